Context: an optimization exercise on an open-source flow, tuned for small area, a short achievable clock period and few clock cycles per item. The choices shown serve that exercise and are no tape-out recipe. The RTL was checked by simulation tests, not by an equivalence proof against the original design. Runs are listed by start time; runs that overlapped did not see each other's results, and the first one shown may already differ from the original design. The series may have gaps, and a smaller design here may also do less where the tests do not look.

[design/flow/run.sh]
#!/bin/bash
# synth_recipe.tcl (not shown) runs the flow's synth.tcl, then flattens the netlist and writes it again
# the make line also repeats each setting of config.mk as NAME=value (left out here)
make -C /OpenROAD-flow-scripts/flow DESIGN_CONFIG=/design/flow/config.mk WORK_HOME=/design/flow/orfs CLKGATE_MAP_FILE= SYNTH_SCRIPT=/design/flow/synth_recipe.tcl finish
[design/flow/config.mk]
export PLATFORM = sky130hd
export DESIGN_NAME = lenet_top
export DESIGN_NICKNAME = lenet_top
export VERILOG_FILES = /design/flow/design.v
export SDC_FILE = /design/flow/constraint.sdc
export NUM_CORES = 4
export LEC_CHECK = 0
export CAP_MARGIN = 20
export CORE_MARGIN = 2
export CORE_UTILIZATION = 40
export SLEW_MARGIN = 20
[design/flow/constraint.sdc]
create_clock -name core_clock -period 11.0 [get_ports {clk}]
set_input_delay 2.2000 -clock core_clock [delete_from_list [all_inputs] [get_ports {clk}]]
set_output_delay 2.2000 -clock core_clock [all_outputs]
set_load 0.01 [all_outputs]
[design/flow/design.v]
package lenet_pkg;
    localparam int IMG_DIM  = 8;
    localparam int KER_DIM  = 3;
    localparam int CONV_DIM = IMG_DIM - KER_DIM + 1;
    localparam int POOL_DIM = CONV_DIM / 2;
    localparam int TAP_NUM  = KER_DIM * KER_DIM;   
    localparam int IMG_AW  = $clog2(IMG_DIM);
    localparam int CONV_AW = $clog2(CONV_DIM);
    localparam int POOL_AW = $clog2(POOL_DIM);
    localparam int PIX_W     = 16;
    localparam int FRAC_BITS = 8;    
    localparam int ACC_W     = 36;   
    typedef logic signed [PIX_W-1:0] pixel_t;
    typedef struct packed {
        pixel_t [IMG_DIM-1:0] pix;
    } img_row_t;
    typedef struct packed {
        pixel_t [CONV_DIM-1:0] pix;
    } conv_row_t;
    typedef struct packed {
        pixel_t [POOL_DIM-1:0] pix;
    } pool_row_t;
    typedef struct packed {
        logic [$clog2(TAP_NUM+1)-1:0] tap;
        pixel_t                       value;
    } ker_wr_t;
    typedef enum logic [1:0] {S_IDLE, S_CONV, S_POOL, S_DONE} layer_state_t;
endpackage
`timescale 1ns/10ps
module fm_ram #(
    parameter int  DEPTH = 8,
    parameter int  WIDTH = 1
) (
    input  logic                     clk,
    input  logic                     wr_en,
    input  logic [$clog2(DEPTH)-1:0] wr_idx,
    input  logic [WIDTH-1:0]         wr_row,
    input  logic [$clog2(DEPTH)-1:0] rd_idx,
    output logic [WIDTH-1:0]         rd_row
);
    logic [WIDTH-1:0] mem [DEPTH];
    always_ff @(posedge clk)
    begin
        if (wr_en)
            mem[wr_idx] <= wr_row;
    end
    always_ff @(posedge clk)
    begin
        rd_row <= mem[rd_idx];   
    end
endmodule
`timescale 1ns/10ps
module layer_sequencer (
    input  logic clk,
    input  logic rst,
    input  logic start,
    input  logic conv_finish,
    input  logic pool_finish,
    output logic conv_en,
    output logic pool_en,
    output logic busy,
    output logic done
);
    lenet_pkg::layer_state_t state;
    lenet_pkg::layer_state_t state_nxt;
    always_comb
    begin
        state_nxt = state;
        case (state)
            lenet_pkg::S_IDLE: if (start) state_nxt = lenet_pkg::S_CONV;   
            lenet_pkg::S_CONV: if (conv_finish) state_nxt = lenet_pkg::S_POOL;
            lenet_pkg::S_POOL: if (pool_finish) state_nxt = lenet_pkg::S_DONE;
            lenet_pkg::S_DONE: state_nxt = lenet_pkg::S_IDLE;
            default: state_nxt = lenet_pkg::S_IDLE;
        endcase
    end
    always_ff @(posedge clk)
    begin
        if (rst)
            state <= lenet_pkg::S_IDLE;
        else
            state <= state_nxt;
    end
    assign conv_en = (state == lenet_pkg::S_CONV);
    assign pool_en = (state == lenet_pkg::S_POOL);
    assign done = (state == lenet_pkg::S_DONE);
    assign busy = (state != lenet_pkg::S_IDLE);
endmodule
`timescale 1ns/10ps
module conv_engine (
    input  logic               clk,
    input  logic               rst,
    input  logic               conv_en,
    input  logic               ker_wr_en,
    input  lenet_pkg::ker_wr_t            ker_wr,
    output logic [lenet_pkg::IMG_AW-1:0]  img_rd_idx,
    input  lenet_pkg::img_row_t           img_rd_row,
    output logic               conv_wr_en,
    output logic [lenet_pkg::CONV_AW-1:0] conv_wr_idx,
    output lenet_pkg::conv_row_t          conv_wr_row,
    output logic               conv_finish
);
    typedef enum logic [2:0] {C_IDLE, C_FETCH, C_MAC, C_WRITE, C_HOLD} conv_state_t;
    conv_state_t        state;
    logic [3:0]         cnt;       
    logic [lenet_pkg::CONV_AW-1:0] row_cnt;
    logic [1:0]         tap_row;
    logic [1:0]         tap_col;
    lenet_pkg::pixel_t             ker [lenet_pkg::TAP_NUM];
    lenet_pkg::pixel_t             bias;
    logic [lenet_pkg::IMG_DIM*lenet_pkg::PIX_W-1:0] win [lenet_pkg::KER_DIM];   
    lenet_pkg::img_row_t           win_row;                    
    always_ff @(posedge clk)
    begin
        if (ker_wr_en)
        begin
            if (ker_wr.tap == lenet_pkg::TAP_NUM)
                bias <= ker_wr.value;
            else if (ker_wr.tap < lenet_pkg::TAP_NUM)
                ker[ker_wr.tap] <= ker_wr.value;
        end
    end
    always_ff @(posedge clk)
    begin
        if (rst)
        begin
            state   <= C_IDLE;
            cnt     <= '0;
            row_cnt <= '0;
        end
        else
        begin
            case (state)
                C_IDLE:
                begin
                    cnt     <= '0;
                    row_cnt <= '0;
                    if (conv_en)
                        state <= C_FETCH;
                end
                C_FETCH:
                begin
                    if (cnt == 4'(lenet_pkg::KER_DIM))   
                    begin
                        cnt   <= '0;
                        state <= C_MAC;
                    end
                    else
                        cnt <= cnt + 1'b1;
                end
                C_MAC:
                begin
                    if (cnt == 4'(lenet_pkg::TAP_NUM - 1))
                    begin
                        cnt   <= '0;
                        state <= C_WRITE;
                    end
                    else
                        cnt <= cnt + 1'b1;
                end
                C_WRITE:
                begin
                    if (row_cnt == lenet_pkg::CONV_AW'(lenet_pkg::CONV_DIM - 1))
                        state <= C_HOLD;
                    else
                    begin
                        row_cnt <= row_cnt + 1'b1;
                        state   <= C_FETCH;
                    end
                end
                C_HOLD: if (!conv_en) state <= C_IDLE;   
                default: state <= C_IDLE;
            endcase
        end
    end
    always_ff @(posedge clk)
    begin
        if (state == C_FETCH && cnt != 4'd0)
            win[2'(cnt - 1'b1)] <= img_rd_row;
    end
    assign img_rd_idx  = lenet_pkg::IMG_AW'(row_cnt + cnt);
    assign tap_row     = 2'(cnt / lenet_pkg::KER_DIM);
    assign tap_col     = 2'(cnt % lenet_pkg::KER_DIM);
    assign conv_wr_en  = (state == C_WRITE);
    assign conv_wr_idx = row_cnt;
    assign conv_finish = conv_wr_en && (row_cnt == lenet_pkg::CONV_AW'(lenet_pkg::CONV_DIM - 1));
    assign win_row = win[tap_row];
    for (genvar l = 0; l < lenet_pkg::CONV_DIM; l++)
    begin : g_lane
        lenet_pkg::pixel_t                    tap_pix;
        lenet_pkg::pixel_t                    sat;
        logic signed [2*lenet_pkg::PIX_W-1:0] prod;
        logic signed [lenet_pkg::ACC_W-1:0]   acc;
        logic signed [lenet_pkg::ACC_W-1:0]   scaled;
        assign tap_pix = win_row.pix[l + tap_col];
        assign prod    = tap_pix * ker[cnt];
        assign scaled  = acc >>> lenet_pkg::FRAC_BITS;   
        always_ff @(posedge clk)
        begin
            if (state == C_FETCH)   
                acc <= {{(lenet_pkg::ACC_W-lenet_pkg::PIX_W-lenet_pkg::FRAC_BITS){bias[lenet_pkg::PIX_W-1]}}, bias, {lenet_pkg::FRAC_BITS{1'b0}}};
            else if (state == C_MAC)
                acc <= acc + lenet_pkg::ACC_W'(prod);
        end
        always_comb
        begin
            if (scaled > 32767)
                sat = 16'sh7fff;
            else if (scaled < -32768)
                sat = 16'sh8000;
            else
                sat = lenet_pkg::pixel_t'(scaled);
        end
        assign conv_wr_row.pix[l] = sat;
    end
endmodule
`timescale 1ns/10ps
module pool_engine (
    input  logic               clk,
    input  logic               rst,
    input  logic               pool_en,
    output logic [lenet_pkg::CONV_AW-1:0] conv_rd_idx,
    input  lenet_pkg::conv_row_t          conv_rd_row,
    output logic               pool_wr_en,
    output logic [lenet_pkg::POOL_AW-1:0] pool_wr_idx,
    output lenet_pkg::pool_row_t          pool_wr_row,
    output logic               pool_finish
);
    typedef enum logic [1:0] {P_IDLE, P_READ, P_WRITE, P_HOLD} pool_state_t;
    pool_state_t        state;
    logic [1:0]         cnt;
    logic [lenet_pkg::POOL_AW-1:0] row_cnt;
    lenet_pkg::conv_row_t          top_row;
    lenet_pkg::conv_row_t          bot_row;
    function automatic lenet_pkg::pixel_t max2(input lenet_pkg::pixel_t a, input lenet_pkg::pixel_t b);
        max2 = (a > b) ? a : b;   
    endfunction
    always_ff @(posedge clk)
    begin
        if (rst)
        begin
            state   <= P_IDLE;
            cnt     <= '0;
            row_cnt <= '0;
        end
        else
        begin
            case (state)
                P_IDLE:
                begin
                    cnt     <= '0;
                    row_cnt <= '0;
                    if (pool_en)
                        state <= P_READ;
                end
                P_READ:
                begin
                    if (cnt == 2'd2)
                    begin
                        cnt   <= '0;
                        state <= P_WRITE;
                    end
                    else
                        cnt <= cnt + 1'b1;
                end
                P_WRITE:
                begin
                    if (row_cnt == lenet_pkg::POOL_AW'(lenet_pkg::POOL_DIM - 1))
                        state <= P_HOLD;
                    else
                    begin
                        row_cnt <= row_cnt + 1'b1;
                        state   <= P_READ;
                    end
                end
                P_HOLD: if (!pool_en) state <= P_IDLE;
                default: state <= P_IDLE;
            endcase
        end
    end
    always_ff @(posedge clk)
    begin
        if (state == P_READ && cnt == 2'd1)
            top_row <= conv_rd_row;
        if (state == P_READ && cnt == 2'd2)
            bot_row <= conv_rd_row;
    end
    assign conv_rd_idx = lenet_pkg::CONV_AW'(2 * row_cnt + cnt);
    assign pool_wr_en  = (state == P_WRITE);
    assign pool_wr_idx = row_cnt;
    assign pool_finish = pool_wr_en && (row_cnt == lenet_pkg::POOL_AW'(lenet_pkg::POOL_DIM - 1));
    for (genvar c = 0; c < lenet_pkg::POOL_DIM; c++)
    begin : g_max
        assign pool_wr_row.pix[c] = max2(max2(top_row.pix[2*c], top_row.pix[2*c+1]),
                                         max2(bot_row.pix[2*c], bot_row.pix[2*c+1]));
    end
endmodule
`timescale 1ns/10ps
module lenet_top (
    input  logic               clk,
    input  logic               rst,
    input  logic               start,
    input  logic               load_en,
    input  logic [lenet_pkg::IMG_AW-1:0]  load_row_idx,
    input  lenet_pkg::img_row_t           load_row,
    input  logic               ker_wr_en,
    input  lenet_pkg::ker_wr_t            ker_wr,
    input  logic [lenet_pkg::POOL_AW-1:0] rd_row_idx,
    output lenet_pkg::pool_row_t          rd_row,
    output logic               busy,
    output logic               done
);
    logic               conv_en;
    logic               pool_en;
    logic               conv_finish;
    logic               pool_finish;
    logic [lenet_pkg::IMG_AW-1:0]  img_rd_idx;
    lenet_pkg::img_row_t           img_rd_row;
    logic               conv_wr_en;
    logic [lenet_pkg::CONV_AW-1:0] conv_wr_idx;
    lenet_pkg::conv_row_t          conv_wr_row;
    logic [lenet_pkg::CONV_AW-1:0] conv_rd_idx;
    lenet_pkg::conv_row_t          conv_rd_row;
    logic               pool_wr_en;
    logic [lenet_pkg::POOL_AW-1:0] pool_wr_idx;
    lenet_pkg::pool_row_t          pool_wr_row;
    layer_sequencer u_layer_sequencer (
        .clk         (clk),
        .rst         (rst),
        .start       (start),
        .conv_finish (conv_finish),
        .pool_finish (pool_finish),
        .conv_en     (conv_en),
        .pool_en     (pool_en),
        .busy        (busy),
        .done        (done)
    );
    fm_ram #(.DEPTH(lenet_pkg::IMG_DIM), .WIDTH(lenet_pkg::IMG_DIM * lenet_pkg::PIX_W)) img_ram (
        .clk    (clk),
        .wr_en  (load_en),
        .wr_idx (load_row_idx),
        .wr_row (load_row),
        .rd_idx (img_rd_idx),
        .rd_row (img_rd_row)
    );
    fm_ram #(.DEPTH(lenet_pkg::CONV_DIM), .WIDTH(lenet_pkg::CONV_DIM * lenet_pkg::PIX_W)) conv_ram (
        .clk    (clk),
        .wr_en  (conv_wr_en),
        .wr_idx (conv_wr_idx),
        .wr_row (conv_wr_row),
        .rd_idx (conv_rd_idx),
        .rd_row (conv_rd_row)
    );
    fm_ram #(.DEPTH(lenet_pkg::POOL_DIM), .WIDTH(lenet_pkg::POOL_DIM * lenet_pkg::PIX_W)) pool_ram (
        .clk    (clk),
        .wr_en  (pool_wr_en),
        .wr_idx (pool_wr_idx),
        .wr_row (pool_wr_row),
        .rd_idx (rd_row_idx),   
        .rd_row (rd_row)
    );
    conv_engine u_conv_engine (
        .clk         (clk),
        .rst         (rst),
        .conv_en     (conv_en),
        .ker_wr_en   (ker_wr_en),
        .ker_wr      (ker_wr),
        .img_rd_idx  (img_rd_idx),
        .img_rd_row  (img_rd_row),
        .conv_wr_en  (conv_wr_en),
        .conv_wr_idx (conv_wr_idx),
        .conv_wr_row (conv_wr_row),
        .conv_finish (conv_finish)
    );
    pool_engine u_pool_engine (
        .clk         (clk),
        .rst         (rst),
        .pool_en     (pool_en),
        .conv_rd_idx (conv_rd_idx),
        .conv_rd_row (conv_rd_row),
        .pool_wr_en  (pool_wr_en),
        .pool_wr_idx (pool_wr_idx),
        .pool_wr_row (pool_wr_row),
        .pool_finish (pool_finish)
    );
endmodule
==> results of run 1 <==
## stage by stage
step,instance area [µm²],instances
after global placement,195000,20100
final,206000,20700
after CTS,205000,20700
after global routing,206000,20700
after detailed placement,195000,20100
after floorplan,183000,14000
## registers in the layout (all words and copies together) (netlist names), named ones only
register	count
img_ram.mem	1024
conv_ram.mem	576
u_conv_engine.win	384
u_conv_engine.g_lane.acc	216
pool_ram.mem	144
u_conv_engine.ker	144
img_ram.rd_row	128
conv_ram.rd_row	96
u_pool_engine.bot_row	96
u_pool_engine.top_row	96
pool_ram.rd_row	48
u_conv_engine.bias	16
u_conv_engine.cnt	4
u_conv_engine.row_cnt	3
u_conv_engine.state	3
u_layer_sequencer.state	2
u_pool_engine.cnt	2
u_pool_engine.row_cnt	2
u_pool_engine.state	2
## kinds of logic after synthesis
logic type	Yosys count	share of synthesized area, %
buffers and inverters	3026	6.26
flip-flops	2990	47.2
adder cells (fa/ha/maj)	2695	26.2
AND/OR/NAND/NOR	2657	6.08
AO/OA/AOI/OAI	1300	4.36
multiplexers	1101	8.82
XOR/XNOR	221	1.06
## layout make-up
type | instances | share of cell area [%]
Multi-Input combinational cell | 7974 | 41.7
Clock inverter | 167 | 0.887
Tap cell | 6000 | 3.65
Inverter | 2500 | 4.57
Timing Repair Buffer | 658 | 2.86
Antenna cell | 27 | 0.0329
Sequential cell | 2990 | 42.0
Clock buffer | 427 | 4.27
## routing by layer
metal | global-route usage (%) | share of wire, %
met1 | 28.8 | 43
met2 | 33.8 | 46
met3 | 4.02 | 7.3
met4 | 6.49 | 3.5
met5 | 0 | 0.066
## cells in the final DEF (no fill, tap or decap), drive strengths merged, types with 114 or more instances in the layout
cell type      instances
dfxtp                342
nand2               1127
clkdlybuf4s50        205
buf                  452
nand2b               129
o21a                 162
xnor2                134
clkinv               114
o21ai                530
clkbuf               428
nor2                1053
ha                   810
edfxtp              2648
fa                  1885
mux4                 392
a21oi                257
mux2i                569
mux2                 140
inv                 2521
## what timing repair did
item	in CTS	in global routing
setup buffers	0	5
setup endpoints to repair	4	67
gates resized for setup	2	77
pin swaps	0	1
cloned	0	1
hold endpoints to repair	0	0
## path summary, 6_finish.rpt
path | from | to | slack (ns)
max reg2reg | u_conv_engine.cnt[3] | u_conv_engine.g_lane[4].acc[35] | 0.35
max | u_conv_engine.cnt[3] | u_conv_engine.g_lane[4].acc[35] | 0.35
min reg2reg | conv_ram.rd_row[49] | u_pool_engine.bot_row[49] | 0.41
min | conv_ram.rd_row[49] | u_pool_engine.bot_row[49] | 0.41
==> results by group, run 1 <==
Outcome
  • Status: complete, no violations

CTS
  • CTS tree: done
  • CTS Buffer Depth: 4
  • H-tree depth: 5
  • Clock tree sinks: roughly 3,000
  • Worst-path clk slew: about 0.06 ns
  • Clock latency of the later-clocked register in the worst-skew pair: between 0.9 and 1 ns
  • CTS root buf: clkbuf_16
  • Hold_buf cts: 0
  • CTS Buf Count: 322

Global route
  • First-pass GRT wire length: between 700 and 800 mm
  • Initial antenna violation count: 60
  • Vias in the first global route: around 110k
  • Largest net degree at the start of global routing: 173
  • GR Util All Layers: between 20% and 30%
  • Grt ovf: 0

Routing
  • Vias: roughly 110k
  • Drt first-iter violations: ~9,000
  • Drt pass-1 iters: 8
  • Drt wl/cell: 23.4 µm
  • DR vias/cell: ~5.2
  • Routed WL: just under 500 mm
  • Remaining DRCs: 0
  • ANT nets after route: 0

Logic synthesis
  • Netlist cell types: 84
  • Dominant cell type by area after synthesis: edfxtp_1
  • Flops & latches, synth: between 2,000 and 3,000
  • Synthesis warning total: 6
  • Primary FF master, synth: edfxtp_1
  • Async set-reset flop share out of synthesis: 0%
  • Syn avg cell area: approximately 13 µm²
  • Count leader, synth: edfxtp_1
  • Post-synth EDFFs: 2,648
  • Most frequent cells after synthesis: edfxtp_1, inv_1, fa_1
  • Post-Synthesis Cells: 14,000
  • Syn Std Cell Area: 183,000 µm²
  • Synth top area share: between 40% and 50%
  • Register area share after synthesis: a little under half
  • Synth area leaders: edfxtp_1, fa_1, ha_1
  • Net Count, Synth: 16,800

Place
  • Dpl ws: 0.0446 ns
  • Final Wtd Congestion: ~0.95
  • # port buffers: approximately 210
  • HPWL after detailed placement: around 360 mm

Floorplan
  • FP Rows: 248
  • Initial Util: between 40 and 50%
  • Core Region: 456,000 µm²
  • Die span in y: slightly below 700 µm
  • Die Width: a little under 700 µm
  • Die area: ~460,000 µm²
  • IO Pins: between 200 and 250

Setup path
  • CP delay by family, top: adder cells
  • Top fanout value on the critical path: 53
  • CP Data Required Time: approximately 12 ns
  • Data arrival, critical path: ~11 ns
  • Slowest cell on crit path: fa_1
  • Crit Path Category: reg -> reg
  • Crit-path max cell delay: ~0.57 ns
  • Critical path depth in cells: 36
  • Worst Setup Start Kind: flip-flop
  • Buf/Inv on CP: 8
  • Most frequent CP cell: fa_1
  • Critical Path Sink Type: flip-flop
  • Worst reg-to-reg path cell count: 36

STA
  • Relative slew margins: between 20% and 30%
  • Period utilization: about 97%
  • Worst Skew: 0.0894 ns
  • Worst setup margin: between 0.3 and 0.4 ns
  • Final setup violation count: 0
  • Final Hold Viols: 0
  • Final Critical Period: about 11 ns
  • Pins Over Slew Limit: 0
  • F_max: approximately 94 MHz
  • Min Hold Slack: slightly above 0.4 ns
  • Setup TNS: 0 ns
  • Least-Margin Pin Slew: 1.18 ns

Run
  • Max-cap viol count: 0

Cells and area
  • NumNets Final: 17,300
  • Area Growth Syn to Fin: 12.5%
  • Layout cell share with drive strength beyond 1: between 10% and 20%
  • Fillers: roughly 41,000
  • Multi-input logic area: around 86,000 µm²
  • Final Util: a little under half
  • Register area: 86,400 µm²

Worst hold path
  • Hold depth: 0
  • Worst hold path class: reg -> reg
Testbench counts, summed over its fixed seeds: cycles 10,424, images 96.
Power of run 1 is not shown: default switching activity piles up to over one toggle a cycle in this logic, so the estimate is an artifact.
==> run 2, diff against run 1 <==
==> design/flow/design.v (replaced) <==
`timescale 1ns/10ps
module lenet_top (
    input  logic         clk,
    input  logic         rst,
    input  logic         start,
    input  logic         load_en,
    input  logic [2:0]   load_row_idx,
    input  logic [127:0] load_row,
    input  logic         ker_wr_en,
    input  logic [19:0]  ker_wr,
    input  logic [1:0]   rd_row_idx,
    output logic [47:0]  rd_row,
    output logic         busy,
    output logic         done
);
    logic [127:0] img [8];
    logic [7:0]   row_nar;           
    logic [15:0]  ker [9];
    logic [15:0]  bias;
    logic [47:0]  res [3];           
    function automatic logic pix_narrow(input logic [15:0] p);
        pix_narrow = (p[15:10] == 6'h00) || (p[15:10] == 6'h3f);
    endfunction
    function automatic logic w_narrow(input logic [15:0] w);
        w_narrow = (w[15:7] == 9'h000) || (w[15:7] == 9'h1ff);
    endfunction
    logic load_nar;
    always_comb
    begin
        load_nar = 1'b1;
        for (int c = 0; c < 8; c++)
            if (!pix_narrow(load_row[16*c +: 16]))
                load_nar = 1'b0;
    end
    for (genvar j = 0; j < 8; j++)
    begin : g_img
        always_ff @(posedge clk)
        begin
            if (load_en && load_row_idx == 3'(j))
            begin
                img[j]     <= load_row;
                row_nar[j] <= load_nar;
            end
        end
    end
    for (genvar t = 0; t < 9; t++)
    begin : g_ker
        always_ff @(posedge clk)
        begin
            if (ker_wr_en && ker_wr[19:16] == 4'(t))
                ker[t] <= ker_wr[15:0];
        end
    end
    always_ff @(posedge clk)
    begin
        if (ker_wr_en && ker_wr[19:16] == 4'd9)
            bias <= ker_wr[15:0];
    end
    logic [2:0] krow_nar;
    for (genvar r = 0; r < 3; r++)
    begin : g_knar
        assign krow_nar[r] = w_narrow(ker[3*r]) && w_narrow(ker[3*r+1]) && w_narrow(ker[3*r+2]);
    end
    logic       wq_img;
    logic [2:0] wq_idx;
    logic       wq_ker;
    always_ff @(posedge clk)
    begin
        wq_img <= load_en;
        wq_idx <= load_row_idx;
        wq_ker <= ker_wr_en && (ker_wr[19:16] <= 4'd9);
    end
    logic busy_r;
    logic done_r;
    logic start_acc;
    logic go;                
    logic [2:0] fc;          
    logic       f2_ok;
    logic [2:0] he_row;      
    logic       v1, v2, v3, v4;
    logic [2:0] row1, row2, row3, row4;
    assign start_acc = start && !busy_r;
    assign go        = busy_r || start_acc;
    always_ff @(posedge clk)
    begin
        if (rst)
        begin
            busy_r <= 1'b0;
            done_r <= 1'b0;
        end
        else
        begin
            if (start_acc)
                busy_r <= 1'b1;
            else if (done_r)
                busy_r <= 1'b0;
            done_r <= busy_r && !done_r && (fc == 3'd6 || (f2_ok && row4 == 3'd5));
        end
    end
    assign busy = busy_r;
    assign done = done_r;
    logic [2:0] cr;
    logic [1:0] rr;
    logic       pa;
    logic       pb;
    logic       park;
    logic [2:0] rsel;
    logic       pw;
    logic       ww;
    logic       issue;
    logic       p_first;
    logic       p_last;
    assign rsel    = cr + 3'(rr);
    assign pw      = !row_nar[rsel];
    assign ww      = !krow_nar[rr];
    assign issue   = (cr != 3'd6) && (!park || go);
    assign p_first = (rr == 2'd0) && !pa && !pb;
    assign p_last  = (rr == 2'd2) && (pa == pw) && (pb == ww);
    logic       first1, first2;
    logic       last1, last2;
    logic [1:0] sh1, sh2;
    logic       rb;
    logic [2:0] tgt;
    logic       rb_w;
    logic [2:0] tgt_w;
    logic       rb_park;
    logic       issued_any;
    assign issued_any = (cr != 3'd0) || (rr != 2'd0) || pa || pb;
    always_comb
    begin
        logic [2:0] lo;
        logic [2:0] d;
        rb_w  = 1'b0;
        tgt_w = 3'd7;
        d     = 3'd0;
        lo    = (wq_idx < 3'd2) ? 3'd0 : wq_idx - 3'd2;
        if (wq_img)
        begin
            if (lo < cr)
            begin
                rb_w  = 1'b1;
                tgt_w = lo;
            end
            else if (cr <= wq_idx && cr != 3'd6)
            begin
                d = wq_idx - cr;   
                if (d < 3'(rr) || (d == 3'(rr) && (pa || pb)))
                begin
                    rb_w  = 1'b1;
                    tgt_w = cr;
                end
            end
        end
        if (wq_ker && issued_any)
        begin
            rb_w  = 1'b1;
            tgt_w = 3'd0;
        end
    end
    assign rb_park = v4 && row4[0] && !go;
    always_comb
    begin
        logic [2:0] t;
        t  = tgt_w;
        if (rb_park && row4 < t)
            t = row4;
        rb = rb_w || rb_park;
        if (t[0] && fc >= t && he_row != t - 3'd1)
            t = t - 3'd1;
        tgt = t;
    end
    always_ff @(posedge clk)
    begin
        if (rst)
        begin
            cr   <= 3'd0;
            rr   <= 2'd0;
            pa   <= 1'b0;
            pb   <= 1'b0;
            park <= 1'b0;
        end
        else
        begin
            if (rb)
            begin
                cr <= tgt;
                rr <= 2'd0;
                pa <= 1'b0;
                pb <= 1'b0;
            end
            else if (issue)
            begin
                if (pb != ww)
                    pb <= 1'b1;
                else
                begin
                    pb <= 1'b0;
                    if (pa != pw)
                        pa <= 1'b1;
                    else
                    begin
                        pa <= 1'b0;
                        if (rr == 2'd2)
                        begin
                            rr <= 2'd0;
                            cr <= cr + 3'd1;
                        end
                        else
                            rr <= rr + 2'd1;
                    end
                end
            end
            if (rb_w || go)
                park <= 1'b0;
            else if (rb_park)
                park <= 1'b1;
        end
    end
    logic [127:0] rrow;
    logic [10:0]  opa_n [8];
    logic [15:0]  kw    [3];
    logic [8:0]   kx    [3];
    logic [10:0]  opa   [8];
    logic [2:0]   b_one [3][4];
    logic [2:0]   b_two [3][4];
    logic [2:0]   b_neg [3][4];
    logic [1:0]   neg3;
    assign rrow = img[rsel];
    for (genvar c = 0; c < 8; c++)
    begin : g_opa
        logic [15:0] p;
        assign p = rrow[16*c +: 16];
        always_comb
        begin
            if (!pw)
                opa_n[c] = p[10:0];
            else if (!pa)
                opa_n[c] = {3'b000, p[7:0]};
            else
                opa_n[c] = {{3{p[15]}}, p[15:8]};
        end
    end
    logic [3:0] b1_n [3];
    logic [3:0] b2_n [3];
    logic [3:0] bn_n [3];
    for (genvar c = 0; c < 3; c++)
    begin : g_booth
        always_comb
        begin
            case (rr)
                2'd0:    kw[c] = ker[c];
                2'd1:    kw[c] = ker[3 + c];
                default: kw[c] = ker[6 + c];
            endcase
            kx[c] = pb ? kw[c][15:7] : {kw[c][7:0], 1'b0};
            for (int k = 0; k < 4; k++)
            begin
                logic x2, x1, x0;
                x2 = kx[c][2*k+2];
                x1 = kx[c][2*k+1];
                x0 = kx[c][2*k];
                b1_n[c][k] = x1 ^ x0;
                b2_n[c][k] = (x2 && !x1 && !x0) || (!x2 && x1 && x0);
                bn_n[c][k] = x2 && !(x1 && x0);
            end
        end
    end
    logic [10:0] opa_r [8];
    logic [3:0]  b1_r [3];
    logic [3:0]  b2_r [3];
    logic [3:0]  bn_r [3];
    logic [1:0]  n3_r;
    always_ff @(posedge clk)
    begin
        for (int c = 0; c < 8; c++)
            opa_r[c] <= opa_n[c];
        for (int c = 0; c < 3; c++)
        begin
            b1_r[c] <= b1_n[c];
            b2_r[c] <= b2_n[c];
            bn_r[c] <= bn_n[c];
        end
        n3_r <= 2'(bn_n[0][3]) + 2'(bn_n[1][3]) + 2'(bn_n[2][3]);
        row1   <= cr;
        first1 <= p_first;
        last1  <= p_last;
        sh1    <= 2'(pa) + 2'(pb);
    end
    always_ff @(posedge clk)
    begin
        if (rst)
            v1 <= 1'b0;
        else
            v1 <= issue && !rb;
    end
    localparam logic [35:0] KCONST = 36'hFFFF80800;
    logic [35:0] ss_n [6];
    logic [35:0] sc_n [6];
    for (genvar l = 0; l < 6; l++)
    begin : g_mstage
        logic [35:0] rows [13];
        for (genvar c = 0; c < 3; c++)
        begin : g_prod
            logic [10:0] a;
            assign a = opa_r[l + c];
            for (genvar k = 0; k < 4; k++)
            begin : g_dig
                logic [11:0] m;
                logic [11:0] v;
                assign m = ({12{b1_r[c][k]}} & {a[10], a}) | ({12{b2_r[c][k]}} & {a, 1'b0});
                assign v = m ^ {12{bn_r[c][k]}};
                if (k == 0)
                begin : g_r0
                    assign rows[4*c+k] = 36'({~v[11], v[10:0]});
                end
                else
                begin : g_rk
                    assign rows[4*c+k] = (36'({~v[11], v[10:0]}) << (2*k)) | (36'(bn_r[c][k-1]) << (2*k-2));
                end
            end
        end
        assign rows[12] = KCONST | (36'(n3_r) << 6);
        logic [35:0] t1 [9];
        logic [35:0] t2 [6];
        logic [35:0] t3 [4];
        logic [35:0] t4 [3];
        for (genvar g = 0; g < 4; g++)
        begin : g_l1
            assign t1[2*g]   = rows[3*g] ^ rows[3*g+1] ^ rows[3*g+2];
            assign t1[2*g+1] = ((rows[3*g] & rows[3*g+1]) | (rows[3*g] & rows[3*g+2]) | (rows[3*g+1] & rows[3*g+2])) << 1;
        end
        assign t1[8] = rows[12];
        for (genvar g = 0; g < 3; g++)
        begin : g_l2
            assign t2[2*g]   = t1[3*g] ^ t1[3*g+1] ^ t1[3*g+2];
            assign t2[2*g+1] = ((t1[3*g] & t1[3*g+1]) | (t1[3*g] & t1[3*g+2]) | (t1[3*g+1] & t1[3*g+2])) << 1;
        end
        for (genvar g = 0; g < 2; g++)
        begin : g_l3
            assign t3[2*g]   = t2[3*g] ^ t2[3*g+1] ^ t2[3*g+2];
            assign t3[2*g+1] = ((t2[3*g] & t2[3*g+1]) | (t2[3*g] & t2[3*g+2]) | (t2[3*g+1] & t2[3*g+2])) << 1;
        end
        assign t4[0] = t3[0] ^ t3[1] ^ t3[2];
        assign t4[1] = ((t3[0] & t3[1]) | (t3[0] & t3[2]) | (t3[1] & t3[2])) << 1;
        assign t4[2] = t3[3];
        assign ss_n[l] = t4[0] ^ t4[1] ^ t4[2];
        assign sc_n[l] = ((t4[0] & t4[1]) | (t4[0] & t4[2]) | (t4[1] & t4[2])) << 1;
    end
    logic [35:0] ss_r [6];
    logic [35:0] sc_r [6];
    always_ff @(posedge clk)
    begin
        for (int l = 0; l < 6; l++)
        begin
            ss_r[l] <= ss_n[l];
            sc_r[l] <= sc_n[l];
        end
        row2   <= row1;
        first2 <= first1;
        last2  <= last1;
        sh2    <= sh1;
    end
    always_ff @(posedge clk)
    begin
        if (rst)
            v2 <= 1'b0;
        else
            v2 <= v1 && !(rb && row1 >= tgt);
    end
    logic [35:0] acc [6];
    logic [35:0] bias_sc;
    assign bias_sc = {{12{bias[15]}}, bias, 8'h00};
    always_ff @(posedge clk)
    begin
        if (v2)
        begin
            for (int l = 0; l < 6; l++)
            begin
                logic [35:0] base;
                logic [35:0] xs;
                logic [35:0] xc;
                base = first2 ? bias_sc : acc[l];
                case (sh2)
                    2'd0:    begin xs = ss_r[l];        xc = sc_r[l];        end
                    2'd1:    begin xs = ss_r[l] << 8;   xc = sc_r[l] << 8;   end
                    default: begin xs = ss_r[l] << 16;  xc = sc_r[l] << 16;  end
                endcase
                acc[l] <= base + xs + xc;
            end
        end
        row3 <= row2;
    end
    always_ff @(posedge clk)
    begin
        if (rst)
            v3 <= 1'b0;
        else
            v3 <= v2 && last2 && !(rb && row2 >= tgt);
    end
    function automatic logic [15:0] sat_conv(input logic [35:0] a);
        if (a[35:23] == 13'h0000 || a[35:23] == 13'h1fff)
            sat_conv = a[23:8];
        else
            sat_conv = a[35] ? 16'h8000 : 16'h7fff;
    endfunction
    function automatic logic [15:0] smax(input logic signed [15:0] a, input logic signed [15:0] b);
        smax = (a > b) ? a : b;
    endfunction
    logic [47:0] h4;
    always_ff @(posedge clk)
    begin
        for (int c = 0; c < 3; c++)
            h4[16*c +: 16] <= smax(sat_conv(acc[2*c]), sat_conv(acc[2*c+1]));
        row4 <= row3;
    end
    always_ff @(posedge clk)
    begin
        if (rst)
            v4 <= 1'b0;
        else
            v4 <= v3 && !(rb && row3 >= tgt);
    end
    logic [47:0] h_even;
    assign f2_ok = v4 && !(rb && row4 >= tgt);
    always_ff @(posedge clk)
    begin
        if (f2_ok && !row4[0])
        begin
            h_even <= h4;
            he_row <= row4;
        end
        for (int p = 0; p < 3; p++)
            if (f2_ok && row4[0] && row4[2:1] == 2'(p))
                for (int c = 0; c < 3; c++)
                    res[p][16*c +: 16] <= smax(h_even[16*c +: 16], h4[16*c +: 16]);
    end
    always_ff @(posedge clk)
    begin
        if (rst)
            fc <= 3'd0;
        else if (rb && fc > tgt)
            fc <= tgt;
        else if (f2_ok)
            fc <= row4 + 3'd1;
    end
    always_ff @(posedge clk)
    begin
        case (rd_row_idx)
            2'd0:    rd_row <= res[0];
            2'd1:    rd_row <= res[1];
            default: rd_row <= res[2];
        endcase
    end
endmodule
==> results by group, run 2 <==
Outcome
  • Status: complete, no violations

CTS
  • H-tree depth: 4 (-1)
  • CTS Buffer Depth: 4 (unchanged)
  • CTS root buf: clkbuf_16
  • Clock tree sinks: 2,089 (-30%)
  • Hold_buf cts: 0 (unchanged)
  • Cts repair resizes: 0 (-2)
  • CTS Buf Count: 225 (-30%)
  • Clock latency of the later-clocked register in the worst-skew pair: 0.95 ns (-0.03 ns)
  • Post-CTS Setup Bufs: 0 (unchanged)
  • Worst-path clk slew: 0.06 ns (about the same)
  • CTS tree: done

Setup path
  • R2r setup slk: 2.99 ns (+2.64 ns)
  • Top fanout value on the critical path: 48 (-9.4%)
  • Critical Path Sink Type: flip-flop
  • Data arrival, critical path: 8.49 ns (-2.83 ns)
  • RR Startpoint: cr[0]
  • Most frequent CP cell: ha_1
  • Crit Path Category: reg -> reg
  • Worst Setup Start Kind: flip-flop
  • Slowest cell on crit path: buf_4
  • Reg2reg end: res[2][12]
  • Setup crit end: res[2][12]
  • CP Data Required Time: 11.48 ns (-0.18 ns)
  • Crit-path max cell delay: 0.55 ns (-0.02 ns)
  • Worst reg-to-reg path cell count: 29 (-19%)
  • Worst Setup SP: cr[0]

Global route
  • Initial antenna violation count: 55 (-8.3%)
  • Vias in the first global route: 95,200 (-14%)
  • First-pass GRT wire length: 621 mm (-15%)
  • Largest net degree at the start of global routing: 111 (-36%)
  • Grt ovf: 0 (unchanged)
  • GR Util All Layers: 24.3% (+3.3 points)

Worst hold path
  • Hold depth: 0 (unchanged)
  • Worst hold start: first1
  • Worst hold path class: reg -> reg

Logic synthesis
  • Post-synth EDFFs: 1,603 (-39%)
  • Syn avg cell area: 11.2 µm² (-15%)
  • Register area share after synthesis: 43.4% (-3.8 points)
  • Syn Std Cell Area: 133,000 µm² (-27%)
  • Dominant cell type by area after synthesis: edfxtp_1
  • Async set-reset flop share out of synthesis: 0% (unchanged)
  • Flops & latches, synth: 2,089 (-30%)
  • Most frequent cells after synthesis: edfxtp_1, inv_1, nand2_1
  • Net Count, Synth: 13,600 (-19%)
  • Post-Synthesis Cells: 11,900 (-15%)
  • Synthesis warning total: 49 (+43)
  • Synth area leaders: edfxtp_1, fa_1, dfxtp_1
  • Netlist cell types: 90 (+7.1%)
  • Count leader, synth: edfxtp_1
  • Primary FF master, synth: edfxtp_1
  • Synth top area share: 36.1% (-7.4 points)

STA
  • Final setup violation count: 0 (unchanged)
  • Least-Margin Pin Slew: 1.26 ns (+0.0795 ns)
  • Period utilization: 72.8% (-24 points)
  • Pins Over Slew Limit: 0 (unchanged)
  • RSZ-0062 raised after global routing: no
  • Relative slew margins: 16.1% (-5.3 points)
  • Worst Skew: 0.119 ns (+0.0298 ns)
  • Setup TNS: 0 ns (unchanged)
  • Worst setup margin: 2.99 ns (+2.64 ns)
  • Final Critical Period: 8.01 ns (-2.64 ns)
  • Final Hold Viols: 0 (unchanged)
  • F_max: 125 MHz (+33%)

Cells and area
  • NumNets Final: 13,400 (-22%)
  • Layout cell share with drive strength beyond 1: 8.07% (-3.2 points)
  • Final Util: 44.5% (-0.58 points)
  • Biggest regs: img x1024, acc x216
  • Top reg by flops: img
  • Commonest non-fill, non-tap cell in the layout: edfxtp_1
  • Area Growth Syn to Fin: 10.6%
  • Finished Layout Cells: 16,300 (-21%)
  • Commonest non-fill, non-tap cells in the layout: edfxtp_1, inv_1, nand2_1
  • Max reg flops: 1,024 (unchanged)

Routing
  • Drt wl/cell: 25.7 µm (+9.7%)
  • Routed WL: 420 mm (-14%)
  • Drt first-iter violations: 10,200 (+12%)
  • Drt pass-1 iters: 6 (-2)
  • Remaining DRCs: 0 (unchanged)
  • ANT nets after route: 0 (unchanged)
  • DR vias/cell: 5.73 (+11%)
  • Vias: 93,500 (-13%)

Place
  • HPWL after detailed placement: 279 mm (-22%)
  • Dpl ws: 2.69 ns (+2.64 ns)
  • Final Wtd Congestion: 0.941 (-0.47%)
  • Placed insts: 15,900 (-21%)
  • # port buffers: 207 (unchanged)

Floorplan
  • Die Width: 581 µm (-15%)
  • Core Region: 331,000 µm² (-27%)
  • Die span in y: 581 µm (-15%)
  • IO Pins: 208 (unchanged)
  • Initial Util: 40.3% (+0.16 points)
  • FP Rows: 211 (-15%)
  • Die area: 338,000 µm² (-27%)

Run
  • Max-cap viol count: 0 (unchanged)
[run 2: cell count changes after synthesis, sizes merged, moves of 562 or more]
| cell | before | now |
|---|---|---|
| nor2 | 1053 | 456 |
| fa | 1885 | 897 |
| a22oi | 14 | 736 |
| inv | 2500 | 1376 |
| xnor2 | 134 | 696 |
| edfxtp | 2648 | 1603 |
[run 2: per-layer routing]
layer / up-vias / wire length, µm / global-route usage [%]
li1: 41100 / - / -
met1: 46800 / 177000 / 33.3
met2: 4601 / 185000 / 37.9
met3: 921 / 40800 / 5.48
met4: 42 / 16000 / 8.37
met5: - / 264 / 0
[run 2: stage by stage]
step                instance area [µm²]  hold slack (ns)
floorplan                        133000            0.310
global placement                 140000            0.315
detailed placement               140000            0.320
CTS                              147000            0.336
global route                     147000            0.345
finish                           147000            0.333
[run 2: cell type report]
cell class,count,area (µm²)
fillers,30500,184000
clock buffers,298,6380
diodes,14,35.0
well taps,4366,5460
inverters,1378,5180
clock inverters,127,1440
repair buffers,396,3550
flip-flops and latches,2089,58000
multi-input cells,7651,67400
[run 2: worst min path at each step]
stage / endpoint
floorplan: first2
global placement: last2
detailed placement: last2
CTS: first2
global route: first2
finish: first2
[run 2: kinds of logic after synthesis]
family / Yosys count / share of synthesized area, %
and+or+nand+nor: 2117 / 7.13
adders and majority gates: 1538 / 19.5
AOI/OAI and AO/OA: 2451 / 12.2
buffers and inverters: 2192 / 6.20
DFF: 2089 / 43.4
muxes: 481 / 4.55
xor gates and xnor gates: 1064 / 6.99
[run 2: critical path, delay by kind of cell (launching register included)]
family,cells,cell delay (ns)
compound gates,8,1.47
xor+xnor,1,0.13
fa+ha+maj,6,1.89
buf+inv,2,0.61
flops,1,0.52
mux,2,0.60
simple gates,10,2.28
Testbench counts for the RTL of run 2, summed over its fixed seeds: cycles 2,552, images 96.
Power of run 2 is left out for the same reason.
==> run 3, diff against run 2 <==
--- a/design/flow/design.v
+++ b/design/flow/design.v
@@ -70,17 +70,22 @@
         wq_idx <= load_row_idx;
         wq_ker <= ker_wr_en && (ker_wr[19:16] <= 4'd9);
     end
-    logic busy_r;
-    logic done_r;
-    logic start_acc;
-    logic go;                
+    logic       busy_r;
+    logic       done_r;
+    logic       start_acc;
     logic [2:0] fc;          
-    logic       f2_ok;
     logic [2:0] he_row;      
     logic       v1, v2, v3, v4;
     logic [2:0] row1, row2, row3, row4;
+    logic       rbq;         
+    logic [2:0] tgt_q;       
+    logic       pk;          
+    logic       fl;          
+    logic       f2_we;
     assign start_acc = start && !busy_r;
-    assign go        = busy_r || start_acc;
+    assign pk    = v4 && row4[0] && !busy_r && !rbq;
+    assign fl    = rbq || pk;
+    assign f2_we = v4 && !rbq && (!row4[0] || busy_r);
     always_ff @(posedge clk)
     begin
         if (rst)
@@ -94,7 +99,7 @@
                 busy_r <= 1'b1;
             else if (done_r)
                 busy_r <= 1'b0;
-            done_r <= busy_r && !done_r && (fc == 3'd6 || (f2_ok && row4 == 3'd5));
+            done_r <= busy_r && !done_r && !rbq && (fc == 3'd6 || (f2_we && row4 == 3'd5));
         end
     end
     assign busy = busy_r;
@@ -103,71 +108,71 @@
     logic [1:0] rr;
     logic       pa;
     logic       pb;
+    logic [2:0] rs;          
     logic       park;
-    logic [2:0] rsel;
     logic       pw;
     logic       ww;
     logic       issue;
     logic       p_first;
     logic       p_last;
-    assign rsel    = cr + 3'(rr);
-    assign pw      = !row_nar[rsel];
+    assign pw      = !row_nar[rs];
     assign ww      = !krow_nar[rr];
-    assign issue   = (cr != 3'd6) && (!park || go);
+    assign issue   = (cr != 3'd6) && (!park || busy_r);
     assign p_first = (rr == 2'd0) && !pa && !pb;
     assign p_last  = (rr == 2'd2) && (pa == pw) && (pb == ww);
     logic       first1, first2;
     logic       last1, last2;
     logic [1:0] sh1, sh2;
-    logic       rb;
-    logic [2:0] tgt;
-    logic       rb_w;
-    logic [2:0] tgt_w;
-    logic       rb_park;
-    logic       issued_any;
-    assign issued_any = (cr != 3'd0) || (rr != 2'd0) || pa || pb;
+    logic       rb_n;
+    logic [2:0] tgt_n;
+    logic [2:0] cr_e;
+    logic [1:0] rr_e;
+    logic       pab_e;
+    logic [2:0] fc_e;
+    assign cr_e  = rbq ? tgt_q : (pk ? row4 : cr);
+    assign rr_e  = fl ? 2'd0 : rr;
+    assign pab_e = !fl && (pa || pb);
+    assign fc_e  = rbq ? tgt_q : fc;
     always_comb
     begin
         logic [2:0] lo;
         logic [2:0] d;
-        rb_w  = 1'b0;
-        tgt_w = 3'd7;
-        d     = 3'd0;
-        lo    = (wq_idx < 3'd2) ? 3'd0 : wq_idx - 3'd2;
+        logic [2:0] t;
+        rb_n = 1'b0;
+        t    = 3'd7;
+        d    = wq_idx - cr_e;   
+        lo   = (wq_idx < 3'd2) ? 3'd0 : wq_idx - 3'd2;
         if (wq_img)
         begin
-            if (lo < cr)
+            if (lo < cr_e)
             begin
-                rb_w  = 1'b1;
-                tgt_w = lo;
+                rb_n = 1'b1;
+                t    = lo;
             end
-            else if (cr <= wq_idx && cr != 3'd6)
+            else if (cr_e <= wq_idx && cr_e != 3'd6 && (d < 3'(rr_e) || (d == 3'(rr_e) && pab_e)))
             begin
-                d = wq_idx - cr;   
-                if (d < 3'(rr) || (d == 3'(rr) && (pa || pb)))
-                begin
-                    rb_w  = 1'b1;
-                    tgt_w = cr;
-                end
+                rb_n = 1'b1;
+                t    = cr_e;
             end
         end
-        if (wq_ker && issued_any)
+        if (wq_ker && (cr_e != 3'd0 || rr_e != 2'd0 || pab_e))
         begin
-            rb_w  = 1'b1;
-            tgt_w = 3'd0;
+            rb_n = 1'b1;
+            t    = 3'd0;
         end
+        if (fc_e < t)
+            t = fc_e;
+        if (t[0] && fc_e > t)
+            t = t - 3'd1;
+        tgt_n = t;
     end
-    assign rb_park = v4 && row4[0] && !go;
-    always_comb
+    always_ff @(posedge clk)
     begin
-        logic [2:0] t;
-        t  = tgt_w;
-        if (rb_park && row4 < t)
-            t = row4;
-        rb = rb_w || rb_park;
-        if (t[0] && fc >= t && he_row != t - 3'd1)
-            t = t - 3'd1;
-        tgt = t;
+        if (rst)
+            rbq <= 1'b0;
+        else
+            rbq <= rb_n;
+        tgt_q <= tgt_n;
     end
     always_ff @(posedge clk)
     begin
@@ -177,13 +182,15 @@
             rr   <= 2'd0;
             pa   <= 1'b0;
             pb   <= 1'b0;
+            rs   <= 3'd0;
             park <= 1'b0;
         end
         else
         begin
-            if (rb)
+            if (fl)
             begin
-                cr <= tgt;
+                cr <= rbq ? tgt_q : row4;
+                rs <= rbq ? tgt_q : row4;
                 rr <= 2'd0;
                 pa <= 1'b0;
                 pb <= 1'b0;
@@ -204,15 +211,19 @@
                         begin
                             rr <= 2'd0;
                             cr <= cr + 3'd1;
+                            rs <= rs - 3'd1;
                         end
                         else
+                        begin
                             rr <= rr + 2'd1;
+                            rs <= rs + 3'd1;
+                        end
                     end
                 end
             end
-            if (rb_w || go)
+            if (rbq || busy_r)
                 park <= 1'b0;
-            else if (rb_park)
+            else if (pk)
                 park <= 1'b1;
         end
     end
@@ -225,7 +236,7 @@
     logic [2:0]   b_two [3][4];
     logic [2:0]   b_neg [3][4];
     logic [1:0]   neg3;
-    assign rrow = img[rsel];
+    assign rrow = img[rs];
     for (genvar c = 0; c < 8; c++)
     begin : g_opa
         logic [15:0] p;
@@ -291,7 +302,7 @@
         if (rst)
             v1 <= 1'b0;
         else
-            v1 <= issue && !rb;
+            v1 <= issue && !fl;
     end
     localparam logic [35:0] KCONST = 36'hFFFF80800;
     logic [35:0] ss_n [6];
@@ -365,14 +376,13 @@
         if (rst)
             v2 <= 1'b0;
         else
-            v2 <= v1 && !(rb && row1 >= tgt);
+            v2 <= v1 && !fl;
     end
     logic [35:0] acc [6];
     logic [35:0] bias_sc;
     assign bias_sc = {{12{bias[15]}}, bias, 8'h00};
     always_ff @(posedge clk)
     begin
-        if (v2)
         begin
             for (int l = 0; l < 6; l++)
             begin
@@ -395,7 +405,7 @@
         if (rst)
             v3 <= 1'b0;
         else
-            v3 <= v2 && last2 && !(rb && row2 >= tgt);
+            v3 <= v2 && last2 && !fl;
     end
     function automatic logic [15:0] sat_conv(input logic [35:0] a);
         if (a[35:23] == 13'h0000 || a[35:23] == 13'h1fff)
@@ -418,19 +428,18 @@
         if (rst)
             v4 <= 1'b0;
         else
-            v4 <= v3 && !(rb && row3 >= tgt);
+            v4 <= v3 && !fl;
     end
     logic [47:0] h_even;
-    assign f2_ok = v4 && !(rb && row4 >= tgt);
     always_ff @(posedge clk)
     begin
-        if (f2_ok && !row4[0])
+        if (f2_we && !row4[0])
         begin
             h_even <= h4;
             he_row <= row4;
         end
         for (int p = 0; p < 3; p++)
-            if (f2_ok && row4[0] && row4[2:1] == 2'(p))
+            if (f2_we && row4[0] && row4[2:1] == 2'(p))
                 for (int c = 0; c < 3; c++)
                     res[p][16*c +: 16] <= smax(h_even[16*c +: 16], h4[16*c +: 16]);
     end
@@ -438,9 +447,9 @@
     begin
         if (rst)
             fc <= 3'd0;
-        else if (rb && fc > tgt)
-            fc <= tgt;
-        else if (f2_ok)
+        else if (rbq)
+            fc <= tgt_q;
+        else if (f2_we)
             fc <= row4 + 3'd1;
     end
     always_ff @(posedge clk)
--- a/design/flow/config.mk
+++ b/design/flow/config.mk
@@ -8,4 +8,5 @@
 export CAP_MARGIN = 20
 export CORE_MARGIN = 2
 export CORE_UTILIZATION = 40
+export SETUP_SLACK_MARGIN = 5
 export SLEW_MARGIN = 20
==> results by group, run 3 <==
Cells and area
  • Fillers: 29,200 (-4.3%)
  • Finished Layout Cells: 15,500 (-4.8%)
  • Area Growth Syn to Fin: 10.7% (about the same)
  • NumNets Final: 12,800 (-4.5%)
  • Top reg by flops: img
  • Max reg flops: 1,024 (unchanged)
  • Post-route cell area: 142,000 µm² (-3.9%)
  • Commonest non-fill, non-tap cells in the layout: edfxtp_1, inv_1, fa_1
  • Biggest regs: img x1024, acc x216
  • Layout cell share with drive strength beyond 1: 8.42% (+0.35 points)
  • Commonest non-fill, non-tap cell in the layout: edfxtp_1

Worst hold path
  • Hold EP: sh2[1]
  • Worst hold start: sh1[1]
  • Worst hold path class: reg -> reg
  • Hold depth: 0 (unchanged)

Floorplan
  • Die Width: 570 µm (-2.0%)
  • Initial Util: 40.2% (-0.041 points)
  • FP Rows: 207 (-1.9%)
  • Die area: 324,000 µm² (-4.0%)
  • Die span in y: 570 µm (-2.0%)
  • Core Region: 318,000 µm² (-3.9%)
  • IO Pins: 208 (unchanged)

Logic synthesis
  • Post-synthesis mux area share: 3.81% (-0.74 points)
  • XOR/XNOR share of the synthesized area: 7.26% (+0.27 points)
  • Primary FF master, synth: edfxtp_1
  • Simple-gate portion of the synthesized area: 6.01% (-1.1 points)
  • Dominant cell type by area after synthesis: edfxtp_1
  • Most frequent cells after synthesis: edfxtp_1, inv_1, fa_1
  • Synth area leaders: edfxtp_1, fa_1, dfxtp_1
  • Count leader, synth: edfxtp_1
  • Synthesis warning total: 49 (unchanged)
  • Netlist cell types: 87 (-3.3%)
  • Post-Synthesis Cells: 11,300 (-5.1%)
  • Adder-cell share of the synthesized area: 20.2% (+0.70 points)
  • Synth top area share: 32.5% (-3.6 points)
  • Async set-reset flop share out of synthesis: 0% (unchanged)
  • Main combinational cell family by area after synthesis: adder cells
  • Register area share after synthesis: 43.6% (+0.17 points)
  • Syn Std Cell Area: 128,000 µm² (-4.0%)
  • Compound-Gate Fraction of Synth Area: 12.8% (+0.60 points)
  • Net Count, Synth: 13,000 (-4.5%)
  • Flops & latches, synth: 2,093 (+0.19%)
  • Post-synth EDFFs: 1,384 (-14%)
  • Syn avg cell area: 11.3 µm² (+1.1%)

Setup path
  • CP Data Required Time: 11.80 ns (+0.32 ns)
  • Worst Setup Start Kind: flip-flop
  • Top fanout value on the critical path: 150 (+210%)
  • Critical Path Sink Type: flip-flop
  • Slowest cell on crit path: dfxtp_4
  • Worst reg-to-reg path cell count: 14 (-52%)
  • Crit Path Category: reg -> reg
  • Buf/Inv on CP: 1 (-1)
  • CP delay by family, top: compound AO/OA/AOI/OAI gates
  • RR Startpoint: sh2[0]
  • R2r setup slk: 5.35 ns (+2.36 ns)
  • Cell chain of the critical path: buf_12 > nor2b_1 > a22o_1 > fa_1 > ha_1 > and4_1 > and2_1 > o31a_1 > a211oi_1 > a211oi_1 > a22o_1 > a41oi_1 > nor2b_1 > xnor2_1
  • Data arrival, critical path: 6.45 ns (-2.04 ns)
  • Reg2reg end: acc[2][32]
  • Critical path depth in cells: 14 (-52%)
  • Crit-path max cell delay: 0.86 ns (+0.31 ns)

CTS
  • CTS tree: done
  • CTS root buf: clkbuf_16
  • Clock latency of the later-clocked register in the worst-skew pair: 0.95 ns (about the same)
  • CTS Buffer Depth: 4 (unchanged)
  • H-tree depth: 4 (unchanged)
  • Worst-path clk slew: 0.06 ns (about the same)
  • Clock tree sinks: 2,093 (+0.19%)
  • CTS Buf Count: 229 (+1.8%)

STA
  • Period utilization: 51.4% (-21 points)
  • Final Hold Viols: 0 (unchanged)
  • Least-Margin Pin Slew: 1.36 ns (+0.0998 ns)
  • Final Critical Period: 5.65 ns (-2.36 ns)
  • Min Hold Slack: 0.324 ns (-0.00853 ns)
  • Final setup violation count: 0 (unchanged)
  • Worst Skew: 0.105 ns (-0.0138 ns)
  • RSZ-0062 raised after global routing: no
  • Relative slew margins: 9.45% (-6.7 points)
  • F_max: 177 MHz (+42%)
  • Setup TNS: 0 ns (unchanged)
  • Pins Over Slew Limit: 0 (unchanged)

Routing
  • ANT nets after route: 0 (unchanged)
  • Remaining DRCs: 0 (unchanged)
  • DR vias/cell: 5.78 (+0.78%)
  • Drt first-iter violations: 9,333 (-8.5%)
  • Vias: 89,800 (-4.0%)
  • Routed WL: 412 mm (-1.8%)
  • Drt pass-1 iters: 7 (+1)
  • Drt wl/cell: 26.5 µm (+3.1%)

Place
  • HPWL after detailed placement: 276 mm (-1.1%)
  • Placed insts: 15,100 (-4.9%)
  • # port buffers: 207 (unchanged)
  • Post-DP Area: 134,000 µm² (-4.0%)
  • Final Wtd Congestion: 0.941 (about the same)

Global route
  • Global-route track usage on met1: 33.4% (+0.099 points)
  • Largest net degree at the start of global routing: 205 (+85%)
  • Initial antenna violation count: 66 (+20%)
  • GR Util All Layers: 24.9% (+0.62 points)
  • Grt ovf: 0 (unchanged)
  • M3 GR Usage: 5.90% (+0.42 points)
  • Vias in the first global route: 91,300 (-4.2%)
  • Most Crowded Layer GR: met2
  • Met2 usage: 39.4% (+1.5 points)
  • First-pass GRT wire length: 606 mm (-2.5%)

Run
  • Max-cap viol count: 0 (unchanged)

Outcome
  • Status: complete, no violations
[run 3: changes by cell type after synthesis, sizes merged, moves of 99 or more]
cell / previous run / this run
mux2i: 244 / 145
nor2: 456 / 292
mux2: 152 / 264
dfxtp: 486 / 709
a22oi: 736 / 885
a222oi: 1 / 128
a21oi: 544 / 409
nand2: 961 / 810
edfxtp: 1603 / 1384
[run 3: cell type report]
type                            count  area [µm²]  share of cell area (%)
Tap cell                         4180        5230                    3.69
Antenna cell                       11        27.5                  0.0194
Inverter                         1371        5150                    3.64
Multi-Input combinational cell   7086       64300                    45.4
Timing Repair Buffer              373        3420                    2.42
Clock buffer                      292        6240                    4.41
Clock inverter                    136        1330                   0.941
Sequential cell                  2093       55900                    39.5
[run 3: cell families after synthesis]
group | after synthesis
XOR/XNOR | 1060
flip-flops | 2093
adder cells (fa/ha/maj) | 1527
AO/OA/AOI/OAI | 2388
buffers and inverters | 2145
AND/OR/NAND/NOR | 1682
multiplexers | 429
[run 3: timing repair]
action                                  CTS  global route
hold buffers                              0             0
setup buffers                             0             0
resized for setup                         0             2
endpoints found under the setup margin    0             2
[run 3: worst max path at each step]
stage	startpoint	endpoint	slack, ns
detailed placement	sh2[0]	acc[1][35]	5.32
finish	sh2[0]	acc[2][32]	5.35
global placement	sh2[0]	acc[1][35]	5.34
CTS	sh2[0]	acc[1][35]	5.33
global route	sh2[0]	acc[1][35]	5.05
floorplan	load_row_idx[2]	img[1][0]	4.73
[run 3: per-stage QoR]
step,worst slack (ns),util (%)
final,5.35,44.5
after global placement,5.34,42.1
after CTS,5.33,44.5
after global routing,5.05,44.5
after detailed placement,5.32,42.1
after floorplan,4.73,-
[run 3: per-layer routing]
| layer | part of all wire (%) | wire, µm | vias to the layer above |
|---|---|---|---|
| met2 | 45 | 184000 | 4509 |
| met5 | 0.091 | 376 | - |
| met4 | 3.9 | 16200 | 60 |
| li1 | - | - | 39100 |
| met1 | 41 | 169000 | 45100 |
| met3 | 10 | 41400 | 930 |
Testbench counts for the RTL of run 3, summed over its fixed seeds: cycles 2,664, images 96.
Power of run 3 is left out for the same reason.
==> run 4, diff against run 3 <==
--- a/design/flow/design.v
+++ b/design/flow/design.v
@@ -75,17 +75,17 @@
     logic       start_acc;
     logic [2:0] fc;          
     logic [2:0] he_row;      
-    logic       v1, v2, v3, v4;
-    logic [2:0] row1, row2, row3, row4;
-    logic       rbq;         
-    logic [2:0] tgt_q;       
+    logic       v1, v2, v3;
+    logic [2:0] row1, row2, row3;
+    logic       rb;          
+    logic [2:0] tgt;         
     logic       pk;          
     logic       fl;          
-    logic       f2_we;
+    logic       f_we;
     assign start_acc = start && !busy_r;
-    assign pk    = v4 && row4[0] && !busy_r && !rbq;
-    assign fl    = rbq || pk;
-    assign f2_we = v4 && !rbq && (!row4[0] || busy_r);
+    assign pk    = v3 && row3[0] && !busy_r && !rb;
+    assign fl    = rb || pk;
+    assign f_we = v3 && !rb && (!row3[0] || busy_r);
     always_ff @(posedge clk)
     begin
         if (rst)
@@ -99,7 +99,7 @@
                 busy_r <= 1'b1;
             else if (done_r)
                 busy_r <= 1'b0;
-            done_r <= busy_r && !done_r && !rbq && (fc == 3'd6 || (f2_we && row4 == 3'd5));
+            done_r <= busy_r && !done_r && (fc == 3'd6 || (v2 && last2 && row2 == 3'd5 && !fl));
         end
     end
     assign busy = busy_r;
@@ -123,56 +123,38 @@
     logic       first1, first2;
     logic       last1, last2;
     logic [1:0] sh1, sh2;
-    logic       rb_n;
-    logic [2:0] tgt_n;
-    logic [2:0] cr_e;
-    logic [1:0] rr_e;
-    logic       pab_e;
-    logic [2:0] fc_e;
-    assign cr_e  = rbq ? tgt_q : (pk ? row4 : cr);
-    assign rr_e  = fl ? 2'd0 : rr;
-    assign pab_e = !fl && (pa || pb);
-    assign fc_e  = rbq ? tgt_q : fc;
     always_comb
     begin
         logic [2:0] lo;
         logic [2:0] d;
         logic [2:0] t;
-        rb_n = 1'b0;
-        t    = 3'd7;
-        d    = wq_idx - cr_e;   
-        lo   = (wq_idx < 3'd2) ? 3'd0 : wq_idx - 3'd2;
+        rb = 1'b0;
+        t  = 3'd7;
+        d  = wq_idx - cr;   
+        lo = (wq_idx < 3'd2) ? 3'd0 : wq_idx - 3'd2;
         if (wq_img)
         begin
-            if (lo < cr_e)
+            if (lo < cr)
             begin
-                rb_n = 1'b1;
-                t    = lo;
+                rb = 1'b1;
+                t  = lo;
             end
-            else if (cr_e <= wq_idx && cr_e != 3'd6 && (d < 3'(rr_e) || (d == 3'(rr_e) && pab_e)))
+            else if (cr <= wq_idx && cr != 3'd6 && (d < 3'(rr) || (d == 3'(rr) && (pa || pb))))
             begin
-                rb_n = 1'b1;
-                t    = cr_e;
+                rb = 1'b1;
+                t  = cr;
             end
         end
-        if (wq_ker && (cr_e != 3'd0 || rr_e != 2'd0 || pab_e))
+        if (wq_ker && (cr != 3'd0 || rr != 2'd0 || pa || pb))
         begin
-            rb_n = 1'b1;
-            t    = 3'd0;
+            rb = 1'b1;
+            t  = 3'd0;
         end
-        if (fc_e < t)
-            t = fc_e;
-        if (t[0] && fc_e > t)
+        if (fc < t)
+            t = fc;
+        if (t[0] && fc > t)
             t = t - 3'd1;
-        tgt_n = t;
-    end
-    always_ff @(posedge clk)
-    begin
-        if (rst)
-            rbq <= 1'b0;
-        else
-            rbq <= rb_n;
-        tgt_q <= tgt_n;
+        tgt = t;
     end
     always_ff @(posedge clk)
     begin
@@ -189,8 +171,8 @@
         begin
             if (fl)
             begin
-                cr <= rbq ? tgt_q : row4;
-                rs <= rbq ? tgt_q : row4;
+                cr <= rb ? tgt : row3;
+                rs <= rb ? tgt : row3;
                 rr <= 2'd0;
                 pa <= 1'b0;
                 pb <= 1'b0;
@@ -221,7 +203,7 @@
                     end
                 end
             end
-            if (rbq || busy_r)
+            if (rb || busy_r)
                 park <= 1'b0;
             else if (pk)
                 park <= 1'b1;
@@ -416,48 +398,48 @@
     function automatic logic [15:0] smax(input logic signed [15:0] a, input logic signed [15:0] b);
         smax = (a > b) ? a : b;
     endfunction
-    logic [47:0] h4;
-    always_ff @(posedge clk)
+    logic [47:0] h_even;
+    logic [47:0] hrow;
+    always_comb
     begin
         for (int c = 0; c < 3; c++)
-            h4[16*c +: 16] <= smax(sat_conv(acc[2*c]), sat_conv(acc[2*c+1]));
-        row4 <= row3;
+            hrow[16*c +: 16] = smax(sat_conv(acc[2*c]), sat_conv(acc[2*c+1]));
     end
-    always_ff @(posedge clk)
+    logic [47:0] prow;
+    always_comb
     begin
-        if (rst)
-            v4 <= 1'b0;
-        else
-            v4 <= v3 && !fl;
+        for (int c = 0; c < 3; c++)
+            prow[16*c +: 16] = smax(h_even[16*c +: 16], hrow[16*c +: 16]);
     end
-    logic [47:0] h_even;
     always_ff @(posedge clk)
     begin
-        if (f2_we && !row4[0])
+        if (f_we && !row3[0])
         begin
-            h_even <= h4;
-            he_row <= row4;
+            h_even <= hrow;
+            he_row <= row3;
         end
         for (int p = 0; p < 3; p++)
-            if (f2_we && row4[0] && row4[2:1] == 2'(p))
-                for (int c = 0; c < 3; c++)
-                    res[p][16*c +: 16] <= smax(h_even[16*c +: 16], h4[16*c +: 16]);
+            if (f_we && row3[0] && row3[2:1] == 2'(p))
+                res[p] <= prow;
     end
     always_ff @(posedge clk)
     begin
         if (rst)
             fc <= 3'd0;
-        else if (rbq)
-            fc <= tgt_q;
-        else if (f2_we)
-            fc <= row4 + 3'd1;
+        else if (rb)
+            fc <= tgt;
+        else if (f_we)
+            fc <= row3 + 3'd1;
     end
     always_ff @(posedge clk)
     begin
-        case (rd_row_idx)
-            2'd0:    rd_row <= res[0];
-            2'd1:    rd_row <= res[1];
-            default: rd_row <= res[2];
-        endcase
+        if (f_we && row3[0] && row3[2:1] == rd_row_idx)
+            rd_row <= prow;
+        else
+            case (rd_row_idx)
+                2'd0:    rd_row <= res[0];
+                2'd1:    rd_row <= res[1];
+                default: rd_row <= res[2];
+            endcase
     end
 endmodule
==> results by group, run 4 <==
Worst hold path
  • Worst hold path class: reg -> reg

STA
  • RSZ-0062 raised after global routing: yes
  • Final Critical Period: 5.84 ns (+0.187 ns)
  • Final setup violation count: 0 (unchanged)
  • Period utilization: 53.1% (+1.7 points)
  • Least-Margin Pin Slew: 1.25 ns (-0.112 ns)
  • Pins Over Slew Limit: 0 (unchanged)
  • F_max: 171 MHz (-3.2%)
  • Relative slew margins: 16.0% (+6.6 points)
  • Setup TNS: 0 ns (unchanged)
  • Worst Skew: 0.0955 ns (-0.00996 ns)
  • Final Hold Viols: 0 (unchanged)

Cells and area
  • Layout cell share with drive strength beyond 1: 9.39% (+0.97 points)
  • Finished Layout Cells: 15,700 (+0.71%)
  • Max reg flops: 1,024 (unchanged)
  • Top reg by flops: img
  • Area Growth Syn to Fin: 11.3%
  • Post-route cell area: 142,000 µm² (+0.48%)
  • Biggest regs: img x1024, acc x216
  • Commonest non-fill, non-tap cell in the layout: edfxtp_1
  • NumNets Final: 13,000 (+0.96%)
  • Commonest non-fill, non-tap cells in the layout: edfxtp_1, inv_1, fa_1

Setup path
  • Critical Path Sink Type: flip-flop
  • Slowest cell on crit path: o31ai_4
  • Data arrival, critical path: 6.41 ns (-0.04 ns)
  • Worst Setup Start Kind: flip-flop
  • Crit-path max cell delay: 0.35 ns (-0.51 ns)
  • Top fanout value on the critical path: 7 (-95%)
  • Crit Path Category: reg -> reg
  • CP Data Required Time: 11.57 ns (-0.23 ns)

Outcome
  • Status: complete, no violations

Floorplan
  • IO Pins: 208 (unchanged)
  • Initial Util: 40.2% (about the same)
  • Die Width: 569 µm (about the same)
  • FP Rows: 207 (unchanged)
  • Die span in y: 569 µm (about the same)
  • Die area: 324,000 µm² (about the same)
  • Core Region: 318,000 µm² (unchanged)

Global route
  • Initial antenna violation count: 50 (-24%)
  • First-pass GRT wire length: 607 mm (+0.27%)
  • GR Util All Layers: 24.9% (-0.048 points)
  • Vias in the first global route: 92,100 (+0.90%)
  • Largest net degree at the start of global routing: 165 (-20%)
  • Grt ovf: 0 (unchanged)

Logic synthesis
  • Primary FF master, synth: edfxtp_1
  • Synth area leaders: edfxtp_1, fa_1, dfxtp_1
  • Register area share after synthesis: 42.7% (-0.85 points)
  • Post-synth EDFFs: 1,384 (unchanged)
  • Synthesis warning total: 49 (unchanged)
  • Syn Std Cell Area: 128,000 µm² (about the same)
  • Post-Synthesis Cells: 11,400 (+0.60%)
  • Synth top area share: 32.5% (about the same)
  • Flops & latches, synth: 2,037 (-2.7%)
  • Net Count, Synth: 13,100 (+0.53%)
  • Count leader, synth: edfxtp_1
  • Syn avg cell area: 11.2 µm² (-0.67%)
  • Dominant cell type by area after synthesis: edfxtp_1
  • Most frequent cells after synthesis: edfxtp_1, inv_1, fa_1
  • Async set-reset flop share out of synthesis: 0% (unchanged)
  • Netlist cell types: 111 (+28%)

Place
  • # port buffers: 207 (unchanged)
  • HPWL after detailed placement: 271 mm (-1.8%)
  • Placed insts: 15,200 (+0.52%)
  • Final Wtd Congestion: 0.936 (-0.55%)
  • Post-DP Area: 134,000 µm² (about the same)

CTS
  • CTS Buffer Depth: 4 (unchanged)
  • Clock tree sinks: 2,037 (-2.7%)
  • Hold_buf cts: 0 (unchanged)
  • Clock latency of the later-clocked register in the worst-skew pair: 0.91 ns (-0.04 ns)
  • Worst-path clk slew: 0.06 ns (about the same)
  • CTS root buf: clkbuf_16
  • H-tree depth: 4 (unchanged)
  • CTS Buf Count: 224 (-2.2%)
  • CTS tree: done

Routing
  • Drt pass-1 iters: 9 (+2)
  • Routed WL: 411 mm (-0.26%)
  • Drt wl/cell: 26.2 µm (-0.96%)
  • Remaining DRCs: 0 (unchanged)
  • Drt first-iter violations: 10,300 (+11%)
  • Vias: 90,600 (+0.89%)
  • ANT nets after route: 0 (unchanged)
  • DR vias/cell: 5.79 (+0.18%)

Run
  • Max-cap viol count: 0 (unchanged)
## run 4: cell types whose count changed after synthesis, sizes merged, moves of 23 or more
cell,before,now
a21oi,409,438
a22oi,885,862
dfxtp,709,653
mux2,264,292
nor2,292,320
xnor2,698,674
## run 4: kinds of logic after synthesis
| family | share of synthesized area [%] |
|---|---|
| compound gates | 13.0 |
| xor+xnor | 7.25 |
| fa+ha+maj | 20.2 |
| buf+inv | 6.38 |
| flops | 42.7 |
| mux | 4.20 |
| simple gates | 6.19 |
## run 4: worst paths after layout
path	from	slack, ns	cells after the start	end
min reg2reg	row1[1]	0.31	0	row2[1]
max	acc[5][24]	5.16	29	res[0][41]
max reg2reg	acc[5][24]	5.16	29	res[0][41]
min	row1[1]	0.31	0	row2[1]
## run 4: layout make-up
cell class | instances | area (µm²)
Antenna cell | 14 | 35.0
Clock buffer | 279 | 6070
Clock inverter | 129 | 1420
Fill cell | 29200 | 176000
Inverter | 1387 | 5210
Multi-Input combinational cell | 7198 | 65600
Sequential cell | 2037 | 54700
Tap cell | 4180 | 5230
Timing Repair Buffer | 428 | 3960
## run 4: critical path, delay by kind of cell (launching register included)
family,cells,cell delay (ns)
AOI/OAI and AO/OA,11,2.02
muxes,2,0.63
and+or+nand+nor,7,1.01
xor gates and xnor gates,1,0.22
buffers and inverters,6,0.77
adders and majority gates,2,0.49
DFF,1,0.34
## run 4: layer usage
layer	global-route usage (%)	share of wire, %	up-vias	wire length (µm)
met5	0	0.079	-	324
met4	7.75	3.3	50	13700
met3	5.60	10	857	42200
met2	38.9	45	4571	183000
met1	34.3	42	45600	172000
li1	-	-	39500	-
## run 4: per-stage QoR
step / util (%) / hold slack [ns] / worst slack [ns]
after global placement: 42.1 / 0.312 / 3.58
after global routing: 44.7 / 0.311 / 4.89
after CTS: 44.5 / 0.305 / 5.00
after floorplan: - / 0.310 / 4.93
after detailed placement: 42.1 / 0.312 / 3.77
final: 44.7 / 0.311 / 5.16
## run 4: repair_timing
item | CTS | global route
setup buffers | 9 | 34
endpoints found under the setup margin | 192 | 212
resized for setup | 16 | 67
pin swaps | 2 | 19
cloned | 1 | 4
Testbench counts for the RTL of run 4, summed over its fixed seeds: cycles 2,360, images 96.
Power of run 4 is left out for the same reason.
==> run 5, diff against run 4 <==
--- a/design/flow/design.v
+++ b/design/flow/design.v
@@ -75,17 +75,17 @@
     logic       start_acc;
     logic [2:0] fc;          
     logic [2:0] he_row;      
-    logic       v1, v2, v3;
-    logic [2:0] row1, row2, row3;
+    logic       v1, v2, v3, v4;
+    logic [2:0] row1, row2, row3, row4;
     logic       rb;          
     logic [2:0] tgt;         
     logic       pk;          
     logic       fl;          
     logic       f_we;
     assign start_acc = start && !busy_r;
-    assign pk    = v3 && row3[0] && !busy_r && !rb;
+    assign pk    = v4 && row4[0] && !busy_r && !rb;
     assign fl    = rb || pk;
-    assign f_we = v3 && !rb && (!row3[0] || busy_r);
+    assign f_we = v4 && !rb && (!row4[0] || busy_r);
     always_ff @(posedge clk)
     begin
         if (rst)
@@ -99,7 +99,7 @@
                 busy_r <= 1'b1;
             else if (done_r)
                 busy_r <= 1'b0;
-            done_r <= busy_r && !done_r && (fc == 3'd6 || (v2 && last2 && row2 == 3'd5 && !fl));
+            done_r <= busy_r && !done_r && (fc == 3'd6 || (v3 && row3 == 3'd5 && !fl));
         end
     end
     assign busy = busy_r;
@@ -122,7 +122,8 @@
     assign p_last  = (rr == 2'd2) && (pa == pw) && (pb == ww);
     logic       first1, first2;
     logic       last1, last2;
-    logic [1:0] sh1, sh2;
+    logic [1:0] sh1;
+    logic [2:0] sh2 [6];     
     always_comb
     begin
         logic [2:0] lo;
@@ -171,8 +172,8 @@
         begin
             if (fl)
             begin
-                cr <= rb ? tgt : row3;
-                rs <= rb ? tgt : row3;
+                cr <= rb ? tgt : row4;
+                rs <= rb ? tgt : row4;
                 rr <= 2'd0;
                 pa <= 1'b0;
                 pb <= 1'b0;
@@ -351,7 +352,8 @@
         row2   <= row1;
         first2 <= first1;
         last2  <= last1;
-        sh2    <= sh1;
+        for (int l = 0; l < 6; l++)
+            sh2[l] <= {sh1 == 2'd2, sh1 == 2'd1, sh1 == 2'd0};
     end
     always_ff @(posedge clk)
     begin
@@ -372,11 +374,8 @@
                 logic [35:0] xs;
                 logic [35:0] xc;
                 base = first2 ? bias_sc : acc[l];
-                case (sh2)
-                    2'd0:    begin xs = ss_r[l];        xc = sc_r[l];        end
-                    2'd1:    begin xs = ss_r[l] << 8;   xc = sc_r[l] << 8;   end
-                    default: begin xs = ss_r[l] << 16;  xc = sc_r[l] << 16;  end
-                endcase
+                xs = ({36{sh2[l][0]}} & ss_r[l]) | ({36{sh2[l][1]}} & (ss_r[l] << 8)) | ({36{sh2[l][2]}} & (ss_r[l] << 16));
+                xc = ({36{sh2[l][0]}} & sc_r[l]) | ({36{sh2[l][1]}} & (sc_r[l] << 8)) | ({36{sh2[l][2]}} & (sc_r[l] << 16));
                 acc[l] <= base + xs + xc;
             end
         end
@@ -395,31 +394,54 @@
         else
             sat_conv = a[35] ? 16'h8000 : 16'h7fff;
     endfunction
-    function automatic logic [15:0] smax(input logic signed [15:0] a, input logic signed [15:0] b);
-        smax = (a > b) ? a : b;
+    function automatic logic sgt(input logic [15:0] a, input logic [15:0] b);
+        logic [15:0] ua, ub;
+        logic [15:0] g, e;
+        ua = {~a[15], a[14:0]};
+        ub = {~b[15], b[14:0]};
+        g  = ua & ~ub;
+        e  = ~(ua ^ ub);
+        for (int w = 1; w < 16; w = 2 * w)
+            for (int i = 0; i < 16; i = i + 2 * w)
+            begin
+                g[i] = g[i + w] | (e[i + w] & g[i]);
+                e[i] = e[i + w] & e[i];
+            end
+        sgt = g[0];
     endfunction
-    logic [47:0] h_even;
-    logic [47:0] hrow;
-    always_comb
+    function automatic logic [15:0] smax(input logic [15:0] a, input logic [15:0] b);
+        smax = sgt(a, b) ? a : b;
+    endfunction
+    logic [47:0] h4;
+    always_ff @(posedge clk)
     begin
         for (int c = 0; c < 3; c++)
-            hrow[16*c +: 16] = smax(sat_conv(acc[2*c]), sat_conv(acc[2*c+1]));
+            h4[16*c +: 16] <= smax(sat_conv(acc[2*c]), sat_conv(acc[2*c+1]));
+        row4 <= row3;
     end
+    always_ff @(posedge clk)
+    begin
+        if (rst)
+            v4 <= 1'b0;
+        else
+            v4 <= v3 && !fl;
+    end
+    logic [47:0] h_even;
     logic [47:0] prow;
     always_comb
     begin
         for (int c = 0; c < 3; c++)
-            prow[16*c +: 16] = smax(h_even[16*c +: 16], hrow[16*c +: 16]);
+            prow[16*c +: 16] = smax(h_even[16*c +: 16], h4[16*c +: 16]);
     end
     always_ff @(posedge clk)
     begin
-        if (f_we && !row3[0])
+        if (f_we && !row4[0])
         begin
-            h_even <= hrow;
-            he_row <= row3;
+            h_even <= h4;
+            he_row <= row4;
         end
         for (int p = 0; p < 3; p++)
-            if (f_we && row3[0] && row3[2:1] == 2'(p))
+            if (f_we && row4[0] && row4[2:1] == 2'(p))
                 res[p] <= prow;
     end
     always_ff @(posedge clk)
@@ -429,11 +451,11 @@
         else if (rb)
             fc <= tgt;
         else if (f_we)
-            fc <= row3 + 3'd1;
+            fc <= row4 + 3'd1;
     end
     always_ff @(posedge clk)
     begin
-        if (f_we && row3[0] && row3[2:1] == rd_row_idx)
+        if (f_we && row4[0] && row4[2:1] == rd_row_idx)
             rd_row <= prow;
         else
             case (rd_row_idx)
==> results by group, run 5 <==
Global route
  • Vias in the first global route: 91,400 (-0.73%)
  • Initial antenna violation count: 62 (+24%)
  • First-pass GRT wire length: 614 mm (+1.2%)
  • Grt ovf: 0 (unchanged)
  • GR Util All Layers: 25.4% (+0.51 points)
  • Largest net degree at the start of global routing: 150 (-9.1%)

STA
  • RSZ-0062 raised after global routing: no
  • Setup TNS: 0 ns (unchanged)
  • Least-Margin Pin Slew: 1.23 ns (-0.0121 ns)
  • Final Critical Period: 5.67 ns (-0.171 ns)
  • Final Hold Viols: 0 (unchanged)
  • Pins Over Slew Limit: 0 (unchanged)
  • Final setup violation count: 0 (unchanged)
  • Worst Skew: 0.133 ns (+0.0373 ns)
  • Worst setup margin: 5.33 ns (+0.171 ns)
  • Min Hold Slack: 0.323 ns (+0.0118 ns)
  • Relative slew margins: 17.6% (+1.6 points)
  • F_max: 176 MHz (+3.0%)
  • Period utilization: 51.5% (-1.6 points)

Logic synthesis
  • Syn avg cell area: 11.4 µm² (+1.9%)
  • Net Count, Synth: 12,900 (-1.6%)
  • Most frequent cells after synthesis: edfxtp_1, inv_1, a22oi_1
  • Synth area leaders: edfxtp_1, fa_1, dfxtp_1
  • Synthesis warning total: 50 (+2.0%)
  • Post-synth EDFFs: 1,384 (unchanged)
  • Async set-reset flop share out of synthesis: 0% (unchanged)
  • Flops & latches, synth: 2,090 (+2.6%)
  • Count leader, synth: edfxtp_1
  • Register area share after synthesis: 43.6% (+0.81 points)
  • Syn Std Cell Area: 128,000 µm² (about the same)
  • Post-Synthesis Cells: 11,200 (-1.8%)
  • Dominant cell type by area after synthesis: edfxtp_1
  • Synth top area share: 32.5% (about the same)
  • Netlist cell types: 92 (-17%)
  • Primary FF master, synth: edfxtp_1

Cells and area
  • NumNets Final: 12,700 (-2.1%)
  • Commonest non-fill, non-tap cell in the layout: edfxtp_1
  • Top reg by flops: img
  • Commonest non-fill, non-tap cells in the layout: edfxtp_1, inv_1, a22oi_1
  • Layout cell share with drive strength beyond 1: 7.52% (-1.9 points)
  • Max reg flops: 1,024 (unchanged)
  • Area Growth Syn to Fin: 10.6%
  • Biggest regs: img x1024, acc x216

Run
  • Max-cap viol count: 0 (unchanged)

CTS
  • CTS tree: done
  • Post-CTS Setup Bufs: 0 (-9)
  • Clock tree sinks: 2,090 (+2.6%)
  • Cts repair resizes: 0 (-16)
  • CTS Buffer Depth: 4 (unchanged)
  • H-tree depth: 4 (unchanged)
  • Worst-path clk slew: 0.06 ns (about the same)
  • Clock latency of the later-clocked register in the worst-skew pair: 0.95 ns (+0.04 ns)
  • CTS root buf: clkbuf_16
  • CTS Buf Count: 227 (+1.3%)
  • Hold_buf cts: 0 (unchanged)

Floorplan
  • Core Region: 318,000 µm² (unchanged)
  • FP Rows: 207 (unchanged)
  • Die Width: 569 µm (about the same)
  • Die span in y: 569 µm (about the same)
  • IO Pins: 208 (unchanged)
  • Initial Util: 40.2% (about the same)
  • Die area: 324,000 µm² (about the same)

Routing
  • ANT nets after route: 0 (unchanged)
  • Remaining DRCs: 0 (unchanged)
  • Drt first-iter violations: 10,900 (+5.5%)
  • Vias: 90,400 (-0.20%)
  • Drt pass-1 iters: 10 (+1)
  • DR vias/cell: 5.87 (+1.5%)
  • Routed WL: 420 mm (+2.2%)
  • Drt wl/cell: 27.2 µm (+3.8%)

Setup path
  • Worst Setup Start Kind: flip-flop
  • Crit-path max cell delay: 0.74 ns (+0.39 ns)
  • Cell chain of the critical path: buf_4 > inv_4 > buf_4 > nand2_1 > fa_1 > inv_1 > fa_1 > a21oi_1 > o21ai_1 > a2111oi_0 > or3_1 > o21ai_1 > a21oi_1 > a41o_1 > o21bai_1 > mux2i_1 > nand4_1
  • Data arrival, critical path: 6.39 ns (-0.02 ns)
  • Slowest cell on crit path: a2111oi_0
  • CP Data Required Time: 11.72 ns (+0.15 ns)
  • Crit Path Category: reg -> reg
  • Top fanout value on the critical path: 55 (+48)
  • Critical Path Sink Type: flip-flop

Place
  • HPWL after detailed placement: 281 mm (+3.5%)
  • Dpl ws: 5.43 ns (+1.67 ns)
  • Final Wtd Congestion: 0.930 (-0.66%)
  • # port buffers: 207 (unchanged)

Worst hold path
  • Worst hold path class: reg -> reg

Outcome
  • Status: complete, no violations
run 5: changes by cell type in the layout (fill, tap and decap cells not counted), moves of 41 or more:
| cell | previous run | this run |
|---|---|---|
| nand2_1 | 824 | 657 |
| nor2_1 | 308 | 163 |
| mux2_2 | 265 | 163 |
| o21ai_1 | 29 | 120 |
| a22o_1 | 14 | 83 |
| dfxtp_1 | 603 | 647 |
| buf_4 | 199 | 158 |
| mux2_1 | 15 | 56 |
run 5: final cells by class:
type | instances | area, µm²
flip-flops and latches | 2090 | 55800
well taps | 4180 | 5230
clock buffers | 294 | 6250
clock inverters | 118 | 1230
diodes | 25 | 62.6
multi-input cells | 6975 | 64400
fillers | 29000 | 177000
repair buffers | 375 | 3460
inverters | 1340 | 5030
run 5: critical path, delay by kind of cell, from the launching register on:
| family | cells | cell delay [ns] |
|---|---|---|
| DFF | 1 | 0.31 |
| AOI/OAI and AO/OA | 7 | 2.10 |
| buffers and inverters | 4 | 1.50 |
| muxes | 1 | 0.18 |
| and+or+nand+nor | 3 | 0.45 |
| adders and majority gates | 2 | 0.92 |
run 5: final timing paths:
kind,start,to,slack (ns),cells past startpoint
hold reg to reg,row2[2],row3[2],0.32,0
hold / removal,row2[2],row3[2],0.32,0
setup / recovery,first2,acc[4][35],5.33,17
setup reg to reg,first2,acc[4][35],5.33,17
run 5: logic make-up (layout without fill, tap and decap cells):
group	after synthesis	in the layout	share of synthesized area, %
xor gates and xnor gates	1061	1061	7.27
DFF	2090	2090	43.6
adders and majority gates	1522	1522	20.2
buffers and inverters	2120	2127	6.27
and+or+nand+nor	1440	1440	5.37
muxes	374	374	3.37
AOI/OAI and AO/OA	2578	2578	14.0
other	0	25	0
run 5: metal layers:
| metal | part of all wire (%) | global-route usage, % | vias up |
|---|---|---|---|
| li1 | - | - | 39100 |
| met1 | 40 | 34.0 | 45500 |
| met4 | 3.7 | 8.59 | 60 |
| met5 | 0.094 | 0 | - |
| met3 | 11 | 6.31 | 918 |
| met2 | 45 | 40.0 | 4836 |
run 5: metrics by stage:
step	utilization, %	cell area [µm²]	cells
after detailed placement	42.1	134000	15000
after CTS	44.4	141000	15400
after global routing	44.5	141000	15400
after floorplan	-	128000	11200
final	44.5	141000	15400
after global placement	42.1	134000	15000
Testbench counts for the RTL of run 5, summed over its fixed seeds: cycles 2,456, images 96.
Power of run 5 is left out for the same reason.
==> run 6, diff against run 5 <==
--- a/design/flow/design.v
+++ b/design/flow/design.v
@@ -24,21 +24,40 @@
     function automatic logic w_narrow(input logic [15:0] w);
         w_narrow = (w[15:7] == 9'h000) || (w[15:7] == 9'h1ff);
     endfunction
+    logic         wq_img;
+    logic [2:0]   wq_idx;
+    logic [127:0] wq_row;
+    logic         wq_kw;
+    logic [3:0]   wq_tap;
+    logic [15:0]  wq_val;
+    logic         wq_ker;
+    logic [2:0]   wq_lo;     
+    always_ff @(posedge clk)
+    begin
+        wq_img <= load_en;
+        wq_idx <= load_row_idx;
+        wq_lo  <= (load_row_idx < 3'd2) ? 3'd0 : load_row_idx - 3'd2;
+        wq_row <= load_row;
+        wq_kw  <= ker_wr_en;
+        wq_tap <= ker_wr[19:16];
+        wq_val <= ker_wr[15:0];
+    end
+    assign wq_ker = wq_kw && (wq_tap <= 4'd9);
     logic load_nar;
     always_comb
     begin
         load_nar = 1'b1;
         for (int c = 0; c < 8; c++)
-            if (!pix_narrow(load_row[16*c +: 16]))
+            if (!pix_narrow(wq_row[16*c +: 16]))
                 load_nar = 1'b0;
     end
     for (genvar j = 0; j < 8; j++)
     begin : g_img
         always_ff @(posedge clk)
         begin
-            if (load_en && load_row_idx == 3'(j))
+            if (wq_img && wq_idx == 3'(j))
             begin
-                img[j]     <= load_row;
+                img[j]     <= wq_row;
                 row_nar[j] <= load_nar;
             end
         end
@@ -47,45 +66,36 @@
     begin : g_ker
         always_ff @(posedge clk)
         begin
-            if (ker_wr_en && ker_wr[19:16] == 4'(t))
-                ker[t] <= ker_wr[15:0];
+            if (wq_kw && wq_tap == 4'(t))
+                ker[t] <= wq_val;
         end
     end
     always_ff @(posedge clk)
     begin
-        if (ker_wr_en && ker_wr[19:16] == 4'd9)
-            bias <= ker_wr[15:0];
+        if (wq_kw && wq_tap == 4'd9)
+            bias <= wq_val;
     end
     logic [2:0] krow_nar;
     for (genvar r = 0; r < 3; r++)
     begin : g_knar
         assign krow_nar[r] = w_narrow(ker[3*r]) && w_narrow(ker[3*r+1]) && w_narrow(ker[3*r+2]);
     end
-    logic       wq_img;
-    logic [2:0] wq_idx;
-    logic       wq_ker;
-    always_ff @(posedge clk)
-    begin
-        wq_img <= load_en;
-        wq_idx <= load_row_idx;
-        wq_ker <= ker_wr_en && (ker_wr[19:16] <= 4'd9);
-    end
     logic       busy_r;
     logic       done_r;
     logic       start_acc;
     logic [2:0] fc;          
     logic [2:0] he_row;      
-    logic       v1, v2, v3, v4;
-    logic [2:0] row1, row2, row3, row4;
+    logic       v1, v2, v3;
+    logic [2:0] row1, row2, row3;
     logic       rb;          
     logic [2:0] tgt;         
     logic       pk;          
     logic       fl;          
     logic       f_we;
     assign start_acc = start && !busy_r;
-    assign pk    = v4 && row4[0] && !busy_r && !rb;
+    assign pk    = v3 && row3[0] && !busy_r && !rb;
     assign fl    = rb || pk;
-    assign f_we = v4 && !rb && (!row4[0] || busy_r);
+    assign f_we = v3 && (!row3[0] || busy_r);
     always_ff @(posedge clk)
     begin
         if (rst)
@@ -99,7 +109,7 @@
                 busy_r <= 1'b1;
             else if (done_r)
                 busy_r <= 1'b0;
-            done_r <= busy_r && !done_r && (fc == 3'd6 || (v3 && row3 == 3'd5 && !fl));
+            done_r <= busy_r && !done_r && (fc == 3'd6 || (v2 && last2 && row2 == 3'd5 && !fl));
         end
     end
     assign busy = busy_r;
@@ -109,13 +119,14 @@
     logic       pa;
     logic       pb;
     logic [2:0] rs;          
+    logic [7:0] rs_oh;       
     logic       park;
     logic       pw;
     logic       ww;
     logic       issue;
     logic       p_first;
     logic       p_last;
-    assign pw      = !row_nar[rs];
+    assign pw      = |(rs_oh & ~row_nar);
     assign ww      = !krow_nar[rr];
     assign issue   = (cr != 3'd6) && (!park || busy_r);
     assign p_first = (rr == 2'd0) && !pa && !pb;
@@ -123,39 +134,21 @@
     logic       first1, first2;
     logic       last1, last2;
     logic [1:0] sh1;
-    logic [2:0] sh2 [6];     
+    logic [2:0] sh2;         
+    logic [3:0] hr;          
     always_comb
     begin
-        logic [2:0] lo;
-        logic [2:0] d;
-        logic [2:0] t;
-        rb = 1'b0;
-        t  = 3'd7;
-        d  = wq_idx - cr;   
-        lo = (wq_idx < 3'd2) ? 3'd0 : wq_idx - 3'd2;
-        if (wq_img)
-        begin
-            if (lo < cr)
-            begin
-                rb = 1'b1;
-                t  = lo;
-            end
-            else if (cr <= wq_idx && cr != 3'd6 && (d < 3'(rr) || (d == 3'(rr) && (pa || pb))))
-            begin
-                rb = 1'b1;
-                t  = cr;
-            end
-        end
-        if (wq_ker && (cr != 3'd0 || rr != 2'd0 || pa || pb))
-        begin
-            rb = 1'b1;
-            t  = 3'd0;
-        end
-        if (fc < t)
-            t = fc;
-        if (t[0] && fc > t)
-            t = t - 3'd1;
-        tgt = t;
+        logic rb_img;
+        logic rb_ker;
+        rb_img = wq_img && (({1'b0, wq_idx} < hr) || (issue && rs == wq_idx));
+        rb_ker = wq_ker && (hr != 4'd0 || issue);
+        rb     = rb_img || rb_ker;
+        if (rb_ker)
+            tgt = 3'd0;
+        else if (wq_lo < fc)
+            tgt = {wq_lo[2:1], 1'b0};
+        else
+            tgt = fc;
     end
     always_ff @(posedge clk)
     begin
@@ -166,20 +159,29 @@
             pa   <= 1'b0;
             pb   <= 1'b0;
             rs   <= 3'd0;
+            rs_oh <= 8'h01;
+            hr   <= 4'd0;
             park <= 1'b0;
         end
         else
         begin
             if (fl)
             begin
-                cr <= rb ? tgt : row4;
-                rs <= rb ? tgt : row4;
+                cr <= rb ? tgt : row3;
+                rs <= rb ? tgt : row3;
+                rs_oh <= 8'h01 << (rb ? tgt : row3);
+                if (rb && tgt == 3'd0)
+                    hr <= 4'd0;
+                else
+                    hr <= {1'b0, rb ? tgt : row3} + 4'd2;
                 rr <= 2'd0;
                 pa <= 1'b0;
                 pb <= 1'b0;
             end
             else if (issue)
             begin
+                if ({1'b0, rs} >= hr)
+                    hr <= {1'b0, rs} + 4'd1;
                 if (pb != ww)
                     pb <= 1'b1;
                 else
@@ -195,11 +197,13 @@
                             rr <= 2'd0;
                             cr <= cr + 3'd1;
                             rs <= rs - 3'd1;
+                            rs_oh <= {rs_oh[0], rs_oh[7:1]};
                         end
                         else
                         begin
                             rr <= rr + 2'd1;
                             rs <= rs + 3'd1;
+                            rs_oh <= {rs_oh[6:0], rs_oh[7]};
                         end
                     end
                 end
@@ -219,7 +223,12 @@
     logic [2:0]   b_two [3][4];
     logic [2:0]   b_neg [3][4];
     logic [1:0]   neg3;
-    assign rrow = img[rs];
+    always_comb
+    begin
+        rrow = '0;
+        for (int j = 0; j < 8; j++)
+            rrow = rrow | ({128{rs_oh[j]}} & img[j]);
+    end
     for (genvar c = 0; c < 8; c++)
     begin : g_opa
         logic [15:0] p;
@@ -352,8 +361,7 @@
         row2   <= row1;
         first2 <= first1;
         last2  <= last1;
-        for (int l = 0; l < 6; l++)
-            sh2[l] <= {sh1 == 2'd2, sh1 == 2'd1, sh1 == 2'd0};
+        sh2    <= {sh1 == 2'd2, sh1 == 2'd1, sh1 == 2'd0};
     end
     always_ff @(posedge clk)
     begin
@@ -374,8 +382,8 @@
                 logic [35:0] xs;
                 logic [35:0] xc;
                 base = first2 ? bias_sc : acc[l];
-                xs = ({36{sh2[l][0]}} & ss_r[l]) | ({36{sh2[l][1]}} & (ss_r[l] << 8)) | ({36{sh2[l][2]}} & (ss_r[l] << 16));
-                xc = ({36{sh2[l][0]}} & sc_r[l]) | ({36{sh2[l][1]}} & (sc_r[l] << 8)) | ({36{sh2[l][2]}} & (sc_r[l] << 16));
+                xs = ({36{sh2[0]}} & ss_r[l]) | ({36{sh2[1]}} & (ss_r[l] << 8)) | ({36{sh2[2]}} & (ss_r[l] << 16));
+                xc = ({36{sh2[0]}} & sc_r[l]) | ({36{sh2[1]}} & (sc_r[l] << 8)) | ({36{sh2[2]}} & (sc_r[l] << 16));
                 acc[l] <= base + xs + xc;
             end
         end
@@ -412,36 +420,37 @@
     function automatic logic [15:0] smax(input logic [15:0] a, input logic [15:0] b);
         smax = sgt(a, b) ? a : b;
     endfunction
-    logic [47:0] h4;
-    always_ff @(posedge clk)
-    begin
-        for (int c = 0; c < 3; c++)
-            h4[16*c +: 16] <= smax(sat_conv(acc[2*c]), sat_conv(acc[2*c+1]));
-        row4 <= row3;
-    end
-    always_ff @(posedge clk)
-    begin
-        if (rst)
-            v4 <= 1'b0;
-        else
-            v4 <= v3 && !fl;
-    end
     logic [47:0] h_even;
-    logic [47:0] prow;
+    logic [47:0] hrow;       
+    logic [47:0] prow;       
     always_comb
     begin
         for (int c = 0; c < 3; c++)
-            prow[16*c +: 16] = smax(h_even[16*c +: 16], h4[16*c +: 16]);
+        begin
+            logic [15:0] sa, sb, he;
+            logic        gab, gah, gbh;
+            sa  = sat_conv(acc[2*c]);
+            sb  = sat_conv(acc[2*c+1]);
+            he  = h_even[16*c +: 16];
+            gab = sgt(sa, sb);
+            gah = sgt(sa, he);
+            gbh = sgt(sb, he);
+            hrow[16*c +: 16] = gab ? sa : sb;
+            if (gab)
+                prow[16*c +: 16] = gah ? sa : he;
+            else
+                prow[16*c +: 16] = gbh ? sb : he;
+        end
     end
     always_ff @(posedge clk)
     begin
-        if (f_we && !row4[0])
+        if (f_we && !row3[0])
         begin
-            h_even <= h4;
-            he_row <= row4;
+            h_even <= hrow;
+            he_row <= row3;
         end
         for (int p = 0; p < 3; p++)
-            if (f_we && row4[0] && row4[2:1] == 2'(p))
+            if (f_we && row3[0] && row3[2:1] == 2'(p))
                 res[p] <= prow;
     end
     always_ff @(posedge clk)
@@ -451,17 +460,19 @@
         else if (rb)
             fc <= tgt;
         else if (f_we)
-            fc <= row4 + 3'd1;
+            fc <= row3 + 3'd1;
     end
+    logic [1:0] rd_idx_q;
     always_ff @(posedge clk)
     begin
-        if (f_we && row4[0] && row4[2:1] == rd_row_idx)
-            rd_row <= prow;
-        else
-            case (rd_row_idx)
-                2'd0:    rd_row <= res[0];
-                2'd1:    rd_row <= res[1];
-                default: rd_row <= res[2];
-            endcase
+        rd_idx_q <= rd_row_idx;
+    end
+    always_comb
+    begin
+        case (rd_idx_q)
+            2'd0:    rd_row = res[0];
+            2'd1:    rd_row = res[1];
+            default: rd_row = res[2];
+        endcase
     end
 endmodule
==> design/flow/flow/run.sh (new file) <==
#!/bin/bash
set -euo pipefail
bash standard.sh SETUP_SLACK_MARGIN=6.5 finish > flow_make.log 2>&1
==> design/flow/standard.sh (new file) <==
#!/bin/bash
# synth_recipe.tcl (not shown) runs the flow's synth.tcl, then flattens the netlist and writes it again
# the make line also repeats each setting of config.mk as NAME=value (left out here)
make -C /OpenROAD-flow-scripts/flow DESIGN_CONFIG=/design/flow/config.mk WORK_HOME=/design/flow/orfs CLKGATE_MAP_FILE= SYNTH_SCRIPT=/design/flow/synth_recipe.tcl "${@:-finish}"
removed: design/flow/run.sh
==> results by group, run 6 <==
Cells and area
  • Commonest non-fill, non-tap cells in the layout: inv_1, edfxtp_1, a22oi_1
  • Register area: 57,200 µm² (+2.5%)
  • Commonest non-fill, non-tap cell in the layout: inv_1
  • Max reg flops: 1,024 (unchanged)
  • NumNets Final: 12,900 (+1.7%)
  • Fillers: 29,200 (+0.68%)
  • Biggest regs: img x1024, acc x216
  • Top reg by flops: img
  • Layout cell share with drive strength beyond 1: 7.93% (+0.40 points)
  • Multi-input logic area: 63,800 µm² (-0.85%)
  • Area Growth Syn to Fin: 12.7%

Floorplan
  • Die Width: 571 µm (+0.26%)
  • Initial Util: 40.1% (-0.085 points)
  • Die span in y: 571 µm (+0.26%)
  • Core Region: 320,000 µm² (+0.73%)
  • IO Pins: 208 (unchanged)
  • Die area: 326,000 µm² (+0.51%)
  • FP Rows: 208 (+0.48%)

Worst hold path
  • Worst hold path class: reg -> reg
  • Hold EP: row2[1]
  • Worst hold start: row1[1]
  • Hold depth: 0 (unchanged)

Routing
  • ANT nets after route: 0 (unchanged)
  • DR vias/cell: 5.87 (about the same)
  • Drt wl/cell: 27.5 µm (+0.92%)
  • Drt pass-1 iters: 11 (+1)
  • Drt first-iter violations: 11,000 (+1.2%)
  • Remaining DRCs: 0 (unchanged)
  • Vias: 92,200 (+2.0%)
  • Routed WL: 432 mm (+2.9%)

Setup path
  • R2r setup slk: 6.40 ns (+1.07 ns)
  • Critical Path Sink Type: flip-flop
  • CP delay by family, top: adder cells
  • Crit-path max cell delay: 0.69 ns (-0.05 ns)
  • Worst reg-to-reg path cell count: 11 (-6)
  • Most frequent CP cell: fa_1
  • Slowest cell on crit path: fa_1
  • Cell chain of the critical path: buf_8 > or2_2 > nand2_1 > xor2_1 > ha_1 > inv_1 > fa_1 > fa_1 > fa_1 > inv_1 > fa_1
  • Worst Setup Start Kind: flip-flop
  • Data arrival, critical path: 5.33 ns (-1.06 ns)
  • Buf/Inv on CP: 3 (-1)
  • RR Startpoint: b2_r[0][1]
  • Crit Path Category: reg -> reg
  • Reg2reg end: ss_r[3][13]
  • CP Data Required Time: 11.73 ns (about the same)
  • Top fanout value on the critical path: 39 (-29%)

Global route
  • Vias in the first global route: 92,800 (+1.5%)
  • Met2 usage: 40.3% (+0.30 points)
  • Grt ovf: 0 (unchanged)
  • Initial antenna violation count: 21 (-66%)
  • Largest net degree at the start of global routing: 118 (-21%)
  • GR Util All Layers: 25.8% (+0.38 points)
  • M3 GR Usage: 5.78% (-0.52 points)
  • Global-route track usage on met1: 34.7% (+0.61 points)
  • Most Crowded Layer GR: met2
  • First-pass GRT wire length: 623 mm (+1.5%)

CTS
  • CTS Buf Count: 228 (+0.44%)
  • Clock latency of the later-clocked register in the worst-skew pair: 0.94 ns (about the same)
  • H-tree depth: 4 (unchanged)
  • CTS root buf: clkbuf_16
  • Worst-path clk slew: 0.06 ns (about the same)
  • CTS tree: done
  • CTS Buffer Depth: 4 (unchanged)
  • Clock tree sinks: 2,155 (+3.1%)

Logic synthesis
  • Netlist cell types: 94 (+2.2%)
  • Net Count, Synth: 13,000 (+1.1%)
  • Post-synth EDFFs: 1,384 (unchanged)
  • Synth top area share: 32.3% (-0.17 points)
  • Count leader, synth: inv_1
  • Async set-reset flop share out of synthesis: 0% (unchanged)
  • Synth area leaders: edfxtp_1, fa_1, dfxtp_1
  • Syn Std Cell Area: 129,000 µm² (+0.52%)
  • Dominant cell type by area after synthesis: edfxtp_1
  • Syn avg cell area: 11.4 µm² (-0.41%)
  • Post-Synthesis Cells: 11,300 (+0.93%)
  • Register area share after synthesis: 44.3% (+0.79 points)
  • Flops & latches, synth: 2,155 (+3.1%)
  • Most frequent cells after synthesis: inv_1, edfxtp_1, a22oi_1
  • Synthesis warning total: 49 (-2.0%)
  • Primary FF master, synth: edfxtp_1

STA
  • RSZ-0062 raised after global routing: yes
  • Period utilization: 41.8% (-9.7 points)
  • Worst Skew: 0.103 ns (-0.0299 ns)
  • F_max: 217 MHz (+23%)
  • Setup TNS: 0 ns (unchanged)
  • Final Hold Viols: 0 (unchanged)
  • Final Critical Period: 4.60 ns (-1.07 ns)
  • Final setup violation count: 0 (unchanged)
  • Pins Over Slew Limit: 0 (unchanged)
  • Least-Margin Pin Slew: 1.11 ns (-0.127 ns)
  • Relative slew margins: 26.1% (+8.5 points)

Run
  • Max-cap viol count: 0 (unchanged)

Place
  • # port buffers: 207 (unchanged)
  • HPWL after detailed placement: 276 mm (-1.4%)
  • Final Wtd Congestion: 0.965 (+3.8%)

Outcome
  • Status: complete, no violations
## run 6: cell count changes in the layout (fill, tap and decap cells not counted), moves of 128 or more
cell      delta
mux2_2     -156
a222oi_1   -128
a22oi_1    +320
nand2_1    -156
o21ai_0    -136
a21oi_1    +142
## run 6: worst register-to-register path: stages, from the launching register on
cell     delay (ns)
dfxtp_4        0.62
buf_8          0.39
or2_2          0.53
nand2_1        0.13
xor2_1         0.18
ha_1           0.29
inv_1          0.05
fa_1           0.49
fa_1           0.45
fa_1           0.52
inv_1          0.06
fa_1           0.70
## run 6: layer usage
metal  share of wire [%]  wire length [µm]
met3                  10             45300
met4                 4.8             20700
met2                  44            191000
met1                  41            175000
met5               0.011                47
## run 6: per-stage QoR
stage	hold slack, ns	cells	utilization (%)	area, µm²	setup slack [ns]
finish	0.326	15700	45.2	145000	6.40
CTS	0.326	15700	44.9	144000	6.35
global placement	0.313	15200	42.0	135000	5.21
detailed placement	0.312	15200	42.0	135000	5.31
floorplan	0.310	11300	-	129000	4.46
global route	0.336	15700	45.2	145000	6.44
## run 6: final cells by class
cell class / instances / share of cell area [%]
multi-input cells: 6899 / 44.1
flip-flops and latches: 2155 / 39.5
clock buffers: 285 / 4.23
inverters: 1461 / 3.80
well taps: 4305 / 3.72
repair buffers: 447 / 3.59
clock inverters: 144 / 1.09
diodes: 8 / 0.0138
repair inverters: 2 / 0.0121
## run 6: worst max path at each step
stage / start / to / slack (ns) / depth (start not counted)
after floorplan: wq_idx[1] / img[7][0] / 4.46 / 2
after global placement: first2 / acc[0][35] / 5.21 / 18
after detailed placement: sh2[0] / acc[4][35] / 5.31 / 16
after CTS: rd_idx_q[0] / rd_row[16] / 6.35 / 5
after global routing: rd_idx_q[0] / rd_row[3] / 6.44 / 5
final: b2_r[0][1] / ss_r[3][13] / 6.40 / 11
## run 6: timing repair
| item | 4_1_cts | 5_1_grt |
|---|---|---|
| gates cloned | 18 | 6 |
| resized for setup | 250 | 177 |
| endpoints found under the setup margin | 487 | 248 |
| pin swaps | 10 | 49 |
| endpoints found under the hold margin | 0 | 0 |
| hold buffers | 0 | 0 |
| setup buffers | 32 | 31 |
## run 6: logic make-up (layout without fill, tap and decap cells)
logic type | count (synthesis) | after routing | synth area share [%]
DFF | 2155 | 2155 | 44.3
other | 0 | 8 | 0
xor gates and xnor gates | 1074 | 1074 | 7.32
and+or+nand+nor | 1351 | 1353 | 5.04
muxes | 125 | 125 | 1.19
AOI/OAI and AO/OA | 2791 | 2792 | 15.1
buffers and inverters | 2238 | 2339 | 6.62
adders and majority gates | 1555 | 1555 | 20.4
Testbench counts for the RTL of run 6, summed over its fixed seeds: cycles 2,376, images 96.
Power of run 6 is left out for the same reason.
==> run 7, diff against run 6 <==
--- a/design/flow/design.v
+++ b/design/flow/design.v
@@ -1,4 +1,601 @@
 `timescale 1ns/10ps
+module lane_csa (
+    input  logic [143:0] r,
+    input  logic [8:0]   nb,
+    input  logic [1:0]   n3,
+    output logic [35:0]  ss,
+    output logic [35:0]  sc
+);
+    logic c2;
+    logic c4;
+    logic c6;
+    logic c8;
+    logic c10;
+    logic c12;
+    logic c14;
+    logic c16;
+    logic c18;
+    logic c20;
+    logic c22;
+    logic c24;
+    logic c26;
+    logic c28;
+    logic c30;
+    logic c32;
+    logic c34;
+    logic c36;
+    logic c38;
+    logic c40;
+    logic c42;
+    logic c44;
+    logic c46;
+    logic c48;
+    logic c50;
+    logic c52;
+    logic c54;
+    logic c56;
+    logic c58;
+    logic c60;
+    logic c62;
+    logic c64;
+    logic c66;
+    logic c68;
+    logic c70;
+    logic c72;
+    logic c74;
+    logic c76;
+    logic c78;
+    logic c80;
+    logic c82;
+    logic c84;
+    logic c86;
+    logic c88;
+    logic c90;
+    logic c92;
+    logic c94;
+    logic c96;
+    logic c98;
+    logic c100;
+    logic c102;
+    logic c104;
+    logic c106;
+    logic c108;
+    logic c110;
+    logic c112;
+    logic c114;
+    logic c116;
+    logic c118;
+    logic c120;
+    logic c122;
+    logic c124;
+    logic c126;
+    logic c128;
+    logic c130;
+    logic c132;
+    logic c134;
+    logic c136;
+    logic c138;
+    logic c140;
+    logic c142;
+    logic c144;
+    logic c146;
+    logic c148;
+    logic c150;
+    logic c152;
+    logic c154;
+    logic c156;
+    logic c158;
+    logic c160;
+    logic c162;
+    logic c164;
+    logic c166;
+    logic c168;
+    logic c170;
+    logic c172;
+    logic c174;
+    logic c176;
+    logic c178;
+    logic c180;
+    logic c182;
+    logic c184;
+    logic c186;
+    logic c188;
+    logic c190;
+    logic c192;
+    logic c194;
+    logic c196;
+    logic c198;
+    logic c200;
+    logic c202;
+    logic c204;
+    logic c206;
+    logic c208;
+    logic c210;
+    logic c212;
+    logic c214;
+    logic c216;
+    logic c218;
+    logic c220;
+    logic c222;
+    logic c224;
+    logic c226;
+    logic c228;
+    logic c230;
+    logic c232;
+    logic c234;
+    logic c236;
+    logic c238;
+    logic c240;
+    logic c242;
+    logic c244;
+    logic c246;
+    logic c248;
+    logic c250;
+    logic c252;
+    logic c254;
+    logic c256;
+    logic c258;
+    logic s1;
+    logic s3;
+    logic s5;
+    logic s7;
+    logic s9;
+    logic s11;
+    logic s13;
+    logic s15;
+    logic s17;
+    logic s19;
+    logic s21;
+    logic s23;
+    logic s25;
+    logic s27;
+    logic s29;
+    logic s31;
+    logic s33;
+    logic s35;
+    logic s37;
+    logic s39;
+    logic s41;
+    logic s43;
+    logic s45;
+    logic s47;
+    logic s49;
+    logic s51;
+    logic s53;
+    logic s55;
+    logic s57;
+    logic s59;
+    logic s61;
+    logic s63;
+    logic s65;
+    logic s67;
+    logic s69;
+    logic s71;
+    logic s73;
+    logic s75;
+    logic s77;
+    logic s79;
+    logic s81;
+    logic s83;
+    logic s85;
+    logic s87;
+    logic s89;
+    logic s91;
+    logic s93;
+    logic s95;
+    logic s97;
+    logic s99;
+    logic s101;
+    logic s103;
+    logic s105;
+    logic s107;
+    logic s109;
+    logic s111;
+    logic s113;
+    logic s115;
+    logic s117;
+    logic s119;
+    logic s121;
+    logic s123;
+    logic s125;
+    logic s127;
+    logic s129;
+    logic s131;
+    logic s133;
+    logic s135;
+    logic s137;
+    logic s139;
+    logic s141;
+    logic s143;
+    logic s145;
+    logic s147;
+    logic s149;
+    logic s151;
+    logic s153;
+    logic s155;
+    logic s157;
+    logic s159;
+    logic s161;
+    logic s163;
+    logic s165;
+    logic s167;
+    logic s169;
+    logic s171;
+    logic s173;
+    logic s175;
+    logic s177;
+    logic s179;
+    logic s181;
+    logic s183;
+    logic s185;
+    logic s187;
+    logic s189;
+    logic s191;
+    logic s193;
+    logic s195;
+    logic s197;
+    logic s199;
+    logic s201;
+    logic s203;
+    logic s205;
+    logic s207;
+    logic s209;
+    logic s211;
+    logic s213;
+    logic s215;
+    logic s217;
+    logic s219;
+    logic s221;
+    logic s223;
+    logic s225;
+    logic s227;
+    logic s229;
+    logic s231;
+    logic s233;
+    logic s235;
+    logic s237;
+    logic s239;
+    logic s241;
+    logic s243;
+    logic s245;
+    logic s247;
+    logic s249;
+    logic s251;
+    logic s253;
+    logic s255;
+    logic s257;
+    assign s1 = r[4] ^ r[14] ^ r[24];
+    assign c2 = (r[4] & r[14]) | (r[4] & r[24]) | (r[14] & r[24]);
+    assign s3 = nb[2] ^ r[52];
+    assign c4 = nb[2] & r[52];
+    assign s5 = r[5] ^ r[15] ^ r[25];
+    assign c6 = (r[5] & r[15]) | (r[5] & r[25]) | (r[15] & r[25]);
+    assign s7 = r[6] ^ r[16] ^ r[26];
+    assign c8 = (r[6] & r[16]) | (r[6] & r[26]) | (r[16] & r[26]);
+    assign s9 = r[36] ^ r[54] ^ r[64];
+    assign c10 = (r[36] & r[54]) | (r[36] & r[64]) | (r[54] & r[64]);
+    assign s11 = r[74] ^ r[84];
+    assign c12 = r[74] & r[84];
+    assign s13 = r[7] ^ r[17] ^ r[27];
+    assign c14 = (r[7] & r[17]) | (r[7] & r[27]) | (r[17] & r[27]);
+    assign s15 = r[37] ^ r[55] ^ r[65];
+    assign c16 = (r[37] & r[55]) | (r[37] & r[65]) | (r[55] & r[65]);
+    assign s17 = r[75] ^ r[85] ^ r[103];
+    assign c18 = (r[75] & r[85]) | (r[75] & r[103]) | (r[85] & r[103]);
+    assign s19 = r[113] ^ r[123];
+    assign c20 = r[113] & r[123];
+    assign s21 = r[8] ^ r[18] ^ r[28];
+    assign c22 = (r[8] & r[18]) | (r[8] & r[28]) | (r[18] & r[28]);
+    assign s23 = r[38] ^ r[56] ^ r[66];
+    assign c24 = (r[38] & r[56]) | (r[38] & r[66]) | (r[56] & r[66]);
+    assign s25 = r[76] ^ r[86] ^ r[104];
+    assign c26 = (r[76] & r[86]) | (r[76] & r[104]) | (r[86] & r[104]);
+    assign s27 = r[114] ^ r[124];
+    assign c28 = r[114] & r[124];
+    assign s29 = r[9] ^ r[19] ^ r[29];
+    assign c30 = (r[9] & r[19]) | (r[9] & r[29]) | (r[19] & r[29]);
+    assign s31 = r[39] ^ r[57] ^ r[67];
+    assign c32 = (r[39] & r[57]) | (r[39] & r[67]) | (r[57] & r[67]);
+    assign s33 = r[77] ^ r[87] ^ r[105];
+    assign c34 = (r[77] & r[87]) | (r[77] & r[105]) | (r[87] & r[105]);
+    assign s35 = r[115] ^ r[125];
+    assign c36 = r[115] & r[125];
+    assign s37 = r[10] ^ r[20] ^ r[30];
+    assign c38 = (r[10] & r[20]) | (r[10] & r[30]) | (r[20] & r[30]);
+    assign s39 = r[40] ^ r[58] ^ r[68];
+    assign c40 = (r[40] & r[58]) | (r[40] & r[68]) | (r[58] & r[68]);
+    assign s41 = r[78] ^ r[88] ^ r[106];
+    assign c42 = (r[78] & r[88]) | (r[78] & r[106]) | (r[88] & r[106]);
+    assign s43 = r[116] ^ r[126];
+    assign c44 = r[116] & r[126];
+    assign s45 = r[11] ^ r[21] ^ r[31];
+    assign c46 = (r[11] & r[21]) | (r[11] & r[31]) | (r[21] & r[31]);
+    assign s47 = r[41] ^ r[59] ^ r[69];
+    assign c48 = (r[41] & r[59]) | (r[41] & r[69]) | (r[59] & r[69]);
+    assign s49 = r[79] ^ r[89] ^ r[107];
+    assign c50 = (r[79] & r[89]) | (r[79] & r[107]) | (r[89] & r[107]);
+    assign s51 = r[117] ^ r[127] ^ r[137];
+    assign c52 = (r[117] & r[127]) | (r[117] & r[137]) | (r[127] & r[137]);
+    assign s53 = r[22] ^ r[32] ^ r[42];
+    assign c54 = (r[22] & r[32]) | (r[22] & r[42]) | (r[32] & r[42]);
+    assign s55 = r[70] ^ r[80] ^ r[90];
+    assign c56 = (r[70] & r[80]) | (r[70] & r[90]) | (r[80] & r[90]);
+    assign s57 = r[23] ^ r[33] ^ r[43];
+    assign c58 = (r[23] & r[33]) | (r[23] & r[43]) | (r[33] & r[43]);
+    assign s59 = r[2] ^ r[12] ^ nb[1];
+    assign c60 = (r[2] & r[12]) | (r[2] & nb[1]) | (r[12] & nb[1]);
+    assign s61 = r[50] ^ r[60];
+    assign c62 = r[50] & r[60];
+    assign s63 = r[3] ^ r[13] ^ r[51];
+    assign c64 = (r[3] & r[13]) | (r[3] & r[51]) | (r[13] & r[51]);
+    assign s65 = r[62] ^ r[72] ^ nb[5];
+    assign c66 = (r[62] & r[72]) | (r[62] & nb[5]) | (r[72] & nb[5]);
+    assign s67 = r[100] ^ r[110] ^ r[120];
+    assign c68 = (r[100] & r[110]) | (r[100] & r[120]) | (r[110] & r[120]);
+    assign s69 = r[53] ^ r[63] ^ r[73];
+    assign c70 = (r[53] & r[63]) | (r[53] & r[73]) | (r[63] & r[73]);
+    assign s71 = r[101] ^ r[111] ^ r[121];
+    assign c72 = (r[101] & r[111]) | (r[101] & r[121]) | (r[111] & r[121]);
+    assign s73 = s5 ^ c2;
+    assign c74 = s5 & c2;
+    assign s75 = r[102] ^ r[112] ^ r[122];
+    assign c76 = (r[102] & r[112]) | (r[102] & r[122]) | (r[112] & r[122]);
+    assign s77 = r[132] ^ n3[0] ^ s7;
+    assign c78 = (r[132] & n3[0]) | (r[132] & s7) | (n3[0] & s7);
+    assign s79 = s9 ^ s11 ^ c6;
+    assign c80 = (s9 & s11) | (s9 & c6) | (s11 & c6);
+    assign s81 = r[133] ^ n3[1] ^ s13;
+    assign c82 = (r[133] & n3[1]) | (r[133] & s13) | (n3[1] & s13);
+    assign s83 = s15 ^ s17 ^ s19;
+    assign c84 = (s15 & s17) | (s15 & s19) | (s17 & s19);
+    assign s85 = c8 ^ c10 ^ c12;
+    assign c86 = (c8 & c10) | (c8 & c12) | (c10 & c12);
+    assign s87 = r[134] ^ s21 ^ s23;
+    assign c88 = (r[134] & s21) | (r[134] & s23) | (s21 & s23);
+    assign s89 = s25 ^ s27 ^ c14;
+    assign c90 = (s25 & s27) | (s25 & c14) | (s27 & c14);
+    assign s91 = c16 ^ c18 ^ c20;
+    assign c92 = (c16 & c18) | (c16 & c20) | (c18 & c20);
+    assign s93 = r[135] ^ s29 ^ s31;
+    assign c94 = (r[135] & s29) | (r[135] & s31) | (s29 & s31);
+    assign s95 = s33 ^ s35 ^ c22;
+    assign c96 = (s33 & s35) | (s33 & c22) | (s35 & c22);
+    assign s97 = c24 ^ c26 ^ c28;
+    assign c98 = (c24 & c26) | (c24 & c28) | (c26 & c28);
+    assign s99 = r[136] ^ s37 ^ s39;
+    assign c100 = (r[136] & s37) | (r[136] & s39) | (s37 & s39);
+    assign s101 = s41 ^ s43 ^ c30;
+    assign c102 = (s41 & s43) | (s41 & c30) | (s43 & c30);
+    assign s103 = c32 ^ c34 ^ c36;
+    assign c104 = (c32 & c34) | (c32 & c36) | (c34 & c36);
+    assign s105 = 1'b1 ^ s45 ^ s47;
+    assign c106 = (1'b1 & s45) | (1'b1 & s47) | (s45 & s47);
+    assign s107 = s49 ^ s51 ^ c38;
+    assign c108 = (s49 & s51) | (s49 & c38) | (s51 & c38);
+    assign s109 = c40 ^ c42 ^ c44;
+    assign c110 = (c40 & c42) | (c40 & c44) | (c42 & c44);
+    assign s111 = r[118] ^ r[128] ^ r[138];
+    assign c112 = (r[118] & r[128]) | (r[118] & r[138]) | (r[128] & r[138]);
+    assign s113 = s53 ^ s55 ^ c46;
+    assign c114 = (s53 & s55) | (s53 & c46) | (s55 & c46);
+    assign s115 = c48 ^ c50 ^ c52;
+    assign c116 = (c48 & c50) | (c48 & c52) | (c50 & c52);
+    assign s117 = r[71] ^ r[81] ^ r[91];
+    assign c118 = (r[71] & r[81]) | (r[71] & r[91]) | (r[81] & r[91]);
+    assign s119 = r[119] ^ r[129] ^ r[139];
+    assign c120 = (r[119] & r[129]) | (r[119] & r[139]) | (r[129] & r[139]);
+    assign s121 = s57 ^ c54 ^ c56;
+    assign c122 = (s57 & c54) | (s57 & c56) | (c54 & c56);
+    assign s123 = r[34] ^ r[44] ^ r[82];
+    assign c124 = (r[34] & r[44]) | (r[34] & r[82]) | (r[44] & r[82]);
+    assign s125 = r[92] ^ r[130] ^ r[140];
+    assign c126 = (r[92] & r[130]) | (r[92] & r[140]) | (r[130] & r[140]);
+    assign s127 = r[35] ^ r[45] ^ r[83];
+    assign c128 = (r[35] & r[45]) | (r[35] & r[83]) | (r[45] & r[83]);
+    assign s129 = r[0] ^ nb[0] ^ r[48];
+    assign c130 = (r[0] & nb[0]) | (r[0] & r[48]) | (nb[0] & r[48]);
+    assign s131 = nb[4] ^ r[98] ^ r[108];
+    assign c132 = (nb[4] & r[98]) | (nb[4] & r[108]) | (r[98] & r[108]);
+    assign s133 = r[61] ^ r[99] ^ r[109];
+    assign c134 = (r[61] & r[99]) | (r[61] & r[109]) | (r[99] & r[109]);
+    assign s135 = s63 ^ c60;
+    assign c136 = s63 & c60;
+    assign s137 = nb[8] ^ s1 ^ s3;
+    assign c138 = (nb[8] & s1) | (nb[8] & s3) | (s1 & s3);
+    assign s139 = s65 ^ s67 ^ c64;
+    assign c140 = (s65 & s67) | (s65 & c64) | (s67 & c64);
+    assign s141 = c4 ^ s69 ^ s71;
+    assign c142 = (c4 & s69) | (c4 & s71) | (s69 & s71);
+    assign s143 = s73 ^ c66 ^ c68;
+    assign c144 = (s73 & c66) | (s73 & c68) | (c66 & c68);
+    assign s145 = s75 ^ s77 ^ s79;
+    assign c146 = (s75 & s77) | (s75 & s79) | (s77 & s79);
+    assign s147 = c70 ^ c72 ^ c74;
+    assign c148 = (c70 & c72) | (c70 & c74) | (c72 & c74);
+    assign s149 = s81 ^ s83 ^ s85;
+    assign c150 = (s81 & s83) | (s81 & s85) | (s83 & s85);
+    assign s151 = c76 ^ c78 ^ c80;
+    assign c152 = (c76 & c78) | (c76 & c80) | (c78 & c80);
+    assign s153 = s87 ^ s89 ^ s91;
+    assign c154 = (s87 & s89) | (s87 & s91) | (s89 & s91);
+    assign s155 = c82 ^ c84 ^ c86;
+    assign c156 = (c82 & c84) | (c82 & c86) | (c84 & c86);
+    assign s157 = s93 ^ s95 ^ s97;
+    assign c158 = (s93 & s95) | (s93 & s97) | (s95 & s97);
+    assign s159 = c88 ^ c90 ^ c92;
+    assign c160 = (c88 & c90) | (c88 & c92) | (c90 & c92);
+    assign s161 = s99 ^ s101 ^ s103;
+    assign c162 = (s99 & s101) | (s99 & s103) | (s101 & s103);
+    assign s163 = c94 ^ c96 ^ c98;
+    assign c164 = (c94 & c96) | (c94 & c98) | (c96 & c98);
+    assign s165 = s105 ^ s107 ^ s109;
+    assign c166 = (s105 & s107) | (s105 & s109) | (s107 & s109);
+    assign s167 = c100 ^ c102 ^ c104;
+    assign c168 = (c100 & c102) | (c100 & c104) | (c102 & c104);
+    assign s169 = s111 ^ s113 ^ s115;
+    assign c170 = (s111 & s113) | (s111 & s115) | (s113 & s115);
+    assign s171 = c106 ^ c108 ^ c110;
+    assign c172 = (c106 & c108) | (c106 & c110) | (c108 & c110);
+    assign s173 = s117 ^ s119 ^ s121;
+    assign c174 = (s117 & s119) | (s117 & s121) | (s119 & s121);
+    assign s175 = c112 ^ c114 ^ c116;
+    assign c176 = (c112 & c114) | (c112 & c116) | (c114 & c116);
+    assign s177 = c58 ^ s123 ^ s125;
+    assign c178 = (c58 & s123) | (c58 & s125) | (s123 & s125);
+    assign s179 = c118 ^ c120 ^ c122;
+    assign c180 = (c118 & c120) | (c118 & c122) | (c120 & c122);
+    assign s181 = r[93] ^ r[131] ^ r[141];
+    assign c182 = (r[93] & r[131]) | (r[93] & r[141]) | (r[131] & r[141]);
+    assign s183 = s127 ^ c124 ^ c126;
+    assign c184 = (s127 & c124) | (s127 & c126) | (c124 & c126);
+    assign s185 = r[46] ^ r[94] ^ r[142];
+    assign c186 = (r[46] & r[94]) | (r[46] & r[142]) | (r[94] & r[142]);
+    assign s187 = nb[3] ^ r[96];
+    assign c188 = nb[3] & r[96];
+    assign s189 = r[1] ^ r[49] ^ r[97];
+    assign c190 = (r[1] & r[49]) | (r[1] & r[97]) | (r[49] & r[97]);
+    assign s191 = nb[7] ^ s59 ^ s61;
+    assign c192 = (nb[7] & s59) | (nb[7] & s61) | (s59 & s61);
+    assign s193 = c62 ^ s133 ^ s135;
+    assign c194 = (c62 & s133) | (c62 & s135) | (s133 & s135);
+    assign s195 = s137 ^ s139 ^ c134;
+    assign c196 = (s137 & s139) | (s137 & c134) | (s139 & c134);
+    assign s197 = s141 ^ s143 ^ c138;
+    assign c198 = (s141 & s143) | (s141 & c138) | (s143 & c138);
+    assign s199 = s145 ^ s147 ^ c142;
+    assign c200 = (s145 & s147) | (s145 & c142) | (s147 & c142);
+    assign s201 = s149 ^ s151 ^ c146;
+    assign c202 = (s149 & s151) | (s149 & c146) | (s151 & c146);
+    assign s203 = s153 ^ s155 ^ c150;
+    assign c204 = (s153 & s155) | (s153 & c150) | (s155 & c150);
+    assign s205 = s157 ^ s159 ^ c154;
+    assign c206 = (s157 & s159) | (s157 & c154) | (s159 & c154);
+    assign s207 = s161 ^ s163 ^ c158;
+    assign c208 = (s161 & s163) | (s161 & c158) | (s163 & c158);
+    assign s209 = s165 ^ s167 ^ c162;
+    assign c210 = (s165 & s167) | (s165 & c162) | (s167 & c162);
+    assign s211 = s169 ^ s171 ^ c166;
+    assign c212 = (s169 & s171) | (s169 & c166) | (s171 & c166);
+    assign s213 = s173 ^ s175 ^ c170;
+    assign c214 = (s173 & s175) | (s173 & c170) | (s175 & c170);
+    assign s215 = s177 ^ s179 ^ c174;
+    assign c216 = (s177 & s179) | (s177 & c174) | (s179 & c174);
+    assign s217 = s181 ^ s183 ^ c178;
+    assign c218 = (s181 & s183) | (s181 & c178) | (s183 & c178);
+    assign s219 = c128 ^ s185 ^ c182;
+    assign c220 = (c128 & s185) | (c128 & c182) | (s185 & c182);
+    assign s221 = r[47] ^ r[95] ^ r[143];
+    assign c222 = (r[47] & r[95]) | (r[47] & r[143]) | (r[95] & r[143]);
+    assign s223 = nb[6] ^ s129;
+    assign c224 = nb[6] & s129;
+    assign s225 = c130 ^ s189 ^ c188;
+    assign c226 = (c130 & s189) | (c130 & c188) | (s189 & c188);
+    assign s227 = s131 ^ s191 ^ c190;
+    assign c228 = (s131 & s191) | (s131 & c190) | (s191 & c190);
+    assign s229 = c132 ^ s193 ^ c192;
+    assign c230 = (c132 & s193) | (c132 & c192) | (s193 & c192);
+    assign s231 = c136 ^ s195 ^ c194;
+    assign c232 = (c136 & s195) | (c136 & c194) | (s195 & c194);
+    assign s233 = c140 ^ s197 ^ c196;
+    assign c234 = (c140 & s197) | (c140 & c196) | (s197 & c196);
+    assign s235 = c144 ^ s199 ^ c198;
+    assign c236 = (c144 & s199) | (c144 & c198) | (s199 & c198);
+    assign s237 = c148 ^ s201 ^ c200;
+    assign c238 = (c148 & s201) | (c148 & c200) | (s201 & c200);
+    assign s239 = c152 ^ s203 ^ c202;
+    assign c240 = (c152 & s203) | (c152 & c202) | (s203 & c202);
+    assign s241 = c156 ^ s205 ^ c204;
+    assign c242 = (c156 & s205) | (c156 & c204) | (s205 & c204);
+    assign s243 = c160 ^ s207 ^ c206;
+    assign c244 = (c160 & s207) | (c160 & c206) | (s207 & c206);
+    assign s245 = c164 ^ s209 ^ c208;
+    assign c246 = (c164 & s209) | (c164 & c208) | (s209 & c208);
+    assign s247 = c168 ^ s211 ^ c210;
+    assign c248 = (c168 & s211) | (c168 & c210) | (s211 & c210);
+    assign s249 = c172 ^ s213 ^ c212;
+    assign c250 = (c172 & s213) | (c172 & c212) | (s213 & c212);
+    assign s251 = c176 ^ s215 ^ c214;
+    assign c252 = (c176 & s215) | (c176 & c214) | (s215 & c214);
+    assign s253 = c180 ^ s217 ^ c216;
+    assign c254 = (c180 & s217) | (c180 & c216) | (s217 & c216);
+    assign s255 = c184 ^ s219 ^ c218;
+    assign c256 = (c184 & s219) | (c184 & c218) | (s219 & c218);
+    assign s257 = c186 ^ s221 ^ c220;
+    assign c258 = (c186 & s221) | (c186 & c220) | (s221 & c220);
+    assign ss[0] = s187;
+    assign sc[0] = s223;
+    assign ss[1] = s225;
+    assign sc[1] = c224;
+    assign ss[2] = s227;
+    assign sc[2] = c226;
+    assign ss[3] = s229;
+    assign sc[3] = c228;
+    assign ss[4] = s231;
+    assign sc[4] = c230;
+    assign ss[5] = s233;
+    assign sc[5] = c232;
+    assign ss[6] = s235;
+    assign sc[6] = c234;
+    assign ss[7] = s237;
+    assign sc[7] = c236;
+    assign ss[8] = s239;
+    assign sc[8] = c238;
+    assign ss[9] = s241;
+    assign sc[9] = c240;
+    assign ss[10] = s243;
+    assign sc[10] = c242;
+    assign ss[11] = s245;
+    assign sc[11] = c244;
+    assign ss[12] = s247;
+    assign sc[12] = c246;
+    assign ss[13] = s249;
+    assign sc[13] = c248;
+    assign ss[14] = s251;
+    assign sc[14] = c250;
+    assign ss[15] = s253;
+    assign sc[15] = c252;
+    assign ss[16] = s255;
+    assign sc[16] = c254;
+    assign ss[17] = s257;
+    assign sc[17] = c256;
+    assign ss[18] = c222;
+    assign sc[18] = c258;
+    assign ss[19] = 1'b1;
+    assign sc[19] = 1'b0;
+    assign ss[20] = 1'b1;
+    assign sc[20] = 1'b0;
+    assign ss[21] = 1'b1;
+    assign sc[21] = 1'b0;
+    assign ss[22] = 1'b1;
+    assign sc[22] = 1'b0;
+    assign ss[23] = 1'b1;
+    assign sc[23] = 1'b0;
+    assign ss[24] = 1'b1;
+    assign sc[24] = 1'b0;
+    assign ss[25] = 1'b1;
+    assign sc[25] = 1'b0;
+    assign ss[26] = 1'b1;
+    assign sc[26] = 1'b0;
+    assign ss[27] = 1'b1;
+    assign sc[27] = 1'b0;
+    assign ss[28] = 1'b1;
+    assign sc[28] = 1'b0;
+    assign ss[29] = 1'b1;
+    assign sc[29] = 1'b0;
+    assign ss[30] = 1'b1;
+    assign sc[30] = 1'b0;
+    assign ss[31] = 1'b1;
+    assign sc[31] = 1'b0;
+    assign ss[32] = 1'b1;
+    assign sc[32] = 1'b0;
+    assign ss[33] = 1'b1;
+    assign sc[33] = 1'b0;
+    assign ss[34] = 1'b1;
+    assign sc[34] = 1'b0;
+    assign ss[35] = 1'b1;
+    assign sc[35] = 1'b0;
+endmodule
+`timescale 1ns/10ps
 module lenet_top (
     input  logic         clk,
     input  logic         rst,
@@ -24,40 +621,21 @@
     function automatic logic w_narrow(input logic [15:0] w);
         w_narrow = (w[15:7] == 9'h000) || (w[15:7] == 9'h1ff);
     endfunction
-    logic         wq_img;
-    logic [2:0]   wq_idx;
-    logic [127:0] wq_row;
-    logic         wq_kw;
-    logic [3:0]   wq_tap;
-    logic [15:0]  wq_val;
-    logic         wq_ker;
-    logic [2:0]   wq_lo;     
-    always_ff @(posedge clk)
-    begin
-        wq_img <= load_en;
-        wq_idx <= load_row_idx;
-        wq_lo  <= (load_row_idx < 3'd2) ? 3'd0 : load_row_idx - 3'd2;
-        wq_row <= load_row;
-        wq_kw  <= ker_wr_en;
-        wq_tap <= ker_wr[19:16];
-        wq_val <= ker_wr[15:0];
-    end
-    assign wq_ker = wq_kw && (wq_tap <= 4'd9);
     logic load_nar;
     always_comb
     begin
         load_nar = 1'b1;
         for (int c = 0; c < 8; c++)
-            if (!pix_narrow(wq_row[16*c +: 16]))
+            if (!pix_narrow(load_row[16*c +: 16]))
                 load_nar = 1'b0;
     end
     for (genvar j = 0; j < 8; j++)
     begin : g_img
         always_ff @(posedge clk)
         begin
-            if (wq_img && wq_idx == 3'(j))
+            if (load_en && load_row_idx == 3'(j))
             begin
-                img[j]     <= wq_row;
+                img[j]     <= load_row;
                 row_nar[j] <= load_nar;
             end
         end
@@ -66,14 +644,14 @@
     begin : g_ker
         always_ff @(posedge clk)
         begin
-            if (wq_kw && wq_tap == 4'(t))
-                ker[t] <= wq_val;
+            if (ker_wr_en && ker_wr[19:16] == 4'(t))
+                ker[t] <= ker_wr[15:0];
         end
     end
     always_ff @(posedge clk)
     begin
-        if (wq_kw && wq_tap == 4'd9)
-            bias <= wq_val;
+        if (ker_wr_en && ker_wr[19:16] == 4'd9)
+            bias <= ker_wr[15:0];
     end
     logic [2:0] krow_nar;
     for (genvar r = 0; r < 3; r++)
@@ -140,13 +718,15 @@
     begin
         logic rb_img;
         logic rb_ker;
-        rb_img = wq_img && (({1'b0, wq_idx} < hr) || (issue && rs == wq_idx));
-        rb_ker = wq_ker && (hr != 4'd0 || issue);
+        logic [2:0] lo;
+        lo     = (load_row_idx < 3'd2) ? 3'd0 : load_row_idx - 3'd2;
+        rb_img = load_en && (({1'b0, load_row_idx} < hr) || (issue && rs == load_row_idx));
+        rb_ker = ker_wr_en && (ker_wr[19:16] <= 4'd9) && (hr != 4'd0 || issue);
         rb     = rb_img || rb_ker;
         if (rb_ker)
             tgt = 3'd0;
-        else if (wq_lo < fc)
-            tgt = {wq_lo[2:1], 1'b0};
+        else if (lo < fc)
+            tgt = {lo[2:1], 1'b0};
         else
             tgt = fc;
     end
@@ -296,12 +876,12 @@
         else
             v1 <= issue && !fl;
     end
-    localparam logic [35:0] KCONST = 36'hFFFF80800;
     logic [35:0] ss_n [6];
     logic [35:0] sc_n [6];
     for (genvar l = 0; l < 6; l++)
     begin : g_mstage
-        logic [35:0] rows [13];
+        logic [143:0] rows;
+        logic [8:0]   nb;
         for (genvar c = 0; c < 3; c++)
         begin : g_prod
             logic [10:0] a;
@@ -312,42 +892,17 @@
                 logic [11:0] v;
                 assign m = ({12{b1_r[c][k]}} & {a[10], a}) | ({12{b2_r[c][k]}} & {a, 1'b0});
                 assign v = m ^ {12{bn_r[c][k]}};
-                if (k == 0)
-                begin : g_r0
-                    assign rows[4*c+k] = 36'({~v[11], v[10:0]});
-                end
-                else
-                begin : g_rk
-                    assign rows[4*c+k] = (36'({~v[11], v[10:0]}) << (2*k)) | (36'(bn_r[c][k-1]) << (2*k-2));
-                end
+                assign rows[12*(4*c+k) +: 12] = {~v[11], v[10:0]};
             end
+            assign nb[3*c +: 3] = bn_r[c][2:0];
         end
-        assign rows[12] = KCONST | (36'(n3_r) << 6);
-        logic [35:0] t1 [9];
-        logic [35:0] t2 [6];
-        logic [35:0] t3 [4];
-        logic [35:0] t4 [3];
-        for (genvar g = 0; g < 4; g++)
-        begin : g_l1
-            assign t1[2*g]   = rows[3*g] ^ rows[3*g+1] ^ rows[3*g+2];
-            assign t1[2*g+1] = ((rows[3*g] & rows[3*g+1]) | (rows[3*g] & rows[3*g+2]) | (rows[3*g+1] & rows[3*g+2])) << 1;
-        end
-        assign t1[8] = rows[12];
-        for (genvar g = 0; g < 3; g++)
-        begin : g_l2
-            assign t2[2*g]   = t1[3*g] ^ t1[3*g+1] ^ t1[3*g+2];
-            assign t2[2*g+1] = ((t1[3*g] & t1[3*g+1]) | (t1[3*g] & t1[3*g+2]) | (t1[3*g+1] & t1[3*g+2])) << 1;
-        end
-        for (genvar g = 0; g < 2; g++)
-        begin : g_l3
-            assign t3[2*g]   = t2[3*g] ^ t2[3*g+1] ^ t2[3*g+2];
-            assign t3[2*g+1] = ((t2[3*g] & t2[3*g+1]) | (t2[3*g] & t2[3*g+2]) | (t2[3*g+1] & t2[3*g+2])) << 1;
-        end
-        assign t4[0] = t3[0] ^ t3[1] ^ t3[2];
-        assign t4[1] = ((t3[0] & t3[1]) | (t3[0] & t3[2]) | (t3[1] & t3[2])) << 1;
-        assign t4[2] = t3[3];
-        assign ss_n[l] = t4[0] ^ t4[1] ^ t4[2];
-        assign sc_n[l] = ((t4[0] & t4[1]) | (t4[0] & t4[2]) | (t4[1] & t4[2])) << 1;
+        lane_csa u_csa (
+            .r  (rows),
+            .nb (nb),
+            .n3 (n3_r),
+            .ss (ss_n[l]),
+            .sc (sc_n[l])
+        );
     end
     logic [35:0] ss_r [6];
     logic [35:0] sc_r [6];
@@ -462,17 +1017,15 @@
         else if (f_we)
             fc <= row3 + 3'd1;
     end
-    logic [1:0] rd_idx_q;
     always_ff @(posedge clk)
     begin
-        rd_idx_q <= rd_row_idx;
-    end
-    always_comb
-    begin
-        case (rd_idx_q)
-            2'd0:    rd_row = res[0];
-            2'd1:    rd_row = res[1];
-            default: rd_row = res[2];
-        endcase
+        if (f_we && row3[0] && row3[2:1] == rd_row_idx)
+            rd_row <= prow;
+        else
+            case (rd_row_idx)
+                2'd0:    rd_row <= res[0];
+                2'd1:    rd_row <= res[1];
+                default: rd_row <= res[2];
+            endcase
     end
 endmodule
==> results by group, run 7 <==
CTS
  • Clock tree sinks: 2,051 (-4.8%)
  • Hold_buf cts: 0 (unchanged)
  • CTS root buf: clkbuf_16
  • H-tree depth: 4 (unchanged)
  • CTS Buf Count: 219 (-3.9%)
  • CTS tree: done
  • Clock latency of the later-clocked register in the worst-skew pair: 0.95 ns (about the same)
  • Worst-path clk slew: 0.06 ns (about the same)
  • CTS Buffer Depth: 4 (unchanged)

Logic synthesis
  • Syn avg cell area: 11.4 µm² (about the same)
  • Synthesis warning total: 35 (-29%)
  • Post-synth EDFFs: 1,384 (unchanged)
  • Dominant cell type by area after synthesis: edfxtp_1
  • Post-Synthesis Cells: 10,900 (-3.7%)
  • Synth area leaders: edfxtp_1, fa_1, dfxtp_1
  • Flops & latches, synth: 2,051 (-4.8%)
  • Primary FF master, synth: edfxtp_1
  • Count leader, synth: edfxtp_1
  • Netlist cell types: 92 (-2.1%)
  • Syn Std Cell Area: 124,000 µm² (-3.8%)
  • Register area share after synthesis: 44.4% (+0.052 points)
  • Net Count, Synth: 12,400 (-4.9%)
  • Synth top area share: 33.6% (+1.3 points)
  • Most frequent cells after synthesis: edfxtp_1, a22oi_1, inv_1
  • Async set-reset flop share out of synthesis: 0% (unchanged)

Cells and area
  • NumNets Final: 12,200 (-5.3%)
  • Max reg flops: 1,024 (unchanged)
  • Commonest non-fill, non-tap cells in the layout: edfxtp_1, a22oi_1, inv_1
  • Layout cell share with drive strength beyond 1: 8.06% (+0.13 points)
  • Biggest regs: img x1024, acc x216
  • Multi-input logic area: 62,000 µm² (-2.9%)
  • Top reg by flops: img
  • Area Growth Syn to Fin: 12.3%
  • Fillers: 28,300 (-3.1%)
  • Register area: 55,100 µm² (-3.7%)
  • Commonest non-fill, non-tap cell in the layout: edfxtp_1

Routing
  • Drt wl/cell: 27.7 µm (+0.76%)
  • ANT nets after route: 0 (unchanged)
  • Remaining DRCs: 0 (unchanged)
  • Vias: 89,600 (-2.9%)
  • Routed WL: 417 mm (-3.5%)
  • Drt pass-1 iters: 12 (+1)
  • DR vias/cell: 5.95 (+1.4%)
  • Drt first-iter violations: 10,800 (-1.9%)

Global route
  • First-pass GRT wire length: 604 mm (-3.1%)
  • Largest net degree at the start of global routing: 116 (-1.7%)
  • Grt ovf: 0 (unchanged)
  • GR Util All Layers: 25.6% (-0.19 points)
  • Vias in the first global route: 91,100 (-1.8%)
  • Initial antenna violation count: 57 (+170%)

Worst hold path
  • Worst hold path class: reg -> reg

Floorplan
  • FP Rows: 204 (-1.9%)
  • Die Width: 560 µm (-1.9%)
  • Die span in y: 560 µm (-1.9%)
  • Initial Util: 40.1% (about the same)
  • IO Pins: 208 (unchanged)
  • Core Region: 308,000 µm² (-3.8%)
  • Die area: 314,000 µm² (-3.7%)

Outcome
  • Status: complete, no violations

STA
  • Pins Over Slew Limit: 0 (unchanged)
  • F_max: 222 MHz (+1.9%)
  • Worst Skew: 0.0945 ns (-0.00832 ns)
  • Period utilization: 41.0% (-0.80 points)
  • Final Critical Period: 4.51 ns (-0.0879 ns)
  • Setup TNS: 0 ns (unchanged)
  • RSZ-0062 raised after global routing: yes
  • Final Hold Viols: 0 (unchanged)
  • Relative slew margins: 24.6% (-1.5 points)
  • Final setup violation count: 0 (unchanged)
  • Least-Margin Pin Slew: 1.13 ns (+0.0205 ns)

Setup path
  • Slowest cell on crit path: fa_1
  • Most frequent CP cell: fa_1
  • Worst Setup Start Kind: flip-flop
  • CP Data Required Time: 11.75 ns (+0.02 ns)
  • Critical Path Sink Type: flip-flop
  • Cell chain of the critical path: buf_8 > buf_12 > xor2_1 > fa_1 > fa_1 > fa_1 > fa_1 > inv_1 > fa_1
  • Top fanout value on the critical path: 34 (-13%)
  • Crit-path max cell delay: 0.71 ns (+0.02 ns)
  • Crit Path Category: reg -> reg
  • Data arrival, critical path: 5.26 ns (-0.07 ns)

Place
  • # port buffers: 207 (unchanged)
  • HPWL after detailed placement: 264 mm (-4.5%)
  • Final Wtd Congestion: 0.937 (-3.0%)

Run
  • Max-cap viol count: 0 (unchanged)
-- run 7: changes by cell type after synthesis, sizes merged, moves of 18 or more --
cell / before / now
a21oi: 563 / 498
a21o: 161 / 128
nor2: 283 / 326
nand2: 505 / 609
mux2: 9 / 41
inv: 1461 / 1181
ha: 659 / 436
o21a: 32 / 52
dfxtp: 771 / 667
o31ai: 16 / 34
xnor2: 738 / 477
xor2: 336 / 589
clkbuf: 631 / 657
-- run 7: routing by layer --
layer  global-route usage (%)  routed length [µm]
met5                        0                 165
met4                     10.0               18600
met3                     7.00               46300
met2                     39.5              184000
met1                     34.1              168000
-- run 7: final cells by class --
class / count / area share (%)
multi-input combinational: 6832 / 44.6
sequential: 2051 / 39.6
clock buffer: 290 / 4.30
tap: 4120 / 3.71
timing repair buffer: 437 / 3.57
inverter: 1181 / 3.21
clock inverter: 117 / 0.895
antenna: 20 / 0.0360
timing repair inverter: 2 / 0.0144
-- run 7: worst max-delay path, delay by kind of cell, from the launching register on --
family                     cells  cell delay, ns
adders and majority gates      5            2.65
buffers and inverters          3            0.79
DFF                            1            0.56
xor gates and xnor gates       1            0.25
-- run 7: cells by family (layout without fill, tap and decap cells) --
logic type | count (synthesis) | count (layout) | synth area share (%)
AO/OA/AOI/OAI | 2772 | 2773 | 15.7
flip-flops | 2051 | 2051 | 44.4
buffers and inverters | 1986 | 2027 | 6.08
AND/OR/NAND/NOR | 1487 | 1489 | 5.65
adder cells (fa/ha/maj) | 1338 | 1338 | 19.0
XOR/XNOR | 1066 | 1066 | 7.55
multiplexers | 166 | 166 | 1.60
other | 0 | 20 | 0
-- run 7: per-stage QoR --
step	util (%)	setup WS (ns)	hold slack [ns]	instances	cell area, µm²
floorplan	-	5.07	0.310	10900	124000
global placement	42.0	4.65	0.310	14500	129000
detailed placement	42.0	4.74	0.313	14600	129000
CTS	44.7	6.50	0.327	15000	138000
global route	45.1	6.40	0.331	15000	139000
finish	45.1	6.49	0.324	15100	139000
-- run 7: final timing paths --
| check | from | to | slack [ns] | cells after the start |
|---|---|---|---|---|
| worst max-delay path | bn_r[2][3] | ss_r[2][12] | 6.49 | 9 |
| worst min-delay path | first1 | first2 | 0.32 | 0 |
| worst max register to register | bn_r[2][3] | ss_r[2][12] | 6.49 | 9 |
| worst min register to register | first1 | first2 | 0.32 | 0 |
-- run 7: timing repair --
| item | 4_1_cts | 5_1_grt |
|---|---|---|
| endpoints found under the setup margin | 467 | 293 |
| gates cloned | 7 | 11 |
| setup buffers | 31 | 24 |
| pin swaps | 9 | 23 |
| resized for setup | 153 | 166 |
Testbench counts for the RTL of run 7, summed over its fixed seeds: cycles 2,280, images 96.
Power of run 7 is left out for the same reason.
==> run 8, diff against run 7 <==
--- a/design/flow/config.mk
+++ b/design/flow/config.mk
@@ -7,6 +7,6 @@
 export LEC_CHECK = 0
 export CAP_MARGIN = 20
 export CORE_MARGIN = 2
-export CORE_UTILIZATION = 40
+export CORE_UTILIZATION = 60
 export SETUP_SLACK_MARGIN = 5
 export SLEW_MARGIN = 20
==> results by group, run 8 <==
STA
  • Worst Skew: 0.0710 ns (-0.0235 ns)
  • Final Hold Viols: 0 (unchanged)
  • F_max: 223 MHz (+0.74%)
  • Final Critical Period: 4.48 ns (-0.0329 ns)
  • Least-Margin Pin Slew: 1.11 ns (-0.0181 ns)
  • Period utilization: 40.7% (-0.30 points)
  • Relative slew margins: 25.9% (+1.3 points)
  • RSZ-0062 raised after global routing: yes
  • Final setup violation count: 0 (unchanged)
  • Pins Over Slew Limit: 0 (unchanged)
  • Setup TNS: 0 ns (unchanged)

Setup path
  • Critical Path Sink Type: flip-flop
  • CP Data Required Time: 11.73 ns (-0.02 ns)
  • Worst reg-to-reg path cell count: 11 (+2)
  • Data arrival, critical path: 5.21 ns (-0.05 ns)
  • Reg2reg end: ss_r[3][13]
  • Slowest cell on crit path: fa_1
  • Most frequent CP cell: fa_1
  • Cell chain of the critical path: buf_8 > a22oi_1 > xor2_1 > fa_1 > fa_1 > inv_1 > fa_1 > inv_1 > fa_1 > inv_1 > fa_1
  • RR Startpoint: b1_r[1][2]
  • Worst Setup Start Kind: flip-flop
  • R2r setup slk: 6.52 ns (+0.03 ns)
  • Crit-path max cell delay: 0.64 ns (-0.07 ns)
  • Top fanout value on the critical path: 44 (+29%)
  • Crit Path Category: reg -> reg

Routing
  • Drt pass-1 iters: 10 (-2)
  • ANT nets after route: 0 (unchanged)
  • Routed WL: 400 mm (-4.1%)
  • Remaining DRCs: 0 (unchanged)
  • Drt wl/cell: 29.4 µm (+6.1%)
  • DR vias/cell: 6.61 (+11%)
  • Vias: 90,000 (+0.39%)
  • Drt first-iter violations: 10,900 (+0.80%)

Global route
  • Grt ovf: 0 (unchanged)
  • GR Util All Layers: 37.6% (+12 points)
  • Vias in the first global route: 90,800 (-0.29%)
  • Initial antenna violation count: 26 (-54%)
  • Largest net degree at the start of global routing: 120 (+3.4%)
  • First-pass GRT wire length: 589 mm (-2.6%)

CTS
  • Clock latency of the later-clocked register in the worst-skew pair: 0.89 ns (-0.06 ns)
  • H-tree depth: 4 (unchanged)
  • CTS Buf Count: 210 (-4.1%)
  • CTS root buf: clkbuf_16
  • Worst-path clk slew: 0.06 ns (about the same)
  • Clock tree sinks: 2,051 (unchanged)
  • CTS Buffer Depth: 3 (-1)
  • CTS tree: done

Floorplan
  • Core Region: 205,000 µm² (-34%)
  • IO Pins: 208 (unchanged)
  • Die span in y: 458 µm (-18%)
  • Initial Util: 60.4% (+20 points)
  • Die area: 210,000 µm² (-33%)
  • Die Width: 458 µm (-18%)
  • FP Rows: 166 (-19%)

Cells and area
  • Biggest regs: img x1024, acc x216
  • Layout cell share with drive strength beyond 1: 7.98% (-0.078 points)
  • Top reg by flops: img
  • Commonest non-fill, non-tap cells in the layout: edfxtp_1, a22oi_1, inv_1
  • Commonest non-fill, non-tap cell in the layout: edfxtp_1
  • Max reg flops: 1,024 (unchanged)
  • NumNets Final: 12,200 (+0.23%)
  • Area Growth Syn to Fin: 10.6%

Place
  • Final Wtd Congestion: 0.971 (+3.6%)
  • # port buffers: 207 (unchanged)
  • HPWL after detailed placement: 256 mm (-2.9%)

Logic synthesis
  • Post-synth EDFFs: 1,384 (unchanged)
  • Async set-reset flop share out of synthesis: 0% (unchanged)
  • Synth top area share: 33.6% (unchanged)
  • Most frequent cells after synthesis: edfxtp_1, a22oi_1, inv_1
  • Net Count, Synth: 12,400 (unchanged)
  • Synth area leaders: edfxtp_1, fa_1, dfxtp_1
  • Flops & latches, synth: 2,051 (unchanged)
  • Syn Std Cell Area: 124,000 µm² (unchanged)
  • Synthesis warning total: 35 (unchanged)
  • Count leader, synth: edfxtp_1
  • Post-Synthesis Cells: 10,900 (unchanged)
  • Dominant cell type by area after synthesis: edfxtp_1
  • Primary FF master, synth: edfxtp_1
  • Syn avg cell area: 11.4 µm² (unchanged)
  • Register area share after synthesis: 44.4% (unchanged)
  • Netlist cell types: 92 (unchanged)

Run
  • Max-cap viol count: 0 (unchanged)

Outcome
  • Status: complete, no violations

Worst hold path
  • Worst hold path class: reg -> reg
  • Hold EP: last2
  • Worst hold start: last1
  • Hold depth: 0 (unchanged)
## run 8: cell count changes in the layout (fill, tap and decap cells not counted), moves of 4 or more
cell and change:
buf_6 +8, a221oi_1 +5, bufinv_16 -5, dfxtp_4 +4, clkbuf_1 -10, diode_2 -10
clkinv_16 +7, clkbuf_16 -13, clkinvlp_4 -4, dfxtp_2 -18, dfxtp_1 +14, o21ai_2 -5
buf_4 +35
## run 8: cells by family after synthesis
group	count (synthesis)	share of synthesized area, %
buf+inv	1986	6.08
simple gates	1487	5.65
fa+ha+maj	1338	19.0
xor+xnor	1066	7.55
mux	166	1.60
compound gates	2772	15.7
flops	2051	44.4
## run 8: per-layer routing
metal	wire (µm)	part of all wire [%]	GRT usage (%)
met2	184000	46	60.0
met5	130	0.032	0
met3	43600	11	7.94
met4	20700	5.2	16.7
met1	151000	38	49.8
## run 8: critical path, delay by kind of cell, from the launching register on
kind | cells | cell delay [ns]
adders and majority gates | 5 | 2.63
DFF | 1 | 0.63
buffers and inverters | 4 | 0.62
xor gates and xnor gates | 1 | 0.20
AOI/OAI and AO/OA | 1 | 0.18
## run 8: through the flow
step	hold WS [ns]	instance area [µm²]	util (%)	setup WS (ns)	cells
global placement	0.310	128000	62.4	5.10	13100
finish	0.323	137000	66.8	6.52	13600
detailed placement	0.314	128000	62.4	5.01	13100
global route	0.332	137000	66.8	6.45	13600
floorplan	0.310	124000	-	5.07	10900
CTS	0.328	136000	66.3	6.47	13500
## run 8: what timing repair did
| action | in CTS | in global routing |
|---|---|---|
| setup endpoints to repair | 436 | 303 |
| gates resized for setup | 185 | 101 |
| cloned | 8 | 7 |
| hold buffers | 0 | 0 |
| setup buffers | 27 | 60 |
| pin swaps | 8 | 21 |
## run 8: layout make-up
class                      instances  area (µm²)
fill                           15500       67900
multi-input combinational       6831       61900
timing repair buffer             476        5190
antenna                           10        25.0
tap                             2688        3360
clock inverter                   104        1150
timing repair inverter             1        8.76
inverter                        1181        4460
clock buffer                     272        5700
sequential                      2051       55100
## run 8: worst max path at each step
stage | start | to | slack [ns] | depth (start not counted)
after floorplan | load_row_idx[2] | img[0][0] | 5.07 | 2
after global placement | acc[4][35] | res[0][46] | 5.10 | 16
after detailed placement | acc[5][35] | res[0][40] | 5.01 | 15
after CTS | sh2[0] | acc[4][35] | 6.47 | 17
after global routing | sh2[0] | acc[0][35] | 6.45 | 19
final | b1_r[1][2] | ss_r[3][13] | 6.52 | 11
Power of run 8 is left out for the same reason.
==> run 9, diff against run 8 <==
--- a/design/flow/config.mk
+++ b/design/flow/config.mk
@@ -7,6 +7,6 @@
 export LEC_CHECK = 0
 export CAP_MARGIN = 20
 export CORE_MARGIN = 2
-export CORE_UTILIZATION = 60
+export CORE_UTILIZATION = 70
 export SETUP_SLACK_MARGIN = 5
 export SLEW_MARGIN = 20
==> results by group, run 9 <==
Place
  • HPWL after detailed placement: 249 mm (-2.9%)
  • Dpl ws: 4.86 ns (-0.150 ns)
  • Final Wtd Congestion: 0.973 (+0.22%)
  • Placed insts: 12,800 (-2.7%)
  • # port buffers: 207 (unchanged)

Routing
  • ANT nets after route: 0 (unchanged)
  • Drt wl/cell: 29.4 µm (about the same)
  • Routed WL: 390 mm (-2.6%)
  • Vias: 91,700 (+1.9%)
  • Remaining DRCs: 0 (unchanged)
  • DR vias/cell: 6.92 (+4.8%)
  • Drt first-iter violations: 12,900 (+19%)
  • Drt pass-1 iters: 12 (+2)

Floorplan
  • IO Pins: 208 (unchanged)
  • Die span in y: 424 µm (-7.4%)
  • FP Rows: 154 (-7.2%)
  • Die area: 180,000 µm² (-14%)
  • Die Width: 424 µm (-7.4%)
  • Initial Util: 70.3% (+9.9 points)
  • Core Region: 176,000 µm² (-14%)

STA
  • Worst setup margin: 6.51 ns (-0.0126 ns)
  • Final Critical Period: 4.49 ns (+0.0126 ns)
  • RSZ-0062 raised after global routing: yes
  • F_max: 223 MHz (-0.28%)
  • Pins Over Slew Limit: 0 (unchanged)
  • Relative slew margins: 9.97% (-16 points)
  • Setup TNS: 0 ns (unchanged)
  • Period utilization: 40.8% (+0.11 points)
  • Least-Margin Pin Slew: 1.35 ns (+0.241 ns)
  • Worst Skew: 0.0458 ns (-0.0252 ns)
  • Final Hold Viols: 0 (unchanged)
  • Final setup violation count: 0 (unchanged)

Setup path
  • Top fanout value on the critical path: 18 (-59%)
  • R2r setup slk: 6.51 ns (about the same)
  • RR Startpoint: b1_r[0][1]
  • CP Data Required Time: 11.72 ns (about the same)
  • Data arrival, critical path: 5.21 ns (about the same)
  • Reg2reg end: ss_r[3][13]
  • Critical Path Sink Type: flip-flop
  • Crit Path Category: reg -> reg
  • Worst reg-to-reg path cell count: 15 (+4)
  • Worst Setup Start Kind: flip-flop

Logic synthesis
  • Post-Synthesis Cells: 10,900 (unchanged)
  • Register area share after synthesis: 44.4% (unchanged)
  • Post-synthesis mux area share: 1.60% (unchanged)
  • Dominant cell type by area after synthesis: edfxtp_1
  • Post-synth EDFFs: 1,384 (unchanged)
  • Compound-Gate Fraction of Synth Area: 15.7% (unchanged)
  • Flops & latches, synth: 2,051 (unchanged)
  • Netlist cell types: 92 (unchanged)
  • Synthesis warning total: 35 (unchanged)
  • Async set-reset flop share out of synthesis: 0% (unchanged)
  • XOR/XNOR share of the synthesized area: 7.55% (unchanged)
  • Net Count, Synth: 12,400 (unchanged)
  • Synth area leaders: edfxtp_1, fa_1, dfxtp_1
  • Most frequent cells after synthesis: edfxtp_1, a22oi_1, inv_1
  • Syn avg cell area: 11.4 µm² (unchanged)
  • Syn Std Cell Area: 124,000 µm² (unchanged)
  • Count leader, synth: edfxtp_1
  • Simple-gate portion of the synthesized area: 5.65% (unchanged)
  • Adder-cell share of the synthesized area: 19.0% (unchanged)
  • Synth top area share: 33.6% (unchanged)
  • Primary FF master, synth: edfxtp_1
  • Main combinational cell family by area after synthesis: adder cells

Global route
  • Global-route track usage on met1: 54.1% (+4.3 points)
  • Vias in the first global route: 92,900 (+2.3%)
  • First-pass GRT wire length: 575 mm (-2.3%)
  • Met2 usage: 65.5% (+5.5 points)
  • M3 GR Usage: 12.0% (+4.1 points)
  • Grt ovf: 0 (unchanged)
  • Initial antenna violation count: 35 (+35%)
  • Most Crowded Layer GR: met2
  • GR Util All Layers: 42.7% (+5.1 points)
  • Largest net degree at the start of global routing: 130 (+8.3%)

Cells and area
  • Commonest non-fill, non-tap cell in the layout: edfxtp_1
  • Max reg flops: 1,024 (unchanged)
  • Finished Layout Cells: 13,200 (-2.7%)
  • Top reg by flops: img
  • Layout cell share with drive strength beyond 1: 7.97% (-0.0085 points)
  • Commonest non-fill, non-tap cells in the layout: edfxtp_1, a22oi_1, inv_1
  • Final Util: 77.4% (+11 points)
  • Area Growth Syn to Fin: 10.1%
  • Biggest regs: img x1024, acc x216
  • NumNets Final: 12,200 (-0.31%)

CTS
  • CTS root buf: clkbuf_16
  • CTS Buffer Depth: 3 (unchanged)
  • CTS Buf Count: 202 (-3.8%)
  • Worst-path clk slew: 0.07 ns (about the same)
  • Hold_buf cts: 0 (unchanged)
  • Clock latency of the later-clocked register in the worst-skew pair: 0.89 ns (about the same)
  • CTS tree: done
  • H-tree depth: 4 (unchanged)
  • Clock tree sinks: 2,051 (unchanged)

Worst hold path
  • Hold depth: 0 (unchanged)
  • Worst hold path class: reg -> reg
  • Hold EP: row2[1]
  • Worst hold start: row1[1]

Outcome
  • Status: complete, no violations

Run
  • Max-cap viol count: 0 (unchanged)
run 9: changes by cell type in the layout (fill, tap and decap cells not counted), moves of 9 or more:
cell,change
buf_4,-21
clkbuf_1,-14
clkinv_2,+13
buf_12,-9
clkbuf_16,-9
clkbuf_8,-9
clkinv_4,+9
run 9: kinds of logic after synthesis:
family | count (synthesis)
buffers and inverters | 1986
multiplexers | 166
flip-flops | 2051
AND/OR/NAND/NOR | 1487
AO/OA/AOI/OAI | 2772
XOR/XNOR | 1066
adder cells (fa/ha/maj) | 1338
run 9: how the worst max path moves through the flow:
stage	startpoint	end	slack, ns	cells after the start
after global routing	sh2[0]	acc[3][29]	6.39	15
final	b1_r[0][1]	ss_r[3][13]	6.51	15
after detailed placement	acc[5][35]	rd_row[37]	4.86	17
after floorplan	load_row_idx[2]	img[0][0]	5.07	2
after global placement	acc[5][35]	res[0][33]	5.05	17
after CTS	acc[3][35]	rd_row[29]	6.49	15
run 9: per-layer routing:
layer  vias to the layer above  wire length [µm]
met2                      7089            174000
li1                      38300                 -
met4                        30             27900
met5                         -               207
met3                      1687             51800
met1                     44600            135000
run 9: worst max-delay path, cell delays in order (launching register included):
cell and delay, ns:
dfxtp_2 0.47, buf_12 0.22, buf_16 0.23, or2_4 0.27
buf_4 0.14, nand2_1 0.06, xor2_1 0.17, fa_1 0.49
inv_1 0.05, fa_1 0.48, inv_1 0.06, fa_1 0.53
inv_1 0.05, fa_1 0.47, inv_1 0.05, fa_1 0.56
run 9: timing repair:
item,in CTS,in global routing
endpoints found under the setup margin,441,319
resized for setup,148,133
gates cloned,9,5
pin swaps,11,15
setup buffers,28,40
run 9: layout make-up:
class                   instances  area, µm²
fillers                     11000      39700
inverters                    1181       4450
flip-flops and latches       2051      55100
multi-input cells            6832      62000
repair inverters                1       8.76
well taps                    2340       2930
diodes                         13       32.5
repair buffers                445       4890
clock buffers                 242       5330
clock inverters               138       1480
run 9: metrics by stage:
| stage | cell area [µm²] | hold slack [ns] |
|---|---|---|
| after floorplan | 124000 | 0.310 |
| after global placement | 127000 | 0.311 |
| after detailed placement | 127000 | 0.315 |
| after CTS | 135000 | 0.327 |
| after global routing | 136000 | 0.332 |
| final | 136000 | 0.325 |
Power of run 9 is left out for the same reason.
==> run 10, diff against run 9 <==
==> design/flow/flow/run.sh (replaced) <==
#!/bin/bash
set -euo pipefail
bash standard.sh SETUP_SLACK_MARGIN=6.8 finish > flow_make.log 2>&1
--- a/design/flow/config.mk
+++ b/design/flow/config.mk
@@ -7,6 +7,6 @@
 export LEC_CHECK = 0
 export CAP_MARGIN = 20
 export CORE_MARGIN = 2
-export CORE_UTILIZATION = 70
+export CORE_UTILIZATION = 60
 export SETUP_SLACK_MARGIN = 5
 export SLEW_MARGIN = 20
==> results by group, run 10 <==
Outcome
  • Status: complete, no violations

Floorplan
  • Die span in y: 458 µm (+7.9%)
  • FP Rows: 166 (+7.8%)
  • Initial Util: 60.4% (-9.9 points)
  • Die Width: 458 µm (+7.9%)
  • Core Region: 205,000 µm² (+16%)
  • Die area: 210,000 µm² (+17%)
  • IO Pins: 208 (unchanged)

Logic synthesis
  • Netlist cell types: 92 (unchanged)
  • Post-Synthesis Cells: 10,900 (unchanged)
  • Syn avg cell area: 11.4 µm² (unchanged)
  • Compound-Gate Fraction of Synth Area: 15.7% (unchanged)
  • XOR/XNOR share of the synthesized area: 7.55% (unchanged)
  • Most frequent cells after synthesis: edfxtp_1, a22oi_1, inv_1
  • Synth top area share: 33.6% (unchanged)
  • Flops & latches, synth: 2,051 (unchanged)
  • Adder-cell share of the synthesized area: 19.0% (unchanged)
  • Synth area leaders: edfxtp_1, fa_1, dfxtp_1
  • Primary FF master, synth: edfxtp_1
  • Async set-reset flop share out of synthesis: 0% (unchanged)
  • Net Count, Synth: 12,400 (unchanged)
  • Syn Std Cell Area: 124,000 µm² (unchanged)
  • Post-synthesis mux area share: 1.60% (unchanged)
  • Main combinational cell family by area after synthesis: adder cells
  • Simple-gate portion of the synthesized area: 5.65% (unchanged)
  • Post-synth EDFFs: 1,384 (unchanged)
  • Dominant cell type by area after synthesis: edfxtp_1
  • Register area share after synthesis: 44.4% (unchanged)
  • Synthesis warning total: 35 (unchanged)
  • Count leader, synth: edfxtp_1

STA
  • Pins Over Slew Limit: 0 (unchanged)
  • Worst Skew: 0.0754 ns (+0.0296 ns)
  • Final Critical Period: 4.29 ns (-0.204 ns)
  • Period utilization: 39.0% (-1.9 points)
  • Setup TNS: 0 ns (unchanged)
  • Final Hold Viols: 0 (unchanged)
  • Least-Margin Pin Slew: 1.13 ns (-0.216 ns)
  • Final setup violation count: 0 (unchanged)
  • F_max: 233 MHz (+4.8%)
  • RSZ-0062 raised after global routing: yes
  • Relative slew margins: 24.4% (+14 points)

Setup path
  • Slowest cell on crit path: fa_1
  • Cell chain of the critical path: buf_12 > and2_1 > buf_6 > a21oi_1 > fa_1 > inv_1 > ha_1 > a211o_1 > a21oi_1 > nand3_1 > o211ai_1 > buf_4 > a2111oi_4 > buf_4 > o41ai_4 > a21oi_2 > o21a_1 > nor2_1 > xnor2_1
  • Worst Setup SP: first2
  • CP delay by family, top: compound AO/OA/AOI/OAI gates
  • Critical path depth in cells: 19 (+4)
  • CP Data Required Time: 11.75 ns (+0.03 ns)
  • Crit Path Category: reg -> reg
  • Data arrival, critical path: 5.03 ns (-0.18 ns)
  • Critical Path Sink Type: flip-flop
  • Worst reg-to-reg path cell count: 19 (+4)
  • Top fanout value on the critical path: 22 (+4)
  • Setup crit end: acc[3][35]
  • R2r setup slk: 6.71 ns (+0.20 ns)
  • Reg2reg end: acc[3][35]
  • Crit-path max cell delay: 0.49 ns (-0.07 ns)
  • Worst Setup Start Kind: flip-flop
  • RR Startpoint: first2
  • Buf/Inv on CP: 5 (-2)

CTS
  • CTS root buf: clkbuf_16
  • Clock tree sinks: 2,051 (unchanged)
  • CTS Buffer Depth: 3 (unchanged)
  • CTS tree: done
  • Hold_buf cts: 0 (unchanged)
  • H-tree depth: 4 (unchanged)
  • Worst-path clk slew: 0.06 ns (about the same)
  • Clock latency of the later-clocked register in the worst-skew pair: 0.90 ns (about the same)
  • CTS Buf Count: 210 (+4.0%)

Global route
  • First-pass GRT wire length: 601 mm (+4.6%)
  • GR Util All Layers: 38.6% (-4.0 points)
  • Largest net degree at the start of global routing: 120 (-7.7%)
  • Grt ovf: 0 (unchanged)
  • Met2 usage: 60.9% (-4.6 points)
  • Most Crowded Layer GR: met2
  • M3 GR Usage: 8.31% (-3.7 points)
  • Initial antenna violation count: 31 (-11%)
  • Global-route track usage on met1: 50.6% (-3.5 points)
  • Vias in the first global route: 91,800 (-1.2%)

Cells and area
  • Top reg by flops: img
  • Area Growth Syn to Fin: 13.4%
  • Fillers: 15,100 (+38%)
  • NumNets Final: 12,400 (+1.7%)
  • Layout cell share with drive strength beyond 1: 10.8% (+2.8 points)
  • Biggest regs: img x1024, acc x216
  • Commonest non-fill, non-tap cells in the layout: edfxtp_1, a22oi_1, inv_1
  • Max reg flops: 1,024 (unchanged)
  • Commonest non-fill, non-tap cell in the layout: edfxtp_1

Worst hold path
  • Worst hold path class: reg -> reg
  • Hold depth: 0 (unchanged)

Routing
  • Routed WL: 417 mm (+7.1%)
  • DR vias/cell: 6.65 (-4.0%)
  • Drt wl/cell: 30.3 µm (+3.0%)
  • Drt first-iter violations: 11,700 (-9.8%)
  • Vias: 91,600 (-0.077%)
  • Drt pass-1 iters: 10 (-2)
  • Remaining DRCs: 0 (unchanged)
  • ANT nets after route: 0 (unchanged)

Place
  • Final Wtd Congestion: 0.971 (-0.22%)
  • HPWL after detailed placement: 256 mm (+3.0%)
  • # port buffers: 207 (unchanged)

Run
  • Max-cap viol count: 0 (unchanged)
-- run 10: worst reg2reg max path: stages, from the launching register on --
cell	delay [ns]
dfxtp_4	0.44
buf_12	0.21
and2_1	0.17
buf_6	0.20
a21oi_1	0.10
fa_1	0.49
inv_1	0.04
ha_1	0.37
a211o_1	0.33
a21oi_1	0.20
nand3_1	0.13
o211ai_1	0.22
buf_4	0.18
a2111oi_4	0.07
buf_4	0.18
o41ai_4	0.28
a21oi_2	0.12
o21a_1	0.19
nor2_1	0.11
xnor2_1	0.13
-- run 10: through the flow --
stage / setup slack [ns] / util, % / std cells / instance area [µm²] / hold slack [ns]
6_report: 6.71 / 68.5 / 13800 / 140000 / 0.325
5_1_grt: 6.54 / 68.5 / 13800 / 140000 / 0.332
4_1_cts: 6.66 / 67.3 / 13600 / 138000 / 0.328
3_5_place_dp: 5.01 / 62.4 / 13100 / 128000 / 0.314
3_3_place_gp: 5.10 / 62.4 / 13100 / 128000 / 0.310
2_1_floorplan: 5.07 / - / 10900 / 124000 / 0.310
-- run 10: repair_timing --
action	in CTS	in global routing
cloned	22	25
setup buffers	100	123
gates resized for setup	393	231
pin swaps	51	100
setup endpoints to repair	760	643
-- run 10: cell families (layout without fill, tap and decap cells) --
kind of cell	after synthesis	in the layout
AO/OA/AOI/OAI	2772	2773
flip-flops	2051	2051
buffers and inverters	1986	2197
AND/OR/NAND/NOR	1487	1493
adder cells (fa/ha/maj)	1338	1338
XOR/XNOR	1066	1066
multiplexers	166	166
other	0	9
-- run 10: final cells by class --
class	count	area (µm²)	share of cell area [%]
Multi-Input combinational cell	6836	62800	44.8
Sequential cell	2051	55200	39.3
Timing Repair Buffer	638	7600	5.42
Clock buffer	272	5700	4.06
Inverter	1181	4460	3.18
Tap cell	2688	3360	2.40
Clock inverter	104	1150	0.821
Antenna cell	9	22.5	0.0161
Timing Repair inverter	2	20.0	0.0143
-- run 10: routing by layer --
metal,part of all wire [%],vias to the layer above
met5,0.043,-
met4,6.8,28
met3,11,1475
met2,45,5901
met1,37,45500
li1,-,38700
-- run 10: how the worst min path moves through the flow --
stage                       start      end
after floorplan            first1   first2
after global routing      row1[1]  row2[1]
final                     row1[1]  row2[1]
after global placement      last1    last2
after detailed placement  row1[1]  row2[1]
after CTS                   last1    last2
Power of run 10 is left out for the same reason.
==> run 11, diff against run 10 <==
==> design/flow/flow/run.sh (replaced) <==
#!/bin/bash
set -euo pipefail
bash standard.sh SETUP_SLACK_MARGIN=7.0 finish > flow_make.log 2>&1
==> results by group, run 11 <==
Cells and area
  • Biggest regs: img x1024, acc x216
  • Max reg flops: 1,024 (unchanged)
  • Top reg by flops: img
  • Area Growth Syn to Fin: 17.5%
  • Fillers: 14,500 (-4.4%)
  • NumNets Final: 12,600 (+1.8%)
  • Commonest non-fill, non-tap cells in the layout: edfxtp_1, a22oi_1, inv_1
  • Commonest non-fill, non-tap cell in the layout: edfxtp_1
  • Layout cell share with drive strength beyond 1: 15.7% (+4.9 points)

Logic synthesis
  • Dominant cell type by area after synthesis: edfxtp_1
  • Net Count, Synth: 12,400 (unchanged)
  • XOR/XNOR share of the synthesized area: 7.55% (unchanged)
  • Post-Synthesis Cells: 10,900 (unchanged)
  • Flops & latches, synth: 2,051 (unchanged)
  • Simple-gate portion of the synthesized area: 5.65% (unchanged)
  • Compound-Gate Fraction of Synth Area: 15.7% (unchanged)
  • Primary FF master, synth: edfxtp_1
  • Syn Std Cell Area: 124,000 µm² (unchanged)
  • Main combinational cell family by area after synthesis: adder cells
  • Adder-cell share of the synthesized area: 19.0% (unchanged)
  • Post-synth EDFFs: 1,384 (unchanged)
  • Async set-reset flop share out of synthesis: 0% (unchanged)
  • Syn avg cell area: 11.4 µm² (unchanged)
  • Count leader, synth: edfxtp_1
  • Register area share after synthesis: 44.4% (unchanged)
  • Synth area leaders: edfxtp_1, fa_1, dfxtp_1
  • Synth top area share: 33.6% (unchanged)
  • Post-synthesis mux area share: 1.60% (unchanged)
  • Netlist cell types: 92 (unchanged)
  • Synthesis warning total: 35 (unchanged)
  • Most frequent cells after synthesis: edfxtp_1, a22oi_1, inv_1

STA
  • Worst Skew: 0.0703 ns (-0.00504 ns)
  • Worst setup margin: 6.77 ns (+0.0579 ns)
  • Least-Margin Pin Slew: 1.17 ns (+0.0394 ns)
  • Period utilization: 38.4% (-0.53 points)
  • RSZ-0062 raised after global routing: yes
  • Final Hold Viols: 0 (unchanged)
  • Setup TNS: 0 ns (unchanged)
  • F_max: 236 MHz (+1.4%)
  • Relative slew margins: 21.7% (-2.7 points)
  • Final Critical Period: 4.23 ns (-0.0579 ns)
  • Final setup violation count: 0 (unchanged)
  • Pins Over Slew Limit: 0 (unchanged)

CTS
  • Clock latency of the later-clocked register in the worst-skew pair: 0.90 ns (about the same)
  • H-tree depth: 4 (unchanged)
  • CTS Buffer Depth: 3 (unchanged)
  • Clock tree sinks: 2,051 (unchanged)
  • CTS Buf Count: 210 (unchanged)
  • Worst-path clk slew: 0.06 ns (about the same)
  • CTS root buf: clkbuf_16
  • CTS tree: done

Outcome
  • Status: complete, no violations

Floorplan
  • IO Pins: 208 (unchanged)
  • Die area: 210,000 µm² (unchanged)
  • Die Width: 458 µm (unchanged)
  • FP Rows: 166 (unchanged)
  • Die span in y: 458 µm (unchanged)
  • Initial Util: 60.4% (unchanged)
  • Core Region: 205,000 µm² (unchanged)

Routing
  • Vias: 94,500 (+3.1%)
  • Routed WL: 445 mm (+6.5%)
  • ANT nets after route: 0 (unchanged)
  • DR vias/cell: 6.74 (+1.4%)
  • Drt wl/cell: 31.7 µm (+4.8%)
  • Drt pass-1 iters: 10 (unchanged)
  • Remaining DRCs: 0 (unchanged)
  • Drt first-iter violations: 12,700 (+8.6%)

Setup path
  • Worst Setup Start Kind: flip-flop
  • Critical Path Sink Type: flip-flop
  • RR Startpoint: sh2[1]
  • Worst Setup SP: sh2[1]
  • Reg2reg end: acc[3][34]
  • Data arrival, critical path: 4.96 ns (-0.07 ns)
  • CP Data Required Time: 11.73 ns (-0.02 ns)
  • Top fanout value on the critical path: 27 (+23%)
  • Worst reg-to-reg path cell count: 17 (-2)
  • R2r setup slk: 6.77 ns (+0.06 ns)
  • Crit Path Category: reg -> reg
  • Setup crit end: acc[3][34]

Place
  • HPWL after detailed placement: 256 mm (unchanged)
  • Dpl ws: 5.01 ns (unchanged)
  • Final Wtd Congestion: 0.971 (unchanged)
  • # port buffers: 207 (unchanged)

Worst hold path
  • Worst hold path class: reg -> reg

Global route
  • Vias in the first global route: 93,800 (+2.2%)
  • Grt ovf: 0 (unchanged)
  • Largest net degree at the start of global routing: 120 (unchanged)
  • Initial antenna violation count: 37 (+19%)
  • First-pass GRT wire length: 625 mm (+3.9%)
  • GR Util All Layers: 40.4% (+1.8 points)

Run
  • Max-cap viol count: 0 (unchanged)
-- run 11: cell type report --
type | instances | area, µm² | share of cell area, %
inverter | 1181 | 4450 | 3.06
antenna | 13 | 32.5 | 0.0224
sequential | 2051 | 55200 | 38.0
tap | 2688 | 3360 | 2.31
clock buffer | 272 | 5700 | 3.92
clock inverter | 104 | 1150 | 0.792
timing repair inverter | 4 | 42.5 | 0.0293
multi-input combinational | 6841 | 64600 | 44.4
timing repair buffer | 860 | 10900 | 7.50
-- run 11: repair_timing --
item	CTS	global route
setup buffers	219	172
hold buffers	0	0
pin swaps	146	305
setup endpoints to repair	1208	761
resized for setup	680	499
cloned	60	48
-- run 11: metrics by stage --
step | std cells | util [%] | hold WS [ns] | cell area (µm²)
after CTS | 13800 | 68.8 | 0.328 | 141000
after floorplan | 10900 | - | 0.310 | 124000
after detailed placement | 13100 | 62.4 | 0.314 | 128000
after global placement | 13100 | 62.4 | 0.310 | 128000
final | 14000 | 71.0 | 0.325 | 145000
after global routing | 14000 | 71.0 | 0.332 | 145000
-- run 11: metal layers --
layer	global-route usage [%]	part of all wire, %
met5	0	0.052
met1	51.6	36
met3	9.58	12
met4	24.3	8.4
met2	62.9	44
-- run 11: how the worst min path moves through the flow --
stage                        from  endpoint  slack [ns]  cells after the start
after floorplan            first1    first2        0.31                      0
after global placement      last1     last2        0.31                      0
after detailed placement  row1[1]   row2[1]        0.31                      0
after CTS                   last1     last2        0.33                      0
after global routing      row1[1]   row2[1]        0.33                      0
final                     row1[1]   row2[1]        0.33                      0
-- run 11: cell families (layout without fill, tap and decap cells) --
logic type | Yosys count | in the layout
adders and majority gates | 1338 | 1338
and+or+nand+nor | 1487 | 1497
DFF | 2051 | 2051
buffers and inverters | 1986 | 2421
AOI/OAI and AO/OA | 2772 | 2774
xor gates and xnor gates | 1066 | 1066
other | 0 | 13
muxes | 166 | 166
-- run 11: worst max-delay path: stages (launching register included) --
cell and delay (ns):
dfxtp_4 0.38, buf_2 0.18, buf_4 0.16, buf_16 0.17, a222oi_1 0.61, fa_1 0.54
inv_2 0.08, ha_4 0.17, o21a_1 0.14, nor2_1 0.06, a211oi_2 0.28, o2111ai_1 0.13
o21a_1 0.23, or2_2 0.34, a31o_2 0.24, o21ai_2 0.16, a21oi_1 0.10, xnor2_1 0.12
Power of run 11 is left out for the same reason.

==> re-timing with driven ports <==
Ports are ideal in the flow. The routed layouts listed here were re-timed in OpenROAD.
Step 1 (the two cells are an assumption about what drives the block):
set clk [get_ports {clk}]
set_driving_cell -lib_cell sky130_fd_sc_hd__clkbuf_16 $clk
set_driving_cell -lib_cell sky130_fd_sc_hd__buf_2 [delete_from_list [all_inputs] $clk]
Step 2 also shifts input and output timing later by t, the mid clock arrival at the registers, as if the neighbouring blocks saw the same clock.
Three values: no drivers, after step 1, after step 2; two values: the first two.
| run | t (ns) | setup slack, ns | worst register clock-pin slew, ns | worst slew at a driven data input, ns | pins driven straight from the clock port |
|---|---|---|---|---|---|
| run 1 | 1.056 | 0.347 / 0.347 / 0.347 | 0.07 / 0.07 | 0.21 | 1 |
| run 2 | 1.005 | 2.988 / 2.988 / 2.692 | 0.07 / 0.07 | 0.17 | 1 |
| run 3 | 0.992 | 5.347 / 5.347 / 5.347 | 0.08 / 0.08 | 0.25 | 1 |
| run 4 | 1.006 | 5.160 / 5.160 / 5.160 | 0.08 / 0.08 | 0.17 | 1 |
| run 5 | 0.983 | 5.331 / 5.331 / 5.331 | 0.08 / 0.08 | 0.19 | 1 |
| run 6 | 0.998 | 6.402 / 6.402 / 6.402 | 0.08 / 0.08 | 0.07 | 1 |
| run 7 | 0.990 | 6.490 / 6.490 / 5.644 | 0.07 / 0.07 | 0.17 | 1 |
| run 8 | 0.956 | 6.523 / 6.523 / 5.713 | 0.08 / 0.08 | 0.19 | 1 |
| run 9 | 0.974 | 6.510 / 6.510 / 5.773 | 0.07 / 0.07 | 0.18 | 1 |
| run 10 | 0.957 | 6.714 / 6.714 / 5.977 | 0.08 / 0.08 | 0.18 | 1 |
| run 11 | 0.963 | 6.772 / 6.772 / 6.177 | 0.08 / 0.08 | 0.19 | 1 |
After both steps every run listed still meets setup and hold. For run 7, which loses most, drivers alone change the setup slack by 0.000 ns; drivers and shift together by -0.846 ns.
